From an optimization exercise on the open Yosys and OpenROAD flow, aimed at small area and a short achievable clock period; shortcuts taken in it are not production practice. Where RTL was checked, it was by simulation tests only, not by an equivalence proof against the original. Runs are listed by start time; runs that overlapped did not see each other's results, and the first one shown may already differ from the original design. The series may have gaps, and a smaller design here may also do less where the tests do not look. The RTL of runs 3 to 5 and 8 was laid out without a check of its function. Power is estimated from default activity; no workload was simulated.

--- run.sh ---
#!/bin/bash
# synth_recipe.tcl (not shown) runs the flow's synth.tcl, then flattens the netlist and writes it again
# the make line also repeats each setting of config.mk as NAME=value (left out here)
make -C /OpenROAD-flow-scripts/flow DESIGN_CONFIG=/design/flow/config.mk WORK_HOME=/design/flow/orfs CLKGATE_MAP_FILE= SYNTH_SCRIPT=/design/flow/synth_recipe.tcl finish
--- config.mk ---
export PLATFORM = sky130hd
export DESIGN_NAME = rv_ex_top
export DESIGN_NICKNAME = rv_ex_top
export VERILOG_FILES = /design/flow/design.v
export SDC_FILE = /design/flow/constraint.sdc
export NUM_CORES = 4
export LEC_CHECK = 0
export CAP_MARGIN = 20
export CORE_MARGIN = 2
export CORE_UTILIZATION = 40
export PLACE_DENSITY = 0.6
export SLEW_MARGIN = 20
--- constraint.sdc ---
create_clock -name core_clock -period 12.0 [get_ports {clk}]
set_input_delay 2.4000 -clock core_clock [delete_from_list [all_inputs] [get_ports {clk}]]
set_output_delay 2.4000 -clock core_clock [all_outputs]
set_load 0.01 [all_outputs]
--- design.v ---
`timescale 1ns/1ps
package rv_ex_pkg;
    typedef enum logic [3:0] {
        add    = 4'd0,
        sub    = 4'd1,
        sll    = 4'd2,
        slt    = 4'd3,
        sltu   = 4'd4,
        xor_op = 4'd5,
        srl    = 4'd6,
        sra    = 4'd7,
        or_op  = 4'd8,
        and_op = 4'd9
    } alu_op_e;
    typedef enum logic [1:0] {
        src1_rs1  = 2'd0,
        src1_pc   = 2'd1,
        src1_zero = 2'd2
    } src1_sel_e;
    typedef enum logic [2:0] {
        src2_rs2   = 3'd0,
        src2_imm_i = 3'd1,
        src2_imm_u = 3'd2,
        src2_shamt = 3'd3,
        src2_four  = 3'd4,
        src2_imm_s = 3'd5
    } src2_sel_e;
    typedef enum logic [3:0] {
        bru_none = 4'd0,
        jal      = 4'd1,
        jalr     = 4'd2,
        beq      = 4'd3,
        bne      = 4'd4,
        blt      = 4'd5,
        bge      = 4'd6,
        bltu     = 4'd7,
        bgeu     = 4'd8
    } bru_op_e;
    typedef enum logic [2:0] {
        lsu_none = 3'd0,
        lsu_b    = 3'd1,
        lsu_h    = 3'd2,
        lsu_w    = 3'd3,
        lsu_d    = 3'd4
    } lsu_size_e;
endpackage
`timescale 1ns/1ps
module ex_stage_reg (
    input  logic                    clk,
    input  logic                    rst,
    input  logic                    stall_i,
    input  logic                    flush_i,
    input  logic [64-1:0]     pc_i,
    input  logic [64-1:0]     next_pc_i,
    input  logic [32-1:0]     inst_i,
    input  rv_ex_pkg::alu_op_e      alu_op_i,
    input  logic                    word_op_i,
    input  rv_ex_pkg::src1_sel_e    src1_sel_i,
    input  rv_ex_pkg::src2_sel_e    src2_sel_i,
    input  rv_ex_pkg::bru_op_e      bru_op_i,
    input  rv_ex_pkg::lsu_size_e    lsu_size_i,
    input  logic                    dmem_en_i,
    input  logic                    dmem_we_i,
    input  logic                    rf_we_i,
    input  logic [5-1:0]   rf_waddr_i,
    input  logic                    wb_from_mem_i,
    input  logic [64-1:0]     rs1_data_i,
    input  logic [64-1:0]     rs2_data_i,
    output logic [64-1:0]     pc_o,
    output logic [64-1:0]     next_pc_o,
    output logic [32-1:0]     inst_o,
    output rv_ex_pkg::alu_op_e      alu_op_o,
    output logic                    word_op_o,
    output rv_ex_pkg::src1_sel_e    src1_sel_o,
    output rv_ex_pkg::src2_sel_e    src2_sel_o,
    output rv_ex_pkg::bru_op_e      bru_op_o,
    output rv_ex_pkg::lsu_size_e    lsu_size_o,
    output logic                    dmem_en_o,
    output logic                    dmem_we_o,
    output logic                    rf_we_o,
    output logic [5-1:0]   rf_waddr_o,
    output logic                    wb_from_mem_o,
    output logic [64-1:0]     rs1_data_o,
    output logic [64-1:0]     rs2_data_o
);
    logic rf_we_q;
    always_ff @(posedge clk) begin
        if (rst || flush_i) begin
            pc_o          <= '0;
            next_pc_o     <= '0;
            inst_o        <= '0;
            alu_op_o      <= rv_ex_pkg::add;
            word_op_o     <= 1'b0;
            src1_sel_o    <= rv_ex_pkg::src1_rs1;
            src2_sel_o    <= rv_ex_pkg::src2_rs2;
            bru_op_o      <= rv_ex_pkg::bru_none;
            lsu_size_o    <= rv_ex_pkg::lsu_none;
            dmem_en_o     <= 1'b0;
            dmem_we_o     <= 1'b0;
            rf_we_q       <= 1'b0;
            rf_waddr_o    <= '0;
            wb_from_mem_o <= 1'b0;
            rs1_data_o    <= '0;
            rs2_data_o    <= '0;
        end else if (!stall_i) begin
            pc_o          <= pc_i;
            next_pc_o     <= next_pc_i;
            inst_o        <= inst_i;
            alu_op_o      <= alu_op_i;
            word_op_o     <= word_op_i;
            src1_sel_o    <= src1_sel_i;
            src2_sel_o    <= src2_sel_i;
            bru_op_o      <= bru_op_i;
            lsu_size_o    <= lsu_size_i;
            dmem_en_o     <= dmem_en_i;
            dmem_we_o     <= dmem_we_i;
            rf_we_q       <= rf_we_i;
            rf_waddr_o    <= rf_waddr_i;
            wb_from_mem_o <= wb_from_mem_i;
            rs1_data_o    <= rs1_data_i;
            rs2_data_o    <= rs2_data_i;
        end
    end
    assign rf_we_o = rf_we_q & (rf_waddr_o != '0);  
endmodule
`timescale 1ns/1ps
module ex_operand_gen (
    input  logic [32-1:0]     inst_i,
    input  logic [64-1:0]     pc_i,
    input  logic [64-1:0]     rs1_data_i,
    input  logic [64-1:0]     rs2_data_i,
    input  rv_ex_pkg::src1_sel_e    src1_sel_i,
    input  rv_ex_pkg::src2_sel_e    src2_sel_i,
    output logic [64-1:0]     alu_src1_o,
    output logic [64-1:0]     alu_src2_o,
    output logic [64-1:0]     imm_i_o,
    output logic [64-1:0]     imm_b_o,
    output logic [64-1:0]     imm_j_o
);
    logic [64-1:0] imm_s;
    logic [64-1:0] imm_u;
    logic [64-1:0] shamt_ext;
    assign imm_i_o = {{(64-12){inst_i[31]}}, inst_i[31:20]};
    assign imm_s   = {{(64-12){inst_i[31]}}, inst_i[31:25], inst_i[11:7]};
    assign imm_b_o = {{(64-13){inst_i[31]}}, inst_i[31], inst_i[7],
                      inst_i[30:25], inst_i[11:8], 1'b0};
    assign imm_j_o = {{(64-21){inst_i[31]}}, inst_i[31], inst_i[19:12],
                      inst_i[20], inst_i[30:21], 1'b0};
    assign imm_u = {{(64-32){inst_i[31]}}, inst_i[31:12], 12'b0};
    assign shamt_ext = {{(64-6){1'b0}}, inst_i[20 +: 6]};
    always_comb begin
        case (src1_sel_i)
            rv_ex_pkg::src1_pc:   alu_src1_o = pc_i;    
            rv_ex_pkg::src1_zero: alu_src1_o = '0;      
            default:              alu_src1_o = rs1_data_i;
        endcase
    end
    always_comb begin
        case (src2_sel_i)
            rv_ex_pkg::src2_imm_i: alu_src2_o = imm_i_o;
            rv_ex_pkg::src2_imm_u: alu_src2_o = imm_u;
            rv_ex_pkg::src2_shamt: alu_src2_o = shamt_ext;
            rv_ex_pkg::src2_four:  alu_src2_o = 64'(4);  
            rv_ex_pkg::src2_imm_s: alu_src2_o = imm_s;   
            default:               alu_src2_o = rs2_data_i;
        endcase
    end
endmodule
`timescale 1ns/1ps
module ex_alu (
    input  rv_ex_pkg::alu_op_e      alu_op_i,
    input  logic                    word_op_i,
    input  logic [64-1:0]     src1_i,
    input  logic [64-1:0]     src2_i,
    output logic [64-1:0]     result_o
);
    localparam int WORD_W = 64 / 2;
    logic [64-1:0]     res_d;
    logic [WORD_W-1:0]       res_w;
    logic [WORD_W-1:0]       a_w;
    logic [WORD_W-1:0]       b_w;
    logic [6-1:0]  shamt_d;
    logic [5-1:0] shamt_w;
    assign a_w     = src1_i[WORD_W-1:0];
    assign b_w     = src2_i[WORD_W-1:0];
    assign shamt_d = src2_i[6-1:0];
    assign shamt_w = src2_i[5-1:0];
    always_comb begin
        case (alu_op_i)
            rv_ex_pkg::sub:    res_d = src1_i - src2_i;
            rv_ex_pkg::sll:    res_d = src1_i << shamt_d;
            rv_ex_pkg::slt:    res_d = {{(64-1){1'b0}}, $signed(src1_i) < $signed(src2_i)};
            rv_ex_pkg::sltu:   res_d = {{(64-1){1'b0}}, src1_i < src2_i};
            rv_ex_pkg::xor_op: res_d = src1_i ^ src2_i;
            rv_ex_pkg::srl:    res_d = src1_i >> shamt_d;
            rv_ex_pkg::sra:    res_d = $signed(src1_i) >>> shamt_d;
            rv_ex_pkg::or_op:  res_d = src1_i | src2_i;
            rv_ex_pkg::and_op: res_d = src1_i & src2_i;
            default:           res_d = src1_i + src2_i;
        endcase
    end
    always_comb begin
        case (alu_op_i)
            rv_ex_pkg::sub:    res_w = a_w - b_w;
            rv_ex_pkg::sll:    res_w = a_w << shamt_w;
            rv_ex_pkg::slt:    res_w = {{(WORD_W-1){1'b0}}, $signed(a_w) < $signed(b_w)};
            rv_ex_pkg::sltu:   res_w = {{(WORD_W-1){1'b0}}, a_w < b_w};
            rv_ex_pkg::xor_op: res_w = a_w ^ b_w;
            rv_ex_pkg::srl:    res_w = a_w >> shamt_w;
            rv_ex_pkg::sra:    res_w = $signed(a_w) >>> shamt_w;   
            rv_ex_pkg::or_op:  res_w = a_w | b_w;
            rv_ex_pkg::and_op: res_w = a_w & b_w;
            default:           res_w = a_w + b_w;
        endcase
    end
    assign result_o = word_op_i ? {{WORD_W{res_w[WORD_W-1]}}, res_w} : res_d;
endmodule
`timescale 1ns/1ps
module ex_branch_unit (
    input  rv_ex_pkg::bru_op_e      bru_op_i,
    input  logic [64-1:0]     pc_i,
    input  logic [64-1:0]     next_pc_i,
    input  logic [64-1:0]     rs1_data_i,
    input  logic [64-1:0]     rs2_data_i,
    input  logic [64-1:0]     imm_i_i,
    input  logic [64-1:0]     imm_b_i,
    input  logic [64-1:0]     imm_j_i,
    output logic                    br_taken_o,
    output logic [64-1:0]     br_target_o,
    output logic [64-1:0]     real_npc_o
);
    logic                eq;
    logic                lt_s;
    logic                lt_u;
    logic [64-1:0] b_target;
    logic [64-1:0] jr_sum;
    assign eq       = (rs1_data_i == rs2_data_i);
    assign lt_s     = ($signed(rs1_data_i) < $signed(rs2_data_i));
    assign lt_u     = (rs1_data_i < rs2_data_i);
    assign b_target = pc_i + imm_b_i;
    assign jr_sum   = rs1_data_i + imm_i_i;
    always_comb begin
        case (bru_op_i)
            rv_ex_pkg::jal,
            rv_ex_pkg::jalr: br_taken_o = 1'b1;    
            rv_ex_pkg::beq:  br_taken_o = eq;
            rv_ex_pkg::bne:  br_taken_o = !eq;
            rv_ex_pkg::blt:  br_taken_o = lt_s;
            rv_ex_pkg::bge:  br_taken_o = !lt_s;
            rv_ex_pkg::bltu: br_taken_o = lt_u;
            rv_ex_pkg::bgeu: br_taken_o = !lt_u;
            default:         br_taken_o = 1'b0;
        endcase
    end
    always_comb begin
        case (bru_op_i)
            rv_ex_pkg::jal:  br_target_o = pc_i + imm_j_i;
            rv_ex_pkg::jalr: br_target_o = {jr_sum[64-1:1], 1'b0};
            rv_ex_pkg::beq, rv_ex_pkg::bne, rv_ex_pkg::blt,
            rv_ex_pkg::bge, rv_ex_pkg::bltu, rv_ex_pkg::bgeu: br_target_o = b_target;
            default:         br_target_o = '0;    
        endcase
    end
    assign real_npc_o = br_taken_o ? br_target_o : next_pc_i;  
endmodule
`timescale 1ns/1ps
module ex_store_format (
    input  rv_ex_pkg::lsu_size_e    lsu_size_i,
    input  logic [64-1:0]     addr_i,
    input  logic [64-1:0]     rs2_data_i,
    output logic [64-1:0]     wdata_o,
    output logic [8-1:0]   sel_o
);
    logic [2:0] ofs;     
    assign ofs = addr_i[2:0];
    always_comb begin
        case (lsu_size_i)
            rv_ex_pkg::lsu_b: wdata_o = {8{rs2_data_i[7:0]}};
            rv_ex_pkg::lsu_h: wdata_o = {4{rs2_data_i[15:0]}};
            rv_ex_pkg::lsu_w: wdata_o = {2{rs2_data_i[31:0]}};
            rv_ex_pkg::lsu_d: wdata_o = rs2_data_i;
            default:          wdata_o = '0;
        endcase
    end
    always_comb begin
        case (lsu_size_i)
            rv_ex_pkg::lsu_b: sel_o = 8'(1) << ofs;
            rv_ex_pkg::lsu_h: sel_o = 8'(2'b11) << {ofs[2:1], 1'b0};
            rv_ex_pkg::lsu_w: sel_o = ofs[2] ? 8'(8'hf0) : 8'(8'h0f);
            rv_ex_pkg::lsu_d: sel_o = '1;
            default:          sel_o = '0;
        endcase
    end
endmodule
`timescale 1ns/1ps
module rv_ex_top (
    input  logic                    clk,
    input  logic                    rst,
    input  logic                    stall_i,
    input  logic                    flush_i,
    input  logic [64-1:0]     pc_i,
    input  logic [64-1:0]     next_pc_i,
    input  logic [32-1:0]     inst_i,
    input  logic [3:0]              alu_op_i,
    input  logic                    word_op_i,
    input  logic [1:0]              src1_sel_i,
    input  logic [2:0]              src2_sel_i,
    input  logic [3:0]              bru_op_i,
    input  logic [2:0]              lsu_size_i,
    input  logic                    dmem_en_i,
    input  logic                    dmem_we_i,
    input  logic                    rf_we_i,
    input  logic [5-1:0]   rf_waddr_i,
    input  logic                    wb_from_mem_i,
    input  logic [64-1:0]     rs1_data_i,
    input  logic [64-1:0]     rs2_data_i,
    output logic [64-1:0]     ex_pc_o,
    output logic [64-1:0]     ex_result_o,
    output logic [64-1:0]     real_npc_o,
    output logic                    br_taken_o,
    output logic [64-1:0]     br_target_o,
    output logic                    dmem_en_o,
    output logic                    dmem_we_o,
    output logic [64-1:0]     dmem_addr_o,
    output logic [64-1:0]     dmem_wdata_o,
    output logic [8-1:0]   dmem_sel_o,
    output logic                    rf_we_o,
    output logic [5-1:0]   rf_waddr_o,
    output logic                    wb_from_mem_o
);
    logic [64-1:0]  ex_next_pc;
    logic [32-1:0]  ex_inst;
    rv_ex_pkg::alu_op_e   ex_alu_op;
    logic                 ex_word_op;
    rv_ex_pkg::src1_sel_e ex_src1_sel;
    rv_ex_pkg::src2_sel_e ex_src2_sel;
    rv_ex_pkg::bru_op_e   ex_bru_op;
    rv_ex_pkg::lsu_size_e ex_lsu_size;
    logic [64-1:0]  ex_rs1_data;
    logic [64-1:0]  ex_rs2_data;
    logic [64-1:0]  alu_src1;
    logic [64-1:0]  alu_src2;
    logic [64-1:0]  imm_i;
    logic [64-1:0]  imm_b;
    logic [64-1:0]  imm_j;
    logic [64-1:0]  alu_result;
    ex_stage_reg u_stage_reg (
        .clk(clk), .rst(rst), .stall_i(stall_i), .flush_i(flush_i),
        .pc_i(pc_i), .next_pc_i(next_pc_i), .inst_i(inst_i),
        .alu_op_i(rv_ex_pkg::alu_op_e'(alu_op_i)), .word_op_i(word_op_i),
        .src1_sel_i(rv_ex_pkg::src1_sel_e'(src1_sel_i)), .src2_sel_i(rv_ex_pkg::src2_sel_e'(src2_sel_i)),
        .bru_op_i(rv_ex_pkg::bru_op_e'(bru_op_i)), .lsu_size_i(rv_ex_pkg::lsu_size_e'(lsu_size_i)),
        .dmem_en_i(dmem_en_i), .dmem_we_i(dmem_we_i),
        .rf_we_i(rf_we_i), .rf_waddr_i(rf_waddr_i), .wb_from_mem_i(wb_from_mem_i),
        .rs1_data_i(rs1_data_i), .rs2_data_i(rs2_data_i),
        .pc_o(ex_pc_o), .next_pc_o(ex_next_pc), .inst_o(ex_inst),
        .alu_op_o(ex_alu_op), .word_op_o(ex_word_op),
        .src1_sel_o(ex_src1_sel), .src2_sel_o(ex_src2_sel),
        .bru_op_o(ex_bru_op), .lsu_size_o(ex_lsu_size),
        .dmem_en_o(dmem_en_o), .dmem_we_o(dmem_we_o),
        .rf_we_o(rf_we_o), .rf_waddr_o(rf_waddr_o), .wb_from_mem_o(wb_from_mem_o),
        .rs1_data_o(ex_rs1_data), .rs2_data_o(ex_rs2_data)
    );
    ex_operand_gen u_operand_gen (
        .inst_i(ex_inst), .pc_i(ex_pc_o),
        .rs1_data_i(ex_rs1_data), .rs2_data_i(ex_rs2_data),
        .src1_sel_i(ex_src1_sel), .src2_sel_i(ex_src2_sel),
        .alu_src1_o(alu_src1), .alu_src2_o(alu_src2),
        .imm_i_o(imm_i), .imm_b_o(imm_b), .imm_j_o(imm_j)
    );
    ex_alu u_alu (
        .alu_op_i(ex_alu_op), .word_op_i(ex_word_op),
        .src1_i(alu_src1), .src2_i(alu_src2), .result_o(alu_result)
    );
    ex_branch_unit u_branch_unit (
        .bru_op_i(ex_bru_op), .pc_i(ex_pc_o), .next_pc_i(ex_next_pc),
        .rs1_data_i(ex_rs1_data), .rs2_data_i(ex_rs2_data),
        .imm_i_i(imm_i), .imm_b_i(imm_b), .imm_j_i(imm_j),
        .br_taken_o(br_taken_o), .br_target_o(br_target_o), .real_npc_o(real_npc_o)
    );
    ex_store_format u_store_format (
        .lsu_size_i(ex_lsu_size), .addr_i(alu_result), .rs2_data_i(ex_rs2_data),
        .wdata_o(dmem_wdata_o), .sel_o(dmem_sel_o)
    );
    assign ex_result_o = alu_result;
    assign dmem_addr_o = alu_result;
endmodule
==> flow_summary.json, run 1 <==
{
  "status": "timing/DRC/antenna clean",
  "cellLeakagePower_nw": 22.3,
  "h_tree_levels": 2,
  "row_count": 123,
  "number_of_sinks_driven_by_the_clock_tree": 307,
  "synth-warning-count": 5,
  "timing.slew.headroom_pct": 14.5,
  "peak_supply_drop_v": 0.0000862,
  "synth-edff-count": 0,
  "clock-skew-final_ns": 0,
  "max_slew.worst_pin.slew_ns": 1.28,
  "vias": 55658,
  "multi_input_gate_area_um2": 35900,
  "synth_fp_nets": 7125,
  "tritoncts": "built",
  "dpl.hpwl_mm": 222,
  "netlist_area_um2": 45400,
  "synth-simple-area-share_pct": 18.9,
  "nNetsFinal": 7506,
  "timing.critical_path.from_type": "flip-flop",
  "grt_setup_unrepaired": "false",
  "die_height_um": 341,
  "most_used_standard_cell_by_instance_count_after_synthesis": "sky130_fd_sc_hd__nor2_1",
  "clkSlewWorstSetupHoldPaths_ns": 0.06,
  "tritoncts.num_buffers": 37,
  "timing.critical_path.to_type": "output pin",
  "post-route-drc-count": 0,
  "cp.arrival_ns": 8.52,
  "synth-xor-area-share_pct": 3.39,
  "wl_per_cell_um": 33.5,
  "cellPowerDensity_nw_per_um2": 80.9,
  "fmax_ghz": 0.0916,
  "antenna_found_initial": 18,
  "count_of_different_cell_masters_after_synthesis": 96,
  "io_buffers": 712,
  "synth_async_sr_flop_share_pct": 0,
  "clock_path_buffers": 3,
  "drv_slew": 0,
  "routed_wire_length_mm": 279,
  "pin_count_of_the_biggest_net_entering_global_routing": 119,
  "drt-pass1-iter-count": 7,
  "final.period_utilization_pct": 91.0,
  "post_route_cells_drive_above_1_share_pct": 5.92,
  "ys_seq_elements": 307,
  "post_synthesis_compound_gate_area_fraction_pct": 30.5,
  "drtAntennaViolNets": 0,
  "grt_first_pass_wirelength_mm": 387,
  "seq_area_frac_synth_pct": 13.5,
  "post_synth_fa_ha_maj_area_fraction_pct": 10.7,
  "fin_crit_ns": 10.92,
  "total_congestion_overflow": 0,
  "design.core.area_um2": 113000,
  "drv_cap": 0,
  "critical_path_required_ns": 9.60,
  "first_iter_violations": 7895,
  "synth.largest_area_cell": "sky130_fd_sc_hd__dfxtp_1",
  "final_hold_viol_count": 0,
  "chipWidth_um": 341,
  "clk_root_buffer_cell": "sky130_fd_sc_hd__clkbuf_16",
  "gp_congestion": 1.11,
  "main_combinational_cell_family_by_area_after_synthesis": "compound AO/OA/AOI/OAI gates",
  "design_power_total_mw": 4.43,
  "floorplan.initialDensity_pct": 40.3,
  "synth_ff_type": "sky130_fd_sc_hd__dfxtp_1",
  "latest_clock_arrival_within_the_worst_skew_pair_ns": 0.58,
  "grt_pass1_vias": 51750,
  "ff_latch_area_um2": 6150,
  "hp-class": "reg -> reg",
  "synthMuxAreaShare_pct": 15.1,
  "drt-vias-per-instance": 6.68,
  "post_synth_most_frequent_cells": "sky130_fd_sc_hd__nor2_1 (711), sky130_fd_sc_hd__nand2_1 (604), sky130_fd_sc_hd__mux2i_1 (578)",
  "synth.top_cells.by_area": "sky130_fd_sc_hd__dfxtp_1 (14%), sky130_fd_sc_hd__mux2i_1 (13%), sky130_fd_sc_hd__ha_1 (11%)",
  "io_pins": 720,
  "finish.utilization_pct": 48.6,
  "tot_gr_track_use_pct": 45.6,
  "syn-mean-instance-area_um2": 7.08,
  "finalSetupViolations": 0,
  "setup_tns_ns": 0,
  "post-synth-top-area-fraction_pct": 13.5,
  "maximum_net_fanout_on_the_critical_path": 56,
  "synthCells": 6421,
  "ctsResizeCount": 0,
  "cts_hold_buffers": 0,
  "layout.filler_cells": 11435,
  "postCtsSetupRepairBufs": 0,
  "worstSetupPathType": "reg -> out",
  "dieArea_um2": 116000,
  "syn2layout_area_growth_pct": 20.4
}
==> per-layer routing <==
metal  global-route usage [%]  vias up  part of all wire (%)
met5                        0        -                 0.031
met4                     32.5       14                   8.6
met3                     11.7      901                    11
met2                     70.0     3794                    43
met1                     55.4    26639                    38
li1                         -    24310                     -
==> layout by cell type (no fill, tap or decap), types with 113 or more instances in the layout <==
| master | instances |
|---|---|
| sky130_fd_sc_hd__buf_4 | 155 |
| sky130_fd_sc_hd__nand3_1 | 132 |
| sky130_fd_sc_hd__xnor2_1 | 117 |
| sky130_fd_sc_hd__dfxtp_1 | 305 |
| sky130_fd_sc_hd__clkdlybuf4s50_1 | 711 |
| sky130_fd_sc_hd__nor2_1 | 706 |
| sky130_fd_sc_hd__o21ai_0 | 396 |
| sky130_fd_sc_hd__ha_1 | 381 |
| sky130_fd_sc_hd__inv_1 | 306 |
| sky130_fd_sc_hd__a21o_1 | 113 |
| sky130_fd_sc_hd__mux2i_1 | 578 |
| sky130_fd_sc_hd__o22ai_1 | 136 |
| sky130_fd_sc_hd__nand2_1 | 602 |
| sky130_fd_sc_hd__a21oi_1 | 508 |
==> kinds of logic after synthesis <==
family | count (synthesis)
AO/OA/AOI/OAI | 2104
XOR/XNOR | 176
adder cells (fa/ha/maj) | 386
buffers and inverters | 844
flip-flops | 307
multiplexers | 674
AND/OR/NAND/NOR | 1930
==> report_power, final <==
part / total (mW) / leakage (nW) / internal, mW / switching, mW
logic: 2.10 / 19.2 / 0.788 / 1.31
registers: 1.12 / 2.50 / 1.05 / 0.0701
clock network: 1.21 / 0.612 / 0.693 / 0.513
==> critical path: stages, from the launching register on <==
cell                              delay (ns)
sky130_fd_sc_hd__dfxtp_1                0.75
sky130_fd_sc_hd__or3b_1                 0.43
sky130_fd_sc_hd__a32o_4                 0.33
sky130_fd_sc_hd__clkinv_2               0.07
sky130_fd_sc_hd__buf_4                  0.59
sky130_fd_sc_hd__ha_1                   0.37
sky130_fd_sc_hd__inv_1                  0.09
sky130_fd_sc_hd__fa_1                   0.47
sky130_fd_sc_hd__nor2b_1                0.17
sky130_fd_sc_hd__o211ai_1               0.21
sky130_fd_sc_hd__a311oi_1               0.59
sky130_fd_sc_hd__a31oi_1                0.39
sky130_fd_sc_hd__o41ai_2                0.99
sky130_fd_sc_hd__and2_1                 0.46
sky130_fd_sc_hd__a21oi_1                0.18
sky130_fd_sc_hd__o22a_1                 0.23
sky130_fd_sc_hd__a21oi_1                0.18
sky130_fd_sc_hd__nor3_1                 0.11
sky130_fd_sc_hd__o21ai_0                0.63
sky130_fd_sc_hd__clkdlybuf4s50_1        0.67
==> registers in the layout, summed over array words and instances, names as in the netlist <==
name / flops
u_stage_reg.alu_op_o: 4
u_stage_reg.next_pc_o: 64
u_stage_reg.src2_sel_o: 3
u_stage_reg.rs1_data_o: 64
u_stage_reg.pc_o: 64
u_stage_reg.lsu_size_o: 3
u_stage_reg.wb_from_mem_o: 1
u_stage_reg.bru_op_o: 4
u_stage_reg.rf_we_q: 1
u_stage_reg.src1_sel_o: 2
u_stage_reg.dmem_we_o: 1
u_stage_reg.word_op_o: 1
u_stage_reg.dmem_en_o: 1
u_stage_reg.rf_waddr_o: 5
u_stage_reg.inst_o: 25
u_stage_reg.rs2_data_o: 64
==> metrics by stage <==
step	hold slack, ns	instance area, um^2	instances	worst slack (ns)
global route	0.521	54700	8328	1.03
CTS	0.497	54700	8325	1.49
global placement	0.469	53400	8260	2.20
finish	0.490	54700	8333	1.08
detailed placement	0.483	53400	8261	2.12
floorplan	0.459	45400	6421	3.39
==> final timing paths <==
| check | start | to | slack [ns] | cells after the start |
|---|---|---|---|---|
| setup reg to reg | u_stage_reg.rs2_data_o[6]$_SDFFE_PP0N_ | u_stage_reg.rs2_data_o[6]$_SDFFE_PP0N_ | 10.81 | 2 |
| hold / removal | u_stage_reg.next_pc_o[50]$_SDFFE_PP0N_ | u_stage_reg.next_pc_o[50]$_SDFFE_PP0N_ | 0.49 | 2 |
| setup / recovery | u_stage_reg.rs2_data_o[0]$_SDFFE_PP0N_ | ex_result_o[34] | 1.08 | 19 |
| hold reg to reg | u_stage_reg.next_pc_o[50]$_SDFFE_PP0N_ | u_stage_reg.next_pc_o[50]$_SDFFE_PP0N_ | 0.49 | 2 |
==> layout make-up <==
type | count | share of cell area, %
clock inverter | 12 | 0.245
clock buffer | 52 | 2.04
inverter | 314 | 2.16
tap | 1500 | 3.43
antenna | 6 | 0.0274
timing repair buffer | 872 | 15.3
sequential | 307 | 11.2
multi-input combinational | 5270 | 65.6
==> run 2: changes to the inputs <==
==> design.v (replaced) <==
`timescale 1ns/1ps
package rv_ex_pkg;
    typedef enum logic [3:0] {
        add    = 4'd0,
        sub    = 4'd1,
        sll    = 4'd2,
        slt    = 4'd3,
        sltu   = 4'd4,
        xor_op = 4'd5,
        srl    = 4'd6,
        sra    = 4'd7,
        or_op  = 4'd8,
        and_op = 4'd9
    } alu_op_e;
    typedef enum logic [1:0] {
        src1_rs1  = 2'd0,
        src1_pc   = 2'd1,
        src1_zero = 2'd2
    } src1_sel_e;
    typedef enum logic [2:0] {
        src2_rs2   = 3'd0,
        src2_imm_i = 3'd1,
        src2_imm_u = 3'd2,
        src2_shamt = 3'd3,
        src2_four  = 3'd4,
        src2_imm_s = 3'd5
    } src2_sel_e;
    typedef enum logic [3:0] {
        bru_none = 4'd0,
        jal      = 4'd1,
        jalr     = 4'd2,
        beq      = 4'd3,
        bne      = 4'd4,
        blt      = 4'd5,
        bge      = 4'd6,
        bltu     = 4'd7,
        bgeu     = 4'd8
    } bru_op_e;
    typedef enum logic [2:0] {
        lsu_none = 3'd0,
        lsu_b    = 3'd1,
        lsu_h    = 3'd2,
        lsu_w    = 3'd3,
        lsu_d    = 3'd4
    } lsu_size_e;
    localparam int C_SUM  = 0;     
    localparam int C_LT   = 1;     
    localparam int C_XOR  = 2;
    localparam int C_OR   = 3;
    localparam int C_AND  = 4;
    localparam int C_SHL  = 5;     
    localparam int C_SHR  = 6;     
    localparam int C_JAL  = 7;
    localparam int C_JALR = 8;
    localparam int C_BR   = 9;     
    localparam int C_SZB  = 10;
    localparam int C_SZH  = 11;
    localparam int C_SZW  = 12;
    localparam int C_SZD  = 13;
    localparam int CC_W   = 14;
    localparam int H_SUB   = 0;    
    localparam int H_UNS   = 1;    
    localparam int H_ARITH = 2;    
    localparam int H_WORD  = 3;
    localparam int H_S1RS1 = 4;
    localparam int H_S1PC  = 5;
    localparam int H_S2RS2 = 6;
    localparam int H_S2I   = 7;
    localparam int H_S2U   = 8;
    localparam int H_S2SH  = 9;
    localparam int H_S2F   = 10;
    localparam int H_S2S   = 11;
    localparam int H_BEQ   = 12;   
    localparam int H_BLTS  = 13;   
    localparam int H_BINV  = 14;   
    localparam int H_SH0   = 15;   
    localparam int CH_W    = 21;
endpackage
`timescale 1ns/1ps
module ex_stage_reg (
    input  logic                        clk,
    input  logic                        rst,
    input  logic                        stall_i,
    input  logic                        flush_i,
    input  logic [64-1:0]         pc_i,
    input  logic [64-1:0]         next_pc_i,
    input  logic [32-1:0]         inst_i,
    input  logic [3:0]                  alu_op_i,
    input  logic                        word_op_i,
    input  logic [1:0]                  src1_sel_i,
    input  logic [2:0]                  src2_sel_i,
    input  logic [3:0]                  bru_op_i,
    input  logic [2:0]                  lsu_size_i,
    input  logic                        dmem_en_i,
    input  logic                        dmem_we_i,
    input  logic                        rf_we_i,
    input  logic [5-1:0]       rf_waddr_i,
    input  logic                        wb_from_mem_i,
    input  logic [64-1:0]         rs1_data_i,
    input  logic [64-1:0]         rs2_data_i,
    output logic [64-1:0]         pc_o,
    output logic [64-1:0]         next_pc_o,
    output logic [32-1:7]         inst_o,
    output logic [64-1:0]         rs1_data_o,
    output logic [64-1:0]         rs2_data_o,
    output logic [rv_ex_pkg::CC_W-1:0]  ctrl_c_o,
    output logic [rv_ex_pkg::CH_W-1:0]  ctrl_h_o,
    output logic                        dmem_en_o,
    output logic                        dmem_we_o,
    output logic                        rf_we_o,
    output logic [5-1:0]       rf_waddr_o,
    output logic                        wb_from_mem_o
);
    logic [rv_ex_pkg::CC_W-1:0] cc_d;
    logic [rv_ex_pkg::CH_W-1:0] ch_d;
    logic [5:0]      shamt_d;
    logic            clr;
    assign clr = rst | flush_i;
    always_comb begin
        case (src2_sel_i)
            3'd1, 3'd3: shamt_d = inst_i[25:20];
            3'd2:       shamt_d = 6'd0;
            3'd4:       shamt_d = 6'd4;
            3'd5:       shamt_d = {inst_i[25], inst_i[11:7]};
            default:    shamt_d = rs2_data_i[5:0];
        endcase
        if (word_op_i) shamt_d[5] = 1'b0;
    end
    always_comb begin
        cc_d = '0;
        cc_d[rv_ex_pkg::C_SUM]  = (alu_op_i == 4'd0) || (alu_op_i == 4'd1);
        cc_d[rv_ex_pkg::C_LT]   = (alu_op_i == 4'd3) || (alu_op_i == 4'd4);
        cc_d[rv_ex_pkg::C_XOR]  = (alu_op_i == 4'd5);
        cc_d[rv_ex_pkg::C_OR]   = (alu_op_i == 4'd8);
        cc_d[rv_ex_pkg::C_AND]  = (alu_op_i == 4'd9);
        cc_d[rv_ex_pkg::C_SHL]  = (alu_op_i == 4'd2);
        cc_d[rv_ex_pkg::C_SHR]  = (alu_op_i == 4'd6) || (alu_op_i == 4'd7);
        cc_d[rv_ex_pkg::C_JAL]  = (bru_op_i == 4'd1);
        cc_d[rv_ex_pkg::C_JALR] = (bru_op_i == 4'd2);
        cc_d[rv_ex_pkg::C_BR]   = (bru_op_i >= 4'd3) && (bru_op_i <= 4'd8);
        cc_d[rv_ex_pkg::C_SZB]  = (lsu_size_i == 3'd1);
        cc_d[rv_ex_pkg::C_SZH]  = (lsu_size_i == 3'd2);
        cc_d[rv_ex_pkg::C_SZW]  = (lsu_size_i == 3'd3);
        cc_d[rv_ex_pkg::C_SZD]  = (lsu_size_i == 3'd4);
    end
    always_comb begin
        ch_d = '0;
        ch_d[rv_ex_pkg::H_SUB]   = (alu_op_i == 4'd1) || (alu_op_i == 4'd3) || (alu_op_i == 4'd4);
        ch_d[rv_ex_pkg::H_UNS]   = (alu_op_i == 4'd4);
        ch_d[rv_ex_pkg::H_ARITH] = (alu_op_i == 4'd7);
        ch_d[rv_ex_pkg::H_WORD]  = word_op_i;
        ch_d[rv_ex_pkg::H_S1RS1] = (src1_sel_i == 2'd0);
        ch_d[rv_ex_pkg::H_S1PC]  = (src1_sel_i == 2'd1);
        ch_d[rv_ex_pkg::H_S2RS2] = (src2_sel_i == 3'd0);
        ch_d[rv_ex_pkg::H_S2I]   = (src2_sel_i == 3'd1);
        ch_d[rv_ex_pkg::H_S2U]   = (src2_sel_i == 3'd2);
        ch_d[rv_ex_pkg::H_S2SH]  = (src2_sel_i == 3'd3);
        ch_d[rv_ex_pkg::H_S2F]   = (src2_sel_i == 3'd4);
        ch_d[rv_ex_pkg::H_S2S]   = (src2_sel_i == 3'd5);
        ch_d[rv_ex_pkg::H_BEQ]   = (bru_op_i == 4'd3) || (bru_op_i == 4'd4);
        ch_d[rv_ex_pkg::H_BLTS]  = (bru_op_i == 4'd5) || (bru_op_i == 4'd6);
        ch_d[rv_ex_pkg::H_BINV]  = (bru_op_i == 4'd4) || (bru_op_i == 4'd6) || (bru_op_i == 4'd8);
        ch_d[rv_ex_pkg::H_SH0 +: 6] = shamt_d;
    end
    always_ff @(posedge clk) begin
        if (clr) begin
            pc_o          <= '0;
            next_pc_o     <= '0;
            ctrl_c_o      <= '0;
            dmem_en_o     <= 1'b0;
            dmem_we_o     <= 1'b0;
            rf_we_o       <= 1'b0;
            rf_waddr_o    <= '0;
            wb_from_mem_o <= 1'b0;
        end else if (!stall_i) begin
            pc_o          <= pc_i;
            next_pc_o     <= next_pc_i;
            ctrl_c_o      <= cc_d;
            dmem_en_o     <= dmem_en_i;
            dmem_we_o     <= dmem_we_i;
            rf_we_o       <= rf_we_i & (rf_waddr_i != '0);    
            rf_waddr_o    <= rf_waddr_i;
            wb_from_mem_o <= wb_from_mem_i;
        end
    end
    always_ff @(posedge clk) begin
        if (!stall_i) begin
            inst_o     <= inst_i[32-1:7];
            rs1_data_o <= rs1_data_i;
            rs2_data_o <= rs2_data_i;
            ctrl_h_o   <= ch_d;
        end
    end
endmodule
`timescale 1ns/1ps
module ex_operand_gen (
    input  logic [32-1:7]         inst_i,
    input  logic [64-1:0]         pc_i,
    input  logic [64-1:0]         rs1_data_i,
    input  logic [64-1:0]         rs2_data_i,
    input  logic [rv_ex_pkg::CH_W-1:0]  ctrl_h_i,
    output logic [64-1:0]         alu_src1_o,
    output logic [64-1:0]         alu_src2_o
);
    logic [64-1:0] imm_i, imm_s, imm_u, shamt_ext, four;
    assign imm_i     = {{(64-12){inst_i[31]}}, inst_i[31:20]};
    assign imm_s     = {{(64-12){inst_i[31]}}, inst_i[31:25], inst_i[11:7]};
    assign imm_u     = {{(64-32){inst_i[31]}}, inst_i[31:12], 12'b0};
    assign shamt_ext = {{(64-6){1'b0}}, inst_i[20 +: 6]};
    assign four      = 64'(4);
    assign alu_src1_o = ({64{ctrl_h_i[rv_ex_pkg::H_S1RS1]}} & rs1_data_i)
                      | ({64{ctrl_h_i[rv_ex_pkg::H_S1PC]}}  & pc_i);      
    assign alu_src2_o = ({64{ctrl_h_i[rv_ex_pkg::H_S2RS2]}} & rs2_data_i)
                      | ({64{ctrl_h_i[rv_ex_pkg::H_S2I]}}   & imm_i)
                      | ({64{ctrl_h_i[rv_ex_pkg::H_S2U]}}   & imm_u)
                      | ({64{ctrl_h_i[rv_ex_pkg::H_S2SH]}}  & shamt_ext)
                      | ({64{ctrl_h_i[rv_ex_pkg::H_S2F]}}   & four)
                      | ({64{ctrl_h_i[rv_ex_pkg::H_S2S]}}   & imm_s);
endmodule
`timescale 1ns/1ps
module ex_alu (
    input  logic [rv_ex_pkg::CC_W-1:0]  ctrl_c_i,
    input  logic [rv_ex_pkg::CH_W-1:0]  ctrl_h_i,
    input  logic [64-1:0]         src1_i,
    input  logic [64-1:0]         src2_i,
    output logic [64-1:0]         result_o
);
    localparam int W = 64;
    logic          sub, word, uns, arith;
    logic [5:0]    shamt;
    logic [W-1:0]  a, b, bb;
    logic [W:0]    sum;
    logic          c32, c64, lt;
    logic [W-1:0]  a_rev, x, y, y_rev, r;
    logic          fill;
    assign sub   = ctrl_h_i[rv_ex_pkg::H_SUB];
    assign word  = ctrl_h_i[rv_ex_pkg::H_WORD];
    assign uns   = ctrl_h_i[rv_ex_pkg::H_UNS];
    assign arith = ctrl_h_i[rv_ex_pkg::H_ARITH];
    assign shamt = ctrl_h_i[rv_ex_pkg::H_SH0 +: 6];
    assign a     = src1_i;
    assign b     = src2_i;
    assign bb  = b ^ {W{sub}};
    assign sum = {1'b0, a} + {1'b0, bb} + {{W{1'b0}}, sub};
    assign c64 = sum[W];
    assign c32 = sum[32] ^ a[32] ^ bb[32];    
    always_comb begin
        if (word) lt = uns ? !c32 : (a[31] ^ bb[31] ^ c32);
        else      lt = uns ? !c64 : (a[W-1] ^ bb[W-1] ^ c64);
    end
    always_comb begin
        for (int i = 0; i < W; i++) a_rev[i] = a[W-1-i];
    end
    always_comb begin
        if (ctrl_c_i[rv_ex_pkg::C_SHL]) x = a_rev;
        else if (word)       x = {{(W/2){arith & a[W/2-1]}}, a[W/2-1:0]};
        else                 x = a;
    end
    assign fill = arith & x[W-1];
    assign y    = W'($signed({fill, x}) >>> shamt);
    always_comb begin
        for (int i = 0; i < W; i++) y_rev[i] = y[W-1-i];
    end
    assign r = ({W{ctrl_c_i[rv_ex_pkg::C_SUM]}} & sum[W-1:0])
             | ({W{ctrl_c_i[rv_ex_pkg::C_XOR]}} & (a ^ b))
             | ({W{ctrl_c_i[rv_ex_pkg::C_OR]}}  & (a | b))
             | ({W{ctrl_c_i[rv_ex_pkg::C_AND]}} & (a & b))
             | ({W{ctrl_c_i[rv_ex_pkg::C_SHL]}} & y_rev)
             | ({W{ctrl_c_i[rv_ex_pkg::C_SHR]}} & y)
             | {{(W-1){1'b0}}, ctrl_c_i[rv_ex_pkg::C_LT] & lt};
    assign result_o = word ? {{(W/2){r[W/2-1]}}, r[W/2-1:0]} : r;
endmodule
`timescale 1ns/1ps
module ex_branch_unit (
    input  logic [rv_ex_pkg::CC_W-1:0]  ctrl_c_i,
    input  logic [rv_ex_pkg::CH_W-1:0]  ctrl_h_i,
    input  logic [32-1:7]         inst_i,
    input  logic [64-1:0]         pc_i,
    input  logic [64-1:0]         next_pc_i,
    input  logic [64-1:0]         rs1_data_i,
    input  logic [64-1:0]         rs2_data_i,
    output logic                        br_taken_o,
    output logic [64-1:0]         br_target_o,
    output logic [64-1:0]         real_npc_o
);
    localparam int W = 64;
    logic          jal, jalr, br;
    logic [W:0]    diff;
    logic          eq, lt_u, lt_s, cond;
    logic [W-1:0]  imm_i, imm_b, imm_j, base, ofs, t;
    assign jal  = ctrl_c_i[rv_ex_pkg::C_JAL];
    assign jalr = ctrl_c_i[rv_ex_pkg::C_JALR];
    assign br   = ctrl_c_i[rv_ex_pkg::C_BR];
    assign eq   = (rs1_data_i == rs2_data_i);
    assign diff = {1'b0, rs1_data_i} + {1'b0, ~rs2_data_i} + {{W{1'b0}}, 1'b1};
    assign lt_u = !diff[W];
    assign lt_s = rs1_data_i[W-1] ^ !rs2_data_i[W-1] ^ diff[W];
    always_comb begin
        if (ctrl_h_i[rv_ex_pkg::H_BEQ])       cond = eq;
        else if (ctrl_h_i[rv_ex_pkg::H_BLTS]) cond = lt_s;
        else                       cond = lt_u;
    end
    assign br_taken_o = jal | jalr | (br & (cond ^ ctrl_h_i[rv_ex_pkg::H_BINV]));
    assign imm_i = {{(W-12){inst_i[31]}}, inst_i[31:20]};
    assign imm_b = {{(W-13){inst_i[31]}}, inst_i[31], inst_i[7], inst_i[30:25], inst_i[11:8], 1'b0};
    assign imm_j = {{(W-21){inst_i[31]}}, inst_i[31], inst_i[19:12], inst_i[20], inst_i[30:21], 1'b0};
    assign base = jalr ? rs1_data_i : pc_i;
    assign ofs  = jal ? imm_j : (jalr ? imm_i : imm_b);
    assign t    = base + ofs;
    assign br_target_o = {W{jal | jalr | br}} & {t[W-1:1], t[0] & !jalr};
    assign real_npc_o  = br_taken_o ? br_target_o : next_pc_i;
endmodule
`timescale 1ns/1ps
module ex_store_format (
    input  logic [rv_ex_pkg::CC_W-1:0]  ctrl_c_i,
    input  logic [2:0]                  ofs_i,
    input  logic [64-1:0]         rs2_data_i,
    output logic [64-1:0]         wdata_o,
    output logic [8-1:0]       sel_o
);
    logic sb, sh, sw, sd;
    assign sb = ctrl_c_i[rv_ex_pkg::C_SZB];
    assign sh = ctrl_c_i[rv_ex_pkg::C_SZH];
    assign sw = ctrl_c_i[rv_ex_pkg::C_SZW];
    assign sd = ctrl_c_i[rv_ex_pkg::C_SZD];
    assign wdata_o = ({64{sb}} & {8{rs2_data_i[7:0]}})
                   | ({64{sh}} & {4{rs2_data_i[15:0]}})
                   | ({64{sw}} & {2{rs2_data_i[31:0]}})
                   | ({64{sd}} & rs2_data_i);
    always_comb begin
        for (int i = 0; i < 8; i++) begin
            sel_o[i] = sd
                     | (sw & (ofs_i[2] == i[2]))
                     | (sh & (ofs_i[2:1] == i[2:1]))
                     | (sb & (ofs_i == i[2:0]));
        end
    end
endmodule
`timescale 1ns/1ps
module rv_ex_top (
    input  logic                    clk,
    input  logic                    rst,
    input  logic                    stall_i,
    input  logic                    flush_i,
    input  logic [64-1:0]     pc_i,
    input  logic [64-1:0]     next_pc_i,
    input  logic [32-1:0]     inst_i,
    input  logic [3:0]              alu_op_i,
    input  logic                    word_op_i,
    input  logic [1:0]              src1_sel_i,
    input  logic [2:0]              src2_sel_i,
    input  logic [3:0]              bru_op_i,
    input  logic [2:0]              lsu_size_i,
    input  logic                    dmem_en_i,
    input  logic                    dmem_we_i,
    input  logic                    rf_we_i,
    input  logic [5-1:0]   rf_waddr_i,
    input  logic                    wb_from_mem_i,
    input  logic [64-1:0]     rs1_data_i,
    input  logic [64-1:0]     rs2_data_i,
    output logic [64-1:0]     ex_pc_o,
    output logic [64-1:0]     ex_result_o,
    output logic [64-1:0]     real_npc_o,
    output logic                    br_taken_o,
    output logic [64-1:0]     br_target_o,
    output logic                    dmem_en_o,
    output logic                    dmem_we_o,
    output logic [64-1:0]     dmem_addr_o,
    output logic [64-1:0]     dmem_wdata_o,
    output logic [8-1:0]   dmem_sel_o,
    output logic                    rf_we_o,
    output logic [5-1:0]   rf_waddr_o,
    output logic                    wb_from_mem_o
);
    logic [64-1:0]         ex_next_pc;
    logic [32-1:7]         ex_inst;
    logic [64-1:0]         ex_rs1_data;
    logic [64-1:0]         ex_rs2_data;
    logic [rv_ex_pkg::CC_W-1:0]  ex_ctrl_c;
    logic [rv_ex_pkg::CH_W-1:0]  ex_ctrl_h;
    logic [64-1:0]         alu_src1;
    logic [64-1:0]         alu_src2;
    logic [64-1:0]         alu_result;
    ex_stage_reg u_stage_reg (
        .clk(clk), .rst(rst), .stall_i(stall_i), .flush_i(flush_i),
        .pc_i(pc_i), .next_pc_i(next_pc_i), .inst_i(inst_i),
        .alu_op_i(alu_op_i), .word_op_i(word_op_i),
        .src1_sel_i(src1_sel_i), .src2_sel_i(src2_sel_i),
        .bru_op_i(bru_op_i), .lsu_size_i(lsu_size_i),
        .dmem_en_i(dmem_en_i), .dmem_we_i(dmem_we_i),
        .rf_we_i(rf_we_i), .rf_waddr_i(rf_waddr_i), .wb_from_mem_i(wb_from_mem_i),
        .rs1_data_i(rs1_data_i), .rs2_data_i(rs2_data_i),
        .pc_o(ex_pc_o), .next_pc_o(ex_next_pc), .inst_o(ex_inst),
        .rs1_data_o(ex_rs1_data), .rs2_data_o(ex_rs2_data),
        .ctrl_c_o(ex_ctrl_c), .ctrl_h_o(ex_ctrl_h),
        .dmem_en_o(dmem_en_o), .dmem_we_o(dmem_we_o),
        .rf_we_o(rf_we_o), .rf_waddr_o(rf_waddr_o), .wb_from_mem_o(wb_from_mem_o)
    );
    ex_operand_gen u_operand_gen (
        .inst_i(ex_inst), .pc_i(ex_pc_o),
        .rs1_data_i(ex_rs1_data), .rs2_data_i(ex_rs2_data),
        .ctrl_h_i(ex_ctrl_h),
        .alu_src1_o(alu_src1), .alu_src2_o(alu_src2)
    );
    ex_alu u_alu (
        .ctrl_c_i(ex_ctrl_c), .ctrl_h_i(ex_ctrl_h),
        .src1_i(alu_src1), .src2_i(alu_src2), .result_o(alu_result)
    );
    ex_branch_unit u_branch_unit (
        .ctrl_c_i(ex_ctrl_c), .ctrl_h_i(ex_ctrl_h), .inst_i(ex_inst),
        .pc_i(ex_pc_o), .next_pc_i(ex_next_pc),
        .rs1_data_i(ex_rs1_data), .rs2_data_i(ex_rs2_data),
        .br_taken_o(br_taken_o), .br_target_o(br_target_o), .real_npc_o(real_npc_o)
    );
    ex_store_format u_store_format (
        .ctrl_c_i(ex_ctrl_c), .ofs_i(alu_result[2:0]), .rs2_data_i(ex_rs2_data),
        .wdata_o(dmem_wdata_o), .sel_o(dmem_sel_o)
    );
    assign ex_result_o = alu_result;
    assign dmem_addr_o = alu_result;
endmodule
==> flow_summary.json, run 2 <==
{
  "status": "timing/DRC/antenna clean",
  "synth.largest_area_cell": "sky130_fd_sc_hd__edfxtp_1",
  "gp_congestion": 1.08,
  "cts_hold_buffers": 0,
  "seq_area_frac_synth_pct": 23.6,
  "io_buffers": 712,
  "h_tree_levels": 2,
  "max_slew.worst_pin.slew_ns": 1.31,
  "cellPowerDensity_nw_per_um2": 113,
  "worst_path_dominant_cell_family": "compound AO/OA/AOI/OAI gates",
  "worstSetupPathType": "reg -> out",
  "syn2layout_area_growth_pct": 25.6,
  "ys_seq_elements": 325,
  "final.period_utilization_pct": 81.7,
  "syn-mean-instance-area_um2": 8.25,
  "postCtsSetupRepairBufs": 0,
  "design.core.area_um2": 86600,
  "post-route-drc-count": 0,
  "ctsResizeCount": 0,
  "timing.critical_path.from_type": "flip-flop",
  "synth_ff_type": "sky130_fd_sc_hd__edfxtp_1",
  "maximum_net_fanout_on_the_critical_path": 32,
  "die_height_um": 299,
  "drtAntennaViolNets": 0,
  "drt-vias-per-instance": 6.45,
  "dpl.hpwl_mm": 155,
  "critPathLaunch": "u_stage_reg.ctrl_h_o[4]$_DFFE_PN_",
  "timing.reg2reg.setup_slack_ns": 10.00,
  "finish.utilization_pct": 50.6,
  "critical_path_required_ns": 9.60,
  "dieArea_um2": 89600,
  "crit_path_top_delay_cell": "sky130_fd_sc_hd__o21ai_0",
  "most_used_standard_cell_by_instance_count_after_synthesis": "sky130_fd_sc_hd__nor2_1",
  "peak_supply_drop_v": 0.000121,
  "synth.top_cells.by_area": "sky130_fd_sc_hd__edfxtp_1 (15%), sky130_fd_sc_hd__ha_1 (11%), sky130_fd_sc_hd__dfxtp_1 (8.7%)",
  "clock-skew-final_ns": 0,
  "cellLeakagePower_nw": 18.2,
  "routed_wire_length_mm": 195,
  "first_iter_violations": 4977,
  "synth-edff-count": 174,
  "timing.slew.headroom_pct": 11.5,
  "count_of_different_cell_masters_after_synthesis": 96,
  "floorplan.initialDensity_pct": 40.3,
  "fmax_ghz": 0.102,
  "tot_gr_track_use_pct": 41.7,
  "finalSetupViolations": 0,
  "layout.filler_cells": 8457,
  "post-synth-top-area-fraction_pct": 15.0,
  "clk_root_buffer_cell": "sky130_fd_sc_hd__clkbuf_16",
  "timing.critical_path.to_type": "output pin",
  "clock_path_buffers": 3,
  "nNetsFinal": 5335,
  "synth-warning-count": 4,
  "setup_tns_ns": 0,
  "path_buf_inv": 3,
  "fin_crit_ns": 9.81,
  "post-place-cells": 5808,
  "critical_path.most_common_cell": "sky130_fd_sc_hd__o21ai_0",
  "multi_input_gate_area_um2": 23900,
  "cp.arrival_ns": 7.41,
  "final_hold_viol_count": 0,
  "synth_fp_nets": 4865,
  "cpPeakStageDelay_ns": 1.03,
  "antenna_found_initial": 21,
  "total_congestion_overflow": 0,
  "io_pins": 720,
  "netlist_area_um2": 34900,
  "grt_pass1_vias": 35380,
  "grt_setup_unrepaired": "false",
  "worst_r2r_endpoint": "u_stage_reg.ctrl_c_o[5]$_SDFFE_PP0N_",
  "final_cell_mix": "sky130_fd_sc_hd__clkdlybuf4s50_1 (711), sky130_fd_sc_hd__nor2_1 (380), sky130_fd_sc_hd__nand2_1 (358)",
  "design_power_total_mw": 4.93,
  "wl_per_cell_um": 33.1,
  "latest_clock_arrival_within_the_worst_skew_pair_ns": 0.65,
  "drv_slew": 0,
  "clkSlewWorstSetupHoldPaths_ns": 0.06,
  "post_synth_most_frequent_cells": "sky130_fd_sc_hd__nor2_1 (380), sky130_fd_sc_hd__nand2_1 (358), sky130_fd_sc_hd__a21oi_1 (347)",
  "synth_async_sr_flop_share_pct": 0,
  "row_count": 108,
  "drv_cap": 0,
  "grt_first_pass_wirelength_mm": 269,
  "layoutNonFillerInstCount": 5904,
  "ff_latch_area_um2": 8260,
  "tritoncts.num_buffers": 42,
  "chipWidth_um": 299,
  "worstRegToRegCells": 4,
  "hp-class": "reg -> reg",
  "vias": 38094,
  "tritoncts": "built",
  "synthCells": 4227,
  "crit_path_cell_trace": "buf_4 -> a22o_1 -> inv_2 -> o21ai_0 -> o21ai_0 -> a32oi_1 -> mux4_2 -> mux2i_1 -> a21oi_1 -> a221oi_1 -> a31oi_1 -> clkdlybuf4s50_1",
  "post_route_cells_drive_above_1_share_pct": 8.77,
  "timing.rr.start": "u_stage_reg.ctrl_c_o[5]$_SDFFE_PP0N_",
  "layout_commonest_cell": "sky130_fd_sc_hd__clkdlybuf4s50_1",
  "drt-pass1-iter-count": 9,
  "worst-path-stages": 12,
  "endpoint": "dmem_addr_o[62]",
  "number_of_sinks_driven_by_the_clock_tree": 325,
  "pin_count_of_the_biggest_net_entering_global_routing": 74
}
-- run 2: logic make-up (layout without fill, tap and decap cells) --
| kind of cell | Yosys count | after routing | synth area share, % |
|---|---|---|---|
| AOI/OAI and AO/OA | 1307 | 1307 | 25.6 |
| buffers and inverters | 635 | 1139 | 7.88 |
| and+or+nand+nor | 1071 | 1071 | 13.7 |
| other | 0 | 18 | 0 |
| xor gates and xnor gates | 182 | 182 | 4.57 |
| adders and majority gates | 320 | 320 | 11.5 |
| DFF | 325 | 325 | 23.6 |
| muxes | 387 | 387 | 13.1 |
-- run 2: worst min-delay path by stage --
stage	startpoint	end	slack, ns	cells after the start
floorplan	u_stage_reg.ctrl_c_o[9]$_SDFFE_PP0N_	u_stage_reg.ctrl_c_o[9]$_SDFFE_PP0N_	0.45	2
global placement	u_stage_reg.rf_we_o$_SDFFE_PP0N_	u_stage_reg.rf_we_o$_SDFFE_PP0N_	0.45	2
detailed placement	u_stage_reg.rf_we_o$_SDFFE_PP0N_	u_stage_reg.rf_we_o$_SDFFE_PP0N_	0.46	2
CTS	u_stage_reg.rf_we_o$_SDFFE_PP0N_	u_stage_reg.rf_we_o$_SDFFE_PP0N_	0.47	2
global route	u_stage_reg.rf_we_o$_SDFFE_PP0N_	u_stage_reg.rf_we_o$_SDFFE_PP0N_	0.50	2
finish	u_stage_reg.rf_we_o$_SDFFE_PP0N_	u_stage_reg.rf_we_o$_SDFFE_PP0N_	0.47	2
-- run 2: power by group --
part           internal, mW  total [mW]  switching, mW
Sequential             1.24        1.38          0.139
Clock                 0.769        1.33          0.559
Combinational         0.825        2.22           1.39
Total                  2.84        4.93           2.09
-- run 2: per-stage QoR --
| step | setup WS, ns | instance area (um^2) | hold slack, ns |
|---|---|---|---|
| floorplan | 4.50 | 34900 | 0.451 |
| global placement | 3.22 | 42400 | 0.451 |
| detailed placement | 3.17 | 42400 | 0.457 |
| CTS | 2.53 | 43800 | 0.466 |
| global route | 2.26 | 43800 | 0.502 |
| finish | 2.19 | 43800 | 0.468 |
-- run 2: area by class of cell --
cell class                 instances  area share, %
clock buffer                      64           2.85
inverter                         275           2.37
timing repair buffer             786           17.6
antenna                           18          0.103
clock inverter                    14          0.397
tap                             1155           3.30
sequential                       325           18.9
multi-input combinational       3267           54.6
-- run 2: metal layers --
metal  GRT usage [%]  vias up  wire length [um]
li1                -    16543                 -
met1            54.2    18522             77400
met2            62.9     2555             83800
met3            9.53      466             20900
met4            24.8        8             13000
met5           0.847        -               141
-- run 2: worst reg2reg max path, cell delays in order, from the launching register on --
cell,delay (ns)
sky130_fd_sc_hd__dfxtp_4,0.48
sky130_fd_sc_hd__buf_4,0.40
sky130_fd_sc_hd__buf_4,0.73
sky130_fd_sc_hd__a21oi_1,0.21
sky130_fd_sc_hd__nor2_1,0.11
==> run 3: changes to the inputs <==
--- a/design.v
+++ b/design.v
@@ -72,7 +72,4 @@
     localparam int H_S2S   = 11;
-    localparam int H_BEQ   = 12;   
-    localparam int H_BLTS  = 13;   
-    localparam int H_BINV  = 14;   
-    localparam int H_SH0   = 15;   
-    localparam int CH_W    = 21;
+    localparam int H_SH0   = 12;   
+    localparam int CH_W    = 18;
 endpackage
@@ -100,2 +97,3 @@
     input  logic [64-1:0]         rs2_data_i,
+    input  logic                        br_taken_i,
     output logic [64-1:0]         pc_o,
@@ -107,2 +105,3 @@
     output logic [rv_ex_pkg::CH_W-1:0]  ctrl_h_o,
+    output logic                        br_taken_o,
     output logic                        dmem_en_o,
@@ -159,5 +158,2 @@
         ch_d[rv_ex_pkg::H_S2S]   = (src2_sel_i == 3'd5);
-        ch_d[rv_ex_pkg::H_BEQ]   = (bru_op_i == 4'd3) || (bru_op_i == 4'd4);
-        ch_d[rv_ex_pkg::H_BLTS]  = (bru_op_i == 4'd5) || (bru_op_i == 4'd6);
-        ch_d[rv_ex_pkg::H_BINV]  = (bru_op_i == 4'd4) || (bru_op_i == 4'd6) || (bru_op_i == 4'd8);
         ch_d[rv_ex_pkg::H_SH0 +: 6] = shamt_d;
@@ -169,2 +165,3 @@
             ctrl_c_o      <= '0;
+            br_taken_o    <= 1'b0;
             dmem_en_o     <= 1'b0;
@@ -178,2 +175,3 @@
             ctrl_c_o      <= cc_d;
+            br_taken_o    <= br_taken_i;
             dmem_en_o     <= dmem_en_i;
@@ -220,2 +218,31 @@
 `timescale 1ns/1ps
+module ex_carry_tree #(
+    parameter int W = 64
+) (
+    input  logic [W-1:0] g_i,
+    input  logic [W-1:0] p_i,
+    input  logic         cin_i,
+    output logic [W:0]   c_o
+);
+    localparam int L = (W > 1) ? $clog2(W) : 1;
+    logic [W-1:0] gk, pk, gn, pn;
+    always_comb begin
+        gk    = g_i;
+        gk[0] = g_i[0] | (p_i[0] & cin_i);
+        pk    = p_i;
+        for (int k = 0; k < L; k++) begin
+            gn = gk;
+            pn = pk;
+            for (int i = 0; i < W; i++) begin
+                if (((i >> k) % 2) == 1) begin
+                    gn[i] = gk[i] | (pk[i] & gk[((i >> k) << k) - 1]);
+                    pn[i] = pk[i] & pk[((i >> k) << k) - 1];
+                end
+            end
+            gk = gn;
+            pk = pn;
+        end
+    end
+    assign c_o = {gk, cin_i};
+endmodule
 module ex_alu (
@@ -230,5 +257,5 @@
     logic [5:0]    shamt;
-    logic [W-1:0]  a, b, bb;
-    logic [W:0]    sum;
-    logic          c32, c64, lt;
+    logic [W-1:0]  a, bb, p, g, sum;
+    logic [W:0]    c;
+    logic          lt;
     logic [W-1:0]  a_rev, x, y, y_rev, r;
@@ -241,10 +268,10 @@
     assign a     = src1_i;
-    assign b     = src2_i;
-    assign bb  = b ^ {W{sub}};
-    assign sum = {1'b0, a} + {1'b0, bb} + {{W{1'b0}}, sub};
-    assign c64 = sum[W];
-    assign c32 = sum[32] ^ a[32] ^ bb[32];    
+    assign bb  = src2_i ^ {W{sub}};
+    assign p   = a ^ bb;
+    assign g   = a & bb;
+    ex_carry_tree #(.W(W)) u_carry (.g_i(g), .p_i(p), .cin_i(sub), .c_o(c));
+    assign sum = p ^ c[W-1:0];
     always_comb begin
-        if (word) lt = uns ? !c32 : (a[31] ^ bb[31] ^ c32);
-        else      lt = uns ? !c64 : (a[W-1] ^ bb[W-1] ^ c64);
+        if (word) lt = uns ? !c[32] : (p[31] ^ c[32]);
+        else      lt = uns ? !c[W]  : (p[W-1] ^ c[W]);
     end
@@ -255,4 +282,4 @@
         if (ctrl_c_i[rv_ex_pkg::C_SHL]) x = a_rev;
-        else if (word)       x = {{(W/2){arith & a[W/2-1]}}, a[W/2-1:0]};
-        else                 x = a;
+        else if (word)                  x = {{(W/2){arith & a[W/2-1]}}, a[W/2-1:0]};
+        else                            x = a;
     end
@@ -263,6 +290,5 @@
     end
-    assign r = ({W{ctrl_c_i[rv_ex_pkg::C_SUM]}} & sum[W-1:0])
-             | ({W{ctrl_c_i[rv_ex_pkg::C_XOR]}} & (a ^ b))
-             | ({W{ctrl_c_i[rv_ex_pkg::C_OR]}}  & (a | b))
-             | ({W{ctrl_c_i[rv_ex_pkg::C_AND]}} & (a & b))
+    assign r = ({W{ctrl_c_i[rv_ex_pkg::C_SUM]}} & sum)
+             | ({W{ctrl_c_i[rv_ex_pkg::C_XOR] | ctrl_c_i[rv_ex_pkg::C_OR]}}  & p)
+             | ({W{ctrl_c_i[rv_ex_pkg::C_AND] | ctrl_c_i[rv_ex_pkg::C_OR]}}  & g)
              | ({W{ctrl_c_i[rv_ex_pkg::C_SHL]}} & y_rev)
@@ -273,5 +299,34 @@
 `timescale 1ns/1ps
+module ex_branch_cond (
+    input  logic [3:0]              bru_op_i,
+    input  logic [64-1:0]     rs1_data_i,
+    input  logic [64-1:0]     rs2_data_i,
+    output logic                    br_taken_o
+);
+    localparam int W = 64;
+    logic [W-2:0] e, l;
+    logic [W-1:0] c;
+    logic         eq, lt_s, lt_u, hi_eq;
+    assign e = ~(rs1_data_i[W-2:0] ^ rs2_data_i[W-2:0]);
+    assign l = ~rs1_data_i[W-2:0] & rs2_data_i[W-2:0];
+    ex_carry_tree #(.W(W-1)) u_cmp (.g_i(l), .p_i(e), .cin_i(1'b0), .c_o(c));
+    assign hi_eq = !(rs1_data_i[W-1] ^ rs2_data_i[W-1]);
+    assign eq    = hi_eq & (&e);
+    assign lt_u  = (!rs1_data_i[W-1] & rs2_data_i[W-1]) | (hi_eq & c[W-1]);
+    assign lt_s  = (rs1_data_i[W-1] & !rs2_data_i[W-1]) | (hi_eq & c[W-1]);
+    always_comb begin
+        case (bru_op_i)
+            4'd1, 4'd2: br_taken_o = 1'b1;      
+            4'd3:       br_taken_o = eq;
+            4'd4:       br_taken_o = !eq;
+            4'd5:       br_taken_o = lt_s;
+            4'd6:       br_taken_o = !lt_s;
+            4'd7:       br_taken_o = lt_u;
+            4'd8:       br_taken_o = !lt_u;
+            default:    br_taken_o = 1'b0;
+        endcase
+    end
+endmodule
 module ex_branch_unit (
     input  logic [rv_ex_pkg::CC_W-1:0]  ctrl_c_i,
-    input  logic [rv_ex_pkg::CH_W-1:0]  ctrl_h_i,
     input  logic [32-1:7]         inst_i,
@@ -280,4 +335,3 @@
     input  logic [64-1:0]         rs1_data_i,
-    input  logic [64-1:0]         rs2_data_i,
-    output logic                        br_taken_o,
+    input  logic                        br_taken_i,
     output logic [64-1:0]         br_target_o,
@@ -285,7 +339,10 @@
 );
-    localparam int W = 64;
-    logic          jal, jalr, br;
-    logic [W:0]    diff;
-    logic          eq, lt_u, lt_s, cond;
-    logic [W-1:0]  imm_i, imm_b, imm_j, base, ofs, t;
+    localparam int W  = 64;
+    localparam int LO = 21;
+    logic          jal, jalr, br, s;
+    logic [W-1:0]  base, t;
+    logic [LO-1:0] ofs, g, p;
+    logic [LO:0]   c;
+    logic          inc, dec;
+    logic [W-LO:0] m;
     assign jal  = ctrl_c_i[rv_ex_pkg::C_JAL];
@@ -293,20 +350,21 @@
     assign br   = ctrl_c_i[rv_ex_pkg::C_BR];
-    assign eq   = (rs1_data_i == rs2_data_i);
-    assign diff = {1'b0, rs1_data_i} + {1'b0, ~rs2_data_i} + {{W{1'b0}}, 1'b1};
-    assign lt_u = !diff[W];
-    assign lt_s = rs1_data_i[W-1] ^ !rs2_data_i[W-1] ^ diff[W];
-    always_comb begin
-        if (ctrl_h_i[rv_ex_pkg::H_BEQ])       cond = eq;
-        else if (ctrl_h_i[rv_ex_pkg::H_BLTS]) cond = lt_s;
-        else                       cond = lt_u;
-    end
-    assign br_taken_o = jal | jalr | (br & (cond ^ ctrl_h_i[rv_ex_pkg::H_BINV]));
-    assign imm_i = {{(W-12){inst_i[31]}}, inst_i[31:20]};
-    assign imm_b = {{(W-13){inst_i[31]}}, inst_i[31], inst_i[7], inst_i[30:25], inst_i[11:8], 1'b0};
-    assign imm_j = {{(W-21){inst_i[31]}}, inst_i[31], inst_i[19:12], inst_i[20], inst_i[30:21], 1'b0};
+    assign s    = inst_i[31];                   
     assign base = jalr ? rs1_data_i : pc_i;
-    assign ofs  = jal ? imm_j : (jalr ? imm_i : imm_b);
-    assign t    = base + ofs;
+    always_comb begin
+        if (jal)       ofs = {inst_i[31], inst_i[19:12], inst_i[20], inst_i[30:21], 1'b0};
+        else if (jalr) ofs = {{(LO-12){inst_i[31]}}, inst_i[31:20]};
+        else           ofs = {{(LO-13){inst_i[31]}}, inst_i[31], inst_i[7], inst_i[30:25], inst_i[11:8], 1'b0};
+    end
+    assign g = base[LO-1:0] & ofs;
+    assign p = base[LO-1:0] ^ ofs;
+    ex_carry_tree #(.W(LO)) u_lo (.g_i(g), .p_i(p), .cin_i(1'b0), .c_o(c));
+    assign t[LO-1:0] = p ^ c[LO-1:0];
+    assign inc = c[LO] & !s;
+    assign dec = !c[LO] & s;
+    ex_carry_tree #(.W(W-LO)) u_hi (
+        .g_i('0), .p_i(base[W-1:LO] ^ {(W-LO){dec}}), .cin_i(inc | dec), .c_o(m)
+    );
+    assign t[W-1:LO] = base[W-1:LO] ^ m[W-LO-1:0];
     assign br_target_o = {W{jal | jalr | br}} & {t[W-1:1], t[0] & !jalr};
-    assign real_npc_o  = br_taken_o ? br_target_o : next_pc_i;
+    assign real_npc_o  = br_taken_i ? {t[W-1:1], t[0] & !jalr} : next_pc_i;
 endmodule
@@ -383,2 +441,7 @@
     logic [64-1:0]         alu_result;
+    logic                        br_taken_d;
+    ex_branch_cond u_branch_cond (
+        .bru_op_i(bru_op_i), .rs1_data_i(rs1_data_i), .rs2_data_i(rs2_data_i),
+        .br_taken_o(br_taken_d)
+    );
     ex_stage_reg u_stage_reg (
@@ -391,6 +454,6 @@
         .rf_we_i(rf_we_i), .rf_waddr_i(rf_waddr_i), .wb_from_mem_i(wb_from_mem_i),
-        .rs1_data_i(rs1_data_i), .rs2_data_i(rs2_data_i),
+        .rs1_data_i(rs1_data_i), .rs2_data_i(rs2_data_i), .br_taken_i(br_taken_d),
         .pc_o(ex_pc_o), .next_pc_o(ex_next_pc), .inst_o(ex_inst),
         .rs1_data_o(ex_rs1_data), .rs2_data_o(ex_rs2_data),
-        .ctrl_c_o(ex_ctrl_c), .ctrl_h_o(ex_ctrl_h),
+        .ctrl_c_o(ex_ctrl_c), .ctrl_h_o(ex_ctrl_h), .br_taken_o(br_taken_o),
         .dmem_en_o(dmem_en_o), .dmem_we_o(dmem_we_o),
@@ -409,6 +472,5 @@
     ex_branch_unit u_branch_unit (
-        .ctrl_c_i(ex_ctrl_c), .ctrl_h_i(ex_ctrl_h), .inst_i(ex_inst),
-        .pc_i(ex_pc_o), .next_pc_i(ex_next_pc),
-        .rs1_data_i(ex_rs1_data), .rs2_data_i(ex_rs2_data),
-        .br_taken_o(br_taken_o), .br_target_o(br_target_o), .real_npc_o(real_npc_o)
+        .ctrl_c_i(ex_ctrl_c), .inst_i(ex_inst),
+        .pc_i(ex_pc_o), .next_pc_i(ex_next_pc), .rs1_data_i(ex_rs1_data),
+        .br_taken_i(br_taken_o), .br_target_o(br_target_o), .real_npc_o(real_npc_o)
     );
--- a/config.mk
+++ b/config.mk
@@ -11,2 +11,3 @@
 export PLACE_DENSITY = 0.6
+export SETUP_SLACK_MARGIN = 5
 export SLEW_MARGIN = 20
==> flow_summary.json, run 3 <==
{
  "synth-xor-area-share_pct": 4.52,
  "whs_ns": 0.462,
  "cp.arrival_ns": 6.16,
  "final_cell_mix": "sky130_fd_sc_hd__clkdlybuf4s50_1 (491), sky130_fd_sc_hd__nor2_1 (363), sky130_fd_sc_hd__nand2_1 (316)",
  "max_slew.worst_pin.slew_ns": 1.05,
  "hp-class": "reg -> reg",
  "post_synth_most_frequent_cells": "sky130_fd_sc_hd__nor2_1 (391), sky130_fd_sc_hd__nand2_1 (347), sky130_fd_sc_hd__mux2i_1 (258)",
  "synth-warning-count": 9,
  "post-synth-top-area-fraction_pct": 16.5,
  "die_height_um": 283,
  "number_of_sinks_driven_by_the_clock_tree": 323,
  "tritoncts.num_buffers": 40,
  "io_pins": 720,
  "status": "timing/DRC/antenna clean",
  "dieArea_um2": 80300,
  "timing.slew.headroom_pct": 29.9,
  "final_hold_viol_count": 0,
  "io_buffers": 712,
  "h_tree_levels": 2,
  "floorplan.initialDensity_pct": 40.3,
  "post_route_cells_drive_above_1_share_pct": 31.1,
  "row_count": 102,
  "final.period_utilization_pct": 71.3,
  "first_iter_violations": 5386,
  "cpPeakStageDelay_ns": 0.40,
  "clock-skew-final_ns": 0,
  "gp_congestion": 1.04,
  "layoutNonFillerInstCount": 5650,
  "synth_ff_type": "sky130_fd_sc_hd__edfxtp_1",
  "drtAntennaViolNets": 0,
  "wl_per_cell_um": 33.4,
  "layout_commonest_cell": "sky130_fd_sc_hd__clkdlybuf4s50_1",
  "syn-mean-instance-area_um2": 8.44,
  "main_combinational_cell_family_by_area_after_synthesis": "compound AO/OA/AOI/OAI gates",
  "latest_clock_arrival_within_the_worst_skew_pair_ns": 0.60,
  "peak_supply_drop_v": 0.0000945,
  "detailedPlace.worstSlack_ns": 1.99,
  "timing.critical_path.to_type": "output pin",
  "synth-edff-count": 171,
  "post-route-drc-count": 0,
  "synth-simple-area-share_pct": 15.8,
  "fin_area_um2": 47000,
  "drv_cap": 0,
  "finish.utilization_pct": 60.8,
  "nNetsFinal": 5031,
  "seq_area_frac_synth_pct": 26.2,
  "post_synthesis_compound_gate_area_fraction_pct": 23.6,
  "total_congestion_overflow": 0,
  "fin_crit_ns": 8.56,
  "tot_gr_track_use_pct": 44.2,
  "synth_async_sr_flop_share_pct": 0,
  "tritoncts": "built",
  "antenna_found_initial": 37,
  "setup_tns_ns": 0,
  "synth_fp_nets": 4173,
  "routed_wire_length_mm": 189,
  "final.setup.worst_slack_ns": 3.44,
  "synth.top_cells.by_area": "sky130_fd_sc_hd__edfxtp_1 (16%), sky130_fd_sc_hd__dfxtp_1 (9.8%), sky130_fd_sc_hd__mux2i_1 (8.3%)",
  "netlist_area_um2": 31200,
  "worstSetupPathType": "reg -> out",
  "critical_path.most_common_cell": "sky130_fd_sc_hd__buf_6",
  "drv_slew": 0,
  "grt_pass1_vias": 33427,
  "ys_seq_elements": 323,
  "dpl.hpwl_mm": 140,
  "synthMuxAreaShare_pct": 15.4,
  "finalSetupViolations": 0,
  "fmax_ghz": 0.117,
  "drt-vias-per-instance": 6.50,
  "grt_first_pass_wirelength_mm": 256,
  "syn2layout_area_growth_pct": 50.7,
  "maximum_net_fanout_on_the_critical_path": 11,
  "most_used_standard_cell_by_instance_count_after_synthesis": "sky130_fd_sc_hd__nor2_1",
  "vias": 36697,
  "grt_setup_unrepaired": "true",
  "dpl-instance-area_um2": 38600,
  "count_of_different_cell_masters_after_synthesis": 91,
  "chipWidth_um": 283,
  "clk_root_buffer_cell": "sky130_fd_sc_hd__clkbuf_16",
  "design.core.area_um2": 77300,
  "pin_count_of_the_biggest_net_entering_global_routing": 80,
  "drt-pass1-iter-count": 9,
  "clock_path_buffers": 3,
  "synthCells": 3695,
  "clkSlewWorstSetupHoldPaths_ns": 0.06,
  "cellPowerDensity_nw_per_um2": 110,
  "critical_path_required_ns": 9.60,
  "timing.critical_path.from_type": "flip-flop",
  "post_synth_fa_ha_maj_area_fraction_pct": 6.68,
  "crit_path_top_delay_cell": "sky130_fd_sc_hd__a221oi_1",
  "cellLeakagePower_nw": 19.4,
  "post-place-cells": 5162,
  "design_power_total_mw": 5.17,
  "synth.largest_area_cell": "sky130_fd_sc_hd__edfxtp_1"
}
==> run 3: cell count changes in the layout (fill, tap and decap cells not counted), moves of 113 or more <==
cell and delta:
sky130_fd_sc_hd__buf_4 +209, sky130_fd_sc_hd__o21ai_0 -113, sky130_fd_sc_hd__a21oi_1 -173, sky130_fd_sc_hd__buf_6 +176
sky130_fd_sc_hd__clkdlybuf4s50_1 -220, sky130_fd_sc_hd__buf_2 +115, sky130_fd_sc_hd__ha_1 -186
==> run 3: final cells by class <==
type / count / area, um^2
Antenna cell: 25 / 62.6
Clock buffer: 53 / 1080
Clock inverter: 21 / 234
Fill cell: 6832 / 30300
Inverter: 185 / 734
Multi-Input combinational cell: 2840 / 24300
Sequential cell: 323 / 8190
Tap cell: 1040 / 1300
Timing Repair Buffer: 1163 / 11100
==> run 3: cell families (layout without fill, tap and decap cells) <==
logic type,after synthesis,count (layout)
AND/OR/NAND/NOR,1089,1092
AO/OA/AOI/OAI,1043,1044
buffers and inverters,536,1422
multiplexers,383,383
flip-flops,323,323
XOR/XNOR,161,161
adder cells (fa/ha/maj),160,160
other,0,25
==> run 3: metal layers <==
layer	global-route usage [%]	part of all wire, %
met5	0	0.077
met4	22.9	6.7
met3	15.2	13
met2	66.5	43
met1	55.9	38
==> run 3: path summary, 6_finish.rpt <==
| check | start | endpoint | slack, ns | cells past startpoint |
|---|---|---|---|---|
| setup / recovery | u_stage_reg.ctrl_c_o[8]$_SDFFE_PP0N_ | real_npc_o[59] | 3.44 | 30 |
| hold / removal | u_stage_reg.rf_we_o$_SDFFE_PP0N_ | u_stage_reg.rf_we_o$_SDFFE_PP0N_ | 0.46 | 2 |
| setup reg to reg | u_stage_reg.br_taken_o$_SDFFE_PP0N_ | u_stage_reg.br_taken_o$_SDFFE_PP0N_ | 9.98 | 2 |
| hold reg to reg | u_stage_reg.rf_we_o$_SDFFE_PP0N_ | u_stage_reg.rf_we_o$_SDFFE_PP0N_ | 0.46 | 2 |
==> run 3: timing repair <==
item                                     CTS  global route
setup buffers                            253           115
hold buffers                               0             0
cloned                                    13             7
pin swaps                                226           149
endpoints found under the setup margin   240           224
resized for setup                       1352           394
==> run 3: worst max-delay path: cells and delay by family (launching register included) <==
family	cells	cell delay (ns)
AO/OA/AOI/OAI	10	1.87
XOR/XNOR	1	0.19
adder cells (fa/ha/maj)	2	0.46
buffers and inverters	8	0.99
flip-flops	1	0.38
multiplexers	1	0.33
AND/OR/NAND/NOR	8	1.33
==> run 3: where the power goes <==
part	switching, mW	leakage (nW)	total, mW	internal [mW]
logic	1.48	15.9	2.58	1.10
clock network	0.550	0.640	1.26	0.707
registers	0.100	2.91	1.33	1.23
==> run 4: changes to the inputs <==
--- a/config.mk
+++ b/config.mk
@@ -9,4 +9,4 @@
 export CORE_MARGIN = 2
-export CORE_UTILIZATION = 40
-export PLACE_DENSITY = 0.6
+export CORE_UTILIZATION = 60
+export PLACE_DENSITY = 0.75
 export SETUP_SLACK_MARGIN = 5
==> flow_summary.json, run 4 <==
{
  "grt_worst_setup_endpoint": "real_npc_o[58]",
  "synth.top_cells.by_area": "sky130_fd_sc_hd__edfxtp_1 (16%), sky130_fd_sc_hd__dfxtp_1 (9.8%), sky130_fd_sc_hd__mux2i_1 (8.3%)",
  "synth_ff_type": "sky130_fd_sc_hd__edfxtp_1",
  "clk_root_buffer_cell": "sky130_fd_sc_hd__clkbuf_16",
  "count_of_different_cell_masters_after_synthesis": 91,
  "tritoncts.num_buffers": 38,
  "floorplan.initialDensity_pct": 60.7,
  "synth_async_sr_flop_share_pct": 0,
  "ys_seq_elements": 323,
  "stop_stage": "global routing",
  "h_tree_levels": 2,
  "synth-warning-count": 9,
  "tot_gr_track_use_pct": 80.3,
  "cts_hold_buffers": 0,
  "pin_count_of_the_biggest_net_entering_global_routing": 94,
  "row_count": 83,
  "seq_area_frac_synth_pct": 26.2,
  "io_buffers": 712,
  "gp_congestion": 1.22,
  "post-synth-top-area-fraction_pct": 16.5,
  "synthCells": 3695,
  "chipWidth_um": 232,
  "dpl-instance-area_um2": 38100,
  "clock_path_buffers": 3,
  "dpl.hpwl_mm": 123,
  "synth_fp_nets": 4173,
  "status": "stopped before the end",
  "synth.largest_area_cell": "sky130_fd_sc_hd__edfxtp_1",
  "detailedPlace.worstSlack_ns": 2.47,
  "most_used_standard_cell_by_instance_count_after_synthesis": "sky130_fd_sc_hd__nor2_1",
  "synth-edff-count": 171,
  "worst_endpoint_kind_after_the_last_repair": "output port",
  "syn-mean-instance-area_um2": 8.44,
  "error_message": "[ERROR GRT-0232] Routing congestion too high. Check the congestion heatmap in the GUI.",
  "number_of_sinks_driven_by_the_clock_tree": 323,
  "netlist_area_um2": 31200,
  "post_synth_most_frequent_cells": "sky130_fd_sc_hd__nor2_1 (391), sky130_fd_sc_hd__nand2_1 (347), sky130_fd_sc_hd__mux2i_1 (258)",
  "total_congestion_overflow": 30,
  "io_pins": 720,
  "die_height_um": 232
}
## run 4: how the worst max path moves through the flow
stage | slack (ns) | startpoint | endpoint | depth (start not counted)
after CTS | 3.74 | u_stage_reg.ctrl_c_o[8]$_SDFFE_PP0N_ | br_target_o[46] | 25
after detailed placement | 2.47 | u_stage_reg.ctrl_c_o[7]$_SDFFE_PP0N_ | real_npc_o[63] | 27
after global placement | 2.78 | u_stage_reg.ctrl_c_o[7]$_SDFFE_PP0N_ | real_npc_o[63] | 27
after floorplan | 3.84 | u_stage_reg.ctrl_c_o[8]$_SDFFE_PP0N_ | real_npc_o[63] | 34
## run 4: timing repair
action,4_1_cts
setup buffers,156
pin swaps,105
resized for setup,760
gates cloned,13
setup endpoints to repair,232
## run 4: logic make-up after synthesis
| logic type | synth area share (%) |
|---|---|
| XOR/XNOR | 4.52 |
| multiplexers | 15.4 |
| AND/OR/NAND/NOR | 15.8 |
| AO/OA/AOI/OAI | 23.6 |
| adder cells (fa/ha/maj) | 6.68 |
| flip-flops | 26.2 |
| buffers and inverters | 7.72 |
## run 4: routing by layer
metal,overflow,track usage (%)
met3,1,70.6
met2,11,94.5
met1,0,77.8
met5,0,45.7
met4,18,79.3
## run 4: power by group through the flow
stage	Clock (mW)	Sequential, mW	Combinational [mW]
after floorplan	0	1.29	1.16
after global placement	0	1.34	1.79
after detailed placement	0	1.35	1.82
after CTS	1.21	1.32	2.08
## run 4: metrics by stage
step                instances  hold slack [ns]
global placement         4787            0.448
floorplan                3695            0.440
detailed placement       4787            0.451
CTS                      5026            0.460
==> run 5: changes to the inputs <==
--- a/design.v
+++ b/design.v
@@ -76,9 +76,3 @@
 `timescale 1ns/1ps
-module ex_stage_reg (
-    input  logic                        clk,
-    input  logic                        rst,
-    input  logic                        stall_i,
-    input  logic                        flush_i,
-    input  logic [64-1:0]         pc_i,
-    input  logic [64-1:0]         next_pc_i,
+module ex_decode (
     input  logic [32-1:0]         inst_i,
@@ -90,72 +84,85 @@
     input  logic [2:0]                  lsu_size_i,
-    input  logic                        dmem_en_i,
-    input  logic                        dmem_we_i,
-    input  logic                        rf_we_i,
-    input  logic [5-1:0]       rf_waddr_i,
-    input  logic                        wb_from_mem_i,
-    input  logic [64-1:0]         rs1_data_i,
     input  logic [64-1:0]         rs2_data_i,
-    input  logic                        br_taken_i,
-    output logic [64-1:0]         pc_o,
-    output logic [64-1:0]         next_pc_o,
-    output logic [32-1:7]         inst_o,
-    output logic [64-1:0]         rs1_data_o,
-    output logic [64-1:0]         rs2_data_o,
     output logic [rv_ex_pkg::CC_W-1:0]  ctrl_c_o,
-    output logic [rv_ex_pkg::CH_W-1:0]  ctrl_h_o,
-    output logic                        br_taken_o,
-    output logic                        dmem_en_o,
-    output logic                        dmem_we_o,
-    output logic                        rf_we_o,
-    output logic [5-1:0]       rf_waddr_o,
-    output logic                        wb_from_mem_o
+    output logic [rv_ex_pkg::CH_W-1:0]  ctrl_h_o
 );
-    logic [rv_ex_pkg::CC_W-1:0] cc_d;
-    logic [rv_ex_pkg::CH_W-1:0] ch_d;
-    logic [5:0]      shamt_d;
-    logic            clr;
-    assign clr = rst | flush_i;
+    logic [5:0] shamt;
     always_comb begin
         case (src2_sel_i)
-            3'd1, 3'd3: shamt_d = inst_i[25:20];
-            3'd2:       shamt_d = 6'd0;
-            3'd4:       shamt_d = 6'd4;
-            3'd5:       shamt_d = {inst_i[25], inst_i[11:7]};
-            default:    shamt_d = rs2_data_i[5:0];
+            3'd1, 3'd3: shamt = inst_i[25:20];
+            3'd2:       shamt = 6'd0;
+            3'd4:       shamt = 6'd4;
+            3'd5:       shamt = {inst_i[25], inst_i[11:7]};
+            default:    shamt = rs2_data_i[5:0];
         endcase
-        if (word_op_i) shamt_d[5] = 1'b0;
+        if (word_op_i) shamt[5] = 1'b0;
     end
     always_comb begin
-        cc_d = '0;
-        cc_d[rv_ex_pkg::C_SUM]  = (alu_op_i == 4'd0) || (alu_op_i == 4'd1);
-        cc_d[rv_ex_pkg::C_LT]   = (alu_op_i == 4'd3) || (alu_op_i == 4'd4);
-        cc_d[rv_ex_pkg::C_XOR]  = (alu_op_i == 4'd5);
-        cc_d[rv_ex_pkg::C_OR]   = (alu_op_i == 4'd8);
-        cc_d[rv_ex_pkg::C_AND]  = (alu_op_i == 4'd9);
-        cc_d[rv_ex_pkg::C_SHL]  = (alu_op_i == 4'd2);
-        cc_d[rv_ex_pkg::C_SHR]  = (alu_op_i == 4'd6) || (alu_op_i == 4'd7);
-        cc_d[rv_ex_pkg::C_JAL]  = (bru_op_i == 4'd1);
-        cc_d[rv_ex_pkg::C_JALR] = (bru_op_i == 4'd2);
-        cc_d[rv_ex_pkg::C_BR]   = (bru_op_i >= 4'd3) && (bru_op_i <= 4'd8);
-        cc_d[rv_ex_pkg::C_SZB]  = (lsu_size_i == 3'd1);
-        cc_d[rv_ex_pkg::C_SZH]  = (lsu_size_i == 3'd2);
-        cc_d[rv_ex_pkg::C_SZW]  = (lsu_size_i == 3'd3);
-        cc_d[rv_ex_pkg::C_SZD]  = (lsu_size_i == 3'd4);
-    end
-    always_comb begin
-        ch_d = '0;
-        ch_d[rv_ex_pkg::H_SUB]   = (alu_op_i == 4'd1) || (alu_op_i == 4'd3) || (alu_op_i == 4'd4);
-        ch_d[rv_ex_pkg::H_UNS]   = (alu_op_i == 4'd4);
-        ch_d[rv_ex_pkg::H_ARITH] = (alu_op_i == 4'd7);
-        ch_d[rv_ex_pkg::H_WORD]  = word_op_i;
-        ch_d[rv_ex_pkg::H_S1RS1] = (src1_sel_i == 2'd0);
-        ch_d[rv_ex_pkg::H_S1PC]  = (src1_sel_i == 2'd1);
-        ch_d[rv_ex_pkg::H_S2RS2] = (src2_sel_i == 3'd0);
-        ch_d[rv_ex_pkg::H_S2I]   = (src2_sel_i == 3'd1);
-        ch_d[rv_ex_pkg::H_S2U]   = (src2_sel_i == 3'd2);
-        ch_d[rv_ex_pkg::H_S2SH]  = (src2_sel_i == 3'd3);
-        ch_d[rv_ex_pkg::H_S2F]   = (src2_sel_i == 3'd4);
-        ch_d[rv_ex_pkg::H_S2S]   = (src2_sel_i == 3'd5);
-        ch_d[rv_ex_pkg::H_SH0 +: 6] = shamt_d;
+        ctrl_c_o = '0;
+        ctrl_c_o[rv_ex_pkg::C_SUM]  = (alu_op_i == 4'd0) || (alu_op_i == 4'd1);
+        ctrl_c_o[rv_ex_pkg::C_LT]   = (alu_op_i == 4'd3) || (alu_op_i == 4'd4);
+        ctrl_c_o[rv_ex_pkg::C_XOR]  = (alu_op_i == 4'd5);
+        ctrl_c_o[rv_ex_pkg::C_OR]   = (alu_op_i == 4'd8);
+        ctrl_c_o[rv_ex_pkg::C_AND]  = (alu_op_i == 4'd9);
+        ctrl_c_o[rv_ex_pkg::C_SHL]  = (alu_op_i == 4'd2);
+        ctrl_c_o[rv_ex_pkg::C_SHR]  = (alu_op_i == 4'd6) || (alu_op_i == 4'd7);
+        ctrl_c_o[rv_ex_pkg::C_JAL]  = (bru_op_i == 4'd1);
+        ctrl_c_o[rv_ex_pkg::C_JALR] = (bru_op_i == 4'd2);
+        ctrl_c_o[rv_ex_pkg::C_BR]   = (bru_op_i >= 4'd3) && (bru_op_i <= 4'd8);
+        ctrl_c_o[rv_ex_pkg::C_SZB]  = (lsu_size_i == 3'd1);
+        ctrl_c_o[rv_ex_pkg::C_SZH]  = (lsu_size_i == 3'd2);
+        ctrl_c_o[rv_ex_pkg::C_SZW]  = (lsu_size_i == 3'd3);
+        ctrl_c_o[rv_ex_pkg::C_SZD]  = (lsu_size_i == 3'd4);
+    end
+    always_comb begin
+        ctrl_h_o = '0;
+        ctrl_h_o[rv_ex_pkg::H_SUB]   = (alu_op_i == 4'd1) || (alu_op_i == 4'd3) || (alu_op_i == 4'd4);
+        ctrl_h_o[rv_ex_pkg::H_UNS]   = (alu_op_i == 4'd4);
+        ctrl_h_o[rv_ex_pkg::H_ARITH] = (alu_op_i == 4'd7);
+        ctrl_h_o[rv_ex_pkg::H_WORD]  = word_op_i;
+        ctrl_h_o[rv_ex_pkg::H_S1RS1] = (src1_sel_i == 2'd0);
+        ctrl_h_o[rv_ex_pkg::H_S1PC]  = (src1_sel_i == 2'd1);
+        ctrl_h_o[rv_ex_pkg::H_S2RS2] = (src2_sel_i == 3'd0);
+        ctrl_h_o[rv_ex_pkg::H_S2I]   = (src2_sel_i == 3'd1);
+        ctrl_h_o[rv_ex_pkg::H_S2U]   = (src2_sel_i == 3'd2);
+        ctrl_h_o[rv_ex_pkg::H_S2SH]  = (src2_sel_i == 3'd3);
+        ctrl_h_o[rv_ex_pkg::H_S2F]   = (src2_sel_i == 3'd4);
+        ctrl_h_o[rv_ex_pkg::H_S2S]   = (src2_sel_i == 3'd5);
+        ctrl_h_o[rv_ex_pkg::H_SH0 +: 6] = shamt;
     end
+endmodule
+module ex_stage_reg (
+    input  logic                    clk,
+    input  logic                    rst,
+    input  logic                    stall_i,
+    input  logic                    flush_i,
+    input  logic [64-1:0]     pc_i,
+    input  logic [64-1:0]     result_i,
+    input  logic                    word_op_i,
+    input  logic                    br_taken_i,
+    input  logic [64-1:0]     br_target_i,
+    input  logic [64-1:0]     real_npc_i,
+    input  logic [64-1:0]     rs2_data_i,
+    input  logic [3:0]              size_i,       
+    input  logic                    dmem_en_i,
+    input  logic                    dmem_we_i,
+    input  logic                    rf_we_i,
+    input  logic [5-1:0]   rf_waddr_i,
+    input  logic                    wb_from_mem_i,
+    output logic [64-1:0]     pc_o,
+    output logic [64-1:0]     result_o,
+    output logic                    word_op_o,
+    output logic                    br_taken_o,
+    output logic [64-1:0]     br_target_o,
+    output logic [64-1:0]     real_npc_o,
+    output logic [64-1:0]     rs2_data_o,
+    output logic [3:0]              size_o,
+    output logic                    dmem_en_o,
+    output logic                    dmem_we_o,
+    output logic                    rf_we_o,
+    output logic [5-1:0]   rf_waddr_o,
+    output logic                    wb_from_mem_o
+);
+    logic clr;
+    assign clr = rst | flush_i;
     always_ff @(posedge clk) begin
@@ -163,5 +170,7 @@
             pc_o          <= '0;
-            next_pc_o     <= '0;
-            ctrl_c_o      <= '0;
+            result_o      <= '0;
             br_taken_o    <= 1'b0;
+            br_target_o   <= '0;
+            real_npc_o    <= '0;
+            size_o        <= '0;
             dmem_en_o     <= 1'b0;
@@ -173,5 +182,7 @@
             pc_o          <= pc_i;
-            next_pc_o     <= next_pc_i;
-            ctrl_c_o      <= cc_d;
+            result_o      <= result_i;
             br_taken_o    <= br_taken_i;
+            br_target_o   <= br_target_i;
+            real_npc_o    <= real_npc_i;
+            size_o        <= size_i;
             dmem_en_o     <= dmem_en_i;
@@ -185,6 +196,4 @@
         if (!stall_i) begin
-            inst_o     <= inst_i[32-1:7];
-            rs1_data_o <= rs1_data_i;
+            word_op_o  <= word_op_i;
             rs2_data_o <= rs2_data_i;
-            ctrl_h_o   <= ch_d;
         end
@@ -296,3 +305,3 @@
              | {{(W-1){1'b0}}, ctrl_c_i[rv_ex_pkg::C_LT] & lt};
-    assign result_o = word ? {{(W/2){r[W/2-1]}}, r[W/2-1:0]} : r;
+    assign result_o = r;
 endmodule
@@ -372,3 +381,3 @@
 module ex_store_format (
-    input  logic [rv_ex_pkg::CC_W-1:0]  ctrl_c_i,
+    input  logic [3:0]                  size_i,      
     input  logic [2:0]                  ofs_i,
@@ -379,6 +388,3 @@
     logic sb, sh, sw, sd;
-    assign sb = ctrl_c_i[rv_ex_pkg::C_SZB];
-    assign sh = ctrl_c_i[rv_ex_pkg::C_SZH];
-    assign sw = ctrl_c_i[rv_ex_pkg::C_SZW];
-    assign sd = ctrl_c_i[rv_ex_pkg::C_SZD];
+    assign {sd, sw, sh, sb} = size_i;
     assign wdata_o = ({64{sb}} & {8{rs2_data_i[7:0]}})
@@ -432,35 +438,22 @@
 );
-    logic [64-1:0]         ex_next_pc;
-    logic [32-1:7]         ex_inst;
-    logic [64-1:0]         ex_rs1_data;
-    logic [64-1:0]         ex_rs2_data;
-    logic [rv_ex_pkg::CC_W-1:0]  ex_ctrl_c;
-    logic [rv_ex_pkg::CH_W-1:0]  ex_ctrl_h;
-    logic [64-1:0]         alu_src1;
-    logic [64-1:0]         alu_src2;
-    logic [64-1:0]         alu_result;
-    logic                        br_taken_d;
-    ex_branch_cond u_branch_cond (
-        .bru_op_i(bru_op_i), .rs1_data_i(rs1_data_i), .rs2_data_i(rs2_data_i),
-        .br_taken_o(br_taken_d)
-    );
-    ex_stage_reg u_stage_reg (
-        .clk(clk), .rst(rst), .stall_i(stall_i), .flush_i(flush_i),
-        .pc_i(pc_i), .next_pc_i(next_pc_i), .inst_i(inst_i),
-        .alu_op_i(alu_op_i), .word_op_i(word_op_i),
+    localparam int W = 64;
+    logic [rv_ex_pkg::CC_W-1:0]  ctrl_c;
+    logic [rv_ex_pkg::CH_W-1:0]  ctrl_h;
+    logic [W-1:0]                alu_src1, alu_src2, alu_result;
+    logic                        br_taken;
+    logic [W-1:0]                br_target, real_npc;
+    logic [W-1:0]                ex_result, ex_rs2_data;
+    logic                        ex_word_op;
+    logic [3:0]                  ex_size;
+    logic [W-1:0]                result;
+    ex_decode u_decode (
+        .inst_i(inst_i), .alu_op_i(alu_op_i), .word_op_i(word_op_i),
         .src1_sel_i(src1_sel_i), .src2_sel_i(src2_sel_i),
-        .bru_op_i(bru_op_i), .lsu_size_i(lsu_size_i),
-        .dmem_en_i(dmem_en_i), .dmem_we_i(dmem_we_i),
-        .rf_we_i(rf_we_i), .rf_waddr_i(rf_waddr_i), .wb_from_mem_i(wb_from_mem_i),
-        .rs1_data_i(rs1_data_i), .rs2_data_i(rs2_data_i), .br_taken_i(br_taken_d),
-        .pc_o(ex_pc_o), .next_pc_o(ex_next_pc), .inst_o(ex_inst),
-        .rs1_data_o(ex_rs1_data), .rs2_data_o(ex_rs2_data),
-        .ctrl_c_o(ex_ctrl_c), .ctrl_h_o(ex_ctrl_h), .br_taken_o(br_taken_o),
-        .dmem_en_o(dmem_en_o), .dmem_we_o(dmem_we_o),
-        .rf_we_o(rf_we_o), .rf_waddr_o(rf_waddr_o), .wb_from_mem_o(wb_from_mem_o)
+        .bru_op_i(bru_op_i), .lsu_size_i(lsu_size_i), .rs2_data_i(rs2_data_i),
+        .ctrl_c_o(ctrl_c), .ctrl_h_o(ctrl_h)
     );
     ex_operand_gen u_operand_gen (
-        .inst_i(ex_inst), .pc_i(ex_pc_o),
-        .rs1_data_i(ex_rs1_data), .rs2_data_i(ex_rs2_data),
-        .ctrl_h_i(ex_ctrl_h),
+        .inst_i(inst_i[32-1:7]), .pc_i(pc_i),
+        .rs1_data_i(rs1_data_i), .rs2_data_i(rs2_data_i),
+        .ctrl_h_i(ctrl_h),
         .alu_src1_o(alu_src1), .alu_src2_o(alu_src2)
@@ -468,16 +461,36 @@
     ex_alu u_alu (
-        .ctrl_c_i(ex_ctrl_c), .ctrl_h_i(ex_ctrl_h),
+        .ctrl_c_i(ctrl_c), .ctrl_h_i(ctrl_h),
         .src1_i(alu_src1), .src2_i(alu_src2), .result_o(alu_result)
     );
+    ex_branch_cond u_branch_cond (
+        .bru_op_i(bru_op_i), .rs1_data_i(rs1_data_i), .rs2_data_i(rs2_data_i),
+        .br_taken_o(br_taken)
+    );
     ex_branch_unit u_branch_unit (
-        .ctrl_c_i(ex_ctrl_c), .inst_i(ex_inst),
-        .pc_i(ex_pc_o), .next_pc_i(ex_next_pc), .rs1_data_i(ex_rs1_data),
-        .br_taken_i(br_taken_o), .br_target_o(br_target_o), .real_npc_o(real_npc_o)
+        .ctrl_c_i(ctrl_c), .inst_i(inst_i[32-1:7]),
+        .pc_i(pc_i), .next_pc_i(next_pc_i), .rs1_data_i(rs1_data_i),
+        .br_taken_i(br_taken), .br_target_o(br_target), .real_npc_o(real_npc)
+    );
+    ex_stage_reg u_stage_reg (
+        .clk(clk), .rst(rst), .stall_i(stall_i), .flush_i(flush_i),
+        .pc_i(pc_i), .result_i(alu_result), .word_op_i(word_op_i),
+        .br_taken_i(br_taken), .br_target_i(br_target), .real_npc_i(real_npc),
+        .rs2_data_i(rs2_data_i),
+        .size_i({ctrl_c[rv_ex_pkg::C_SZD], ctrl_c[rv_ex_pkg::C_SZW],
+                 ctrl_c[rv_ex_pkg::C_SZH], ctrl_c[rv_ex_pkg::C_SZB]}),
+        .dmem_en_i(dmem_en_i), .dmem_we_i(dmem_we_i),
+        .rf_we_i(rf_we_i), .rf_waddr_i(rf_waddr_i), .wb_from_mem_i(wb_from_mem_i),
+        .pc_o(ex_pc_o), .result_o(ex_result), .word_op_o(ex_word_op),
+        .br_taken_o(br_taken_o), .br_target_o(br_target_o), .real_npc_o(real_npc_o),
+        .rs2_data_o(ex_rs2_data), .size_o(ex_size),
+        .dmem_en_o(dmem_en_o), .dmem_we_o(dmem_we_o),
+        .rf_we_o(rf_we_o), .rf_waddr_o(rf_waddr_o), .wb_from_mem_o(wb_from_mem_o)
     );
+    assign result = ex_word_op ? {{(W/2){ex_result[W/2-1]}}, ex_result[W/2-1:0]} : ex_result;
     ex_store_format u_store_format (
-        .ctrl_c_i(ex_ctrl_c), .ofs_i(alu_result[2:0]), .rs2_data_i(ex_rs2_data),
+        .size_i(ex_size), .ofs_i(result[2:0]), .rs2_data_i(ex_rs2_data),
         .wdata_o(dmem_wdata_o), .sel_o(dmem_sel_o)
     );
-    assign ex_result_o = alu_result;
-    assign dmem_addr_o = alu_result;
+    assign ex_result_o = result;
+    assign dmem_addr_o = result;
 endmodule
--- a/config.mk
+++ b/config.mk
@@ -9,4 +9,4 @@
 export CORE_MARGIN = 2
-export CORE_UTILIZATION = 60
-export PLACE_DENSITY = 0.75
+export CORE_UTILIZATION = 40
+export PLACE_DENSITY = 0.6
 export SETUP_SLACK_MARGIN = 5
==> flow_summary.json, run 5 <==
{
  "status": "timing/DRC/antenna clean",
  "maximum_net_fanout_on_the_critical_path": 8,
  "drtAntennaViolNets": 0,
  "clk_root_buffer_cell": "sky130_fd_sc_hd__clkbuf_16",
  "fin_crit_ns": 7.34,
  "synthCells": 4127,
  "whs_ns": 0.464,
  "cpPeakStageDelay_ns": 0.61,
  "tot_gr_track_use_pct": 43.7,
  "syn-mean-instance-area_um2": 7.72,
  "drt-vias-per-instance": 6.66,
  "number_of_sinks_driven_by_the_clock_tree": 335,
  "finish.utilization_pct": 53.8,
  "tritoncts.num_buffers": 41,
  "clkSlewWorstSetupHoldPaths_ns": 0.06,
  "grt_pass1_vias": 34295,
  "layout_commonest_cell": "sky130_fd_sc_hd__clkdlybuf4s50_1",
  "floorplan.initialDensity_pct": 40.4,
  "met2_wirelength_mm": 82.1,
  "fmax_ghz": 0.136,
  "synth_fp_nets": 4607,
  "worstSetupPathType": "in -> reg",
  "ys_seq_elements": 335,
  "h_tree_levels": 2,
  "hold_start": "u_stage_reg.result_o[52]$_SDFFE_PP0N_",
  "setup_tns_ns": 0,
  "total_congestion_overflow": 0,
  "synth.top_cells.by_area": "sky130_fd_sc_hd__dfxtp_1 (17%), sky130_fd_sc_hd__mux2i_1 (9.1%), sky130_fd_sc_hd__edfxtp_1 (6.1%)",
  "cp.arrival_ns": 7.78,
  "gp_congestion": 1.05,
  "design.core.area_um2": 78900,
  "worstRegToRegCells": 3,
  "finalSetupViolations": 0,
  "critical_path_required_ns": 12.44,
  "pin_count_of_the_biggest_net_entering_global_routing": 152,
  "worst_path_dominant_cell_family": "compound AO/OA/AOI/OAI gates",
  "worst_hold_path.num_cells": 2,
  "most_used_standard_cell_by_instance_count_after_synthesis": "sky130_fd_sc_hd__nor2_1",
  "first_iter_violations": 5699,
  "drv_slew": 0,
  "timing.rr.start": "u_stage_reg.result_o[2]$_SDFFE_PP0N_",
  "tritoncts": "built",
  "path_buf_inv": 7,
  "io_pins": 720,
  "routed_wire_length_mm": 189,
  "post-route-drc-count": 0,
  "highest-signal-layer": "met5",
  "critical_path.most_common_cell": "sky130_fd_sc_hd__a21o_1",
  "synth-edff-count": 65,
  "row_count": 103,
  "synth.largest_area_cell": "sky130_fd_sc_hd__dfxtp_1",
  "drt-pass1-iter-count": 7,
  "dpl.hpwl_mm": 147,
  "wl_per_cell_um": 33.1,
  "route.met3.wl_mm": 24.5,
  "clock-skew-final_ns": 0,
  "grt_setup_unrepaired": "true",
  "timing.critical_path.from_type": "primary input",
  "critPathLaunch": "bru_op_i[2]",
  "hold_path_end": "u_stage_reg.result_o[52]$_SDFFE_PP0N_",
  "antenna_found_initial": 38,
  "worst_r2r_endpoint": "u_stage_reg.result_o[2]$_SDFFE_PP0N_",
  "synth_async_sr_flop_share_pct": 0,
  "latest_clock_arrival_within_the_worst_skew_pair_ns": 0.60,
  "post_synth_most_frequent_cells": "sky130_fd_sc_hd__nor2_1 (425), sky130_fd_sc_hd__o21ai_0 (343), sky130_fd_sc_hd__a21oi_1 (321)",
  "design_power_total_mw": 4.50,
  "synth_ff_type": "sky130_fd_sc_hd__dfxtp_1",
  "routed_metal_1_wire_length_mm": 72.4,
  "final.period_utilization_pct": 61.2,
  "timing.slew.headroom_pct": 14.7,
  "final_cell_mix": "sky130_fd_sc_hd__clkdlybuf4s50_1 (694), sky130_fd_sc_hd__nor2_1 (407), sky130_fd_sc_hd__o21ai_0 (331)",
  "chipWidth_um": 286,
  "die_height_um": 286,
  "timing.critical_path.to_type": "flip-flop",
  "post_route_cells_drive_above_1_share_pct": 10.7,
  "drv_cap": 0,
  "timing.reg2reg.setup_slack_ns": 10.67,
  "final_hold_viol_count": 0,
  "seq_area_frac_synth_pct": 23.1,
  "max_slew.worst_pin.slew_ns": 1.28,
  "detailedPlace.worstSlack_ns": 1.68,
  "hp-class": "reg -> reg",
  "grt_first_pass_wirelength_mm": 260,
  "cellPowerDensity_nw_per_um2": 106,
  "vias": 38112,
  "cellLeakagePower_nw": 16.5,
  "dieArea_um2": 81900,
  "clock_path_buffers": 3,
  "netlist_area_um2": 31800,
  "crit_path_top_delay_cell": "sky130_fd_sc_hd__or4b_4",
  "post-synth-top-area-fraction_pct": 17.0,
  "nNetsFinal": 5097,
  "final.setup.worst_slack_ns": 4.66,
  "syn2layout_area_growth_pct": 33.2,
  "synth-warning-count": 10,
  "peak_supply_drop_v": 0.000116,
  "layout.filler_cells": 7668,
  "count_of_different_cell_masters_after_synthesis": 106,
  "io_buffers": 712
}
==> run 5: changes by cell type after synthesis, sizes merged, moves of 39 or more <==
cell / previous run / this run
nand2: 347 / 269
o21ai: 185 / 363
dfxtp: 152 / 270
buf: 166 / 213
nor3: 43 / 106
edfxtp: 171 / 65
o211ai: 33 / 72
a21oi: 231 / 323
mux4: 72 / 3
==> run 5: repair_timing <==
| action | 4_1_cts | 5_1_grt |
|---|---|---|
| endpoints found under the hold margin | 0 | 0 |
| endpoints found under the setup margin | 137 | 114 |
| gates cloned | 5 | 3 |
| setup buffers | 40 | 40 |
| gates resized for setup | 149 | 127 |
| hold buffers | 0 | 0 |
| pin swaps | 67 | 73 |
==> run 5: where the power goes <==
group	switching, mW	internal, mW
clock	0.561	0.785
combinational	1.23	0.682
sequential	0.0366	1.20
total	1.83	2.67
==> run 5: final cells by class <==
class / count / area (um^2) / share of cell area [%]
Multi-Input combinational cell: 3209 / 23000 / 54.3
Timing Repair Buffer: 871 / 8620 / 20.3
Sequential cell: 335 / 7360 / 17.4
Tap cell: 1050 / 1310 / 3.10
Clock buffer: 60 / 1240 / 2.93
Inverter: 159 / 607 / 1.43
Clock inverter: 12 / 179 / 0.422
Antenna cell: 27 / 67.6 / 0.159
==> run 5: cells by family (layout without fill, tap and decap cells) <==
logic type                 after synthesis  count (layout)  share of synthesized area [%]
AOI/OAI and AO/OA                     1444            1444                           30.3
xor gates and xnor gates               165             165                           4.54
adders and majority gates              162             162                           6.63
buffers and inverters                  587            1102                           8.76
DFF                                    335             335                           23.1
muxes                                  314             314                           10.2
other                                    0              27                              0
and+or+nand+nor                       1120            1124                           16.5
==> run 5: through the flow <==
| stage | area [um^2] | instances |
|---|---|---|
| 2_1_floorplan | 32100 | 4127 |
| 3_3_place_gp | 39000 | 5536 |
| 3_5_place_dp | 39000 | 5536 |
| 4_1_cts | 41300 | 5653 |
| 5_1_grt | 42400 | 5710 |
| 6_report | 42400 | 5723 |
==> run 5: how the worst max path moves through the flow <==
stage,end,slack [ns],depth (start not counted)
after floorplan,u_stage_reg.real_npc_o[54]$_SDFFE_PP0N_,3.75,33
after global placement,u_stage_reg.real_npc_o[63]$_SDFFE_PP0N_,1.82,27
after detailed placement,u_stage_reg.br_target_o[63]$_SDFFE_PP0N_,1.68,27
after CTS,u_stage_reg.real_npc_o[63]$_SDFFE_PP0N_,4.79,28
after global routing,u_stage_reg.real_npc_o[46]$_SDFFE_PP0N_,4.50,30
final,u_stage_reg.br_target_o[55]$_SDFFE_PP0N_,4.66,29
==> run 5: worst min-delay path, delay by kind of cell (launching register included) <==
| family | cells | cell delay (ns) |
|---|---|---|
| flip-flops | 1 | 0.29 |
| buffers and inverters | 1 | 0.06 |
| AO/OA/AOI/OAI | 1 | 0.06 |
==> run 5: per-layer routing <==
metal,vias up,track usage (%)
met1,18507,56.5
li1,16352,-
met5,-,0
met2,2725,66.8
met4,18,18.5
met3,510,13.8
==> run 6: changes to the inputs <==
--- a/design.v
+++ b/design.v
@@ -235,3 +235,3 @@
 );
-    localparam int L = (W > 1) ? $clog2(W) : 1;
+    localparam int L = (W > 32) ? 6 : (W > 16) ? 5 : (W > 8) ? 4 : (W > 4) ? 3 : (W > 2) ? 2 : 1;
     logic [W-1:0] gk, pk, gn, pn;
@@ -354,4 +354,4 @@
     logic [LO:0]   c;
-    logic          inc, dec;
-    logic [W-LO:0] m;
+    logic [W-LO:0] m_inc, m_dec;
+    logic [W-1:LO] t_hi;
     assign jal  = ctrl_c_i[rv_ex_pkg::C_JAL];
@@ -370,8 +370,16 @@
     assign t[LO-1:0] = p ^ c[LO-1:0];
-    assign inc = c[LO] & !s;
-    assign dec = !c[LO] & s;
-    ex_carry_tree #(.W(W-LO)) u_hi (
-        .g_i('0), .p_i(base[W-1:LO] ^ {(W-LO){dec}}), .cin_i(inc | dec), .c_o(m)
+    ex_carry_tree #(.W(W-LO)) u_inc (
+        .g_i('0), .p_i(base[W-1:LO]), .cin_i(1'b1), .c_o(m_inc)
     );
-    assign t[W-1:LO] = base[W-1:LO] ^ m[W-LO-1:0];
+    ex_carry_tree #(.W(W-LO)) u_dec (
+        .g_i('0), .p_i(~base[W-1:LO]), .cin_i(1'b1), .c_o(m_dec)
+    );
+    always_comb begin
+        case ({c[LO], s})
+            2'b10:   t_hi = base[W-1:LO] ^ m_inc[W-LO-1:0];
+            2'b01:   t_hi = base[W-1:LO] ^ m_dec[W-LO-1:0];
+            default: t_hi = base[W-1:LO];
+        endcase
+    end
+    assign t[W-1:LO] = t_hi;
     assign br_target_o = {W{jal | jalr | br}} & {t[W-1:1], t[0] & !jalr};
==> flow/run.sh (new file) <==
#!/bin/bash
# Layout: the standard flow (standard synthesis, floorplan, power grid,
# placement, CTS, routing) unchanged, except that the port buffers which
# global placement inserts on every input and output use buf_2 cells.
set -euo pipefail
export BUFFER_PORTS_ARGS="-buffer_cell sky130_fd_sc_hd__buf_2"
bash standard.sh > standard_flow.log 2>&1
==> standard.sh (new file) <==
#!/bin/bash
# synth_recipe.tcl (not shown) runs the flow's synth.tcl, then flattens the netlist and writes it again
# the make line also repeats each setting of config.mk as NAME=value (left out here)
make -C /OpenROAD-flow-scripts/flow DESIGN_CONFIG=/design/flow/config.mk WORK_HOME=/design/flow/orfs CLKGATE_MAP_FILE= SYNTH_SCRIPT=/design/flow/synth_recipe.tcl "${@:-finish}"
removed: run.sh
==> flow_summary.json, run 6 <==
{
  "status": "timing/DRC/antenna clean",
  "tot_gr_track_use_pct": 44.7,
  "syn2layout_area_growth_pct": 19.3,
  "io_buffers": 712,
  "synth_async_sr_flop_share_pct": 0,
  "fmax_ghz": 0.143,
  "io_pins": 720,
  "synthCells": 4177,
  "dieArea_um2": 82500,
  "layout_commonest_cell": "sky130_fd_sc_hd__buf_2",
  "netlist_area_um2": 32100,
  "grt_setup_unrepaired": "true",
  "grt_pass1_vias": 34161,
  "design.core.area_um2": 79300,
  "routed_wire_length_mm": 195,
  "h_tree_levels": 2,
  "layoutNonFillerInstCount": 5736,
  "latest_clock_arrival_within_the_worst_skew_pair_ns": 0.60,
  "peak_supply_drop_v": 0.0000952,
  "ys_seq_elements": 335,
  "tritoncts": "built",
  "drv_slew": 0,
  "cpPeakStageDelay_ns": 0.65,
  "final_hold_viol_count": 0,
  "cp.arrival_ns": 7.49,
  "design_power_total_mw": 4.41,
  "critical_path.most_common_cell": "sky130_fd_sc_hd__buf_4",
  "wl_per_cell_um": 33.9,
  "post_synth_most_frequent_cells": "sky130_fd_sc_hd__nor2_1 (435), sky130_fd_sc_hd__o21ai_0 (335), sky130_fd_sc_hd__a21oi_1 (322)",
  "timing.critical_path.to_type": "flip-flop",
  "critical_path_required_ns": 12.48,
  "final.setup.worst_slack_ns": 4.99,
  "hp-class": "reg -> reg",
  "post-place-cells": 5590,
  "first_iter_violations": 5257,
  "setup_tns_ns": 0,
  "post-synth-top-area-fraction_pct": 16.8,
  "tritoncts.num_buffers": 40,
  "power.share.clock_pct": 28.9,
  "total_congestion_overflow": 0,
  "drtAntennaViolNets": 0,
  "max_slew.worst_pin.slew_ns": 1.32,
  "final.period_utilization_pct": 58.4,
  "clk_root_buffer_cell": "sky130_fd_sc_hd__clkbuf_16",
  "clock_path_buffers": 3,
  "cts_hold_buffers": 0,
  "final_cell_mix": "sky130_fd_sc_hd__buf_2 (702), sky130_fd_sc_hd__nor2_1 (422), sky130_fd_sc_hd__o21ai_0 (320)",
  "internal_power_mw": 2.50,
  "seq_area_frac_synth_pct": 22.9,
  "vias": 38173,
  "fin_crit_ns": 7.01,
  "synth-warning-count": 10,
  "crit_path_top_delay_cell": "sky130_fd_sc_hd__a221oi_4",
  "most_used_standard_cell_by_instance_count_after_synthesis": "sky130_fd_sc_hd__nor2_1",
  "gp_congestion": 1.10,
  "count_of_different_cell_masters_after_synthesis": 102,
  "synth_ff_type": "sky130_fd_sc_hd__dfxtp_1",
  "finalSetupViolations": 0,
  "synth-edff-count": 65,
  "timing.slew.headroom_pct": 9.29,
  "drt-pass1-iter-count": 9,
  "worstSetupPathType": "in -> reg",
  "drt-vias-per-instance": 6.65,
  "grt_first_pass_wirelength_mm": 264,
  "timing.critical_path.from_type": "primary input",
  "synth.largest_area_cell": "sky130_fd_sc_hd__dfxtp_1",
  "pin_count_of_the_biggest_net_entering_global_routing": 185,
  "p_switching_mw": 1.91,
  "syn-mean-instance-area_um2": 7.68,
  "antenna_found_initial": 38,
  "drv_cap": 0,
  "chipWidth_um": 287,
  "comb_pwr_share_pct": 42.9,
  "row_count": 103,
  "post-route-drc-count": 0,
  "detailedPlace.worstSlack_ns": 3.48,
  "cellLeakagePower_nw": 16.8,
  "die_height_um": 287,
  "switching_share_pct": 43.3,
  "post_route_cells_drive_above_1_share_pct": 23.8,
  "synth.top_cells.by_area": "sky130_fd_sc_hd__dfxtp_1 (17%), sky130_fd_sc_hd__mux2i_1 (9.6%), sky130_fd_sc_hd__edfxtp_1 (6.1%)",
  "finish.utilization_pct": 48.3,
  "cellPowerDensity_nw_per_um2": 115,
  "dpl.hpwl_mm": 150,
  "clkSlewWorstSetupHoldPaths_ns": 0.06,
  "seq_power_share_pct": 28.2,
  "number_of_sinks_driven_by_the_clock_tree": 335,
  "synth_fp_nets": 4656,
  "crit_path_cell_trace": "buf_2 -> buf_4 -> mux2i_2 -> nor2_4 -> buf_4 -> clkbuf_16 -> xnor2_2 -> ha_1 -> nand2_1 -> o21ai_1 -> a221o_1 -> a221oi_4 -> buf_4 -> o22ai_4 -> or3_1 -> a221o_1 -> a211oi_1 -> a21oi_2 -> a221oi_1",
  "maximum_net_fanout_on_the_critical_path": 14,
  "nNetsFinal": 5105,
  "floorplan.initialDensity_pct": 40.5,
  "clock-skew-final_ns": 0
}
==> run 6: cell count changes after synthesis, moves of 8 or more <==
cell	previous run	this run
sky130_fd_sc_hd__a211oi_1	57	70
sky130_fd_sc_hd__a22oi_1	120	87
sky130_fd_sc_hd__and2_1	13	21
sky130_fd_sc_hd__mux2i_1	288	309
sky130_fd_sc_hd__nand2_1	266	258
sky130_fd_sc_hd__nand3_1	89	108
sky130_fd_sc_hd__nand4_1	33	54
sky130_fd_sc_hd__nor2_1	425	435
sky130_fd_sc_hd__nor3_1	105	124
sky130_fd_sc_hd__o211ai_1	72	41
sky130_fd_sc_hd__o21ai_0	343	335
sky130_fd_sc_hd__o22ai_1	46	59
sky130_fd_sc_hd__o31ai_1	24	16
sky130_fd_sc_hd__xnor2_1	123	114
==> run 6: power by group through the flow <==
| stage | Clock, mW | Sequential (mW) | Combinational [mW] |
|---|---|---|---|
| floorplan | 0 | 1.26 | 1.01 |
| finish | 1.27 | 1.24 | 1.89 |
| global route | 1.32 | 1.25 | 1.94 |
| CTS | 1.28 | 1.24 | 1.75 |
| global placement | 0 | 1.26 | 1.72 |
| detailed placement | 0 | 1.26 | 1.72 |
==> run 6: final cells by class <==
class / count / area [um^2]
diodes: 30 / 75.1
clock buffers: 59 / 1150
clock inverters: 13 / 185
fillers: 8159 / 41000
inverters: 157 / 606
multi-input cells: 3257 / 22900
flip-flops and latches: 335 / 7360
well taps: 1050 / 1310
repair buffers: 835 / 4710
==> run 6: cells by family (layout without fill, tap and decap cells) <==
kind of cell             Yosys count  after routing  synth area share (%)
XOR/XNOR                         153            153                  4.18
other                              0             30                     0
adder cells (fa/ha/maj)          161            161                  6.54
multiplexers                     333            333                  10.7
buffers and inverters            591           1064                  8.70
AND/OR/NAND/NOR                 1188           1194                  17.5
AO/OA/AOI/OAI                   1416           1416                  29.4
flip-flops                       335            335                  22.9
==> run 6: path summary, 6_finish.rpt <==
check	startpoint	to	slack (ns)	cells after the start
min reg2reg	u_stage_reg.result_o[55]$_SDFFE_PP0N_	u_stage_reg.result_o[55]$_SDFFE_PP0N_	0.46	2
max reg2reg	u_stage_reg.size_o[2]$_SDFFE_PP0N_	u_stage_reg.size_o[2]$_SDFFE_PP0N_	10.75	2
max	alu_op_i[2]	u_stage_reg.result_o[39]$_SDFFE_PP0N_	4.99	19
min	u_stage_reg.result_o[55]$_SDFFE_PP0N_	u_stage_reg.result_o[55]$_SDFFE_PP0N_	0.46	2
==> run 6: metal layers <==
metal,routed length (um),GRT usage [%],share of wire [%]
met3,23200,12.9,12
met5,138,0,0.071
met2,82200,66.7,42
met1,71100,54.7,37
met4,18000,32.6,9.2
==> run 6: critical path, delay by kind of cell <==
family,cells,cell delay [ns]
AO/OA/AOI/OAI,8,2.28
XOR/XNOR,1,0.39
adder cells (fa/ha/maj),1,0.40
buffers and inverters,5,1.02
multiplexers,1,0.32
AND/OR/NAND/NOR,3,0.66
==> run 6: through the flow <==
step	hold slack, ns	cell area (um^2)
2_1_floorplan	0.439	32400
3_3_place_gp	0.449	35700
3_5_place_dp	0.453	35700
4_1_cts	0.461	37400
5_1_grt	0.497	38200
6_report	0.461	38300
==> run 6: timing repair <==
item,CTS,global route
setup buffers,10,25
endpoints found under the setup margin,109,103
pin swaps,7,28
gates resized for setup,42,89
gates cloned,1,8
==> run 7: changes to the inputs <==
==> run.sh (new file) <==
#!/bin/bash
# synth_recipe.tcl (not shown) runs the flow's synth.tcl, then flattens the netlist and writes it again
# the make line also repeats each setting of config.mk as NAME=value (left out here)
make -C /OpenROAD-flow-scripts/flow DESIGN_CONFIG=/design/flow/config.mk WORK_HOME=/design/flow/orfs CLKGATE_MAP_FILE= SYNTH_SCRIPT=/design/flow/synth_recipe.tcl finish
removed: flow/run.sh
removed: standard.sh
==> flow_summary.json, run 7 <==
{
  "busiest_layer": "met2",
  "syn2layout_area_growth_pct": 31.1,
  "critPathLaunch": "rs2_data_i[2]",
  "most_used_standard_cell_by_instance_count_after_synthesis": "sky130_fd_sc_hd__nor2_1",
  "detailedPlace.worstSlack_ns": 2.85,
  "hold_start": "u_stage_reg.result_o[51]$_SDFFE_PP0N_",
  "syn-mean-instance-area_um2": 7.68,
  "clock-skew-final_ns": 0,
  "post_synth_most_frequent_cells": "sky130_fd_sc_hd__nor2_1 (435), sky130_fd_sc_hd__o21ai_0 (335), sky130_fd_sc_hd__a21oi_1 (322)",
  "drv_cap": 0,
  "clkSlewWorstSetupHoldPaths_ns": 0.06,
  "netlist_area_um2": 32100,
  "layout_commonest_cell": "sky130_fd_sc_hd__clkdlybuf4s50_1",
  "routed_wire_length_mm": 199,
  "final_hold_viol_count": 0,
  "tot_gr_track_use_pct": 46.0,
  "drv_slew": 0,
  "post-synth-top-area-fraction_pct": 16.8,
  "wl_per_cell_um": 34.7,
  "die_height_um": 287,
  "fmax_ghz": 0.139,
  "floorplan.initialDensity_pct": 40.5,
  "drt-pass1-iter-count": 9,
  "first_iter_violations": 5610,
  "synth_async_sr_flop_share_pct": 0,
  "drtAntennaViolNets": 0,
  "ff_latch_area_um2": 7360,
  "hp-class": "reg -> reg",
  "grt_setup_unrepaired": "true",
  "maximum_net_fanout_on_the_critical_path": 45,
  "gp_congestion": 1.09,
  "synth_fp_nets": 4656,
  "layout.filler_cells": 7783,
  "final_cell_mix": "sky130_fd_sc_hd__clkdlybuf4s50_1 (700), sky130_fd_sc_hd__nor2_1 (421), sky130_fd_sc_hd__o21ai_0 (323)",
  "peak_supply_drop_v": 0.0000894,
  "groute.layer.met2.usage_pct": 69.8,
  "antenna_found_initial": 20,
  "status": "timing/DRC/antenna clean",
  "cts_hold_buffers": 0,
  "cp.arrival_ns": 7.62,
  "synth.largest_area_cell": "sky130_fd_sc_hd__dfxtp_1",
  "timing.critical_path.from_type": "primary input",
  "synth-warning-count": 10,
  "nNetsFinal": 5110,
  "tritoncts.num_buffers": 40,
  "final.setup.worst_slack_ns": 4.81,
  "synth_ff_type": "sky130_fd_sc_hd__dfxtp_1",
  "total_congestion_overflow": 0,
  "post-route-drc-count": 0,
  "timing.rr.start": "u_stage_reg.result_o[1]$_SDFFE_PP0N_",
  "ys_seq_elements": 335,
  "final.period_utilization_pct": 59.9,
  "setup_tns_ns": 0,
  "use_met1_pct": 54.9,
  "h_tree_levels": 2,
  "number_of_sinks_driven_by_the_clock_tree": 335,
  "pin_count_of_the_biggest_net_entering_global_routing": 126,
  "clk_root_buffer_cell": "sky130_fd_sc_hd__clkbuf_16",
  "grt_first_pass_wirelength_mm": 272,
  "drt-vias-per-instance": 6.64,
  "dpl.hpwl_mm": 155,
  "dieArea_um2": 82500,
  "io_buffers": 712,
  "timing.critical_path.to_type": "flip-flop",
  "vias": 37979,
  "multi_input_gate_area_um2": 23100,
  "finish.utilization_pct": 53.1,
  "grt.met3_usage_pct": 12.7,
  "latest_clock_arrival_within_the_worst_skew_pair_ns": 0.61,
  "chipWidth_um": 287,
  "synth.top_cells.by_area": "sky130_fd_sc_hd__dfxtp_1 (17%), sky130_fd_sc_hd__mux2i_1 (9.6%), sky130_fd_sc_hd__edfxtp_1 (6.1%)",
  "grt_pass1_vias": 34691,
  "cellPowerDensity_nw_per_um2": 107,
  "synth-edff-count": 65,
  "post_route_cells_drive_above_1_share_pct": 9.46,
  "row_count": 103,
  "count_of_different_cell_masters_after_synthesis": 102,
  "timing.slew.headroom_pct": 13.2,
  "io_pins": 720,
  "critical_path_required_ns": 12.43,
  "design.core.area_um2": 79300,
  "synthCells": 4177,
  "seq_area_frac_synth_pct": 22.9,
  "whs_ns": 0.469,
  "clock_path_buffers": 3,
  "worstSetupPathType": "in -> reg",
  "max_slew.worst_pin.slew_ns": 1.27,
  "fin_crit_ns": 7.19,
  "finalSetupViolations": 0,
  "tritoncts": "built",
  "cellLeakagePower_nw": 16.1
}
[run 7: cell counts after synthesis]
No cell type changed its count.
[run 7: cells by family after synthesis]
kind of cell	after synthesis	synth area share, %
fa+ha+maj	161	6.54
xor+xnor	153	4.18
flops	335	22.9
compound gates	1416	29.4
mux	333	10.7
simple gates	1188	17.5
buf+inv	591	8.70
[run 7: routing by layer]
metal | part of all wire, % | up-vias
li1 | - | 16473
met2 | 43 | 2749
met3 | 11 | 682
met4 | 9.6 | 24
met5 | 0.080 | -
met1 | 37 | 18051
[run 7: final timing paths]
check / end / slack (ns) / cells after the start
setup / recovery: u_stage_reg.result_o[36]$_SDFFE_PP0N_ / 4.81 / 12
hold / removal: u_stage_reg.result_o[51]$_SDFFE_PP0N_ / 0.47 / 2
setup reg to reg: u_stage_reg.result_o[1]$_SDFFE_PP0N_ / 10.82 / 3
hold reg to reg: u_stage_reg.result_o[51]$_SDFFE_PP0N_ / 0.47 / 2
[run 7: repair_timing]
action	in CTS	in global routing
pin swaps	17	26
gates cloned	4	2
setup buffers	20	18
setup endpoints to repair	144	101
hold endpoints to repair	0	0
resized for setup	125	71
[run 7: layout make-up]
cell class                 instances  area share, %
antenna                            8         0.0476
clock buffer                      57           2.70
clock inverter                    14          0.449
inverter                         157           1.44
multi-input combinational       3254           55.0
sequential                       335           17.5
tap                             1050           3.12
timing repair buffer             843           19.7
[run 7: power by group]
group | internal (mW) | total, mW | switching [mW]
Clock | 0.709 | 1.27 | 0.563
Combinational | 0.687 | 2.00 | 1.32
Sequential | 1.20 | 1.24 | 0.0392
Total | 2.60 | 4.52 | 1.92
[run 7: critical path: stages]
cell and delay, ns:
sky130_fd_sc_hd__clkdlybuf4s50_1 0.80, sky130_fd_sc_hd__nor2_1 0.13, sky130_fd_sc_hd__o311a_1 0.52, sky130_fd_sc_hd__nand2_2 0.14
sky130_fd_sc_hd__buf_4 0.46, sky130_fd_sc_hd__buf_4 0.60, sky130_fd_sc_hd__o21ai_0 0.23, sky130_fd_sc_hd__a221oi_1 0.58
sky130_fd_sc_hd__a2111oi_0 0.19, sky130_fd_sc_hd__a31oi_1 1.00, sky130_fd_sc_hd__o221a_1 0.38, sky130_fd_sc_hd__a221oi_1 0.09
[run 7: through the flow]
stage,cells,power (mW),area (um^2)
finish,5718,4.52,42100
global route,5710,4.62,42000
CTS,5689,4.39,41500
detailed placement,5594,3.09,39300
global placement,5594,3.09,39300
floorplan,4177,2.28,32400
==> run 8: changes to the inputs <==
--- a/design.v
+++ b/design.v
@@ -143,3 +143,3 @@
     input  logic [64-1:0]     br_target_i,
-    input  logic [64-1:0]     real_npc_i,
+    input  logic [64-1:0]     next_pc_i,
     input  logic [64-1:0]     rs2_data_i,
@@ -156,3 +156,3 @@
     output logic [64-1:0]     br_target_o,
-    output logic [64-1:0]     real_npc_o,
+    output logic [64-1:0]     next_pc_o,
     output logic [64-1:0]     rs2_data_o,
@@ -173,3 +173,3 @@
             br_target_o   <= '0;
-            real_npc_o    <= '0;
+            next_pc_o     <= '0;
             size_o        <= '0;
@@ -185,3 +185,3 @@
             br_target_o   <= br_target_i;
-            real_npc_o    <= real_npc_i;
+            next_pc_o     <= next_pc_i;
             size_o        <= size_i;
@@ -342,7 +342,4 @@
     input  logic [64-1:0]         pc_i,
-    input  logic [64-1:0]         next_pc_i,
     input  logic [64-1:0]         rs1_data_i,
-    input  logic                        br_taken_i,
-    output logic [64-1:0]         br_target_o,
-    output logic [64-1:0]         real_npc_o
+    output logic [64-1:0]         br_target_o
 );
@@ -385,3 +382,2 @@
     assign br_target_o = {W{jal | jalr | br}} & {t[W-1:1], t[0] & !jalr};
-    assign real_npc_o  = br_taken_i ? {t[W-1:1], t[0] & !jalr} : next_pc_i;
 endmodule
@@ -451,3 +447,3 @@
     logic                        br_taken;
-    logic [W-1:0]                br_target, real_npc;
+    logic [W-1:0]                br_target, ex_next_pc;
     logic [W-1:0]                ex_result, ex_rs2_data;
@@ -478,4 +474,3 @@
         .ctrl_c_i(ctrl_c), .inst_i(inst_i[32-1:7]),
-        .pc_i(pc_i), .next_pc_i(next_pc_i), .rs1_data_i(rs1_data_i),
-        .br_taken_i(br_taken), .br_target_o(br_target), .real_npc_o(real_npc)
+        .pc_i(pc_i), .rs1_data_i(rs1_data_i), .br_target_o(br_target)
     );
@@ -484,3 +479,3 @@
         .pc_i(pc_i), .result_i(alu_result), .word_op_i(word_op_i),
-        .br_taken_i(br_taken), .br_target_i(br_target), .real_npc_i(real_npc),
+        .br_taken_i(br_taken), .br_target_i(br_target), .next_pc_i(next_pc_i),
         .rs2_data_i(rs2_data_i),
@@ -491,3 +486,3 @@
         .pc_o(ex_pc_o), .result_o(ex_result), .word_op_o(ex_word_op),
-        .br_taken_o(br_taken_o), .br_target_o(br_target_o), .real_npc_o(real_npc_o),
+        .br_taken_o(br_taken_o), .br_target_o(br_target_o), .next_pc_o(ex_next_pc),
         .rs2_data_o(ex_rs2_data), .size_o(ex_size),
@@ -501,2 +496,3 @@
     );
+    assign real_npc_o = br_taken_o ? br_target_o : ex_next_pc;
     assign ex_result_o = result;
==> flow/run.sh (new file) <==
#!/bin/bash
set -euo pipefail
export BUFFER_PORTS_ARGS="-buffer_cell sky130_fd_sc_hd__buf_2"
export SETUP_SLACK_MARGIN=6.5
bash standard.sh > standard_flow.log 2>&1
==> standard.sh (new file) <==
#!/bin/bash
# synth_recipe.tcl (not shown) runs the flow's synth.tcl, then flattens the netlist and writes it again
# the make line also repeats each setting of config.mk as NAME=value (left out here)
make -C /OpenROAD-flow-scripts/flow DESIGN_CONFIG=/design/flow/config.mk WORK_HOME=/design/flow/orfs CLKGATE_MAP_FILE= SYNTH_SCRIPT=/design/flow/synth_recipe.tcl "${@:-finish}"
--- a/config.mk
+++ b/config.mk
@@ -11,3 +11,2 @@
 export PLACE_DENSITY = 0.6
-export SETUP_SLACK_MARGIN = 5
 export SLEW_MARGIN = 20
removed: run.sh
==> flow_summary.json, run 8 <==
{
  "clock-skew-final_ns": 0,
  "final_hold_viol_count": 0,
  "drtAntennaViolNets": 0,
  "critical_path_required_ns": 12.49,
  "cpPeakStageDelay_ns": 0.63,
  "tritoncts": "built",
  "gp_congestion": 1.07,
  "synth.top_cells.by_area": "sky130_fd_sc_hd__dfxtp_1 (18%), sky130_fd_sc_hd__mux2i_1 (11%), sky130_fd_sc_hd__edfxtp_1 (6.3%)",
  "most_used_standard_cell_by_instance_count_after_synthesis": "sky130_fd_sc_hd__nor2_1",
  "synth-edff-count": 65,
  "timing.critical_path.to_type": "flip-flop",
  "ys_seq_elements": 335,
  "clkSlewWorstSetupHoldPaths_ns": 0.06,
  "syn-mean-instance-area_um2": 7.90,
  "timing.critical_path.from_type": "primary input",
  "routed_wire_length_mm": 181,
  "drt-pass1-iter-count": 8,
  "post_route_cells_drive_above_1_share_pct": 34.7,
  "layout.filler_cells": 7438,
  "h_tree_levels": 2,
  "number_of_sinks_driven_by_the_clock_tree": 335,
  "post-place-cells": 5318,
  "antenna_found_initial": 27,
  "seq_area_frac_synth_pct": 23.9,
  "cellPowerDensity_nw_per_um2": 109,
  "cp.arrival_ns": 7.03,
  "worstSetupPathType": "in -> reg",
  "die_height_um": 282,
  "post-synth-top-area-fraction_pct": 17.5,
  "dpl-instance-area_um2": 34800,
  "design.core.area_um2": 76100,
  "setup_tns_ns": 0,
  "grt_first_pass_wirelength_mm": 246,
  "chipWidth_um": 282,
  "critical_path.most_common_cell": "sky130_fd_sc_hd__buf_12",
  "finish.utilization_pct": 54.2,
  "layoutNonFillerInstCount": 5626,
  "netlist_area_um2": 30800,
  "drt-vias-per-instance": 6.47,
  "row_count": 101,
  "synth_async_sr_flop_share_pct": 0,
  "peak_supply_drop_v": 0.0000977,
  "wl_per_cell_um": 32.2,
  "dpl.hpwl_mm": 138,
  "first_iter_violations": 5063,
  "final_cell_mix": "sky130_fd_sc_hd__buf_2 (698), sky130_fd_sc_hd__nor2_1 (409), sky130_fd_sc_hd__mux2i_1 (301)",
  "timing.slew.headroom_pct": 18.2,
  "synth.largest_area_cell": "sky130_fd_sc_hd__dfxtp_1",
  "grt_pass1_vias": 33321,
  "tot_gr_track_use_pct": 43.1,
  "final.setup.worst_slack_ns": 5.47,
  "layout_commonest_cell": "sky130_fd_sc_hd__buf_2",
  "final.period_utilization_pct": 54.4,
  "pin_count_of_the_biggest_net_entering_global_routing": 156,
  "detailedPlace.worstSlack_ns": 3.82,
  "max_slew.worst_pin.slew_ns": 1.19,
  "maximum_net_fanout_on_the_critical_path": 7,
  "cellLeakagePower_nw": 18.3,
  "drv_slew": 0,
  "fin_area_um2": 41200,
  "count_of_different_cell_masters_after_synthesis": 104,
  "synth_fp_nets": 4384,
  "syn2layout_area_growth_pct": 33.7,
  "post-route-drc-count": 0,
  "floorplan.initialDensity_pct": 40.5,
  "synth-warning-count": 10,
  "io_pins": 720,
  "dieArea_um2": 79300,
  "total_congestion_overflow": 0,
  "grt_setup_unrepaired": "true",
  "tritoncts.num_buffers": 40,
  "design_power_total_mw": 4.49,
  "synthCells": 3905,
  "status": "timing/DRC/antenna clean",
  "post_synth_most_frequent_cells": "sky130_fd_sc_hd__nor2_1 (436), sky130_fd_sc_hd__mux2i_1 (330), sky130_fd_sc_hd__o21ai_0 (272)",
  "fin_crit_ns": 6.53,
  "clk_root_buffer_cell": "sky130_fd_sc_hd__clkbuf_16",
  "cts_hold_buffers": 0,
  "io_buffers": 712,
  "latest_clock_arrival_within_the_worst_skew_pair_ns": 0.60,
  "clock_path_buffers": 3,
  "fmax_ghz": 0.153,
  "hp-class": "reg -> reg",
  "whs_ns": 0.458,
  "nNetsFinal": 5031,
  "vias": 36410,
  "drv_cap": 0,
  "finalSetupViolations": 0,
  "crit_path_top_delay_cell": "sky130_fd_sc_hd__or4b_4",
  "synth_ff_type": "sky130_fd_sc_hd__dfxtp_1"
}
## run 8: cell count changes after synthesis, sizes merged, moves of 18 or more
cell | previous run | this run
mux2 | 17 | 79
nand3 | 108 | 49
a21oi | 322 | 270
o21ai | 359 | 314
nor3 | 128 | 91
a22oi | 87 | 53
nand4 | 54 | 28
clkbuf | 215 | 190
mux2i | 310 | 333
o21a | 30 | 12
## run 8: final timing paths
| kind | from | to | slack [ns] | depth (start not counted) |
|---|---|---|---|---|
| setup / recovery | bru_op_i[2] | u_stage_reg.br_target_o[48]$_SDFFE_PP0N_ | 5.47 | 30 |
| hold / removal | u_stage_reg.rf_we_o$_SDFFE_PP0N_ | u_stage_reg.rf_we_o$_SDFFE_PP0N_ | 0.46 | 2 |
| setup reg to reg | u_stage_reg.result_o[2]$_SDFFE_PP0N_ | u_stage_reg.result_o[2]$_SDFFE_PP0N_ | 10.52 | 3 |
| hold reg to reg | u_stage_reg.rf_we_o$_SDFFE_PP0N_ | u_stage_reg.rf_we_o$_SDFFE_PP0N_ | 0.46 | 2 |
## run 8: where the power goes
group | internal [mW] | switching [mW] | leakage (nW)
Sequential | 1.20 | 0.0427 | 2.83
Combinational | 0.692 | 1.25 | 14.8
Clock | 0.755 | 0.559 | 0.689
Total | 2.65 | 1.85 | 18.3
## run 8: logic make-up (layout without fill, tap and decap cells)
| family | Yosys count | after routing | synth area share [%] |
|---|---|---|---|
| xor+xnor | 152 | 152 | 4.32 |
| mux | 412 | 412 | 13.7 |
| compound gates | 1257 | 1257 | 27.3 |
| other cells | 0 | 12 | 0 |
| fa+ha+maj | 161 | 161 | 6.80 |
| simple gates | 1039 | 1044 | 15.6 |
| buf+inv | 549 | 1223 | 8.33 |
| flops | 335 | 335 | 23.9 |
## run 8: repair_timing
item / CTS / global route
cloned: 16 / 1
resized for setup: 382 / 168
pin swaps: 131 / 108
setup buffers: 137 / 68
endpoints found under the setup margin: 110 / 106
## run 8: worst max-delay path, delay by kind of cell
kind	cells	cell delay, ns
AOI/OAI and AO/OA	9	1.35
and+or+nand+nor	8	1.29
buffers and inverters	8	0.91
adders and majority gates	3	0.59
muxes	1	0.30
xor gates and xnor gates	1	0.17
## run 8: final cells by class
| cell class | count | area [um^2] | share of cell area, % |
|---|---|---|---|
| diodes | 12 | 30.0 | 0.0728 |
| clock buffers | 55 | 1170 | 2.83 |
| clock inverters | 19 | 240 | 0.583 |
| inverters | 156 | 601 | 1.46 |
| multi-input cells | 3026 | 23900 | 58.0 |
| flip-flops and latches | 335 | 7360 | 17.9 |
| well taps | 1030 | 1290 | 3.13 |
| repair buffers | 993 | 6620 | 16.1 |
## run 8: metal layers
| metal | vias up | track usage, % | routed length, um |
|---|---|---|---|
| li1 | 15757 | - | - |
| met1 | 17661 | 55.4 | 70000 |
| met2 | 2437 | 64.1 | 77000 |
| met3 | 535 | 15.3 | 23600 |
| met4 | 20 | 20.8 | 10300 |
| met5 | - | 0 | 126 |
==> run 9: changes to the inputs <==
--- a/design.v
+++ b/design.v
@@ -338,8 +338,6 @@
 endmodule
-module ex_branch_unit (
-    input  logic [rv_ex_pkg::CC_W-1:0]  ctrl_c_i,
-    input  logic [32-1:7]         inst_i,
-    input  logic [64-1:0]         pc_i,
-    input  logic [64-1:0]         rs1_data_i,
-    output logic [64-1:0]         br_target_o
+module ex_target_add (
+    input  logic [64-1:0]  base_i,
+    input  logic [20:0]          ofs_i,
+    output logic [64-1:0]  sum_o
 );
@@ -347,37 +345,48 @@
     localparam int LO = 21;
-    logic          jal, jalr, br, s;
-    logic [W-1:0]  base, t;
-    logic [LO-1:0] ofs, g, p;
+    logic [LO-1:0] g, p;
     logic [LO:0]   c;
     logic [W-LO:0] m_inc, m_dec;
-    logic [W-1:LO] t_hi;
-    assign jal  = ctrl_c_i[rv_ex_pkg::C_JAL];
-    assign jalr = ctrl_c_i[rv_ex_pkg::C_JALR];
-    assign br   = ctrl_c_i[rv_ex_pkg::C_BR];
-    assign s    = inst_i[31];                   
-    assign base = jalr ? rs1_data_i : pc_i;
-    always_comb begin
-        if (jal)       ofs = {inst_i[31], inst_i[19:12], inst_i[20], inst_i[30:21], 1'b0};
-        else if (jalr) ofs = {{(LO-12){inst_i[31]}}, inst_i[31:20]};
-        else           ofs = {{(LO-13){inst_i[31]}}, inst_i[31], inst_i[7], inst_i[30:25], inst_i[11:8], 1'b0};
-    end
-    assign g = base[LO-1:0] & ofs;
-    assign p = base[LO-1:0] ^ ofs;
+    logic [W-1:LO] hi;
+    assign g = base_i[LO-1:0] & ofs_i;
+    assign p = base_i[LO-1:0] ^ ofs_i;
     ex_carry_tree #(.W(LO)) u_lo (.g_i(g), .p_i(p), .cin_i(1'b0), .c_o(c));
-    assign t[LO-1:0] = p ^ c[LO-1:0];
     ex_carry_tree #(.W(W-LO)) u_inc (
-        .g_i('0), .p_i(base[W-1:LO]), .cin_i(1'b1), .c_o(m_inc)
+        .g_i('0), .p_i(base_i[W-1:LO]), .cin_i(1'b1), .c_o(m_inc)
     );
     ex_carry_tree #(.W(W-LO)) u_dec (
-        .g_i('0), .p_i(~base[W-1:LO]), .cin_i(1'b1), .c_o(m_dec)
+        .g_i('0), .p_i(~base_i[W-1:LO]), .cin_i(1'b1), .c_o(m_dec)
     );
     always_comb begin
-        case ({c[LO], s})
-            2'b10:   t_hi = base[W-1:LO] ^ m_inc[W-LO-1:0];
-            2'b01:   t_hi = base[W-1:LO] ^ m_dec[W-LO-1:0];
-            default: t_hi = base[W-1:LO];
+        case ({c[LO], ofs_i[LO-1]})
+            2'b10:   hi = base_i[W-1:LO] ^ m_inc[W-LO-1:0];
+            2'b01:   hi = base_i[W-1:LO] ^ m_dec[W-LO-1:0];
+            default: hi = base_i[W-1:LO];
         endcase
     end
-    assign t[W-1:LO] = t_hi;
-    assign br_target_o = {W{jal | jalr | br}} & {t[W-1:1], t[0] & !jalr};
+    assign sum_o = {hi, p ^ c[LO-1:0]};
+endmodule
+module ex_branch_unit (
+    input  logic [rv_ex_pkg::CC_W-1:0]  ctrl_c_i,
+    input  logic [32-1:7]         inst_i,
+    input  logic [64-1:0]         pc_i,
+    input  logic [64-1:0]         rs1_data_i,
+    output logic [64-1:0]         br_target_o
+);
+    localparam int W = 64;
+    logic          jal, jalr, br;
+    logic [20:0]   ofs_pc, ofs_rs1;
+    logic [W-1:0]  t_pc, t_rs1;
+    assign jal  = ctrl_c_i[rv_ex_pkg::C_JAL];
+    assign jalr = ctrl_c_i[rv_ex_pkg::C_JALR];
+    assign br   = ctrl_c_i[rv_ex_pkg::C_BR];
+    assign ofs_pc  = jal ? {inst_i[31], inst_i[19:12], inst_i[20], inst_i[30:21], 1'b0}
+                         : {{8{inst_i[31]}}, inst_i[31], inst_i[7], inst_i[30:25], inst_i[11:8], 1'b0};
+    assign ofs_rs1 = {{9{inst_i[31]}}, inst_i[31:20]};
+    ex_target_add u_pc  (.base_i(pc_i),       .ofs_i(ofs_pc),  .sum_o(t_pc));
+    ex_target_add u_rs1 (.base_i(rs1_data_i), .ofs_i(ofs_rs1), .sum_o(t_rs1));
+    always_comb begin
+        if (jalr)            br_target_o = {t_rs1[W-1:1], 1'b0};
+        else if (jal | br)   br_target_o = t_pc;
+        else                 br_target_o = '0;
+    end
 endmodule
==> flow/run.sh (replaced) <==
#!/bin/bash
# Layout: the standard flow (standard synthesis, floorplan, power grid,
# placement, CTS, routing) unchanged, except that the port buffers which
# global placement inserts on every input and output use buf_2 cells.
set -euo pipefail
export BUFFER_PORTS_ARGS="-buffer_cell sky130_fd_sc_hd__buf_2"
bash standard.sh > standard_flow.log 2>&1
--- a/config.mk
+++ b/config.mk
@@ -11,2 +11,3 @@
 export PLACE_DENSITY = 0.6
+export SETUP_SLACK_MARGIN = 5
 export SLEW_MARGIN = 20
==> flow_summary.json, run 9 <==
{
  "grt_pass1_vias": 34498,
  "chipWidth_um": 293,
  "critical_path_required_ns": 12.44,
  "die_height_um": 293,
  "floorplan.initialDensity_pct": 40.2,
  "clkSlewWorstSetupHoldPaths_ns": 0.06,
  "netlist_area_um2": 33500,
  "synth-xor-area-share_pct": 5.52,
  "power.share.clock_pct": 31.3,
  "drt-vias-per-instance": 6.52,
  "peak_supply_drop_v": 0.0000955,
  "latest_clock_arrival_within_the_worst_skew_pair_ns": 0.60,
  "route.met3.wl_mm": 19.4,
  "p_switching_mw": 1.80,
  "crit_path_cell_trace": "clkbuf_4 -> or3b_2 -> a21oi_4 -> a21oi_1 -> xnor2_1 -> ha_1 -> a2111o_1 -> o211ai_1 -> a21oi_4 -> o211a_4 -> nor2_4 -> inv_1 -> fa_1 -> xor2_1 -> a222oi_1 -> o211a_1 -> a221oi_1",
  "pin_count_of_the_biggest_net_entering_global_routing": 172,
  "syn-mean-instance-area_um2": 7.80,
  "cellLeakagePower_nw": 17.4,
  "post_synth_fa_ha_maj_area_fraction_pct": 7.25,
  "main_combinational_cell_family_by_area_after_synthesis": "compound AO/OA/AOI/OAI gates",
  "critical_path.most_common_cell": "sky130_fd_sc_hd__a21oi_4",
  "worst_r2r_endpoint": "u_stage_reg.size_o[2]$_SDFFE_PP0N_",
  "tot_gr_track_use_pct": 41.4,
  "comb_pwr_share_pct": 40.2,
  "clk_root_buffer_cell": "sky130_fd_sc_hd__clkbuf_16",
  "crit_path_top_delay_cell": "sky130_fd_sc_hd__a222oi_1",
  "synth.largest_area_cell": "sky130_fd_sc_hd__dfxtp_1",
  "synthMuxAreaShare_pct": 12.8,
  "final_cell_mix": "sky130_fd_sc_hd__buf_2 (704), sky130_fd_sc_hd__nor2_1 (494), sky130_fd_sc_hd__o21ai_0 (299)",
  "post_synth_most_frequent_cells": "sky130_fd_sc_hd__nor2_1 (502), sky130_fd_sc_hd__o21ai_0 (308), sky130_fd_sc_hd__mux2i_1 (302)",
  "wl_per_cell_um": 31.9,
  "timing.critical_path.from_type": "primary input",
  "post-place-cells": 5735,
  "total_congestion_overflow": 0,
  "final.period_utilization_pct": 58.5,
  "synth-simple-area-share_pct": 17.4,
  "post-route-drc-count": 0,
  "routed_wire_length_mm": 187,
  "timing.rr.start": "u_stage_reg.size_o[2]$_SDFFE_PP0N_",
  "drt-pass1-iter-count": 9,
  "finish.utilization_pct": 47.3,
  "grt_setup_unrepaired": "true",
  "internal_power_mw": 2.56,
  "cellPowerDensity_nw_per_um2": 111,
  "routed_metal_1_wire_length_mm": 72.3,
  "nNetsFinal": 5232,
  "worstRegToRegCells": 2,
  "fin_crit_ns": 7.01,
  "cpPeakStageDelay_ns": 0.89,
  "clock-skew-final_ns": 0,
  "synth_ff_type": "sky130_fd_sc_hd__dfxtp_1",
  "count_of_different_cell_masters_after_synthesis": 103,
  "final.setup.worst_slack_ns": 4.99,
  "layout.filler_cells": 8448,
  "ff_latch_area_um2": 7360,
  "highest-signal-layer": "met5",
  "timing.slew.headroom_pct": 18.8,
  "design.core.area_um2": 83300,
  "seq_power_share_pct": 28.5,
  "hold_start": "u_stage_reg.result_o[60]$_SDFFE_PP0N_",
  "first_iter_violations": 5150,
  "syn2layout_area_growth_pct": 17.6,
  "worstSetupPathType": "in -> reg",
  "design_power_total_mw": 4.36,
  "synth-warning-count": 11,
  "hold_path_end": "u_stage_reg.result_o[60]$_SDFFE_PP0N_",
  "synth_async_sr_flop_share_pct": 0,
  "worst_path_dominant_cell_family": "compound AO/OA/AOI/OAI gates",
  "layoutNonFillerInstCount": 5864,
  "drv_cap": 0,
  "io_pins": 720,
  "final_hold_viol_count": 0,
  "clock_path_buffers": 3,
  "cp.arrival_ns": 7.45,
  "synthCells": 4291,
  "whs_ns": 0.465,
  "fmax_ghz": 0.143,
  "finalSetupViolations": 0,
  "timing.reg2reg.setup_slack_ns": 10.79,
  "tritoncts": "built",
  "post-synth-top-area-fraction_pct": 16.1,
  "post_route_cells_drive_above_1_share_pct": 24.1,
  "gp_congestion": 1.07,
  "fin_area_um2": 39400,
  "seq_area_frac_synth_pct": 22.0,
  "synth-edff-count": 65,
  "dieArea_um2": 86000,
  "detailedPlace.worstSlack_ns": 3.38,
  "synth.top_cells.by_area": "sky130_fd_sc_hd__dfxtp_1 (16%), sky130_fd_sc_hd__mux2i_1 (9.0%), sky130_fd_sc_hd__ha_1 (6.4%)",
  "switching_share_pct": 41.3,
  "most_used_standard_cell_by_instance_count_after_synthesis": "sky130_fd_sc_hd__nor2_1",
  "vias": 38225,
  "antenna_found_initial": 34,
  "timing.critical_path.to_type": "flip-flop",
  "number_of_sinks_driven_by_the_clock_tree": 335,
  "tritoncts.num_buffers": 41,
  "multi_input_gate_area_um2": 24000,
  "maximum_net_fanout_on_the_critical_path": 17,
  "post_synthesis_compound_gate_area_fraction_pct": 26.9,
  "worst_hold_path.num_cells": 2,
  "met2_wirelength_mm": 78.7,
  "hp-class": "reg -> reg",
  "drtAntennaViolNets": 0,
  "synth_fp_nets": 4794,
  "dpl-instance-area_um2": 37100,
  "grt_first_pass_wirelength_mm": 259,
  "path_buf_inv": 2,
  "status": "timing/DRC/antenna clean",
  "ys_seq_elements": 335,
  "row_count": 106,
  "h_tree_levels": 2,
  "dpl.hpwl_mm": 146,
  "io_buffers": 712,
  "setup_tns_ns": 0,
  "max_slew.worst_pin.slew_ns": 1.22,
  "layout_commonest_cell": "sky130_fd_sc_hd__buf_2",
  "drv_slew": 0
}
## run 9: routing by layer
layer / GRT usage (%) / up-vias
met5: 0 / -
met4: 30.0 / 14
met3: 9.20 / 548
met2: 61.3 / 2551
met1: 52.9 / 18290
li1: - / 16822
## run 9: cell families (layout without fill, tap and decap cells)
| group | after synthesis | count (layout) |
|---|---|---|
| simple gates | 1246 | 1248 |
| xor+xnor | 211 | 211 |
| mux | 403 | 403 |
| fa+ha+maj | 185 | 185 |
| compound gates | 1317 | 1317 |
| other cells | 0 | 23 |
| flops | 335 | 335 |
| buf+inv | 594 | 1062 |
## run 9: timing repair
item / CTS / global route
cloned: 0 / 3
hold buffers: 0 / 0
gates resized for setup: 43 / 59
setup buffers: 12 / 16
pin swaps: 7 / 27
setup endpoints to repair: 70 / 43
## run 9: cell type report
| class | instances | share of cell area [%] |
|---|---|---|
| tap | 1080 | 3.43 |
| inverter | 161 | 1.56 |
| sequential | 335 | 18.7 |
| multi-input combinational | 3364 | 60.9 |
| antenna | 23 | 0.146 |
| clock inverter | 24 | 0.820 |
| clock buffer | 51 | 2.83 |
| timing repair buffer | 826 | 11.6 |
## run 9: worst max-delay path by stage
stage                        startpoint                                       end  depth (start not counted)
after global routing      src2_sel_i[1]     u_stage_reg.result_o[33]$_SDFFE_PP0N_                         18
after CTS                 src2_sel_i[0]     u_stage_reg.result_o[57]$_SDFFE_PP0N_                         13
after floorplan             bru_op_i[1]  u_stage_reg.br_target_o[59]$_SDFFE_PP0N_                         26
after global placement      bru_op_i[1]  u_stage_reg.br_target_o[60]$_SDFFE_PP0N_                         24
after detailed placement    alu_op_i[1]     u_stage_reg.result_o[32]$_SDFFE_PP0N_                         20
final                     src2_sel_i[2]     u_stage_reg.result_o[33]$_SDFFE_PP0N_                         17
## run 9: tightest hold or removal path, delay by kind of cell (launching register included)
| family | cells | cell delay [ns] |
|---|---|---|
| AOI/OAI and AO/OA | 1 | 0.07 |
| DFF | 1 | 0.29 |
| buffers and inverters | 1 | 0.06 |
## run 9: power by group through the flow
stage	Clock (mW)	Sequential (mW)	Combinational (mW)
after detailed placement	0	1.27	1.62
after CTS	1.37	1.24	1.65
after floorplan	0	1.26	0.985
after global routing	1.41	1.25	1.81
final	1.36	1.24	1.75
after global placement	0	1.27	1.63
==> run 10: changes to the inputs <==
==> design.v: back to that of run 6 <==
==> flow/run.sh (replaced) <==
#!/bin/bash
# Layout: the standard flow (standard synthesis, floorplan, power grid,
# placement, CTS, routing) unchanged, except for the cells of the port
# buffers that global placement inserts: buf_2 on every input, buf_1 on
# every output (see ports.tcl).
set -euo pipefail
export PRE_GLOBAL_PLACE_TCL="$(pwd)/flow/ports.tcl"
bash standard.sh > standard_flow.log 2>&1
==> flow/ports.tcl (new file) <==
# Sourced before global placement: every input port gets a buf_2, every
# output port a buf_1, in place of the single buffer_ports call.
if { [info commands orig_buffer_ports] == "" } {
  rename buffer_ports orig_buffer_ports
  proc buffer_ports { args } {
    orig_buffer_ports -inputs -buffer_cell sky130_fd_sc_hd__buf_2
    orig_buffer_ports -outputs -buffer_cell sky130_fd_sc_hd__buf_1
  }
}
==> flow_summary.json, run 10 <==
{
  "status": "timing/DRC/antenna clean",
  "gp_congestion": 1.09,
  "post_route_cells_drive_above_1_share_pct": 14.8,
  "fin_crit_ns": 7.01,
  "io_pins": 720,
  "dieArea_um2": 82500,
  "maximum_net_fanout_on_the_critical_path": 72,
  "count_of_different_cell_masters_after_synthesis": 102,
  "die_height_um": 287,
  "clkSlewWorstSetupHoldPaths_ns": 0.06,
  "dpl.hpwl_mm": 150,
  "p_switching_mw": 1.89,
  "floorplan.initialDensity_pct": 40.5,
  "path_buf_inv": 2,
  "tritoncts.num_buffers": 40,
  "critical_path_required_ns": 12.49,
  "grt_setup_unrepaired": "true",
  "tritoncts": "built",
  "row_count": 103,
  "dpl-instance-area_um2": 35200,
  "finalSetupViolations": 0,
  "drt-pass1-iter-count": 10,
  "post_synth_most_frequent_cells": "sky130_fd_sc_hd__nor2_1 (435), sky130_fd_sc_hd__o21ai_0 (335), sky130_fd_sc_hd__a21oi_1 (322)",
  "vias": 38021,
  "final_cell_mix": "sky130_fd_sc_hd__nor2_1 (420), sky130_fd_sc_hd__buf_1 (402), sky130_fd_sc_hd__o21ai_0 (325)",
  "layout_commonest_cell": "sky130_fd_sc_hd__nor2_1",
  "pin_count_of_the_biggest_net_entering_global_routing": 184,
  "cellPowerDensity_nw_per_um2": 116,
  "synthCells": 4177,
  "most_used_standard_cell_by_instance_count_after_synthesis": "sky130_fd_sc_hd__nor2_1",
  "first_iter_violations": 5793,
  "number_of_sinks_driven_by_the_clock_tree": 335,
  "timing.slew.headroom_pct": 12.1,
  "met2_wirelength_mm": 81.1,
  "latest_clock_arrival_within_the_worst_skew_pair_ns": 0.59,
  "synth-edff-count": 65,
  "drv_cap": 0,
  "h_tree_levels": 2,
  "chipWidth_um": 287,
  "drt-vias-per-instance": 6.64,
  "routed_metal_1_wire_length_mm": 72.0,
  "peak_supply_drop_v": 0.000121,
  "worstSetupPathType": "in -> reg",
  "route.met3.wl_mm": 20.7,
  "power.share.clock_pct": 29.1,
  "comb_pwr_share_pct": 42.4,
  "ys_seq_elements": 335,
  "crit_path_top_delay_cell": "sky130_fd_sc_hd__a221oi_1",
  "routed_wire_length_mm": 193,
  "synth.top_cells.by_area": "sky130_fd_sc_hd__dfxtp_1 (17%), sky130_fd_sc_hd__mux2i_1 (9.6%), sky130_fd_sc_hd__edfxtp_1 (6.1%)",
  "design_power_total_mw": 4.36,
  "final.period_utilization_pct": 58.4,
  "synth.largest_area_cell": "sky130_fd_sc_hd__dfxtp_1",
  "nNetsFinal": 5093,
  "seq_area_frac_synth_pct": 22.9,
  "cellLeakagePower_nw": 14.9,
  "design.core.area_um2": 79300,
  "clk_root_buffer_cell": "sky130_fd_sc_hd__clkbuf_16",
  "fin_area_um2": 37400,
  "antenna_found_initial": 33,
  "synth_ff_type": "sky130_fd_sc_hd__dfxtp_1",
  "syn-mean-instance-area_um2": 7.68,
  "drv_slew": 0,
  "layout.filler_cells": 8121,
  "post-synth-top-area-fraction_pct": 16.8,
  "post-route-drc-count": 0,
  "setup_tns_ns": 0,
  "total_congestion_overflow": 0,
  "io_buffers": 712,
  "seq_power_share_pct": 28.5,
  "clock-skew-final_ns": 0,
  "syn2layout_area_growth_pct": 16.6,
  "synth_fp_nets": 4656,
  "cpPeakStageDelay_ns": 0.71,
  "tot_gr_track_use_pct": 44.5,
  "timing.reg2reg.setup_slack_ns": 10.68,
  "clock_path_buffers": 3,
  "netlist_area_um2": 32100,
  "final_hold_viol_count": 0,
  "hp-class": "reg -> reg",
  "grt_first_pass_wirelength_mm": 263,
  "max_slew.worst_pin.slew_ns": 1.28,
  "synth_async_sr_flop_share_pct": 0,
  "highest-signal-layer": "met5",
  "drtAntennaViolNets": 0,
  "internal_power_mw": 2.46,
  "synth-warning-count": 10,
  "crit_path_cell_trace": "buf_6 -> buf_4 -> or2_2 -> o21ai_0 -> nor2_1 -> o22ai_1 -> o22ai_1 -> o21ai_0 -> o21ai_1 -> o21bai_1 -> a221oi_1 -> a21oi_1",
  "switching_share_pct": 43.5,
  "fmax_ghz": 0.143,
  "timing.critical_path.from_type": "primary input",
  "grt_pass1_vias": 34237,
  "worst_path_dominant_cell_family": "compound AO/OA/AOI/OAI gates",
  "cp.arrival_ns": 7.50,
  "timing.critical_path.to_type": "flip-flop",
  "wl_per_cell_um": 33.6
}
run 10: cell count changes after synthesis, moves of 20 or more:
| cell | previous run | this run |
|---|---|---|
| sky130_fd_sc_hd__nor2_1 | 502 | 435 |
| sky130_fd_sc_hd__a211oi_1 | 35 | 70 |
| sky130_fd_sc_hd__a22oi_1 | 32 | 87 |
| sky130_fd_sc_hd__o21ai_0 | 308 | 335 |
| sky130_fd_sc_hd__ha_1 | 170 | 150 |
| sky130_fd_sc_hd__a21oi_1 | 266 | 322 |
| sky130_fd_sc_hd__o221ai_1 | 59 | 28 |
| sky130_fd_sc_hd__mux2_2 | 89 | 17 |
| sky130_fd_sc_hd__xnor2_1 | 169 | 114 |
run 10: metrics by stage:
step	setup WS, ns	util (%)	cells	hold WS [ns]
6_report	4.99	47.2	5726	0.461
5_1_grt	4.94	47.1	5705	0.482
4_1_cts	5.00	46.6	5677	0.468
3_5_place_dp	3.33	44.5	5587	0.458
3_3_place_gp	3.35	44.5	5587	0.453
2_1_floorplan	4.33	-	4177	0.439
run 10: timing repair:
item | in CTS | in global routing
pin swaps | 6 | 20
cloned | 2 | 3
setup endpoints to repair | 111 | 112
gates resized for setup | 39 | 64
setup buffers | 15 | 15
hold buffers | 0 | 0
run 10: worst paths after layout:
check / from / endpoint / cells after the start
max reg2reg: u_stage_reg.size_o[2]$_SDFFE_PP0N_ / u_stage_reg.size_o[2]$_SDFFE_PP0N_ / 2
min reg2reg: u_stage_reg.result_o[55]$_SDFFE_PP0N_ / u_stage_reg.result_o[55]$_SDFFE_PP0N_ / 2
max: src1_sel_i[1] / u_stage_reg.result_o[17]$_SDFFE_PP0N_ / 12
min: u_stage_reg.result_o[55]$_SDFFE_PP0N_ / u_stage_reg.result_o[55]$_SDFFE_PP0N_ / 2
run 10: layer usage:
metal / vias up / global-route usage [%]
met5: - / 0
met4: 20 / 35.7
met3: 644 / 10.7
met2: 2759 / 66.2
met1: 18132 / 54.7
li1: 16466 / -
run 10: cell families (layout without fill, tap and decap cells):
group	after synthesis	count (layout)	share of synthesized area (%)
flip-flops	335	335	22.9
other	0	31	0
AO/OA/AOI/OAI	1416	1416	29.4
multiplexers	333	333	10.7
buffers and inverters	591	1055	8.70
AND/OR/NAND/NOR	1188	1192	17.5
XOR/XNOR	153	153	4.18
adder cells (fa/ha/maj)	161	161	6.54
run 10: cell type report:
cell class | instances | area, um^2 | share of cell area (%)
flip-flops and latches | 335 | 7360 | 19.7
inverters | 157 | 606 | 1.62
multi-input cells | 3255 | 22700 | 60.6
clock inverters | 17 | 198 | 0.528
repair buffers | 825 | 4080 | 10.9
clock buffers | 56 | 1120 | 3.01
well taps | 1050 | 1310 | 3.51
diodes | 31 | 77.6 | 0.207
run 10: power by group through the flow:
| stage | sequential [mW] | clock, mW | combinational [mW] |
|---|---|---|---|
| 2_1_floorplan | 1.26 | 0 | 1.01 |
| 3_3_place_gp | 1.26 | 0 | 1.72 |
| 3_5_place_dp | 1.26 | 0 | 1.71 |
| 4_1_cts | 1.24 | 1.27 | 1.74 |
| 5_1_grt | 1.25 | 1.31 | 1.90 |
| 6_report | 1.24 | 1.27 | 1.85 |
run 10: worst register-to-register path, cell delays in order, from the launching register on:
cell	delay (ns)
sky130_fd_sc_hd__dfxtp_1	0.96
sky130_fd_sc_hd__a21oi_1	0.16
sky130_fd_sc_hd__nor2_1	0.13
==> run 11: changes to the inputs <==
==> flow/run.sh (replaced) <==
#!/bin/bash
# Layout: the standard flow (standard synthesis, floorplan, power grid,
# placement, CTS, routing) unchanged, except that the port buffers which
# global placement inserts on every input and output use buf_2 cells.
set -euo pipefail
export BUFFER_PORTS_ARGS="-buffer_cell sky130_fd_sc_hd__buf_2"
bash standard.sh > standard_flow.log 2>&1
--- a/config.mk
+++ b/config.mk
@@ -9,4 +9,4 @@
 export CORE_MARGIN = 2
-export CORE_UTILIZATION = 40
-export PLACE_DENSITY = 0.6
+export CORE_UTILIZATION = 50
+export PLACE_DENSITY = 0.7
 export SETUP_SLACK_MARGIN = 5
removed: flow/ports.tcl
==> flow_summary.json, run 11 <==
{
  "status": "timing/DRC/antenna clean",
  "power.share.clock_pct": 27.9,
  "seq_power_share_pct": 28.8,
  "io_pins": 720,
  "number_of_sinks_driven_by_the_clock_tree": 335,
  "nNetsFinal": 5108,
  "synth.top_cells.by_area": "sky130_fd_sc_hd__dfxtp_1 (17%), sky130_fd_sc_hd__mux2i_1 (9.6%), sky130_fd_sc_hd__edfxtp_1 (6.1%)",
  "timing.critical_path.to_type": "flip-flop",
  "cellLeakagePower_nw": 16.7,
  "internal_power_mw": 2.44,
  "layout.filler_cells": 5661,
  "worst_path_dominant_cell_family": "compound AO/OA/AOI/OAI gates",
  "antenna_found_initial": 46,
  "comb_pwr_share_pct": 43.3,
  "ff_latch_area_um2": 7360,
  "timing.slew.headroom_pct": 17.4,
  "count_of_different_cell_masters_after_synthesis": 102,
  "post-route-drc-count": 0,
  "synth-xor-area-share_pct": 4.18,
  "wl_per_cell_um": 34.7,
  "grt_pass1_vias": 35236,
  "clock-skew-final_ns": 0,
  "finalSetupViolations": 0,
  "hp-class": "reg -> reg",
  "tritoncts": "built",
  "timing.critical_path.from_type": "primary input",
  "dpl.hpwl_mm": 146,
  "routed_wire_length_mm": 192,
  "chipWidth_um": 257,
  "critPathLaunch": "src1_sel_i[1]",
  "main_combinational_cell_family_by_area_after_synthesis": "compound AO/OA/AOI/OAI gates",
  "drv_slew": 0,
  "synthCells": 4177,
  "finish.utilization_pct": 59.8,
  "synthMuxAreaShare_pct": 10.7,
  "multi_input_gate_area_um2": 22700,
  "final.period_utilization_pct": 59.8,
  "syn-mean-instance-area_um2": 7.68,
  "synth-edff-count": 65,
  "path_buf_inv": 3,
  "synth.largest_area_cell": "sky130_fd_sc_hd__dfxtp_1",
  "die_height_um": 257,
  "whs_ns": 0.464,
  "critical_path_required_ns": 12.44,
  "endpoint": "u_stage_reg.result_o[17]$_SDFFE_PP0N_",
  "first_iter_violations": 8105,
  "post_route_cells_drive_above_1_share_pct": 23.7,
  "grt_first_pass_wirelength_mm": 261,
  "total_congestion_overflow": 0,
  "synth-simple-area-share_pct": 17.5,
  "tot_gr_track_use_pct": 54.2,
  "synth-warning-count": 10,
  "maximum_net_fanout_on_the_critical_path": 50,
  "max_slew.worst_pin.slew_ns": 1.24,
  "io_buffers": 712,
  "row_count": 92,
  "fin_crit_ns": 7.17,
  "drtAntennaViolNets": 0,
  "switching_share_pct": 43.3,
  "synth_fp_nets": 4656,
  "drt-pass1-iter-count": 10,
  "final_cell_mix": "sky130_fd_sc_hd__buf_2 (704), sky130_fd_sc_hd__nor2_1 (424), sky130_fd_sc_hd__o21ai_0 (323)",
  "ys_seq_elements": 335,
  "netlist_area_um2": 32100,
  "vias": 40374,
  "cp.arrival_ns": 7.61,
  "worstRegToRegCells": 3,
  "worst_hold_path.num_cells": 2,
  "drv_cap": 0,
  "dpl-instance-area_um2": 35400,
  "timing.rr.start": "u_stage_reg.result_o[1]$_SDFFE_PP0N_",
  "layout_commonest_cell": "sky130_fd_sc_hd__buf_2",
  "tritoncts.num_buffers": 37,
  "timing.reg2reg.setup_slack_ns": 10.49,
  "clock_path_buffers": 3,
  "cellPowerDensity_nw_per_um2": 114,
  "synth_async_sr_flop_share_pct": 0,
  "critical_path.most_common_cell": "sky130_fd_sc_hd__buf_4",
  "dieArea_um2": 66200,
  "post_synth_most_frequent_cells": "sky130_fd_sc_hd__nor2_1 (435), sky130_fd_sc_hd__o21ai_0 (335), sky130_fd_sc_hd__a21oi_1 (322)",
  "p_switching_mw": 1.87,
  "synth_ff_type": "sky130_fd_sc_hd__dfxtp_1",
  "gp_congestion": 1.12,
  "fmax_ghz": 0.139,
  "fin_area_um2": 37900,
  "pin_count_of_the_biggest_net_entering_global_routing": 160,
  "worst_r2r_endpoint": "u_stage_reg.result_o[1]$_SDFFE_PP0N_",
  "post_synth_fa_ha_maj_area_fraction_pct": 6.54,
  "post_synthesis_compound_gate_area_fraction_pct": 29.4,
  "design_power_total_mw": 4.31,
  "final_hold_viol_count": 0,
  "h_tree_levels": 2,
  "crit_path_cell_trace": "buf_4 -> buf_4 -> or2_2 -> o21ai_0 -> o22ai_1 -> o221ai_1 -> o21ai_1 -> mux2i_1 -> o21ai_0 -> buf_4 -> o21bai_1 -> a221oi_1 -> a21oi_1",
  "seq_area_frac_synth_pct": 22.9,
  "post-synth-top-area-fraction_pct": 16.8,
  "floorplan.initialDensity_pct": 50.7,
  "clk_root_buffer_cell": "sky130_fd_sc_hd__clkbuf_16",
  "clkSlewWorstSetupHoldPaths_ns": 0.07,
  "latest_clock_arrival_within_the_worst_skew_pair_ns": 0.59,
  "crit_path_top_delay_cell": "sky130_fd_sc_hd__a221oi_1",
  "cpPeakStageDelay_ns": 0.91,
  "drt-vias-per-instance": 7.28,
  "setup_tns_ns": 0,
  "peak_supply_drop_v": 0.000117,
  "most_used_standard_cell_by_instance_count_after_synthesis": "sky130_fd_sc_hd__nor2_1",
  "worstSetupPathType": "in -> reg",
  "syn2layout_area_growth_pct": 18.0,
  "worst-path-stages": 13,
  "design.core.area_um2": 63300,
  "grt_setup_unrepaired": "true"
}
## run 11: cell counts after synthesis
Identical to the previous run, type by type.
## run 11: what timing repair did
action / CTS / global route
hold buffers: 0 / 0
setup endpoints to repair: 106 / 88
pin swaps: 6 / 37
gates cloned: 3 / 4
gates resized for setup: 35 / 84
setup buffers: 20 / 38
## run 11: worst min-delay path by stage
stage	startpoint	slack, ns	end
2_1_floorplan	u_stage_reg.result_o[32]$_SDFFE_PP0N_	0.44	u_stage_reg.result_o[32]$_SDFFE_PP0N_
3_3_place_gp	u_stage_reg.rf_we_o$_SDFFE_PP0N_	0.45	u_stage_reg.rf_we_o$_SDFFE_PP0N_
3_5_place_dp	u_stage_reg.rf_we_o$_SDFFE_PP0N_	0.45	u_stage_reg.rf_we_o$_SDFFE_PP0N_
4_1_cts	u_stage_reg.rf_we_o$_SDFFE_PP0N_	0.46	u_stage_reg.rf_we_o$_SDFFE_PP0N_
5_1_grt	u_stage_reg.result_o[40]$_SDFFE_PP0N_	0.50	u_stage_reg.result_o[40]$_SDFFE_PP0N_
6_report	u_stage_reg.rf_we_o$_SDFFE_PP0N_	0.46	u_stage_reg.rf_we_o$_SDFFE_PP0N_
## run 11: area by class of cell
| cell class | count | share of cell area (%) |
|---|---|---|
| antenna | 43 | 0.284 |
| clock buffer | 49 | 2.81 |
| clock inverter | 17 | 0.436 |
| inverter | 157 | 1.60 |
| multi-input combinational | 3254 | 60.1 |
| sequential | 335 | 19.4 |
| tap | 846 | 2.80 |
| timing repair buffer | 844 | 12.6 |
## run 11: per-stage QoR
step / setup WS, ns / cells
final: 4.83 / 5545
after global placement: 3.42 / 5371
after detailed placement: 3.44 / 5371
after floorplan: 4.33 / 4177
after global routing: 4.86 / 5521
after CTS: 5.00 / 5460
## run 11: worst reg2reg max path, stage by stage (launching register included)
cell,delay [ns]
sky130_fd_sc_hd__dfxtp_1,0.59
sky130_fd_sc_hd__inv_1,0.23
sky130_fd_sc_hd__a221oi_1,0.33
sky130_fd_sc_hd__a21boi_0,0.27
## run 11: power by group through the flow
stage                     Clock (mW)  Combinational [mW]  Sequential [mW]
after CTS                       1.19                1.70             1.24
after global routing            1.22                1.89             1.25
after floorplan                    0                1.01             1.26
after detailed placement           0                1.67             1.26
final                           1.20                1.87             1.24
after global placement             0                1.67             1.26
## run 11: cells by family after synthesis
group	count (synthesis)
xor+xnor	153
fa+ha+maj	161
compound gates	1416
mux	333
simple gates	1188
buf+inv	591
flops	335
## run 11: per-layer routing
layer / track usage (%) / up-vias / share of wire [%]
met2: 75.2 / 3968 / 39
met3: 22.2 / 997 / 17
met5: 0 / - / 0.063
li1: - / 16507 / -
met4: 38.8 / 20 / 9.1
met1: 67.4 / 18882 / 35
==> run 12: changes to the inputs <==
==> flow/run.sh (replaced) <==
#!/bin/bash
# Layout: the standard flow (standard synthesis, floorplan, power grid,
# placement, CTS, routing) unchanged, except for the cells of the port
# buffers that global placement inserts: buf_2 on every input, buf_1 on
# every output (see ports.tcl).
set -euo pipefail
export PRE_GLOBAL_PLACE_TCL="$(pwd)/flow/ports.tcl"
bash standard.sh > standard_flow.log 2>&1
==> flow/ports.tcl (new file) <==
# Sourced before global placement: every input port gets a buf_2, every
# output port a buf_1, in place of the single buffer_ports call.
if { [info commands orig_buffer_ports] == "" } {
  rename buffer_ports orig_buffer_ports
  proc buffer_ports { args } {
    orig_buffer_ports -inputs -buffer_cell sky130_fd_sc_hd__buf_2
    orig_buffer_ports -outputs -buffer_cell sky130_fd_sc_hd__buf_1
  }
}
==> flow_summary.json, run 12 <==
{
  "fmax_ghz": 0.141,
  "post-synth-top-area-fraction_pct": 16.8,
  "max_slew.worst_pin.slew_ns": 1.29,
  "dieArea_um2": 66200,
  "dpl.hpwl_mm": 144,
  "grt.met3_usage_pct": 20.9,
  "netlist_area_um2": 32100,
  "finish.utilization_pct": 58.6,
  "total_congestion_overflow": 0,
  "synth-warning-count": 10,
  "syn2layout_area_growth_pct": 15.7,
  "cp.arrival_ns": 7.50,
  "syn-mean-instance-area_um2": 7.68,
  "finalSetupViolations": 0,
  "synthCells": 4177,
  "internal_power_mw": 2.48,
  "power.share.clock_pct": 29.8,
  "layout.filler_cells": 5962,
  "timing.critical_path.to_type": "flip-flop",
  "timing.slew.headroom_pct": 14.0,
  "final.period_utilization_pct": 58.9,
  "fin_crit_ns": 7.07,
  "number_of_sinks_driven_by_the_clock_tree": 335,
  "drv_cap": 0,
  "antenna_found_initial": 49,
  "tot_gr_track_use_pct": 52.5,
  "comb_pwr_share_pct": 41.5,
  "dpl-instance-area_um2": 34900,
  "timing.critical_path.from_type": "primary input",
  "h_tree_levels": 2,
  "pin_count_of_the_biggest_net_entering_global_routing": 92,
  "synth_fp_nets": 4656,
  "tritoncts.num_buffers": 38,
  "final_cell_mix": "sky130_fd_sc_hd__nor2_1 (419), sky130_fd_sc_hd__buf_1 (402), sky130_fd_sc_hd__o21ai_0 (327)",
  "cellLeakagePower_nw": 14.9,
  "floorplan.initialDensity_pct": 50.7,
  "synth.top_cells.by_area": "sky130_fd_sc_hd__dfxtp_1 (17%), sky130_fd_sc_hd__mux2i_1 (9.6%), sky130_fd_sc_hd__edfxtp_1 (6.1%)",
  "worst_hold_path.num_cells": 2,
  "row_count": 92,
  "peak_supply_drop_v": 0.000139,
  "vias": 39191,
  "drtAntennaViolNets": 0,
  "detailedPlace.worstSlack_ns": 3.21,
  "final_hold_viol_count": 0,
  "design_power_total_mw": 4.32,
  "die_height_um": 257,
  "cellPowerDensity_nw_per_um2": 116,
  "io_pins": 720,
  "cts_hold_buffers": 0,
  "synth_ff_type": "sky130_fd_sc_hd__dfxtp_1",
  "synth.largest_area_cell": "sky130_fd_sc_hd__dfxtp_1",
  "clkSlewWorstSetupHoldPaths_ns": 0.06,
  "grt_pass1_vias": 34474,
  "maximum_net_fanout_on_the_critical_path": 33,
  "most_used_standard_cell_by_instance_count_after_synthesis": "sky130_fd_sc_hd__nor2_1",
  "hp-class": "reg -> reg",
  "worst_r2r_endpoint": "u_stage_reg.result_o[1]$_SDFFE_PP0N_",
  "p_switching_mw": 1.84,
  "drt-pass1-iter-count": 9,
  "count_of_different_cell_masters_after_synthesis": 102,
  "gp_congestion": 1.09,
  "hold_start": "u_stage_reg.rf_we_o$_SDFFE_PP0N_",
  "nNetsFinal": 5089,
  "final.setup.worst_slack_ns": 4.93,
  "post-place-cells": 5370,
  "use_met1_pct": 65.3,
  "critical_path_required_ns": 12.43,
  "clock-skew-final_ns": 0,
  "timing.rr.start": "u_stage_reg.result_o[1]$_SDFFE_PP0N_",
  "layout_commonest_cell": "sky130_fd_sc_hd__nor2_1",
  "io_buffers": 712,
  "clk_root_buffer_cell": "sky130_fd_sc_hd__clkbuf_16",
  "post-route-drc-count": 0,
  "timing.reg2reg.setup_slack_ns": 10.47,
  "ys_seq_elements": 335,
  "layoutNonFillerInstCount": 5521,
  "busiest_layer": "met2",
  "groute.layer.met2.usage_pct": 75.0,
  "switching_share_pct": 42.6,
  "drt-vias-per-instance": 7.10,
  "whs_ns": 0.465,
  "fin_area_um2": 37100,
  "design.core.area_um2": 63300,
  "drv_slew": 0,
  "first_iter_violations": 6953,
  "wl_per_cell_um": 33.6,
  "seq_area_frac_synth_pct": 22.9,
  "setup_tns_ns": 0,
  "routed_wire_length_mm": 185,
  "latest_clock_arrival_within_the_worst_skew_pair_ns": 0.59,
  "clock_path_buffers": 3,
  "post_synth_most_frequent_cells": "sky130_fd_sc_hd__nor2_1 (435), sky130_fd_sc_hd__o21ai_0 (335), sky130_fd_sc_hd__a21oi_1 (322)",
  "status": "timing/DRC/antenna clean",
  "hold_path_end": "u_stage_reg.rf_we_o$_SDFFE_PP0N_",
  "grt_setup_unrepaired": "true",
  "chipWidth_um": 257,
  "synth_async_sr_flop_share_pct": 0,
  "worstSetupPathType": "in -> reg",
  "grt_first_pass_wirelength_mm": 253,
  "post_route_cells_drive_above_1_share_pct": 14.6,
  "seq_power_share_pct": 28.8,
  "worstRegToRegCells": 3,
  "tritoncts": "built",
  "synth-edff-count": 65
}
## run 12: changes by cell type in the layout (fill, tap and decap cells not counted), moves of 5 or more
cell and delta:
sky130_fd_sc_hd__xnor2_2 +7, sky130_fd_sc_hd__nor2_2 +6, sky130_fd_sc_hd__xnor2_1 -6, sky130_fd_sc_hd__nor2_1 -5, sky130_fd_sc_hd__clkbuf_8 -5, sky130_fd_sc_hd__buf_1 +402
sky130_fd_sc_hd__diode_2 -8, sky130_fd_sc_hd__buf_2 -404, sky130_fd_sc_hd__buf_4 -14
## run 12: kinds of logic after synthesis
family / share of synthesized area, %
AO/OA/AOI/OAI: 29.4
XOR/XNOR: 4.18
flip-flops: 22.9
buffers and inverters: 8.70
adder cells (fa/ha/maj): 6.54
multiplexers: 10.7
AND/OR/NAND/NOR: 17.5
## run 12: routing by layer
| layer | up-vias | share of wire [%] |
|---|---|---|
| li1 | 16470 | - |
| met1 | 18444 | 36 |
| met2 | 3455 | 40 |
| met3 | 782 | 16 |
| met4 | 40 | 8.2 |
| met5 | - | 0.17 |
## run 12: final cells by class
class                      instances  area, um^2  area share (%)
timing repair buffer             823        4030            10.9
antenna                           35        87.6           0.236
clock inverter                    24         287           0.772
clock buffer                      46        1040            2.81
sequential                       335        7360            19.8
tap                              846        1060            2.85
inverter                         157         606            1.63
multi-input combinational       3255       22600            61.0
## run 12: what timing repair did
action | CTS | global route
cloned | 2 | 4
pin swaps | 7 | 24
setup buffers | 17 | 22
setup endpoints to repair | 115 | 95
gates resized for setup | 38 | 66
## run 12: power by group through the flow
stage               Combinational, mW  Clock, mW  Sequential (mW)
CTS                              1.66       1.28             1.24
floorplan                        1.01          0             1.26
finish                           1.79       1.29             1.24
detailed placement               1.63          0             1.26
global placement                 1.63          0             1.26
global route                     1.83       1.32             1.25
## run 12: worst max-delay path by stage
stage | slack, ns | endpoint | cells past startpoint | start
4_1_cts | 4.91 | u_stage_reg.result_o[51]$_SDFFE_PP0N_ | 16 | alu_op_i[1]
3_5_place_dp | 3.21 | u_stage_reg.result_o[51]$_SDFFE_PP0N_ | 17 | alu_op_i[1]
2_1_floorplan | 4.33 | u_stage_reg.real_npc_o[62]$_SDFFE_PP0N_ | 31 | bru_op_i[2]
6_report | 4.93 | u_stage_reg.result_o[55]$_SDFFE_PP0N_ | 12 | src1_sel_i[0]
3_3_place_gp | 3.27 | u_stage_reg.result_o[51]$_SDFFE_PP0N_ | 17 | alu_op_i[1]
5_1_grt | 4.93 | u_stage_reg.real_npc_o[63]$_SDFFE_PP0N_ | 24 | bru_op_i[3]
## run 12: critical path, cell delays in order
cell,delay [ns]
sky130_fd_sc_hd__clkbuf_8,0.39
sky130_fd_sc_hd__buf_12,0.31
sky130_fd_sc_hd__mux2i_1,0.81
sky130_fd_sc_hd__o21ai_0,0.31
sky130_fd_sc_hd__o21ai_1,0.67
sky130_fd_sc_hd__mux2i_1,0.41
sky130_fd_sc_hd__a22oi_1,0.42
sky130_fd_sc_hd__a31oi_1,0.14
sky130_fd_sc_hd__a22oi_1,0.53
sky130_fd_sc_hd__o22ai_1,0.43
sky130_fd_sc_hd__a221oi_1,0.58
sky130_fd_sc_hd__a211oi_1,0.08
==> run 13: changes to the inputs <==
--- a/design.v
+++ b/design.v
@@ -170,7 +170,4 @@
             pc_o          <= '0;
-            result_o      <= '0;
             br_taken_o    <= 1'b0;
-            br_target_o   <= '0;
             real_npc_o    <= '0;
-            size_o        <= '0;
             dmem_en_o     <= 1'b0;
@@ -182,7 +179,4 @@
             pc_o          <= pc_i;
-            result_o      <= result_i;
             br_taken_o    <= br_taken_i;
-            br_target_o   <= br_target_i;
             real_npc_o    <= real_npc_i;
-            size_o        <= size_i;
             dmem_en_o     <= dmem_en_i;
@@ -195,2 +189,9 @@
     always_ff @(posedge clk) begin
+        if (clr || !stall_i) begin
+            result_o    <= result_i;
+            br_target_o <= br_target_i;
+            size_o      <= size_i;
+        end
+    end
+    always_ff @(posedge clk) begin
         if (!stall_i) begin
@@ -456,2 +457,3 @@
     logic [W-1:0]                result;
+    logic [rv_ex_pkg::CC_W-1:0]  ctrl_c_dec;
     ex_decode u_decode (
@@ -460,4 +462,5 @@
         .bru_op_i(bru_op_i), .lsu_size_i(lsu_size_i), .rs2_data_i(rs2_data_i),
-        .ctrl_c_o(ctrl_c), .ctrl_h_o(ctrl_h)
+        .ctrl_c_o(ctrl_c_dec), .ctrl_h_o(ctrl_h)
     );
+    assign ctrl_c = ctrl_c_dec & {rv_ex_pkg::CC_W{!(rst | flush_i)}};
     ex_operand_gen u_operand_gen (
--- a/config.mk
+++ b/config.mk
@@ -9,4 +9,4 @@
 export CORE_MARGIN = 2
-export CORE_UTILIZATION = 50
-export PLACE_DENSITY = 0.7
+export CORE_UTILIZATION = 40
+export PLACE_DENSITY = 0.6
 export SETUP_SLACK_MARGIN = 5
==> flow_summary.json, run 13 <==
{
  "grt_pass1_vias": 32782,
  "synth.largest_area_cell": "sky130_fd_sc_hd__edfxtp_1",
  "grt_setup_unrepaired": "true",
  "synth_async_sr_flop_share_pct": 0,
  "synth-warning-count": 10,
  "h_tree_levels": 2,
  "grt_first_pass_wirelength_mm": 260,
  "crit_path_top_delay_cell": "sky130_fd_sc_hd__a31oi_1",
  "drt-vias-per-instance": 6.60,
  "seq_power_share_pct": 31.4,
  "cp.arrival_ns": 7.45,
  "row_count": 103,
  "critPathLaunch": "alu_op_i[3]",
  "post_route_cells_drive_above_1_share_pct": 16.4,
  "post-route-drc-count": 0,
  "floorplan.initialDensity_pct": 40.3,
  "post-synth-top-area-fraction_pct": 18.6,
  "vias": 36558,
  "cts_hold_buffers": 0,
  "tritoncts.num_buffers": 39,
  "dpl.hpwl_mm": 150,
  "synth_ff_type": "sky130_fd_sc_hd__edfxtp_1",
  "timing.rr.start": "u_stage_reg.real_npc_o[6]$_SDFFE_PN0N_",
  "worstRegToRegCells": 2,
  "max_slew.worst_pin.slew_ns": 1.34,
  "final_hold_viol_count": 0,
  "syn2layout_area_growth_pct": 18.7,
  "p_switching_mw": 1.78,
  "antenna_found_initial": 37,
  "timing.slew.headroom_pct": 10.9,
  "final.period_utilization_pct": 59.5,
  "peak_supply_drop_v": 0.000115,
  "clock-skew-final_ns": 0,
  "ys_seq_elements": 335,
  "io_buffers": 712,
  "cpPeakStageDelay_ns": 0.90,
  "latest_clock_arrival_within_the_worst_skew_pair_ns": 0.58,
  "hp-class": "reg -> reg",
  "switching_share_pct": 41.6,
  "pin_count_of_the_biggest_net_entering_global_routing": 109,
  "gp_congestion": 1.05,
  "timing.critical_path.from_type": "primary input",
  "clk_root_buffer_cell": "sky130_fd_sc_hd__clkbuf_16",
  "nNetsFinal": 4914,
  "dieArea_um2": 81800,
  "design_power_total_mw": 4.27,
  "synth-edff-count": 197,
  "drv_cap": 0,
  "layout_commonest_cell": "sky130_fd_sc_hd__nor2_1",
  "wl_per_cell_um": 34.7,
  "tritoncts": "built",
  "timing.critical_path.to_type": "flip-flop",
  "first_iter_violations": 5276,
  "status": "timing/DRC/antenna clean",
  "synth_fp_nets": 4413,
  "drv_slew": 0,
  "timing.reg2reg.setup_slack_ns": 11.25,
  "seq_area_frac_synth_pct": 27.3,
  "crit_path_cell_trace": "buf_2 -> or4b_1 -> buf_4 -> nor2_4 -> buf_4 -> mux2i_1 -> nand3_1 -> o211ai_1 -> nand2_1 -> a31oi_1 -> o21ai_0 -> a2111oi_0 -> nand3_1",
  "die_height_um": 286,
  "final_cell_mix": "sky130_fd_sc_hd__nor2_1 (426), sky130_fd_sc_hd__buf_1 (402), sky130_fd_sc_hd__mux2i_1 (315)",
  "routed_wire_length_mm": 192,
  "critical_path_required_ns": 12.31,
  "total_congestion_overflow": 0,
  "synthCells": 3934,
  "clock_path_buffers": 3,
  "most_used_standard_cell_by_instance_count_after_synthesis": "sky130_fd_sc_hd__nor2_1",
  "drt-pass1-iter-count": 8,
  "clkSlewWorstSetupHoldPaths_ns": 0.06,
  "io_pins": 720,
  "setup_tns_ns": 0,
  "drtAntennaViolNets": 0,
  "comb_pwr_share_pct": 41.0,
  "cellPowerDensity_nw_per_um2": 113,
  "cellLeakagePower_nw": 15.6,
  "count_of_different_cell_masters_after_synthesis": 93,
  "endpoint": "u_stage_reg.result_o[63]$_DFFE_PP_",
  "syn-mean-instance-area_um2": 8.09,
  "fin_crit_ns": 7.14,
  "finalSetupViolations": 0,
  "tot_gr_track_use_pct": 44.7,
  "netlist_area_um2": 31800,
  "power.share.clock_pct": 27.6,
  "worst_r2r_endpoint": "u_stage_reg.real_npc_o[6]$_SDFFE_PN0N_",
  "design.core.area_um2": 78900,
  "internal_power_mw": 2.49,
  "worstSetupPathType": "in -> reg",
  "chipWidth_um": 286,
  "fmax_ghz": 0.140,
  "synth.top_cells.by_area": "sky130_fd_sc_hd__edfxtp_1 (19%), sky130_fd_sc_hd__mux2i_1 (10%), sky130_fd_sc_hd__dfxtp_1 (8.7%)",
  "number_of_sinks_driven_by_the_clock_tree": 335,
  "post_synth_most_frequent_cells": "sky130_fd_sc_hd__nor2_1 (447), sky130_fd_sc_hd__mux2i_1 (319), sky130_fd_sc_hd__nand2_1 (283)",
  "maximum_net_fanout_on_the_critical_path": 35
}
## run 13: cell count changes after synthesis, moves of 25 or more
cell                       before  now
sky130_fd_sc_hd__dfxtp_1      270  138
sky130_fd_sc_hd__nor3_1       124   61
sky130_fd_sc_hd__a21oi_1      322  246
sky130_fd_sc_hd__a22oi_1       87   45
sky130_fd_sc_hd__a221oi_1      88   58
sky130_fd_sc_hd__nand2_1      258  283
sky130_fd_sc_hd__o22ai_1       59  109
sky130_fd_sc_hd__edfxtp_1      65  197
sky130_fd_sc_hd__o21ai_0      335  235
## run 13: power groups by stage
stage | Combinational [mW] | Sequential (mW) | Clock (mW)
2_1_floorplan | 0.945 | 1.37 | 0
3_3_place_gp | 1.62 | 1.36 | 0
3_5_place_dp | 1.61 | 1.36 | 0
4_1_cts | 1.63 | 1.34 | 1.19
5_1_grt | 1.81 | 1.35 | 1.23
6_report | 1.75 | 1.34 | 1.18
## run 13: logic make-up after synthesis
family                     count (synthesis)  synth area share [%]
adders and majority gates                161                  6.59
muxes                                    353                  11.5
buffers and inverters                    552                  7.84
DFF                                      335                  27.3
AOI/OAI and AO/OA                       1180                  24.9
and+or+nand+nor                         1202                  17.8
xor gates and xnor gates                 151                  4.16
## run 13: how the worst min path moves through the flow
stage / startpoint / to / cells after the start
5_1_grt: u_stage_reg.rf_we_o$_SDFFE_PN0N_ / u_stage_reg.rf_we_o$_SDFFE_PN0N_ / 2
4_1_cts: u_stage_reg.rf_we_o$_SDFFE_PN0N_ / u_stage_reg.rf_we_o$_SDFFE_PN0N_ / 2
3_3_place_gp: u_stage_reg.rf_we_o$_SDFFE_PN0N_ / u_stage_reg.rf_we_o$_SDFFE_PN0N_ / 2
6_report: u_stage_reg.rf_we_o$_SDFFE_PN0N_ / u_stage_reg.rf_we_o$_SDFFE_PN0N_ / 2
2_1_floorplan: u_stage_reg.rf_we_o$_SDFFE_PN0N_ / u_stage_reg.rf_we_o$_SDFFE_PN0N_ / 2
3_5_place_dp: u_stage_reg.rf_we_o$_SDFFE_PN0N_ / u_stage_reg.rf_we_o$_SDFFE_PN0N_ / 2
## run 13: layout make-up
type	instances	area, um^2
multi-input cells	3051	21500
well taps	1050	1310
clock buffers	53	1040
flip-flops and latches	335	8680
diodes	24	60.1
repair buffers	854	4350
clock inverters	17	176
fillers	7998	41100
inverters	153	606
repair inverters	1	11.3
## run 13: timing repair
item / CTS / global route
endpoints found under the setup margin: 108 / 70
pin swaps: 18 / 35
endpoints found under the hold margin: 0 / 0
cloned: 4 / 6
gates resized for setup: 50 / 106
setup buffers: 20 / 33
## run 13: metrics by stage
| stage | util (%) | instance area, um^2 | worst slack [ns] | hold WS (ns) | std cells |
|---|---|---|---|---|---|
| 6_report | 47.9 | 37700 | 4.86 | 0.463 | 5538 |
| 3_3_place_gp | 44.7 | 35200 | 2.29 | 0.453 | 5380 |
| 5_1_grt | 47.8 | 37700 | 4.96 | 0.500 | 5524 |
| 3_5_place_dp | 44.7 | 35200 | 2.30 | 0.452 | 5380 |
| 4_1_cts | 46.8 | 36900 | 5.01 | 0.461 | 5474 |
| 2_1_floorplan | - | 32200 | 4.40 | 0.486 | 3934 |
## run 13: layer usage
metal	up-vias	routed length [um]	global-route usage, %
met5	-	311	0
met4	28	10400	21.2
met3	453	25400	16.8
met2	2506	80700	65.8
met1	17918	75500	57.4
li1	15653	-	-
## run 13: critical path, delay by kind of cell
kind / cells / cell delay [ns]
muxes: 1 / 0.49
buffers and inverters: 3 / 1.05
AOI/OAI and AO/OA: 4 / 1.95
and+or+nand+nor: 5 / 1.51
==> run 14: changes to the inputs <==
--- a/config.mk
+++ b/config.mk
@@ -9,4 +9,4 @@
 export CORE_MARGIN = 2
-export CORE_UTILIZATION = 40
-export PLACE_DENSITY = 0.6
+export CORE_UTILIZATION = 50
+export PLACE_DENSITY = 0.7
 export SETUP_SLACK_MARGIN = 5
==> flow_summary.json, run 14 <==
{
  "tritoncts": "built",
  "seq_area_frac_synth_pct": 27.3,
  "highest-signal-layer": "met5",
  "ys_seq_elements": 335,
  "hp-class": "reg -> reg",
  "setup_tns_ns": 0,
  "cellPowerDensity_nw_per_um2": 115,
  "grt_setup_unrepaired": "true",
  "latest_clock_arrival_within_the_worst_skew_pair_ns": 0.59,
  "peak_supply_drop_v": 0.000125,
  "drt-pass1-iter-count": 10,
  "routed_wire_length_mm": 181,
  "maximum_net_fanout_on_the_critical_path": 37,
  "pin_count_of_the_biggest_net_entering_global_routing": 97,
  "layout.filler_cells": 5918,
  "tot_gr_track_use_pct": 52.3,
  "io_buffers": 712,
  "final.period_utilization_pct": 60.3,
  "syn2layout_area_growth_pct": 16.7,
  "total_congestion_overflow": 0,
  "drt-vias-per-instance": 7.06,
  "netlist_area_um2": 31800,
  "fin_crit_ns": 7.24,
  "nNetsFinal": 4888,
  "post_route_cells_drive_above_1_share_pct": 15.8,
  "row_count": 92,
  "grt_first_pass_wirelength_mm": 249,
  "wl_per_cell_um": 34.1,
  "worstSetupPathType": "in -> reg",
  "timing.critical_path.from_type": "primary input",
  "clock-skew-final_ns": 0,
  "detailedPlace.worstSlack_ns": 2.25,
  "gp_congestion": 1.13,
  "drv_cap": 0,
  "post-synth-top-area-fraction_pct": 18.6,
  "syn-mean-instance-area_um2": 8.09,
  "timing.slew.headroom_pct": 12.6,
  "post_synth_most_frequent_cells": "sky130_fd_sc_hd__nor2_1 (447), sky130_fd_sc_hd__mux2i_1 (319), sky130_fd_sc_hd__nand2_1 (283)",
  "synth_ff_type": "sky130_fd_sc_hd__edfxtp_1",
  "max_slew.worst_pin.slew_ns": 1.30,
  "design_power_total_mw": 4.26,
  "whs_ns": 0.473,
  "count_of_different_cell_masters_after_synthesis": 93,
  "post-place-cells": 5164,
  "met2_wirelength_mm": 72.9,
  "io_pins": 720,
  "finalSetupViolations": 0,
  "drtAntennaViolNets": 0,
  "dpl-instance-area_um2": 34900,
  "synth_async_sr_flop_share_pct": 0,
  "finish.utilization_pct": 59.0,
  "synth.top_cells.by_area": "sky130_fd_sc_hd__edfxtp_1 (19%), sky130_fd_sc_hd__mux2i_1 (10%), sky130_fd_sc_hd__dfxtp_1 (8.7%)",
  "tritoncts.num_buffers": 38,
  "timing.critical_path.to_type": "flip-flop",
  "final_cell_mix": "sky130_fd_sc_hd__nor2_1 (430), sky130_fd_sc_hd__buf_1 (402), sky130_fd_sc_hd__mux2i_1 (314)",
  "routed_metal_1_wire_length_mm": 64.9,
  "clkSlewWorstSetupHoldPaths_ns": 0.06,
  "clk_root_buffer_cell": "sky130_fd_sc_hd__clkbuf_16",
  "cts_hold_buffers": 0,
  "most_used_standard_cell_by_instance_count_after_synthesis": "sky130_fd_sc_hd__nor2_1",
  "number_of_sinks_driven_by_the_clock_tree": 335,
  "layout_commonest_cell": "sky130_fd_sc_hd__nor2_1",
  "drv_slew": 0,
  "die_height_um": 256,
  "critical_path_required_ns": 12.36,
  "layoutNonFillerInstCount": 5322,
  "post-route-drc-count": 0,
  "clock_path_buffers": 3,
  "dieArea_um2": 65600,
  "floorplan.initialDensity_pct": 50.5,
  "fmax_ghz": 0.138,
  "dpl.hpwl_mm": 141,
  "vias": 37562,
  "synthCells": 3934,
  "route.met3.wl_mm": 30.1,
  "final_hold_viol_count": 0,
  "antenna_found_initial": 54,
  "cp.arrival_ns": 7.60,
  "grt_pass1_vias": 33716,
  "fin_area_um2": 37100,
  "status": "timing/DRC/antenna clean",
  "chipWidth_um": 256,
  "synth.largest_area_cell": "sky130_fd_sc_hd__edfxtp_1",
  "design.core.area_um2": 63000,
  "synth_fp_nets": 4413,
  "cellLeakagePower_nw": 15.4,
  "synth-edff-count": 197,
  "synth-warning-count": 10,
  "final.setup.worst_slack_ns": 4.76,
  "h_tree_levels": 2,
  "first_iter_violations": 6381
}
## run 14: cell count changes in the layout (fill, tap and decap cells not counted), sizes merged
cell,previous run,this run
bufbuf,2,1
buf,845,826
nand2,288,287
diode,24,37
clkbuf,60,53
clkinv,15,11
inv,154,157
clkinvlp,0,4
## run 14: worst paths after layout
check             cells after the start  slack, ns                                    start                                 endpoint
setup / recovery                     12       4.76                              alu_op_i[3]        u_stage_reg.result_o[7]$_DFFE_PP_
hold / removal                        2       0.47         u_stage_reg.rf_we_o$_SDFFE_PN0N_         u_stage_reg.rf_we_o$_SDFFE_PN0N_
hold reg to reg                       2       0.47         u_stage_reg.rf_we_o$_SDFFE_PN0N_         u_stage_reg.rf_we_o$_SDFFE_PN0N_
setup reg to reg                      2      11.21  u_stage_reg.real_npc_o[11]$_SDFFE_PN0N_  u_stage_reg.real_npc_o[11]$_SDFFE_PN0N_
## run 14: final cells by class
class / instances / area (um^2) / share of cell area [%]
diodes: 37 / 92.6 / 0.249
multi-input cells: 3050 / 21400 / 57.6
repair buffers: 830 / 4070 / 11.0
flip-flops and latches: 335 / 8680 / 23.4
well taps: 846 / 1060 / 2.85
inverters: 153 / 592 / 1.59
repair inverters: 1 / 8.76 / 0.0236
clock buffers: 50 / 1040 / 2.79
clock inverters: 20 / 218 / 0.587
## run 14: repair_timing
item	in CTS	in global routing
cloned	1	4
setup endpoints to repair	125	78
setup buffers	12	33
gates resized for setup	42	65
pin swaps	12	29
## run 14: power by group
part,leakage [nW],internal [mW],switching [mW]
clock network,0.604,0.665,0.537
logic,11.5,0.524,1.19
registers,3.28,1.30,0.0428
total,15.4,2.49,1.77
## run 14: critical path, stage by stage
cell,delay [ns]
sky130_fd_sc_hd__buf_2,0.24
sky130_fd_sc_hd__or4b_1,0.88
sky130_fd_sc_hd__buf_4,0.37
sky130_fd_sc_hd__nor2_4,0.10
sky130_fd_sc_hd__buf_4,0.61
sky130_fd_sc_hd__nor3_1,0.20
sky130_fd_sc_hd__o22ai_1,0.35
sky130_fd_sc_hd__mux2i_1,0.22
sky130_fd_sc_hd__mux2_2,0.33
sky130_fd_sc_hd__a21oi_1,0.83
sky130_fd_sc_hd__mux2i_1,0.46
sky130_fd_sc_hd__o221ai_1,0.56
## run 14: per-layer routing
metal / vias up / global-route usage (%)
met4: 36 / 31.0
met2: 3279 / 74.7
met5: - / 0
li1: 15622 / -
met3: 744 / 25.1
met1: 17881 / 63.5
## run 14: cell families after synthesis
| logic type | after synthesis | synth area share (%) |
|---|---|---|
| simple gates | 1202 | 17.8 |
| flops | 335 | 27.3 |
| fa+ha+maj | 161 | 6.59 |
| xor+xnor | 151 | 4.16 |
| mux | 353 | 11.5 |
| buf+inv | 552 | 7.84 |
| compound gates | 1180 | 24.9 |

==> what the ideal ports hide <==
The flow's constraints put no driver on any port. The routed layouts listed below were extracted and timed again, unchanged, in two steps. Step 1: set_driving_cell puts a clkbuf_16 on clk and a buf_2 on each other input, an assumption about the parent block. Step 2 times the ports against the registers' clock, not the clock port: input delays grow and output delays shrink by t, the midpoint of the rising clock arrivals with the driver on. a / b / c = ideal / step 1 / step 2; a / b = the first two.
| run | shift t [ns] | setup WS [ns] | worst hold slack (ns) | cell pins on the clock port's net |
|---|---|---|---|---|
| run 1 | 0.655 | 1.078 / 1.008 / 1.663 | 0.490 / 0.490 / 0.490 | 1 |
| run 2 | 0.702 | 2.193 / 2.118 / 2.819 | 0.468 / 0.468 / 0.468 | 1 |
| run 3 | 0.679 | 3.440 / 3.365 / 4.044 | 0.462 / 0.462 / 0.462 | 1 |
| run 5 | 0.681 | 4.660 / 4.671 / 3.990 | 0.464 / 0.464 / 0.464 | 1 |
| run 6 | 0.681 | 4.989 / 5.009 / 4.328 | 0.461 / 0.461 / 0.461 | 1 |
| run 7 | 0.676 | 4.807 / 4.840 / 4.163 | 0.469 / 0.469 / 0.469 | 1 |
| run 8 | 0.667 | 5.467 / 5.439 / 4.771 | 0.458 / 0.458 / 0.458 | 1 |
| run 9 | 0.656 | 4.985 / 5.009 / 4.353 | 0.465 / 0.465 / 0.465 | 1 |
| run 10 | 0.682 | 4.987 / 5.007 / 4.324 | 0.461 / 0.461 / 0.461 | 1 |
| run 11 | 0.653 | 4.829 / 4.842 / 4.189 | 0.464 / 0.464 / 0.464 | 1 |
| run 12 | 0.657 | 4.929 / 4.939 / 4.282 | 0.465 / 0.465 / 0.465 | 1 |
| run 13 | 0.659 | 4.862 / 4.855 / 4.196 | 0.463 / 0.463 / 0.463 | 1 |
| run 14 | 0.668 | 4.765 / 4.692 / 4.024 | 0.473 / 0.473 / 0.473 | 1 |
After both steps every run listed still meets setup and hold. For run 14, which loses most, drivers alone change the setup slack by -0.073 ns; drivers and shift together by -0.741 ns.
